This design comes from an exercise in tuning for small area, a short achievable clock period and few clock cycles per item on the open sky130 flow, not from production work.
In this exercise RTL edits were held to simulation tests only and were not proved equivalent to the original.
Order is by start time. A run may have started before the one above it ended, and the first run may already hold edits.
The series may have gaps, and a smaller design here may also do less where the tests do not look.

## flow/run.sh

```bash
#!/bin/bash
# synth_recipe.tcl (not shown) runs the flow's synth.tcl, then flattens the netlist and writes it again
# the make line also repeats each setting of config.mk as NAME=value (left out here)
make -C /OpenROAD-flow-scripts/flow DESIGN_CONFIG=/design/flow/config.mk WORK_HOME=/design/flow/orfs CLKGATE_MAP_FILE= SYNTH_SCRIPT=/design/flow/synth_recipe.tcl finish
```

## flow/config.mk

```make
export PLATFORM = sky130hd
export DESIGN_NAME = positional_list_engine_core
export DESIGN_NICKNAME = positional_list_engine_core
export VERILOG_FILES = /design/flow/design.v
export SDC_FILE = /design/flow/constraint.sdc
export NUM_CORES = 8
export LEC_CHECK = 0
export CAP_MARGIN = 20
export CORE_MARGIN = 2
export CORE_UTILIZATION = 22
export PLACE_DENSITY = 0.4
export SLEW_MARGIN = 20
```

## flow/constraint.sdc

```tcl
create_clock -name core_clock -period 7.5 [get_ports {clk_i}]
set_input_delay 1.5000 -clock core_clock [delete_from_list [all_inputs] [get_ports {clk_i}]]
set_output_delay 1.5000 -clock core_clock [all_outputs]
set_load 0.01 [all_outputs]
```

## flow/design.v

```verilog
package plec_pkg;
  localparam int CAPACITY_DEF   = 64;
  localparam int ENTRY_BITS_DEF = 8;
  localparam int OP_BITS     = 3;
  localparam int INDEX_BITS  = 7;
  localparam int VALUE_BITS  = 8;
  localparam int COUNT_BITS  = 8;
  localparam int STATUS_BITS = 2;
  typedef enum logic [OP_BITS-1:0] {
    OP_INSERT = 3'd0,
    OP_APPEND = 3'd1,
    OP_REMOVE = 3'd2,
    OP_READ   = 3'd3,
    OP_SWAP   = 3'd4
  } op_e;
  typedef enum logic [STATUS_BITS-1:0] {
    ST_OK    = 2'd0,
    ST_RANGE = 2'd1,
    ST_FULL  = 2'd2
  } status_e;
  typedef struct packed {
    op_e  op;
    logic commit;
  } cell_cmd_t;
endpackage
module plec_cell #(
  parameter int POS        = 0,
  parameter int ENTRY_BITS = plec_pkg::ENTRY_BITS_DEF,
  parameter int CNT_BITS   = 8
) (
  input  logic                          clk_i,
  input  plec_pkg::cell_cmd_t           cmd_i,
  input  logic [plec_pkg::INDEX_BITS-1:0] ia_i,
  input  logic [plec_pkg::INDEX_BITS-1:0] ib_i,
  input  logic [CNT_BITS-1:0]           count_i,
  input  logic [ENTRY_BITS-1:0]         wr_value_i,
  input  logic [ENTRY_BITS-1:0]         val_a_i,
  input  logic [ENTRY_BITS-1:0]         val_b_i,
  input  logic [ENTRY_BITS-1:0]         prev_i,
  input  logic [ENTRY_BITS-1:0]         next_i,
  output logic [ENTRY_BITS-1:0]         value_o,
  output logic [ENTRY_BITS-1:0]         sel_a_o,
  output logic [ENTRY_BITS-1:0]         sel_b_o
);
  logic [ENTRY_BITS-1:0] entry_q, entry_d;
  logic                  at_a, at_b, above_a, at_end;
  assign at_a    = (32'(ia_i) == POS);
  assign at_b    = (32'(ib_i) == POS);
  assign above_a = (POS > 32'(ia_i));
  assign at_end  = (32'(count_i) == POS);
  assign sel_a_o = at_a ? entry_q : '0;
  assign sel_b_o = at_b ? entry_q : '0;
  assign value_o = entry_q;
  always_comb begin
    entry_d = entry_q;
    if (cmd_i.commit) begin
      unique case (cmd_i.op)
        plec_pkg::OP_INSERT: begin
          if (at_a) begin
            entry_d = wr_value_i;
          end else if (above_a) begin
            entry_d = prev_i;
          end
        end
        plec_pkg::OP_APPEND: begin
          if (at_end) begin
            entry_d = wr_value_i;
          end
        end
        plec_pkg::OP_REMOVE: begin
          if (at_a || above_a) begin
            entry_d = next_i;
          end
        end
        plec_pkg::OP_SWAP: begin
          if (at_a) begin
            entry_d = val_b_i;
          end else if (at_b) begin
            entry_d = val_a_i;
          end
        end
        default: entry_d = entry_q;
      endcase
    end
  end
  always_ff @(posedge clk_i) begin
    entry_q <= entry_d;
  end
endmodule
module positional_list_engine_core #(
  parameter int CAPACITY   = plec_pkg::CAPACITY_DEF,
  parameter int ENTRY_BITS = plec_pkg::ENTRY_BITS_DEF
) (
  input  logic                              clk_i,
  input  logic                              rst_ni,
  input  logic                              req_valid_i,
  output logic                              req_ready_o,
  input  logic [plec_pkg::OP_BITS-1:0]      req_op_i,
  input  logic [plec_pkg::INDEX_BITS-1:0]   req_index_i,
  input  logic [plec_pkg::INDEX_BITS-1:0]   req_index_b_i,
  input  logic [plec_pkg::VALUE_BITS-1:0]   req_entry_value_i,
  output logic                              rsp_valid_o,
  input  logic                              rsp_ready_i,
  output logic [plec_pkg::VALUE_BITS-1:0]   rsp_read_value_o,
  output logic [plec_pkg::COUNT_BITS-1:0]   rsp_entry_count_o,
  output logic [plec_pkg::STATUS_BITS-1:0]  rsp_status_o
);
  localparam int CNT_BITS = $clog2(CAPACITY + 1);
  logic                  req_valid_q, req_valid_d;
  plec_pkg::op_e                   op_q;
  logic [plec_pkg::INDEX_BITS-1:0] ia_q, ib_q;
  logic [ENTRY_BITS-1:0] wr_value_q;
  logic [ENTRY_BITS+plec_pkg::VALUE_BITS-1:0] wr_ext;
  logic [CNT_BITS-1:0]   count_q, count_d;
  logic                  out_valid_q, out_valid_d;
  logic [plec_pkg::VALUE_BITS-1:0] out_value_q;
  logic [plec_pkg::COUNT_BITS-1:0] out_count_q;
  plec_pkg::status_e               out_status_q;
  logic                  accept, commit, is_full, a_out, b_out;
  plec_pkg::status_e               status;
  plec_pkg::cell_cmd_t             cmd;
  logic [ENTRY_BITS-1:0] cell_val [CAPACITY];
  logic [ENTRY_BITS-1:0] sel_a [CAPACITY];
  logic [ENTRY_BITS-1:0] sel_b [CAPACITY];
  logic [ENTRY_BITS-1:0] val_a, val_b, rd_value;
  logic [ENTRY_BITS+plec_pkg::VALUE_BITS-1:0] rd_ext;
  logic [CNT_BITS+plec_pkg::COUNT_BITS-1:0]   cnt_ext;
  assign commit      = req_valid_q && (!out_valid_q || rsp_ready_i);
  assign req_ready_o = !req_valid_q || commit;
  assign accept      = req_valid_i && req_ready_o;
  assign req_valid_d = accept ? 1'b1 : (commit ? 1'b0 : req_valid_q);
  assign out_valid_d = commit ? 1'b1 : (rsp_ready_i ? 1'b0 : out_valid_q);
  assign wr_ext = {{ENTRY_BITS{1'b0}}, req_entry_value_i};
  always_ff @(posedge clk_i or negedge rst_ni) begin
    if (!rst_ni) begin
      req_valid_q <= 1'b0;
      out_valid_q <= 1'b0;
      count_q     <= '0;
    end else begin
      req_valid_q <= req_valid_d;
      out_valid_q <= out_valid_d;
      count_q     <= count_d;
    end
  end
  always_ff @(posedge clk_i) begin
    if (accept) begin
      op_q       <= plec_pkg::op_e'(req_op_i);
      ia_q       <= req_index_i;
      ib_q       <= req_index_b_i;
      wr_value_q <= wr_ext[ENTRY_BITS-1:0];
    end
  end
  assign is_full = (count_q == CNT_BITS'(CAPACITY));
  assign a_out   = (32'(ia_q) >= 32'(count_q));
  assign b_out   = (32'(ib_q) >= 32'(count_q));
  always_comb begin
    unique case (op_q)
      plec_pkg::OP_INSERT: status = a_out ? plec_pkg::ST_RANGE : (is_full ? plec_pkg::ST_FULL : plec_pkg::ST_OK);
      plec_pkg::OP_APPEND: status = is_full ? plec_pkg::ST_FULL : plec_pkg::ST_OK;
      plec_pkg::OP_REMOVE: status = a_out ? plec_pkg::ST_RANGE : plec_pkg::ST_OK;
      plec_pkg::OP_READ:   status = a_out ? plec_pkg::ST_RANGE : plec_pkg::ST_OK;
      plec_pkg::OP_SWAP:   status = (a_out || b_out) ? plec_pkg::ST_RANGE : plec_pkg::ST_OK;
      default:   status = plec_pkg::ST_OK;
    endcase
  end
  assign cmd.op     = op_q;
  assign cmd.commit = commit && (status == plec_pkg::ST_OK);
  always_comb begin
    count_d = count_q;
    if (cmd.commit) begin
      case (op_q)
        plec_pkg::OP_INSERT, plec_pkg::OP_APPEND: count_d = count_q + CNT_BITS'(1);
        plec_pkg::OP_REMOVE:            count_d = count_q - CNT_BITS'(1);
        default:              count_d = count_q;
      endcase
    end
  end
  for (genvar i = 0; i < CAPACITY; i++) begin : g_cell
    logic [ENTRY_BITS-1:0] prev_val, next_val;
    if (i == 0) begin : g_first
      assign prev_val = cell_val[i];
    end else begin : g_prev
      assign prev_val = cell_val[i-1];
    end
    if (i == CAPACITY - 1) begin : g_last
      assign next_val = cell_val[i];
    end else begin : g_next
      assign next_val = cell_val[i+1];
    end
    plec_cell #(
      .POS       (i),
      .ENTRY_BITS(ENTRY_BITS),
      .CNT_BITS  (CNT_BITS)
    ) u_cell (
      .clk_i     (clk_i),
      .cmd_i     (cmd),
      .ia_i      (ia_q),
      .ib_i      (ib_q),
      .count_i   (count_q),
      .wr_value_i(wr_value_q),
      .val_a_i   (val_a),
      .val_b_i   (val_b),
      .prev_i    (prev_val),
      .next_i    (next_val),
      .value_o   (cell_val[i]),
      .sel_a_o   (sel_a[i]),
      .sel_b_o   (sel_b[i])
    );
  end
  always_comb begin
    val_a = '0;
    val_b = '0;
    for (int k = 0; k < CAPACITY; k++) begin
      val_a = val_a | sel_a[k];
      val_b = val_b | sel_b[k];
    end
  end
  assign rd_value = ((status == plec_pkg::ST_OK) && (op_q == plec_pkg::OP_READ || op_q == plec_pkg::OP_REMOVE))
                    ? val_a : '0;
  assign rd_ext   = {{plec_pkg::VALUE_BITS{1'b0}}, rd_value};
  assign cnt_ext  = {{plec_pkg::COUNT_BITS{1'b0}}, count_d};
  always_ff @(posedge clk_i) begin
    if (commit) begin
      out_value_q  <= rd_ext[plec_pkg::VALUE_BITS-1:0];
      out_count_q  <= cnt_ext[plec_pkg::COUNT_BITS-1:0];
      out_status_q <= status;
    end
  end
  assign rsp_valid_o       = out_valid_q;
  assign rsp_read_value_o  = out_value_q;
  assign rsp_entry_count_o = out_count_q;
  assign rsp_status_o      = out_status_q;
endmodule
```

==> results.json, run 1 <==
{
  "status": "no timing/DRC/antenna violations",
  "maxSlewViolCount": 0,
  "setup_tns_ns": 0,
  "via_count": 54300,
  "drv_cap": 0,
  "startpoint": "ia_q[1]",
  "reg2reg_from": "ia_q[1]",
  "synth_top_area_cell": "edfxtp_1",
  "root_buffer": "clkbuf_16",
  "place_ws_ns": 1.86,
  "grt_overflow_total": 0,
  "slew_headroom_pct": 10.7,
  "wl_met3_mm": 65.0,
  "insertion_delay_ns": 0.77,
  "hold_violations": 0,
  "r2r_setup_slack_ns": 1.57,
  "grt_max_degree": 151,
  "routed.top_layer": "met5",
  "tritoncts": "done",
  "cts_buffers": 74,
  "synth_seq_area_share_pct": 40.8,
  "met1_length_mm": 173,
  "drive_gt1_share_pct": 18.2,
  "core_area_sq_um": 187000,
  "die_x_um": 437,
  "syn-cell-area_sq_um": 41300,
  "synth_edf_count": 554,
  "first_iter_violations": 14400,
  "clock_sink_count": 563,
  "cp-end-kind": "flip-flop",
  "drcViolationCount": 0,
  "die_area_sq_um": 191000,
  "fmax_ghz": 0.169,
  "async_flop_share_pct": 1.60,
  "finalCritPeriodShare_pct": 79.1,
  "post_drt_wl_per_cell_um": 68.5,
  "holdBufCountCts": 0,
  "drt-vias-per-instance": 8.06,
  "fillers": 19700,
  "rr_worst_depth": 9,
  "crit_end": "g_cell[50].u_cell.entry_q[3]",
  "area_delta_synth_final_pct": 19.9,
  "finClkSkew_ns": 0.0341,
  "io_pins": 49,
  "syn_area_per_cell_sq_um": 10.1,
  "cp.arrival_ns": 6.40,
  "setup_viol": 0,
  "ys.flop_type": "edfxtp_1",
  "cts_max_level": 3,
  "grt_pass1_wl_mm": 574,
  "grt_usage_pct": 46.4,
  "first_pass_iters": 15,
  "mostFrequentLayoutCells": "554 x edfxtp_1, 485 x a222oi_1, 461 x o221ai_1",
  "ant_nets": 0,
  "path_class": "reg2reg",
  "row_count": 159,
  "required_ns": 7.96,
  "ys_ff_latch": 563,
  "io_buffers": 47,
  "clk_pin_slew_worst_paths_ns": 0.06,
  "fin_nets": 4158,
  "synthTopCellsByArea": "edfxtp_1 40%, a222oi_1 12%, o221ai_1 9.8%",
  "final_common_cell": "edfxtp_1",
  "synth_top_area_share_pct": 40.3,
  "rr_endpoint": "g_cell[50].u_cell.entry_q[3]",
  "antenna_found_initial": 131,
  "yosysUniqueCellTypes": 84,
  "rsz0062_at_grt": "no",
  "clk_path_buf_depth": 3,
  "dpl.hpwl_mm": 343,
  "worstHoldPathType": "reg2reg",
  "globalplace.congestion": 1.16,
  "cp_max_fo": 33,
  "chipHeight_um": 437,
  "initial_core_util_pct": 22.1,
  "post_cts_resized": 0,
  "crit_path_start_kind": "flip-flop",
  "wl_met2_mm": 179,
  "synth_cells": 4096,
  "first_global_vias": 47200,
  "ys_warn_count": 68,
  "cts_setup_buffers": 0,
  "setup_slack_ns": 1.57,
  "drt_wl_total_mm": 461,
  "worst_pin_slew_ns": 1.34,
  "period_needed_ns": 5.93
}
-- metal layers --
metal,vias to the layer above,global-route usage (%)
met4,44,35.2
met5,-,0.0252
met1,28000,57.1
met2,6067,62.8
met3,1613,20.8
li1,18500,-
-- registers in the layout, summed over array words and instances (netlist names) --
register / count
g_cell.u_cell.entry_q: 512
out_value_q: 8
wr_value_q: 8
count_q: 7
ia_q: 7
ib_q: 7
out_count_q: 7
op_q: 3
out_status_q: 2
out_valid_q: 1
req_valid_q: 1
-- per-stage QoR --
step                      std cells  util, %  hold slack, ns  cell area [sq um]
after CTS                      6653     26.3           0.497              49100
after global placement         6514     24.9           0.481              46500
after floorplan                4096        -           0.457              41300
final                          6734     26.5           0.497              49500
after global routing           6678     26.4           0.537              49400
after detailed placement       6523     25.0           0.479              46800
-- synthesized netlist by cell type, types with 50 or more instances --
cell type	number
a21oi_1	173
o22ai_1	50
edfxtp_1	554
o21ai_0	106
nand2_1	330
nor3_1	77
nor2_1	190
o21ai_1	63
o221ai_1	461
buf_2	156
nand3_1	123
a222oi_1	485
a22oi_1	202
o221ai_2	54
nand4_1	60
a32oi_1	64
clkbuf_1	287
-- critical path: stages, from the launching register on --
cell,delay (ns)
edfxtp_1,0.68
buf_4,0.36
and4b_2,0.61
nand4b_1,0.53
nand4_1,0.91
nor4_1,0.59
nand4_1,0.52
nor3_2,0.36
buf_4,0.62
o221ai_1,0.26
-- cells by family (layout without fill, tap and decap cells) --
kind of cell,after synthesis,in the layout,share of synthesized area (%)
adder cells (fa/ha/maj),18,18,0.545
buffers and inverters,507,576,5.47
AO/OA/AOI/OAI,1911,1911,38.6
other,1,75,0.00908
XOR/XNOR,4,4,0.0848
AND/OR/NAND/NOR,1022,1022,12.7
flip-flops,563,563,40.8
multiplexers,70,70,1.84
-- area by class of cell --
cell class              count  area, sq um  share of cell area [%]
flip-flops and latches    563        16900                    34.1
multi-input cells        3026        23100                    46.7
inverters                  12         45.0                  0.0910
well taps                2495         3120                    6.30
repair buffers            434         3830                    7.73
clock buffers              91         1980                    4.00
diodes                     74          185                   0.374
clock inverters            39          365                   0.738
-- worst min-delay path by stage --
stage / start / slack [ns] / endpoint / cells after the start
final: req_valid_q / 0.50 / out_valid_q / 1
after global placement: req_valid_q / 0.48 / out_valid_q / 1
after CTS: req_valid_q / 0.50 / out_valid_q / 1
after detailed placement: req_valid_q / 0.48 / out_valid_q / 1
after global routing: req_valid_q / 0.54 / out_valid_q / 1
after floorplan: req_valid_q / 0.46 / out_valid_q / 1
Testbench counts, summed over its fixed seeds: cycles 16,016, items 16,000.
Power of run 1 is not shown: the default activity estimate is doubtful for this run.
==> run 2, diff against run 1 <==
==> flow/design.v (replaced) <==
package plec_pkg;
  localparam int CAPACITY_DEF   = 64;
  localparam int ENTRY_BITS_DEF = 8;
  localparam int OP_BITS     = 3;
  localparam int INDEX_BITS  = 7;
  localparam int VALUE_BITS  = 8;
  localparam int COUNT_BITS  = 8;
  localparam int STATUS_BITS = 2;
  localparam logic [OP_BITS-1:0] OP_INSERT = 3'd0;
  localparam logic [OP_BITS-1:0] OP_APPEND = 3'd1;
  localparam logic [OP_BITS-1:0] OP_REMOVE = 3'd2;
  localparam logic [OP_BITS-1:0] OP_READ   = 3'd3;
  localparam logic [OP_BITS-1:0] OP_SWAP   = 3'd4;
  localparam logic [STATUS_BITS-1:0] ST_OK    = 2'd0;
  localparam logic [STATUS_BITS-1:0] ST_RANGE = 2'd1;
  localparam logic [STATUS_BITS-1:0] ST_FULL  = 2'd2;
endpackage
module plec_bit (
  input  logic clk_i,
  input  logic sel_q_i,
  input  logic sel_p_i,
  input  logic sel_n_i,
  input  logic sel_x_i,
  input  logic sel_y_i,
  input  logic prev_i,
  input  logic next_i,
  input  logic x_i,
  input  logic y_i,
  output logic q_o
);
  always_ff @(posedge clk_i) begin
    q_o <= (sel_q_i & q_o) | (sel_p_i & prev_i) | (sel_n_i & next_i)
         | (sel_x_i & x_i) | (sel_y_i & y_i);
  end
endmodule
module plec_cell #(
  parameter int W = 8
) (
  input  logic         clk_i,
  input  logic         sel_q_i,
  input  logic         sel_p_i,
  input  logic         sel_n_i,
  input  logic         sel_x_i,
  input  logic         sel_y_i,
  input  logic [W-1:0] prev_i,
  input  logic [W-1:0] next_i,
  input  logic [W-1:0] x_i,
  input  logic [W-1:0] y_i,
  output logic [W-1:0] q_o
);
  for (genvar b = 0; b < W; b++) begin : g_bit
    plec_bit u_bit (
      .clk_i  (clk_i),
      .sel_q_i(sel_q_i),
      .sel_p_i(sel_p_i),
      .sel_n_i(sel_n_i),
      .sel_x_i(sel_x_i),
      .sel_y_i(sel_y_i),
      .prev_i (prev_i[b]),
      .next_i (next_i[b]),
      .x_i    (x_i[b]),
      .y_i    (y_i[b]),
      .q_o    (q_o[b])
    );
  end
endmodule
module plec_mux8 #(
  parameter int N = 8,
  parameter int W = 8
) (
  input  logic [N-1:0]   sel_i,
  input  logic [N*W-1:0] data_i,
  output logic [W-1:0]   val_o
);
  always_comb begin
    val_o = '0;
    for (int i = 0; i < N; i++) begin
      val_o = val_o | ({W{sel_i[i]}} & data_i[i*W +: W]);
    end
  end
endmodule
module plec_rdport #(
  parameter int W     = 8,
  parameter bit EXTRA = 1'b0
) (
  input  logic [7:0]    row_i,
  input  logic [7:0]    col_i,
  input  logic          extra_sel_i,
  input  logic [W-1:0]  extra_i,
  input  logic [64*W-1:0] data_i,
  output logic [W-1:0]  val_o
);
  for (genvar b = 0; b < W; b++) begin : g_bit
    logic [7:0] row_val;
    logic [63:0] bit_data;
    for (genvar i = 0; i < 64; i++) begin : g_data
      assign bit_data[i] = data_i[i*W + b];
    end
    for (genvar r = 0; r < 8; r++) begin : g_row
      plec_mux8 #(.N(8), .W(1)) u_col (
        .sel_i (col_i),
        .data_i(bit_data[r*8 +: 8]),
        .val_o (row_val[r])
      );
    end
    if (EXTRA) begin : g_extra
      plec_mux8 #(.N(9), .W(1)) u_row (
        .sel_i ({extra_sel_i, row_i}),
        .data_i({extra_i[b], row_val}),
        .val_o (val_o[b])
      );
    end else begin : g_plain
      plec_mux8 #(.N(8), .W(1)) u_row (
        .sel_i (row_i),
        .data_i(row_val),
        .val_o (val_o[b])
      );
    end
  end
endmodule
module positional_list_engine_core #(
  parameter int CAPACITY   = plec_pkg::CAPACITY_DEF,
  parameter int ENTRY_BITS = plec_pkg::ENTRY_BITS_DEF
) (
  input  logic                              clk_i,
  input  logic                              rst_ni,
  input  logic                              req_valid_i,
  output logic                              req_ready_o,
  input  logic [plec_pkg::OP_BITS-1:0]      req_op_i,
  input  logic [plec_pkg::INDEX_BITS-1:0]   req_index_i,
  input  logic [plec_pkg::INDEX_BITS-1:0]   req_index_b_i,
  input  logic [plec_pkg::VALUE_BITS-1:0]   req_entry_value_i,
  output logic                              rsp_valid_o,
  input  logic                              rsp_ready_i,
  output logic [plec_pkg::VALUE_BITS-1:0]   rsp_read_value_o,
  output logic [plec_pkg::COUNT_BITS-1:0]   rsp_entry_count_o,
  output logic [plec_pkg::STATUS_BITS-1:0]  rsp_status_o
);
  localparam int W  = ENTRY_BITS;
  localparam int RW = plec_pkg::VALUE_BITS + 7 + plec_pkg::STATUS_BITS;
  logic       rv_q, rdy_q;
  logic       ins_q, app_q, rem_q, rd_q, swp_q;
  logic [7:0] eq_ah_q, gt_ah_q, eq_al_q, gt_al_q, eq_bh_q, eq_bl_q;
  logic       a_in_q, b_in_q;
  logic [W-1:0] wv_q;
  logic [6:0] count_q, count_d;
  logic [7:0] eq_ch, eq_cl;
  logic          v0_q, v1_q;
  logic [RW-1:0] d0_q;
  logic [W+1:0]  d1_q;    
  logic          fire, pop, take, go;
  logic          rv_d, v0_d, v1_d;
  logic [1:0]    cdelta;    
  assign fire        = rv_q & ~v1_q;
  assign pop         = v0_q & rsp_ready_i;
  assign take        = ~(rv_q & v1_q);
  assign req_ready_o = rdy_q;
  logic [6:0] cnt_next;
  logic [7:0] eq_ah_n, gt_ah_n, eq_al_n, gt_al_n, eq_bh_n, eq_bl_n;
  logic       a_lt0, a_lt1, a_ltm, b_lt0, b_lt1, b_ltm;
  always_comb begin
    for (int k = 0; k < 8; k++) begin
      eq_ah_n[k] = ~req_index_i[6] & (req_index_i[5:3] == 3'(k));
      eq_al_n[k] = (req_index_i[2:0] == 3'(k));
      gt_ah_n[k] = ~req_index_i[6] & (3'(k) > req_index_i[5:3]);
      gt_al_n[k] = (3'(k) > req_index_i[2:0]);
      eq_bh_n[k] = ~req_index_b_i[6] & (req_index_b_i[5:3] == 3'(k)) & (req_op_i == plec_pkg::OP_SWAP);
      eq_bl_n[k] = (req_index_b_i[2:0] == 3'(k));
    end
  end
  assign a_lt0 = (req_index_i < count_q);
  assign a_lt1 = (req_index_i <= count_q);
  assign a_ltm = ({1'b0, req_index_i} + 8'd1 < {1'b0, count_q});
  assign b_lt0 = (req_index_b_i < count_q);
  assign b_lt1 = (req_index_b_i <= count_q);
  assign b_ltm = ({1'b0, req_index_b_i} + 8'd1 < {1'b0, count_q});
  always_ff @(posedge clk_i) begin
    if (take) begin
      ins_q   <= (req_op_i == plec_pkg::OP_INSERT);
      app_q   <= (req_op_i == plec_pkg::OP_APPEND);
      rem_q   <= (req_op_i == plec_pkg::OP_REMOVE);
      rd_q    <= (req_op_i == plec_pkg::OP_READ);
      swp_q   <= (req_op_i == plec_pkg::OP_SWAP);
      eq_ah_q <= eq_ah_n;
      eq_al_q <= eq_al_n;
      gt_ah_q <= gt_ah_n;
      gt_al_q <= gt_al_n;
      eq_bh_q <= eq_bh_n;
      eq_bl_q <= eq_bl_n;
      a_in_q  <= cdelta[0] ? a_lt1 : (cdelta[1] ? a_ltm : a_lt0);
      b_in_q  <= cdelta[0] ? b_lt1 : (cdelta[1] ? b_ltm : b_lt0);
      wv_q    <= req_entry_value_i;
    end
  end
  logic spare, full, ok;
  assign spare = ~(ins_q | app_q | rem_q | rd_q | swp_q);
  assign full  = count_q[6];
  assign ok = (ins_q & a_in_q & ~full) | (app_q & ~full) | ((rem_q | rd_q) & a_in_q)
            | (swp_q & a_in_q & b_in_q) | spare;
  assign go = fire & ok;
  logic [1:0] status;
  assign status[0] = ((ins_q | rem_q | rd_q) & ~a_in_q) | (swp_q & ~(a_in_q & b_in_q));
  assign status[1] = (ins_q & a_in_q & full) | (app_q & full);
  assign cdelta[0] = go & (ins_q | app_q);
  assign cdelta[1] = go & rem_q;
  assign count_d   = cdelta[0] ? count_q + 7'd1 : (cdelta[1] ? count_q - 7'd1 : count_q);
  always_comb begin
    for (int k = 0; k < 8; k++) begin
      eq_ch[k] = (count_q[5:3] == 3'(k));
      eq_cl[k] = (count_q[2:0] == 3'(k));
    end
  end
  logic [7:0] r_xa, r_xc, r_y, r_pg, r_pe, r_ng, r_ne;
  logic [7:0] ge_al;
  assign ge_al = gt_al_q | eq_al_q;
  always_comb begin
    for (int r = 0; r < 8; r++) begin
      r_xa[r] = go & (ins_q | swp_q) & eq_ah_q[r];
      r_xc[r] = go & app_q & eq_ch[r];
      r_y[r]  = go & eq_bh_q[r];
      r_pg[r] = go & ins_q & gt_ah_q[r];
      r_pe[r] = go & ins_q & eq_ah_q[r];
      r_ng[r] = go & rem_q & gt_ah_q[r];
      r_ne[r] = go & rem_q & eq_ah_q[r];
    end
  end
  logic [W-1:0] q [CAPACITY];
  logic [CAPACITY*W-1:0] q_flat;
  logic [W-1:0] val_a, x_bus;
  for (genvar i = 0; i < CAPACITY; i++) begin : g_flat
    assign q_flat[i*W +: W] = q[i];
  end
  plec_rdport #(.W(W), .EXTRA(1'b0)) u_rd_a (
    .row_i(eq_ah_q), .col_i(eq_al_q), .extra_sel_i(1'b0), .extra_i('0),
    .data_i(q_flat), .val_o(val_a));
  plec_rdport #(.W(W), .EXTRA(1'b1)) u_rd_b (
    .row_i(eq_bh_q), .col_i(eq_bl_q), .extra_sel_i(~swp_q), .extra_i(wv_q),
    .data_i(q_flat), .val_o(x_bus));
  for (genvar i = 0; i < CAPACITY; i++) begin : g_cell
    localparam int R = i / 8;
    localparam int C = i % 8;
    logic sx, sy, sp, sn;
    assign sx = (r_xa[R] & eq_al_q[C]) | (r_xc[R] & eq_cl[C]);
    assign sy = r_y[R] & eq_bl_q[C];
    assign sp = r_pg[R] | (r_pe[R] & gt_al_q[C]);
    assign sn = r_ng[R] | (r_ne[R] & ge_al[C]);
    plec_cell #(.W(W)) u_cell (
      .clk_i  (clk_i),
      .sel_q_i(~(sx | sy | sp | sn)),
      .sel_p_i(sp),
      .sel_n_i(sn),
      .sel_x_i(sx),
      .sel_y_i(sy),
      .prev_i (q[(i == 0) ? 0 : i-1]),
      .next_i (q[(i == CAPACITY-1) ? i : i+1]),
      .x_i    (x_bus),
      .y_i    (val_a),
      .q_o    (q[i])
    );
  end
  logic [RW-1:0] rsp_new;
  logic [W-1:0]  rd_value;
  assign rd_value = (ok & (rd_q | rem_q)) ? val_a : '0;
  assign rsp_new  = {rd_value, count_d, status};
  assign rv_d = take ? req_valid_i : rv_q;
  assign v0_d = pop ? (v1_q | fire) : (v0_q | fire);
  assign v1_d = pop ? 1'b0 : (v1_q | (v0_q & fire));
  always_ff @(posedge clk_i or negedge rst_ni) begin
    if (!rst_ni) begin
      rv_q    <= 1'b0;
      rdy_q   <= 1'b1;
      v0_q    <= 1'b0;
      v1_q    <= 1'b0;
      count_q <= '0;
    end else begin
      rv_q    <= rv_d;
      rdy_q   <= ~(rv_d & v1_d);
      v0_q    <= v0_d;
      v1_q    <= v1_d;
      count_q <= count_d;
    end
  end
  always_ff @(posedge clk_i) begin
    if (pop ? (v1_q | fire) : (~v0_q & fire)) d0_q <= (pop & v1_q) ? {d1_q[W+1:2], count_q, d1_q[1:0]} : rsp_new;
    if (~pop & v0_q & fire) d1_q <= {rd_value, status};
  end
  assign rsp_valid_o       = v0_q;
  assign rsp_read_value_o  = d0_q[RW-1 -: W];
  assign rsp_entry_count_o = {1'b0, d0_q[8:2]};
  assign rsp_status_o      = d0_q[1:0];
endmodule
--- a/flow/config.mk
+++ b/flow/config.mk
@@ -7,6 +7,8 @@
 export LEC_CHECK = 0
 export CAP_MARGIN = 20
 export CORE_MARGIN = 2
-export CORE_UTILIZATION = 22
-export PLACE_DENSITY = 0.4
+export CORE_UTILIZATION = 50
+export PLACE_DENSITY = 0.65
+export SETUP_SLACK_MARGIN = 4.5
 export SLEW_MARGIN = 20
+export SYNTH_HIERARCHICAL = 1
==> run 2 against run 1 <==
Compared with the run above: area after synthesis down 14%; synthesized cell count down 4.8%; the run now fails in 5_1_grt.
==> results.json, run 2 <==
{
  "globalplace.congestion": 1.03,
  "ys.flop_type": "dfxtp_1",
  "ys_ff_latch": 613,
  "root_buffer": "clkbuf_16",
  "async_flop_share_pct": 1.79,
  "synth_common_cells": "1065 x a22oi_1, 530 x nand2_1, 520 x a222oi_1",
  "io_pins": 49,
  "syn_area_per_cell_sq_um": 9.16,
  "row_count": 97,
  "chipHeight_um": 271,
  "cts_max_level": 3,
  "syn-cell-area_sq_um": 35700,
  "cts_buffers": 73,
  "stop_error": "[ERROR GRT-0232] Routing congestion too high. Check the congestion heatmap in the GUI.",
  "grt_usage_pct": 62.3,
  "clk_path_buf_depth": 3,
  "grt_overflow_total": 5,
  "synth_seq_area_share_pct": 37.1,
  "haltStage": "5_1_grt",
  "yosysMostFrequentCell": "a22oi_1",
  "synth_top_area_share_pct": 28.7,
  "io_buffers": 47,
  "synth_top_area_cell": "dfxtp_1",
  "holdBufCountCts": 0,
  "yosysUniqueCellTypes": 60,
  "clock_sink_count": 613,
  "synth_cells": 3898,
  "placed_cells": 4824,
  "synthTopCellsByArea": "dfxtp_1 29%, a22oi_1 22%, a222oi_1 15%",
  "grt_max_degree": 82,
  "status": "aborted with a tool error",
  "initial_core_util_pct": 50.7,
  "synth_edf_count": 90,
  "die_x_um": 271,
  "dpl.hpwl_mm": 116,
  "ys_warn_count": 11
}
==> run 2: timing repair <==
item | in CTS
setup buffers | 145
gates resized for setup | 181
pin swaps | 100
gates cloned | 34
setup endpoints to repair | 542
==> run 2: metrics by stage <==
| stage | setup slack [ns] | area, sq um |
|---|---|---|
| global placement | 3.30 | 37600 |
| floorplan | 3.60 | 35700 |
| CTS | 4.36 | 43200 |
| detailed placement | 3.23 | 37600 |
==> run 2: per-layer routing <==
metal / GRT overflow / GRT usage, %
met1: 0 / 67.0
met2: 2 / 77.1
met3: 0 / 45.5
met4: 0 / 53.6
met5: 3 / 27.7
==> run 2: how the worst max path moves through the flow <==
stage	start	end	slack [ns]	depth (start not counted)
3_3_place_gp	eq_bl_q[1]	g_cell[47].u_cell.g_bit[0].u_bit.q_o	3.30	8
4_1_cts	eq_bl_q[3]	g_cell[21].u_cell.g_bit[7].u_bit.q_o	4.36	14
3_5_place_dp	eq_bl_q[1]	g_cell[54].u_cell.g_bit[0].u_bit.q_o	3.23	8
2_1_floorplan	eq_al_q[5]	d0_q[10]	3.60	6
==> run 2: logic make-up after synthesis <==
kind of cell	after synthesis	share of synthesized area [%]
buffers and inverters	157	1.70
DFF	613	37.1
AOI/OAI and AO/OA	1906	42.8
and+or+nand+nor	1143	16.0
adders and majority gates	45	1.58
xor gates and xnor gates	19	0.466
other	1	0.0105
muxes	14	0.431
==> run 2: modules after synthesis (local to each module, per instance), excerpt <==
module / area, sq um / cells / times used
plec_bit: 41.3 / 4 / 512
positional_list_engine_core: 9250 / 1130 / 1
Testbench counts for the RTL of run 2, summed over its fixed seeds: cycles 16,016, items 16,000.
==> run 3, diff against run 2 <==
--- a/flow/config.mk
+++ b/flow/config.mk
@@ -7,8 +7,10 @@
 export LEC_CHECK = 0
 export CAP_MARGIN = 20
 export CORE_MARGIN = 2
-export CORE_UTILIZATION = 50
-export PLACE_DENSITY = 0.65
-export SETUP_SLACK_MARGIN = 4.5
+export CORE_UTILIZATION = 45
+export CTS_CLUSTER_DIAMETER = 80
+export CTS_CLUSTER_SIZE = 25
+export PLACE_DENSITY = 0.55
+export SETUP_SLACK_MARGIN = 4
 export SLEW_MARGIN = 20
 export SYNTH_HIERARCHICAL = 1
==> run 3 against run 2 <==
Compared with the run above: now clean on timing, DRC and antenna; area after synthesis unchanged; synthesized cell count unchanged.
==> results.json, run 3 <==
{
  "status": "no timing/DRC/antenna violations",
  "async_flop_share_pct": 1.79,
  "ys_warn_count": 11,
  "ys_ff_latch": 613,
  "yosysMostFrequentCell": "a22oi_1",
  "grt_usage_pct": 51.1,
  "post_drt_wl_per_cell_um": 43.0,
  "cts_buffers": 39,
  "worstHoldPathType": "reg2reg",
  "setup_viol": 0,
  "design_area_sq_um": 40300,
  "cp.arrival_ns": 4.18,
  "dpl.hpwl_mm": 132,
  "via_count": 45500,
  "tritoncts": "done",
  "insertion_delay_ns": 0.68,
  "row_count": 103,
  "clk_pin_slew_worst_paths_ns": 0.09,
  "path_class": "reg2reg",
  "syn_area_per_cell_sq_um": 9.16,
  "first_pass_iters": 17,
  "rsz0062_at_grt": "yes",
  "yosysUniqueCellTypes": 60,
  "cp-end-kind": "flip-flop",
  "largest_reg_flops": 512,
  "hold_violations": 0,
  "drt-vias-per-instance": 8.96,
  "synth_seq_area_share_pct": 37.1,
  "setup_tns_ns": 0,
  "synth_top_area_share_pct": 28.7,
  "synth_common_cells": "1065 x a22oi_1, 530 x nand2_1, 520 x a222oi_1",
  "syn-cell-area_sq_um": 35700,
  "r2r_setup_slack_ns": 3.86,
  "chipHeight_um": 286,
  "drv_cap": 0,
  "timing.hold.ws_ns": 0.561,
  "cts_max_level": 2,
  "antenna_found_initial": 18,
  "drt_wl_total_mm": 218,
  "synthTopCellsByArea": "dfxtp_1 29%, a22oi_1 22%, a222oi_1 15%",
  "top_regs": "g_cell.u_cell.g_bit.u_bit.q_o: 512 flops, d0_q: 17 flops, d1_q: 10 flops",
  "finClkSkew_ns": 0.0356,
  "synth_top_area_cell": "dfxtp_1",
  "root_buffer": "clkbuf_16",
  "ant_nets": 0,
  "first_iter_violations": 12000,
  "initial_core_util_pct": 45.3,
  "mostFrequentLayoutCells": "1058 x a22oi_1, 529 x nand2_1, 520 x a222oi_1",
  "area_delta_synth_final_pct": 12.8,
  "io_buffers": 47,
  "core_area_sq_um": 78700,
  "slew_headroom_pct": 15.7,
  "required_ns": 8.04,
  "finalCritPeriodShare_pct": 48.6,
  "fmax_ghz": 0.275,
  "grt_overflow_total": 0,
  "placed_cells": 4944,
  "holdBufCountCts": 0,
  "drcViolationCount": 0,
  "stdcell_count": 5079,
  "clock_sink_count": 613,
  "final_common_cell": "a22oi_1",
  "synth_cells": 3898,
  "regMostFlops": "g_cell.u_cell.g_bit.u_bit.q_o",
  "synth_edf_count": 90,
  "period_needed_ns": 3.64,
  "maxSlewViolCount": 0,
  "io_pins": 49,
  "cp_max_fo": 44,
  "die_area_sq_um": 81600,
  "ys.flop_type": "dfxtp_1",
  "grt_pass1_wl_mm": 309,
  "post_dp_cell_area_sq_um": 37900,
  "globalplace.congestion": 1.05,
  "worst_pin_slew_ns": 1.26,
  "first_global_vias": 42600,
  "drive_gt1_share_pct": 8.73,
  "grt_max_degree": 82,
  "crit_path_start_kind": "flip-flop",
  "fin_nets": 4052,
  "die_x_um": 286,
  "clk_path_buf_depth": 3
}
-- run 3: cell counts after synthesis --
Identical to the previous run, type by type.
-- run 3: per-stage QoR --
step                      utilization (%)  worst slack, ns
after CTS                            50.4             3.88
final                                51.1             3.86
after floorplan                         -             3.60
after global routing                 51.1             3.99
after detailed placement             48.1             3.23
after global placement               48.1             3.26
-- run 3: worst max-delay path: stages, from the launching register on --
cell,delay (ns)
edfxtp_1,0.47
buf_4,0.37
a22oi_1,0.29
nand4_1,0.54
a222oi_1,0.53
buf_4,0.20
nand3_4,0.17
buf_12,0.33
a222oi_1,0.38
nand2_1,0.10
-- run 3: layout make-up --
| cell class | instances | area [sq um] |
|---|---|---|
| repair buffers | 165 | 1760 |
| clock inverters | 27 | 335 |
| flip-flops and latches | 613 | 13200 |
| clock buffers | 44 | 1060 |
| inverters | 26 | 97.6 |
| fillers | 7230 | 38500 |
| well taps | 1050 | 1310 |
| multi-input cells | 3133 | 22400 |
| diodes | 21 | 52.6 |
-- run 3: what timing repair did --
action                                  4_1_cts  5_1_grt
resized for setup                            37       58
cloned                                        4        0
pin swaps                                    20       19
endpoints found under the setup margin      511      517
setup buffers                                20       17
-- run 3: routing by layer --
metal	routed length, um	global-route usage (%)	vias to the layer above
met4	21300	38.7	8
met1	73200	60.3	21500
li1	-	-	17300
met2	85400	69.7	5178
met3	38100	26.5	1565
met5	217	2.50	-
-- run 3: logic make-up after synthesis --
group | count (synthesis) | synth area share [%]
compound gates | 1906 | 42.8
fa+ha+maj | 45 | 1.58
buf+inv | 157 | 1.70
flops | 613 | 37.1
simple gates | 1143 | 16.0
mux | 14 | 0.431
other cells | 1 | 0.0105
xor+xnor | 19 | 0.466
-- run 3: path summary, 6_finish.rpt --
kind	from	endpoint	cells past startpoint
min	d1_q[5]	d0_q[12]	1
min in group asynchronous	rst_ni	v0_q	1
max in group asynchronous	rst_ni	count_q[1]	1
min reg2reg	d1_q[5]	d0_q[12]	1
max reg2reg	eq_bl_q[4]	g_cell[26].u_cell.g_bit[1].u_bit.q_o	9
max	eq_bl_q[4]	g_cell[26].u_cell.g_bit[1].u_bit.q_o	9
-- run 3: modules after synthesis, one instance, submodules excluded, a selection --
module / flops+latches / cells inside / cell area (sq um)
plec_bit: 1 / 4 / 41.3
positional_list_engine_core: 101 / 1130 / 9250
Power of run 3 is not shown: the default activity estimate is doubtful for this run.
==> run 4, diff against run 3 <==
==> flow/design.v (replaced) <==
package plec_pkg;
  localparam int CAPACITY_DEF   = 64;
  localparam int ENTRY_BITS_DEF = 8;
  localparam int OP_BITS     = 3;
  localparam int INDEX_BITS  = 7;
  localparam int VALUE_BITS  = 8;
  localparam int COUNT_BITS  = 8;
  localparam int STATUS_BITS = 2;
  localparam logic [OP_BITS-1:0] OP_INSERT = 3'd0;
  localparam logic [OP_BITS-1:0] OP_APPEND = 3'd1;
  localparam logic [OP_BITS-1:0] OP_REMOVE = 3'd2;
  localparam logic [OP_BITS-1:0] OP_READ   = 3'd3;
  localparam logic [OP_BITS-1:0] OP_SWAP   = 3'd4;
  localparam logic [STATUS_BITS-1:0] ST_OK    = 2'd0;
  localparam logic [STATUS_BITS-1:0] ST_RANGE = 2'd1;
  localparam logic [STATUS_BITS-1:0] ST_FULL  = 2'd2;
endpackage
module plec_bit (
  input  logic clk_i,
  input  logic sel_q_i,
  input  logic sel_p_i,
  input  logic sel_n_i,
  input  logic sel_x_i,
  input  logic sel_y_i,
  input  logic prev_i,
  input  logic next_i,
  input  logic x_i,
  input  logic y_i,
  output logic q_o
);
  always_ff @(posedge clk_i) begin
    q_o <= (sel_q_i & q_o) | (sel_p_i & prev_i) | (sel_n_i & next_i)
         | (sel_x_i & x_i) | (sel_y_i & y_i);
  end
endmodule
module plec_cell #(
  parameter int W = 8
) (
  input  logic         clk_i,
  input  logic         sel_q_i,
  input  logic         sel_p_i,
  input  logic         sel_n_i,
  input  logic         sel_x_i,
  input  logic         sel_y_i,
  input  logic [W-1:0] prev_i,
  input  logic [W-1:0] next_i,
  input  logic [W-1:0] x_i,
  input  logic [W-1:0] y_i,
  output logic [W-1:0] q_o
);
  for (genvar b = 0; b < W; b++) begin : g_bit
    plec_bit u_bit (
      .clk_i  (clk_i),
      .sel_q_i(sel_q_i),
      .sel_p_i(sel_p_i),
      .sel_n_i(sel_n_i),
      .sel_x_i(sel_x_i),
      .sel_y_i(sel_y_i),
      .prev_i (prev_i[b]),
      .next_i (next_i[b]),
      .x_i    (x_i[b]),
      .y_i    (y_i[b]),
      .q_o    (q_o[b])
    );
  end
endmodule
module plec_mux8 #(
  parameter int N = 8,
  parameter int W = 8
) (
  input  logic [N-1:0]   sel_i,
  input  logic [N*W-1:0] data_i,
  output logic [W-1:0]   val_o
);
  always_comb begin
    val_o = '0;
    for (int i = 0; i < N; i++) begin
      val_o = val_o | ({W{sel_i[i]}} & data_i[i*W +: W]);
    end
  end
endmodule
module plec_colreg (
  input  logic       clk_i,
  input  logic [7:0] d_i,
  output logic [7:0] q_o
);
  always_ff @(posedge clk_i) begin
    q_o <= d_i;
  end
endmodule
module plec_rdport #(
  parameter int W     = 8,
  parameter bit EXTRA = 1'b0
) (
  input  logic          clk_i,
  input  logic [7:0]    col_d_i,
  input  logic [7:0]    row_i,
  input  logic          extra_sel_i,
  input  logic [W-1:0]  extra_i,
  input  logic [64*W-1:0] data_i,
  output logic [W-1:0]  val_o,
  output logic [31:0]   col_o      
);
  logic [7:0] col [4];
  for (genvar g = 0; g < 4; g++) begin : g_grp
    plec_colreg u_col_q (.clk_i(clk_i), .d_i(col_d_i), .q_o(col[g]));
    assign col_o[g*8 +: 8] = col[g];
  end
  for (genvar b = 0; b < W; b++) begin : g_bit
    logic [7:0] row_val;
    logic [63:0] bit_data;
    for (genvar i = 0; i < 64; i++) begin : g_data
      assign bit_data[i] = data_i[i*W + b];
    end
    for (genvar r = 0; r < 8; r++) begin : g_row
      plec_mux8 #(.N(8), .W(1)) u_col (
        .sel_i (col[r/2]),
        .data_i(bit_data[r*8 +: 8]),
        .val_o (row_val[r])
      );
    end
    if (EXTRA) begin : g_extra
      plec_mux8 #(.N(9), .W(1)) u_row (
        .sel_i ({extra_sel_i, row_i}),
        .data_i({extra_i[b], row_val}),
        .val_o (val_o[b])
      );
    end else begin : g_plain
      plec_mux8 #(.N(8), .W(1)) u_row (
        .sel_i (row_i),
        .data_i(row_val),
        .val_o (val_o[b])
      );
    end
  end
endmodule
module positional_list_engine_core #(
  parameter int CAPACITY   = plec_pkg::CAPACITY_DEF,
  parameter int ENTRY_BITS = plec_pkg::ENTRY_BITS_DEF
) (
  input  logic                              clk_i,
  input  logic                              rst_ni,
  input  logic                              req_valid_i,
  output logic                              req_ready_o,
  input  logic [plec_pkg::OP_BITS-1:0]      req_op_i,
  input  logic [plec_pkg::INDEX_BITS-1:0]   req_index_i,
  input  logic [plec_pkg::INDEX_BITS-1:0]   req_index_b_i,
  input  logic [plec_pkg::VALUE_BITS-1:0]   req_entry_value_i,
  output logic                              rsp_valid_o,
  input  logic                              rsp_ready_i,
  output logic [plec_pkg::VALUE_BITS-1:0]   rsp_read_value_o,
  output logic [plec_pkg::COUNT_BITS-1:0]   rsp_entry_count_o,
  output logic [plec_pkg::STATUS_BITS-1:0]  rsp_status_o
);
  localparam int W  = ENTRY_BITS;
  localparam int RW = plec_pkg::VALUE_BITS + 7 + plec_pkg::STATUS_BITS;
  logic       rv_q, rdy_q;
  logic       ins_q, app_q, rem_q, rd_q, swp_q;
  logic [1:0] st_q;                        
  logic [7:0] eq_ah_q, gt_ah_q;            
  logic [7:0] gt_al_q;                     
  logic [7:0] eq_bh_q;                     
  logic [W-1:0] wv_q;
  logic [6:0] count_q, count_d;
  logic       inc_q, dec_q;                
  logic          v0_q, v1_q, v2_q;
  logic [RW-1:0] d0_q;
  logic [W+1:0]  d1_q;    
  logic [W+3:0]  d2_q;    
  logic          fire, pop;
  logic          rv_d, v0_d, v1_d;
  logic          inc, dec;
  assign fire        = rv_q;
  assign pop         = v0_q & rsp_ready_i;
  assign req_ready_o = rdy_q;
  assign inc = fire & inc_q;
  assign dec = fire & dec_q;
  assign count_d = inc ? count_q + 7'd1 : (dec ? count_q - 7'd1 : count_q);
  logic       n_ins, n_app, n_rem, n_rd, n_swp;
  logic [7:0] n_eq_ah, n_gt_ah, n_eq_al, n_gt_al, n_eq_bh, n_eq_bl;
  logic [6:0] count_m;
  logic [7:0] c_eq_h, c_gt_h, c_eq_l, c_gt_l, m_eq_h, m_eq_l;
  logic       c_full, c_63, d_full;
  logic       a_lt, a_eq, a_eqm, b_lt, b_eq, b_eqm;
  logic       a_in, b_in, a_ok, b_ok;
  logic [1:0] n_st;
  assign n_ins = (req_op_i == plec_pkg::OP_INSERT);
  assign n_app = (req_op_i == plec_pkg::OP_APPEND);
  assign n_rem = (req_op_i == plec_pkg::OP_REMOVE);
  assign n_rd  = (req_op_i == plec_pkg::OP_READ);
  assign n_swp = (req_op_i == plec_pkg::OP_SWAP);
  assign count_m = count_q - 7'd1;
  assign c_full  = count_q[6];
  assign c_63    = (count_q == 7'd63);
  always_comb begin
    for (int k = 0; k < 8; k++) begin
      n_eq_ah[k] = ~req_index_i[6] & (req_index_i[5:3] == 3'(k));
      n_gt_ah[k] = ~req_index_i[6] & (3'(k) > req_index_i[5:3]);
      n_eq_al[k] = (req_index_i[2:0] == 3'(k));
      n_gt_al[k] = (3'(k) > req_index_i[2:0]);
      n_eq_bh[k] = ~req_index_b_i[6] & (req_index_b_i[5:3] == 3'(k));
      n_eq_bl[k] = (req_index_b_i[2:0] == 3'(k));
      c_eq_h[k]  = ~count_q[6] & (count_q[5:3] == 3'(k));
      c_gt_h[k]  = count_q[6] | (count_q[5:3] > 3'(k));
      c_eq_l[k]  = (count_q[2:0] == 3'(k));
      c_gt_l[k]  = (count_q[2:0] > 3'(k));
      m_eq_h[k]  = ~count_m[6] & (count_m[5:3] == 3'(k));
      m_eq_l[k]  = (count_m[2:0] == 3'(k));
    end
  end
  assign a_lt  = (|(n_eq_ah & c_gt_h)) | ((|(n_eq_ah & c_eq_h)) & (|(n_eq_al & c_gt_l)));
  assign a_eq  = (|(n_eq_ah & c_eq_h)) & (|(n_eq_al & c_eq_l));
  assign a_eqm = (|(n_eq_ah & m_eq_h)) & (|(n_eq_al & m_eq_l));
  assign b_lt  = (|(n_eq_bh & c_gt_h)) | ((|(n_eq_bh & c_eq_h)) & (|(n_eq_bl & c_gt_l)));
  assign b_eq  = (|(n_eq_bh & c_eq_h)) & (|(n_eq_bl & c_eq_l));
  assign b_eqm = (|(n_eq_bh & m_eq_h)) & (|(n_eq_bl & m_eq_l));
  assign a_in   = inc ? (a_lt | a_eq) : (dec ? (a_lt & ~a_eqm) : a_lt);
  assign b_in   = inc ? (b_lt | b_eq) : (dec ? (b_lt & ~b_eqm) : b_lt);
  assign d_full = inc ? c_63 : (~dec & c_full);
  assign a_ok = (n_ins & a_in & ~d_full) | ((n_rem | n_rd) & a_in) | (n_swp & a_in & b_in);
  assign b_ok = n_swp & a_in & b_in;
  assign n_st[0] = ((n_ins | n_rem | n_rd) & ~a_in) | (n_swp & ~(a_in & b_in));
  assign n_st[1] = (n_ins & a_in & d_full) | (n_app & d_full);
  always_ff @(posedge clk_i) begin
    begin
      ins_q   <= n_ins;
      app_q   <= n_app;
      rem_q   <= n_rem;
      rd_q    <= n_rd;
      swp_q   <= n_swp;
      st_q    <= n_st;
      inc_q   <= (n_ins & a_in & ~d_full) | (n_app & ~d_full);
      dec_q   <= n_rem & a_in;
      eq_ah_q <= n_eq_ah & {8{a_ok}};
      gt_ah_q <= n_gt_ah & {8{a_ok}};
      gt_al_q <= n_gt_al;
      eq_bh_q <= n_eq_bh & {8{b_ok}};
      wv_q    <= req_entry_value_i;
    end
  end
  logic [7:0] eq_ch, eq_cl;
  always_comb begin
    for (int k = 0; k < 8; k++) begin
      eq_ch[k] = ~count_q[6] & (count_q[5:3] == 3'(k));
      eq_cl[k] = (count_q[2:0] == 3'(k));
    end
  end
  logic [7:0] r_xa, r_xc, r_y, r_pg, r_pe, r_ng, r_ne;
  always_comb begin
    for (int r = 0; r < 8; r++) begin
      r_xa[r] = fire & (ins_q | swp_q) & eq_ah_q[r];
      r_xc[r] = fire & app_q & eq_ch[r];
      r_y[r]  = fire & eq_bh_q[r];
      r_pg[r] = fire & ins_q & gt_ah_q[r];
      r_pe[r] = fire & ins_q & eq_ah_q[r];
      r_ng[r] = fire & rem_q & gt_ah_q[r];
      r_ne[r] = fire & rem_q & eq_ah_q[r];
    end
  end
  logic [W-1:0] q [CAPACITY];
  logic [CAPACITY*W-1:0] q_flat;
  logic [W-1:0] val_a, x_bus;
  logic [31:0]  cols_a, cols_b;
  for (genvar i = 0; i < CAPACITY; i++) begin : g_flat
    assign q_flat[i*W +: W] = q[i];
  end
  plec_rdport #(.W(W), .EXTRA(1'b0)) u_rd_a (
    .clk_i(clk_i), .col_d_i(n_eq_al),
    .row_i(eq_ah_q), .extra_sel_i(1'b0), .extra_i('0),
    .data_i(q_flat), .val_o(val_a), .col_o(cols_a));
  plec_rdport #(.W(W), .EXTRA(1'b1)) u_rd_b (
    .clk_i(clk_i), .col_d_i(n_eq_bl),
    .row_i(eq_bh_q), .extra_sel_i(~swp_q), .extra_i(wv_q),
    .data_i(q_flat), .val_o(x_bus), .col_o(cols_b));
  for (genvar i = 0; i < CAPACITY; i++) begin : g_cell
    localparam int R = i / 8;
    localparam int C = i % 8;
    logic sx, sy, sp, sn;
    logic ea, eb;
    assign ea = cols_a[(R/2)*8 + C];
    assign eb = cols_b[(R/2)*8 + C];
    assign sx = (r_xa[R] & ea) | (r_xc[R] & eq_cl[C]);
    assign sy = r_y[R] & eb;
    assign sp = r_pg[R] | (r_pe[R] & gt_al_q[C]);
    assign sn = r_ng[R] | (r_ne[R] & (gt_al_q[C] | ea));
    plec_cell #(.W(W)) u_cell (
      .clk_i  (clk_i),
      .sel_q_i(~(sx | sy | sp | sn)),
      .sel_p_i(sp),
      .sel_n_i(sn),
      .sel_x_i(sx),
      .sel_y_i(sy),
      .prev_i (q[(i == 0) ? 0 : i-1]),
      .next_i (q[(i == CAPACITY-1) ? i : i+1]),
      .x_i    (x_bus),
      .y_i    (val_a),
      .q_o    (q[i])
    );
  end
  logic [RW-1:0] rsp_new;
  logic [W-1:0]  rd_value;
  assign rd_value = (rd_q | rem_q) ? val_a : '0;
  assign rsp_new  = {rd_value, count_d, st_q};
  logic vs0, vs1, vs2, v2_d;
  logic [6:0] cnt1;
  assign vs0  = pop ? v1_q : v0_q;
  assign vs1  = pop ? v2_q : v1_q;
  assign vs2  = pop ? 1'b0 : v2_q;
  assign rv_d = req_valid_i & rdy_q;
  assign v0_d = vs0 | fire;
  assign v1_d = vs1 | (fire & vs0);
  assign v2_d = vs2 | (fire & vs1);
  assign cnt1 = ~v2_q ? count_q : (d2_q[1] ? count_q + 7'd1 : (d2_q[0] ? count_q - 7'd1 : count_q));
  always_ff @(posedge clk_i or negedge rst_ni) begin
    if (!rst_ni) begin
      rv_q    <= 1'b0;
      rdy_q   <= 1'b1;
      v0_q    <= 1'b0;
      v1_q    <= 1'b0;
      v2_q    <= 1'b0;
      count_q <= '0;
    end else begin
      rv_q    <= rv_d;
      rdy_q   <= ~v2_d & ~(v1_d & rv_d);
      v0_q    <= v0_d;
      v1_q    <= v1_d;
      v2_q    <= v2_d;
      count_q <= count_d;
    end
  end
  always_ff @(posedge clk_i) begin
    if (pop & v1_q)              d0_q <= {d1_q[W+1:2], cnt1, d1_q[1:0]};
    else if (~vs0 & fire)        d0_q <= rsp_new;
    if (pop & v2_q)              d1_q <= d2_q[W+3:2];
    else if (vs0 & ~vs1 & fire)  d1_q <= {rd_value, st_q};
    if (vs1 & fire)              d2_q <= {rd_value, st_q, dec, inc};
  end
  assign rsp_valid_o       = v0_q;
  assign rsp_read_value_o  = d0_q[RW-1 -: W];
  assign rsp_entry_count_o = {1'b0, d0_q[8:2]};
  assign rsp_status_o      = d0_q[1:0];
endmodule
--- a/flow/config.mk
+++ b/flow/config.mk
@@ -9,8 +9,8 @@
 export CORE_MARGIN = 2
 export CORE_UTILIZATION = 45
 export CTS_CLUSTER_DIAMETER = 80
-export CTS_CLUSTER_SIZE = 25
+export CTS_CLUSTER_SIZE = 20
 export PLACE_DENSITY = 0.55
-export SETUP_SLACK_MARGIN = 4
+export SETUP_SLACK_MARGIN = 4.3
 export SLEW_MARGIN = 20
 export SYNTH_HIERARCHICAL = 1
==> run 4 against run 3 <==
Compared with the run above: still clean on timing, DRC and antenna; critical path depth decreased by 1; non-clock buffer count is 32 higher; sequential share of layout area is 1.4 points higher; fmax rose by 12%; final cell count increased by 1.8%; core utilization up 0.51 points; worst setup slack better by 0.38 ns; global-route usage is 3.1 points lower; largest cell class unchanged.
==> results.json, run 4 <==
{
  "status": "no timing/DRC/antenna violations",
  "cp_max_fo": 47,
  "initial_core_util_pct": 45.6,
  "tritoncts": "done",
  "synth_top_area_share_pct": 34.6,
  "setup_slack_ns": 4.24,
  "core_area_sq_um": 79300,
  "mostFrequentLayoutCells": "1065 x a22oi_1, 612 x dfxtp_1, 577 x nand2_1",
  "grt_pass1_wl_mm": 296,
  "antenna_found_initial": 18,
  "die_area_sq_um": 82600,
  "async_flop_share_pct": 1.78,
  "crit_top_cell": "a222oi_1",
  "clock_sink_count": 676,
  "cp_cell_sequence": "buf_4, a22oi_1, nand4_1, a222oi_1, nand3_4, buf_8, a222oi_1, nand2_1",
  "fmax_ghz": 0.307,
  "chipHeight_um": 287,
  "drive_gt1_share_pct": 10.9,
  "grt_usage_pct": 48.0,
  "io_buffers": 47,
  "setup_tns_ns": 0,
  "dpl.hpwl_mm": 136,
  "clk_path_buf_depth": 3,
  "setup_viol": 0,
  "slew_headroom_pct": 11.8,
  "synthTopCellsByArea": "dfxtp_1 35%, a22oi_1 22%, a222oi_1 14%",
  "via_count": 44800,
  "hold_violations": 0,
  "cp-end-kind": "flip-flop",
  "first_global_vias": 41400,
  "top_regs": "g_cell.u_cell.g_bit.u_bit.q_o: 512 flops, u_rd_a.g_grp.u_col_q.q_o: 32 flops, u_rd_b.g_grp.u_col_q.q_o: 32 flops",
  "synth_edf_count": 39,
  "final_common_cell": "a22oi_1",
  "regMostFlops": "g_cell.u_cell.g_bit.u_bit.q_o",
  "syn-cell-area_sq_um": 36100,
  "globalplace.congestion": 1.06,
  "finClkSkew_ns": 0.0375,
  "first_iter_violations": 12200,
  "row_count": 103,
  "syn_area_per_cell_sq_um": 9.12,
  "ant_nets": 0,
  "place_ws_ns": 2.97,
  "cpMaxStageDelayCell": "a222oi_1",
  "synth_top_area_cell": "dfxtp_1",
  "path_class": "reg2reg",
  "insertion_delay_ns": 0.66,
  "grt_max_degree": 73,
  "worst_pin_slew_ns": 1.32,
  "required_ns": 8.00,
  "cts_max_level": 2,
  "worstHoldPathType": "reg2reg",
  "die_x_um": 287,
  "yosysUniqueCellTypes": 84,
  "yosysMostFrequentCell": "a22oi_1",
  "post_drt_wl_per_cell_um": 40.2,
  "cp.arrival_ns": 3.76,
  "rsz0062_at_grt": "yes",
  "ys.flop_type": "dfxtp_1",
  "max_stage_delay_ns": 0.87,
  "fin_nets": 4124,
  "drv_cap": 0,
  "crit_path_start_kind": "flip-flop",
  "drt_wl_total_mm": 208,
  "holdBufCountCts": 0,
  "largest_reg_flops": 512,
  "finalCritPeriodShare_pct": 43.5,
  "root_buffer": "clkbuf_16",
  "area_delta_synth_final_pct": 13.3,
  "ys_ff_latch": 676,
  "ys_warn_count": 16,
  "io_pins": 49,
  "drt-vias-per-instance": 8.66,
  "clk_pin_slew_worst_paths_ns": 0.09,
  "synth_seq_area_share_pct": 38.7,
  "cts_buffers": 45,
  "maxSlewViolCount": 0,
  "period_needed_ns": 3.26,
  "synth_common_cells": "1067 x a22oi_1, 625 x dfxtp_1, 579 x nand2_1",
  "grt_overflow_total": 0,
  "drcViolationCount": 0,
  "synth_cells": 3961,
  "first_pass_iters": 14
}
[run 4: area by class of cell]
class,instances,area [sq um]
Sequential cell,676,14000
Clock inverter,16,168
Multi-Input combinational cell,3139,22400
Inverter,29,116
Tap cell,1050,1310
Fill cell,7370,38300
Clock buffer,55,1180
Timing Repair Buffer,197,1680
Antenna cell,6,15.0
[run 4: metrics by stage]
stage	instances	hold WS, ns	cell area, sq um	util (%)
after floorplan	3963	0.426	36200	-
after global placement	5054	0.486	38500	48.5
after detailed placement	5055	0.487	38600	48.7
after CTS	5147	0.523	40500	51.1
after global routing	5162	0.529	40900	51.6
final	5168	0.530	40900	51.7
[run 4: worst paths after layout]
| path | from | endpoint | slack (ns) | depth (start not counted) |
|---|---|---|---|---|
| worst max-delay path | u_rd_b.g_grp[0].u_col_q.q_o[2] | g_cell[57].u_cell.g_bit[6].u_bit.q_o | 4.24 | 8 |
| worst min-delay path | d2_q[6] | d1_q[4] | 0.53 | 2 |
| worst max register to register | u_rd_b.g_grp[0].u_col_q.q_o[2] | g_cell[57].u_cell.g_bit[6].u_bit.q_o | 4.24 | 8 |
| worst min register to register | d2_q[6] | d1_q[4] | 0.53 | 2 |
| max in group asynchronous | rst_ni | count_q[0] | 5.79 | 1 |
| min in group asynchronous | rst_ni | count_q[4] | 1.24 | 1 |
[run 4: kinds of logic (layout without fill, tap and decap cells)]
family	Yosys count	count (layout)	synth area share (%)
buffers and inverters	150	297	1.70
AO/OA/AOI/OAI	1913	1913	42.9
multiplexers	11	11	0.388
other	1	9	0.0104
AND/OR/NAND/NOR	1177	1179	15.4
flip-flops	676	676	38.7
XOR/XNOR	24	24	0.620
adder cells (fa/ha/maj)	9	9	0.301
[run 4: layer usage]
metal,vias to the layer above,share of wire (%),GRT usage [%]
li1,17600,-,-
met1,21400,35,61.0
met2,4704,41,68.3
met3,1118,17,18.9
met4,14,7.7,28.5
met5,-,0.039,0
[run 4: Yosys stat by module (local to each module, per instance), excerpt]
| module | flip-flops and latches | cells | area, sq um |
|---|---|---|---|
| plec_bit | 1 | 4 | 41.3 |
| plec_colreg | 8 | 8 | 160 |
| positional_list_engine_core | 100 | 1129 | 8420 |
[run 4: worst max-delay path: cells and delay by family, from the launching register on]
kind            cells  cell delay (ns)
flops               1             0.31
buf+inv             2             0.56
compound gates      3             1.60
simple gates        3             0.61
[run 4: repair_timing]
item	in CTS	in global routing
setup endpoints to repair	554	457
cloned	2	0
pin swaps	18	15
gates resized for setup	111	75
setup buffers	19	15
Testbench counts for the RTL of run 4, summed over its fixed seeds: cycles 16,016, items 16,000.
Power of run 4 is not shown: the default activity estimate is doubtful for this run.
==> run 5, diff against run 4 <==
--- a/flow/design.v
+++ b/flow/design.v
@@ -92,20 +92,26 @@
   parameter int W     = 8,
   parameter bit EXTRA = 1'b0
 ) (
-  input  logic          clk_i,
-  input  logic [7:0]    col_d_i,
-  input  logic [7:0]    row_i,
-  input  logic          extra_sel_i,
-  input  logic [W-1:0]  extra_i,
+  input  logic            clk_i,
+  input  logic [7:0]      col_d_i,
+  input  logic [7:0]      row_d_i,
+  input  logic            extra_sel_i,
+  input  logic [W-1:0]    extra_i,
   input  logic [64*W-1:0] data_i,
-  output logic [W-1:0]  val_o,
-  output logic [31:0]   col_o      
+  output logic [2*W-1:0]  val_o,      
+  output logic [31:0]     col_o,      
+  output logic [15:0]     row_o       
 );
   logic [7:0] col [4];
+  logic [7:0] row [2];
   for (genvar g = 0; g < 4; g++) begin : g_grp
     plec_colreg u_col_q (.clk_i(clk_i), .d_i(col_d_i), .q_o(col[g]));
     assign col_o[g*8 +: 8] = col[g];
   end
+  for (genvar h = 0; h < 2; h++) begin : g_half
+    plec_colreg u_row_q (.clk_i(clk_i), .d_i(row_d_i), .q_o(row[h]));
+    assign row_o[h*8 +: 8] = row[h];
+  end
   for (genvar b = 0; b < W; b++) begin : g_bit
     logic [7:0] row_val;
     logic [63:0] bit_data;
@@ -119,18 +125,20 @@
         .val_o (row_val[r])
       );
     end
-    if (EXTRA) begin : g_extra
-      plec_mux8 #(.N(9), .W(1)) u_row (
-        .sel_i ({extra_sel_i, row_i}),
-        .data_i({extra_i[b], row_val}),
-        .val_o (val_o[b])
-      );
-    end else begin : g_plain
-      plec_mux8 #(.N(8), .W(1)) u_row (
-        .sel_i (row_i),
-        .data_i(row_val),
-        .val_o (val_o[b])
-      );
+    for (genvar h = 0; h < 2; h++) begin : g_half
+      if (EXTRA) begin : g_extra
+        plec_mux8 #(.N(9), .W(1)) u_row (
+          .sel_i ({extra_sel_i, row[h]}),
+          .data_i({extra_i[b], row_val}),
+          .val_o (val_o[h*W + b])
+        );
+      end else begin : g_plain
+        plec_mux8 #(.N(8), .W(1)) u_row (
+          .sel_i (row[h]),
+          .data_i(row_val),
+          .val_o (val_o[h*W + b])
+        );
+      end
     end
   end
 endmodule
@@ -157,9 +165,10 @@
   logic       rv_q, rdy_q;
   logic       ins_q, app_q, rem_q, rd_q, swp_q;
   logic [1:0] st_q;                        
-  logic [7:0] eq_ah_q, gt_ah_q;            
+  logic [7:0] gt_ah_q;                     
+  logic [7:0] eq_ah_q [2];                 
   logic [7:0] gt_al_q;                     
-  logic [7:0] eq_bh_q;                     
+  logic [7:0] eq_bh_q [2];                 
   logic [W-1:0] wv_q;
   logic [6:0] count_q, count_d;
   logic       inc_q, dec_q;                
@@ -231,10 +240,8 @@
       st_q    <= n_st;
       inc_q   <= (n_ins & a_in & ~d_full) | (n_app & ~d_full);
       dec_q   <= n_rem & a_in;
-      eq_ah_q <= n_eq_ah & {8{a_ok}};
       gt_ah_q <= n_gt_ah & {8{a_ok}};
       gt_al_q <= n_gt_al;
-      eq_bh_q <= n_eq_bh & {8{b_ok}};
       wv_q    <= req_entry_value_i;
     end
   end
@@ -248,30 +255,37 @@
   logic [7:0] r_xa, r_xc, r_y, r_pg, r_pe, r_ng, r_ne;
   always_comb begin
     for (int r = 0; r < 8; r++) begin
-      r_xa[r] = fire & (ins_q | swp_q) & eq_ah_q[r];
+      r_xa[r] = fire & (ins_q | swp_q) & eq_ah_q[r/4][r];
       r_xc[r] = fire & app_q & eq_ch[r];
-      r_y[r]  = fire & eq_bh_q[r];
+      r_y[r]  = fire & eq_bh_q[r/4][r];
       r_pg[r] = fire & ins_q & gt_ah_q[r];
-      r_pe[r] = fire & ins_q & eq_ah_q[r];
+      r_pe[r] = fire & ins_q & eq_ah_q[r/4][r];
       r_ng[r] = fire & rem_q & gt_ah_q[r];
-      r_ne[r] = fire & rem_q & eq_ah_q[r];
+      r_ne[r] = fire & rem_q & eq_ah_q[r/4][r];
     end
   end
   logic [W-1:0] q [CAPACITY];
   logic [CAPACITY*W-1:0] q_flat;
-  logic [W-1:0] val_a, x_bus;
+  logic [W-1:0] val_a;
+  logic [2*W-1:0] val_a2, x_bus2;
+  logic [15:0]  rows_a, rows_b;
   logic [31:0]  cols_a, cols_b;
   for (genvar i = 0; i < CAPACITY; i++) begin : g_flat
     assign q_flat[i*W +: W] = q[i];
   end
   plec_rdport #(.W(W), .EXTRA(1'b0)) u_rd_a (
-    .clk_i(clk_i), .col_d_i(n_eq_al),
-    .row_i(eq_ah_q), .extra_sel_i(1'b0), .extra_i('0),
-    .data_i(q_flat), .val_o(val_a), .col_o(cols_a));
+    .clk_i(clk_i), .col_d_i(n_eq_al), .row_d_i(n_eq_ah & {8{a_ok}}),
+    .extra_sel_i(1'b0), .extra_i('0),
+    .data_i(q_flat), .val_o(val_a2), .col_o(cols_a), .row_o(rows_a));
   plec_rdport #(.W(W), .EXTRA(1'b1)) u_rd_b (
-    .clk_i(clk_i), .col_d_i(n_eq_bl),
-    .row_i(eq_bh_q), .extra_sel_i(~swp_q), .extra_i(wv_q),
-    .data_i(q_flat), .val_o(x_bus), .col_o(cols_b));
+    .clk_i(clk_i), .col_d_i(n_eq_bl), .row_d_i(n_eq_bh & {8{b_ok}}),
+    .extra_sel_i(~swp_q), .extra_i(wv_q),
+    .data_i(q_flat), .val_o(x_bus2), .col_o(cols_b), .row_o(rows_b));
+  assign eq_ah_q[0] = rows_a[7:0];
+  assign eq_ah_q[1] = rows_a[15:8];
+  assign eq_bh_q[0] = rows_b[7:0];
+  assign eq_bh_q[1] = rows_b[15:8];
+  assign val_a = val_a2[W-1:0];
   for (genvar i = 0; i < CAPACITY; i++) begin : g_cell
     localparam int R = i / 8;
     localparam int C = i % 8;
@@ -292,8 +306,8 @@
       .sel_y_i(sy),
       .prev_i (q[(i == 0) ? 0 : i-1]),
       .next_i (q[(i == CAPACITY-1) ? i : i+1]),
-      .x_i    (x_bus),
-      .y_i    (val_a),
+      .x_i    (x_bus2[(R/4)*W +: W]),
+      .y_i    (val_a2[(R/4)*W +: W]),
       .q_o    (q[i])
     );
   end
==> run 5 against run 4 <==
Compared with the run above: critical path depth unchanged; critical path type unchanged; largest cell class unchanged; via count is 2.5% higher; core utilization fell by 0.30 points; sequential share of layout area decreased by 0.13 points; die area up 2.5%; worst setup slack lost 0.015 ns.
==> results.json, run 5 <==
{
  "max_stage_delay_ns": 0.75,
  "cp_top_family": "compound AO/OA/AOI/OAI gates",
  "drv_cap": 0,
  "first_pass_iters": 15,
  "row_count": 105,
  "slew_headroom_pct": 13.8,
  "synth_comb_area_leader": "compound AO/OA/AOI/OAI gates",
  "regMostFlops": "g_cell.u_cell.g_bit.u_bit.q_o",
  "setup_viol": 0,
  "insertion_delay_ns": 0.65,
  "synth_xor_area_share_pct": 0.668,
  "multi_input_area_sq_um": 22900,
  "holdBufCountCts": 0,
  "worstHoldPathType": "reg2reg",
  "tritoncts": "done",
  "period_needed_ns": 3.27,
  "synth_common_cells": "1111 x a22oi_1, 641 x dfxtp_1, 567 x nand2_1",
  "grt_overflow_total": 0,
  "register_area_sq_um": 14300,
  "rr_worst_depth": 8,
  "cp_max_fo": 32,
  "ys.flop_type": "dfxtp_1",
  "cpMaxStageDelayCell": "a222oi_1",
  "crit_cells": 8,
  "synth_cells": 4053,
  "mostFrequentLayoutCells": "1111 x a22oi_1, 629 x dfxtp_1, 565 x nand2_1",
  "cp.buffers_inverters": 2,
  "setup_tns_ns": 0,
  "die_x_um": 291,
  "worst_pin_slew_ns": 1.29,
  "fillers": 7561,
  "via_count": 45900,
  "clock_sink_count": 692,
  "path_class": "reg2reg",
  "die_area_sq_um": 84700,
  "drcViolationCount": 0,
  "crit_path_start_kind": "flip-flop",
  "r2r_setup_slack_ns": 4.23,
  "drt-vias-per-instance": 8.63,
  "finalCritPeriodShare_pct": 43.6,
  "io_buffers": 47,
  "antenna_found_initial": 16,
  "clk_path_buf_depth": 3,
  "maxSlewViolCount": 0,
  "hold_depth": 2,
  "required_ns": 8.02,
  "status": "no timing/DRC/antenna violations",
  "synth_edf_count": 39,
  "syn_area_per_cell_sq_um": 9.14,
  "root_buffer": "clkbuf_16",
  "cp-end-kind": "flip-flop",
  "top_regs": "g_cell.u_cell.g_bit.u_bit.q_o: 512 flops, u_rd_a.g_grp.u_col_q.q_o: 32 flops, u_rd_b.g_grp.u_col_q.q_o: 32 flops",
  "io_pins": 49,
  "yosys.area_share.adder_pct": 0.317,
  "largest_reg_flops": 512,
  "synth_top_area_cell": "dfxtp_1",
  "hold_violations": 0,
  "grt_usage_pct": 47.6,
  "cp.arrival_ns": 3.79,
  "synth_top_area_share_pct": 34.6,
  "clk_pin_slew_worst_paths_ns": 0.09,
  "grt_max_degree": 65,
  "drt_wl_total_mm": 213,
  "yosysMostFrequentCell": "a22oi_1",
  "core_area_sq_um": 81800,
  "chipHeight_um": 291,
  "first_iter_violations": 11800,
  "initial_core_util_pct": 45.3,
  "ys_ff_latch": 692,
  "grt_pass1_wl_mm": 304,
  "drive_gt1_share_pct": 11.0,
  "cp_cell_sequence": "buf_4, a22oi_1, nand4_1, a222oi_1, nand3_1, buf_4, a222oi_1, nand2_1",
  "fmax_ghz": 0.305,
  "synthMuxAreaShare_pct": 0.412,
  "globalplace.congestion": 1.01,
  "rsz0062_at_grt": "no",
  "cts_max_level": 2,
  "final_common_cell": "a22oi_1",
  "ys_warn_count": 22,
  "synth-compound-area-share_pct": 43.1,
  "synth_seq_area_share_pct": 38.6,
  "syn-cell-area_sq_um": 37100,
  "cts_buffers": 46,
  "synth-simple-area-share_pct": 15.2,
  "post_drt_wl_per_cell_um": 40.0,
  "area_delta_synth_final_pct": 13.4,
  "fin_nets": 4240,
  "async_flop_share_pct": 1.73,
  "yosysUniqueCellTypes": 81,
  "dpl.hpwl_mm": 141,
  "first_global_vias": 42500,
  "finClkSkew_ns": 0.0252,
  "ant_nets": 0,
  "synthTopCellsByArea": "dfxtp_1 35%, a22oi_1 23%, a222oi_1 14%"
}
==> run 5: changes by cell type in the layout (fill, tap and decap cells not counted), moves of 12 or more <==
cell,change
a22oi_1,+46
buf_4,+23
nor2_2,+21
a22o_1,+20
dfxtp_1,+17
nor2_1,-17
a22o_2,-16
a221oi_2,+13
nand2_1,-12
nand3_1,+12
==> run 5: worst register-to-register path: cells and delay by family, from the launching register on <==
kind                   cells  cell delay [ns]
AO/OA/AOI/OAI              3             1.57
buffers and inverters      2             0.56
flip-flops                 1             0.31
AND/OR/NAND/NOR            3             0.70
==> run 5: Yosys stat by module, one instance, submodules excluded, a selection <==
module	times used	area, sq um
plec_bit	512	41.3
plec_colreg	12	160
positional_list_engine_core	1	8030
==> run 5: path summary, 6_finish.rpt <==
kind                                                      from                              endpoint
worst max-delay path            u_rd_b.g_grp[0].u_col_q.q_o[0]  g_cell[49].u_cell.g_bit[4].u_bit.q_o
worst min-delay path                                  d2_q[10]                               d1_q[8]
worst max register to register  u_rd_b.g_grp[0].u_col_q.q_o[0]  g_cell[49].u_cell.g_bit[4].u_bit.q_o
worst min register to register                        d2_q[10]                               d1_q[8]
max in group asynchronous                               rst_ni                            count_q[0]
min in group asynchronous                               rst_ni                                  v2_q
==> run 5: cell type report <==
class | instances | area share, %
multi-input combinational | 3217 | 54.5
sequential | 692 | 34.1
timing repair buffer | 218 | 4.29
tap | 1070 | 3.19
clock buffer | 57 | 2.96
clock inverter | 21 | 0.592
inverter | 29 | 0.259
antenna | 17 | 0.101
==> run 5: layer usage <==
layer  wire, um  global-route usage, %  share of wire [%]
met2      85400                   66.6                 40
met4      17600                   33.2                8.3
met1      74200                   59.2                 35
met3      35300                   19.5                 17
met5        210                      0              0.099
==> run 5: repair_timing <==
item | 4_1_cts | 5_1_grt
gates cloned | 1 | 0
hold endpoints to repair | 0 | 0
setup endpoints to repair | 516 | 526
pin swaps | 16 | 12
setup buffers | 19 | 20
gates resized for setup | 117 | 62
==> run 5: cells by family after synthesis <==
logic type | Yosys count
flops | 692
mux | 12
simple gates | 1192
xor+xnor | 25
compound gates | 1974
buf+inv | 147
other cells | 1
fa+ha+maj | 10
==> run 5: per-stage QoR <==
| step | utilization (%) | cell area (sq um) | cells | setup WS (ns) | hold WS, ns |
|---|---|---|---|---|---|
| final | 51.3 | 42000 | 5321 | 4.23 | 0.526 |
| after detailed placement | 48.2 | 39500 | 5185 | 2.53 | 0.520 |
| after global placement | 48.1 | 39400 | 5181 | 2.62 | 0.512 |
| after global routing | 51.3 | 42000 | 5309 | 4.30 | 0.564 |
| after floorplan | - | 37100 | 4055 | 4.07 | 0.422 |
| after CTS | 50.8 | 41600 | 5283 | 4.28 | 0.541 |
Testbench counts for the RTL of run 5, summed over its fixed seeds: cycles 16,016, items 16,000.
Power of run 5 is not shown: the default activity estimate is doubtful for this run.
==> run 6, diff against run 5 <==
--- a/flow/config.mk
+++ b/flow/config.mk
@@ -11,6 +11,6 @@
 export CTS_CLUSTER_DIAMETER = 80
 export CTS_CLUSTER_SIZE = 20
 export PLACE_DENSITY = 0.55
-export SETUP_SLACK_MARGIN = 4.3
+export SETUP_SLACK_MARGIN = 4.5
 export SLEW_MARGIN = 20
 export SYNTH_HIERARCHICAL = 1
==> run 6 against run 5 <==
Compared with the run above: area after synthesis is the same; die area unchanged; clock skew shrank 0.0076 ns; worst setup slack gained 0.18 ns; first-iteration DRC count decreased by 1.7%; register-to-register slack better by 0.18 ns; routed wire length fell by 1.2%; still clean on timing, DRC and antenna.
==> results.json, run 6 <==
{
  "worstHoldPathType": "reg2reg",
  "largest_reg_flops": 512,
  "rr_endpoint": "u_rd_b.g_half[0].u_row_q.q_o[6]",
  "grt_max_degree": 65,
  "syn-cell-area_sq_um": 37100,
  "antenna_found_initial": 10,
  "finalCritPeriodShare_pct": 41.2,
  "fin_nets": 4296,
  "hold_end": "d1_q[7]",
  "path_class": "reg2reg",
  "drive_gt1_share_pct": 14.7,
  "first_iter_violations": 11600,
  "root_buffer": "clkbuf_16",
  "regMostFlops": "g_cell.u_cell.g_bit.u_bit.q_o",
  "grt_usage_pct": 46.7,
  "synth_cells": 4053,
  "rsz0062_at_grt": "yes",
  "initial_core_util_pct": 45.3,
  "insertion_delay_ns": 0.65,
  "yosysMostFrequentCell": "a22oi_1",
  "grt_pass1_wl_mm": 299,
  "drt-vias-per-instance": 8.52,
  "synthTopCellsByArea": "dfxtp_1 35%, a22oi_1 23%, a222oi_1 14%",
  "first_global_vias": 42200,
  "drv_cap": 0,
  "cp-end-kind": "flip-flop",
  "io_pins": 49,
  "drt_wl_total_mm": 210,
  "globalplace.congestion": 1.02,
  "maxSlewViolCount": 0,
  "worst_pin_slew_ns": 1.23,
  "synth_common_cells": "1111 x a22oi_1, 641 x dfxtp_1, 567 x nand2_1",
  "dpl.hpwl_mm": 140,
  "cp.arrival_ns": 3.61,
  "fillers": 7602,
  "fmax_ghz": 0.323,
  "period_needed_ns": 3.09,
  "via_count": 45700,
  "startpoint": "count_q[1]",
  "setup_viol": 0,
  "first_pass_iters": 15,
  "setup_tns_ns": 0,
  "hold_depth": 2,
  "holdBufCountCts": 0,
  "ys_ff_latch": 692,
  "ys.flop_type": "dfxtp_1",
  "clk_pin_slew_worst_paths_ns": 0.09,
  "final_common_cell": "a22oi_1",
  "crit_path_start_kind": "flip-flop",
  "cts_max_level": 2,
  "hold_violations": 0,
  "io_buffers": 47,
  "synth_top_area_share_pct": 34.6,
  "grt_overflow_total": 0,
  "register_area_sq_um": 14300,
  "top_regs": "g_cell.u_cell.g_bit.u_bit.q_o: 512 flops, u_rd_a.g_grp.u_col_q.q_o: 32 flops, u_rd_b.g_grp.u_col_q.q_o: 32 flops",
  "multi_input_area_sq_um": 23500,
  "ant_nets": 0,
  "ys_warn_count": 22,
  "row_count": 105,
  "fin_util_pct": 52.6,
  "cp_max_fo": 6,
  "finClkSkew_ns": 0.0177,
  "status": "no timing/DRC/antenna violations",
  "synth_seq_area_share_pct": 38.6,
  "synth_top_area_cell": "dfxtp_1",
  "hold_start": "d2_q[9]",
  "die_x_um": 291,
  "async_flop_share_pct": 1.73,
  "clock_sink_count": 692,
  "clk_path_buf_depth": 3,
  "syn_area_per_cell_sq_um": 9.14,
  "yosysUniqueCellTypes": 81,
  "die_area_sq_um": 84700,
  "chipHeight_um": 291,
  "synth_edf_count": 39,
  "mostFrequentLayoutCells": "1111 x a22oi_1, 628 x dfxtp_1, 565 x nand2_1",
  "drcViolationCount": 0,
  "required_ns": 8.01,
  "rr_worst_depth": 12,
  "reg2reg_from": "count_q[1]",
  "post_drt_wl_per_cell_um": 39.2,
  "tritoncts": "done",
  "timing.hold.ws_ns": 0.538,
  "r2r_setup_slack_ns": 4.41,
  "cts_buffers": 46,
  "slew_headroom_pct": 17.9,
  "core_area_sq_um": 81800,
  "area_delta_synth_final_pct": 16.2
}
## run 6: worst max path at each step
stage	slack, ns	to	depth (start not counted)
6_report	4.41	u_rd_b.g_half[0].u_row_q.q_o[6]	12
4_1_cts	4.49	g_cell[22].u_cell.g_bit[5].u_bit.q_o	7
5_1_grt	4.34	u_rd_a.g_half[0].u_row_q.q_o[4]	12
3_5_place_dp	2.57	inc_q	8
3_3_place_gp	2.68	inc_q	8
2_1_floorplan	4.07	u_rd_b.g_half[0].u_row_q.q_o[1]	9
## run 6: Yosys stat by module, one instance, submodules excluded, excerpt
module	copies in the design	flops+latches
plec_bit	512	1
plec_colreg	12	8
positional_list_engine_core	1	84
## run 6: per-stage QoR
stage | instances | setup slack, ns | cell area (sq um)
detailed placement | 5191 | 2.57 | 39600
CTS | 5300 | 4.49 | 42000
global route | 5360 | 4.34 | 43000
finish | 5367 | 4.41 | 43100
floorplan | 4055 | 4.07 | 37100
global placement | 5190 | 2.68 | 39500
## run 6: cell families after synthesis
kind of cell / share of synthesized area, %
buffers and inverters: 1.70
and+or+nand+nor: 15.2
other: 0.0101
muxes: 0.412
DFF: 38.6
xor gates and xnor gates: 0.668
adders and majority gates: 0.317
AOI/OAI and AO/OA: 43.1
## run 6: final cells by class
type / count / share of cell area [%]
flip-flops and latches: 692 / 33.3
diodes: 11 / 0.0639
well taps: 1070 / 3.11
clock inverters: 19 / 0.448
repair buffers: 274 / 5.50
inverters: 29 / 0.270
multi-input cells: 3217 / 54.5
clock buffers: 55 / 2.81
## run 6: layer usage
| metal | up-vias | wire (um) | track usage, % |
|---|---|---|---|
| met5 | - | 103 | 0 |
| met4 | 8 | 16200 | 29.5 |
| met3 | 1034 | 34900 | 17.9 |
| met2 | 4498 | 83700 | 65.2 |
| met1 | 22000 | 75200 | 60.1 |
| li1 | 18200 | - | - |
## run 6: worst max-delay path, stage by stage, from the launching register on
cell,delay [ns]
dfrtp_4,0.53
clkinvlp_4,0.15
ha_4,0.20
nor3b_4,0.29
xor2_4,0.26
or3b_1,0.40
a211oi_2,0.29
a221oi_2,0.07
buf_4,0.19
o32ai_4,0.24
buf_12,0.16
clkbuf_16,0.15
nor4_4,0.04
## run 6: timing repair
| action | in CTS | in global routing |
|---|---|---|
| pin swaps | 29 | 42 |
| setup endpoints to repair | 602 | 534 |
| gates cloned | 1 | 3 |
| setup buffers | 34 | 53 |
| endpoints found under the hold margin | 0 | 0 |
| resized for setup | 246 | 133 |
Power of run 6 is not shown: the default activity estimate is doubtful for this run.
==> run 7, diff against run 6 <==
--- a/flow/design.v
+++ b/flow/design.v
@@ -163,7 +163,7 @@
   localparam int W  = ENTRY_BITS;
   localparam int RW = plec_pkg::VALUE_BITS + 7 + plec_pkg::STATUS_BITS;
   logic       rv_q, rdy_q;
-  logic       ins_q, app_q, rem_q, rd_q, swp_q;
+  logic       swp_q;
   logic [1:0] st_q;                        
   logic [7:0] gt_ah_q;                     
   logic [7:0] eq_ah_q [2];                 
@@ -172,6 +172,7 @@
   logic [W-1:0] wv_q;
   logic [6:0] count_q, count_d;
   logic       inc_q, dec_q;                
+  logic       f_xa_q, f_xc_q, f_y_q, f_p_q, f_n_q, f_rd_q;
   logic          v0_q, v1_q, v2_q;
   logic [RW-1:0] d0_q;
   logic [W+1:0]  d1_q;    
@@ -182,8 +183,8 @@
   assign fire        = rv_q;
   assign pop         = v0_q & rsp_ready_i;
   assign req_ready_o = rdy_q;
-  assign inc = fire & inc_q;
-  assign dec = fire & dec_q;
+  assign inc = inc_q;      
+  assign dec = dec_q;
   assign count_d = inc ? count_q + 7'd1 : (dec ? count_q - 7'd1 : count_q);
   logic       n_ins, n_app, n_rem, n_rd, n_swp;
   logic [7:0] n_eq_ah, n_gt_ah, n_eq_al, n_gt_al, n_eq_bh, n_eq_bl;
@@ -191,7 +192,7 @@
   logic [7:0] c_eq_h, c_gt_h, c_eq_l, c_gt_l, m_eq_h, m_eq_l;
   logic       c_full, c_63, d_full;
   logic       a_lt, a_eq, a_eqm, b_lt, b_eq, b_eqm;
-  logic       a_in, b_in, a_ok, b_ok;
+  logic       a_in, b_in, b_ok;
   logic [1:0] n_st;
   assign n_ins = (req_op_i == plec_pkg::OP_INSERT);
   assign n_app = (req_op_i == plec_pkg::OP_APPEND);
@@ -226,21 +227,22 @@
   assign a_in   = inc ? (a_lt | a_eq) : (dec ? (a_lt & ~a_eqm) : a_lt);
   assign b_in   = inc ? (b_lt | b_eq) : (dec ? (b_lt & ~b_eqm) : b_lt);
   assign d_full = inc ? c_63 : (~dec & c_full);
-  assign a_ok = (n_ins & a_in & ~d_full) | ((n_rem | n_rd) & a_in) | (n_swp & a_in & b_in);
   assign b_ok = n_swp & a_in & b_in;
   assign n_st[0] = ((n_ins | n_rem | n_rd) & ~a_in) | (n_swp & ~(a_in & b_in));
   assign n_st[1] = (n_ins & a_in & d_full) | (n_app & d_full);
   always_ff @(posedge clk_i) begin
     begin
-      ins_q   <= n_ins;
-      app_q   <= n_app;
-      rem_q   <= n_rem;
-      rd_q    <= n_rd;
       swp_q   <= n_swp;
       st_q    <= n_st;
-      inc_q   <= (n_ins & a_in & ~d_full) | (n_app & ~d_full);
-      dec_q   <= n_rem & a_in;
-      gt_ah_q <= n_gt_ah & {8{a_ok}};
+      inc_q   <= rv_d & ((n_ins & a_in & ~d_full) | (n_app & ~d_full));
+      dec_q   <= rv_d & n_rem & a_in;
+      f_xa_q  <= rv_d & ((n_ins & a_in & ~d_full) | b_ok);
+      f_xc_q  <= rv_d & n_app & ~d_full;
+      f_y_q   <= rv_d & b_ok;
+      f_p_q   <= rv_d & n_ins & a_in & ~d_full;
+      f_n_q   <= rv_d & n_rem & a_in;
+      f_rd_q  <= (n_rd | n_rem) & a_in;
+      gt_ah_q <= n_gt_ah;
       gt_al_q <= n_gt_al;
       wv_q    <= req_entry_value_i;
     end
@@ -255,13 +257,13 @@
   logic [7:0] r_xa, r_xc, r_y, r_pg, r_pe, r_ng, r_ne;
   always_comb begin
     for (int r = 0; r < 8; r++) begin
-      r_xa[r] = fire & (ins_q | swp_q) & eq_ah_q[r/4][r];
-      r_xc[r] = fire & app_q & eq_ch[r];
-      r_y[r]  = fire & eq_bh_q[r/4][r];
-      r_pg[r] = fire & ins_q & gt_ah_q[r];
-      r_pe[r] = fire & ins_q & eq_ah_q[r/4][r];
-      r_ng[r] = fire & rem_q & gt_ah_q[r];
-      r_ne[r] = fire & rem_q & eq_ah_q[r/4][r];
+      r_xa[r] = f_xa_q & eq_ah_q[r/4][r];
+      r_xc[r] = f_xc_q & eq_ch[r];
+      r_y[r]  = f_y_q & eq_bh_q[r/4][r];
+      r_pg[r] = f_p_q & gt_ah_q[r];
+      r_pe[r] = f_p_q & eq_ah_q[r/4][r];
+      r_ng[r] = f_n_q & gt_ah_q[r];
+      r_ne[r] = f_n_q & eq_ah_q[r/4][r];
     end
   end
   logic [W-1:0] q [CAPACITY];
@@ -274,11 +276,11 @@
     assign q_flat[i*W +: W] = q[i];
   end
   plec_rdport #(.W(W), .EXTRA(1'b0)) u_rd_a (
-    .clk_i(clk_i), .col_d_i(n_eq_al), .row_d_i(n_eq_ah & {8{a_ok}}),
+    .clk_i(clk_i), .col_d_i(n_eq_al), .row_d_i(n_eq_ah),
     .extra_sel_i(1'b0), .extra_i('0),
     .data_i(q_flat), .val_o(val_a2), .col_o(cols_a), .row_o(rows_a));
   plec_rdport #(.W(W), .EXTRA(1'b1)) u_rd_b (
-    .clk_i(clk_i), .col_d_i(n_eq_bl), .row_d_i(n_eq_bh & {8{b_ok}}),
+    .clk_i(clk_i), .col_d_i(n_eq_bl), .row_d_i(n_eq_bh & {8{n_swp}}),
     .extra_sel_i(~swp_q), .extra_i(wv_q),
     .data_i(q_flat), .val_o(x_bus2), .col_o(cols_b), .row_o(rows_b));
   assign eq_ah_q[0] = rows_a[7:0];
@@ -313,7 +315,7 @@
   end
   logic [RW-1:0] rsp_new;
   logic [W-1:0]  rd_value;
-  assign rd_value = (rd_q | rem_q) ? val_a : '0;
+  assign rd_value = f_rd_q ? val_a : '0;
   assign rsp_new  = {rd_value, count_d, st_q};
   logic vs0, vs1, vs2, v2_d;
   logic [6:0] cnt1;
==> run 7 against run 6 <==
Compared with the run above: still clean; synthesized cell count is 1.3% lower; area after synthesis increased by 0.13%; global-route usage rose by 0.13 points; routed wire length fell by 0.62%; critical path depth shrank 4; clock skew grew 0.015 ns; register-to-register slack hardly changed; via count is 1.2% lower; sequential share of layout area grew 1.2 points; critical path type unchanged; critical endpoint is now g_cell[1].u_cell.g_bit[5].u_bit.q_o; largest cell class unchanged; highest routed layer unchanged.
==> results.json, run 7 <==
{
  "fmax_ghz": 0.323,
  "die_x_um": 291,
  "grt_pass1_wl_mm": 299,
  "ant_nets": 0,
  "finalCritPeriodShare_pct": 41.2,
  "cts_max_level": 2,
  "dpl.hpwl_mm": 138,
  "ys.flop_type": "dfxtp_1",
  "drt-vias-per-instance": 8.67,
  "grt_overflow_total": 0,
  "holdBufCountCts": 0,
  "synth_top_area_cell": "dfxtp_1",
  "synth_common_cells": "1106 x a22oi_1, 642 x dfxtp_1, 572 x nand2_1",
  "yosysMostFrequentCell": "a22oi_1",
  "multi_input_area_sq_um": 22900,
  "required_ns": 8.00,
  "largest_reg_flops": 512,
  "clk_pin_slew_worst_paths_ns": 0.09,
  "top_regs": "g_cell.u_cell.g_bit.u_bit.q_o: 512 flops, u_rd_a.g_grp.u_col_q.q_o: 32 flops, u_rd_b.g_grp.u_col_q.q_o: 32 flops",
  "setup_tns_ns": 0,
  "root_buffer": "clkbuf_16",
  "register_area_sq_um": 14400,
  "grt_max_degree": 65,
  "antenna_found_initial": 8,
  "placed_cells": 5102,
  "cp_max_fo": 32,
  "synth_seq_area_share_pct": 38.6,
  "drt_wl_total_mm": 209,
  "post_drt_wl_per_cell_um": 40.1,
  "yosysUniqueCellTypes": 78,
  "clock_sink_count": 693,
  "worst_pin_slew_ns": 1.19,
  "stdcell_count": 5211,
  "hold_violations": 0,
  "ys_warn_count": 22,
  "final_common_cell": "a22oi_1",
  "fin_nets": 4135,
  "crit_path_start_kind": "flip-flop",
  "startpoint": "u_rd_b.g_grp[3].u_col_q.q_o[6]",
  "finClkSkew_ns": 0.0330,
  "rr_endpoint": "g_cell[1].u_cell.g_bit[5].u_bit.q_o",
  "status": "no timing/DRC/antenna violations",
  "row_count": 105,
  "period_needed_ns": 3.09,
  "die_area_sq_um": 84800,
  "io_pins": 49,
  "globalplace.congestion": 1.00,
  "max_stage_delay_ns": 0.57,
  "cp-end-kind": "flip-flop",
  "r2r_setup_slack_ns": 4.41,
  "cpMaxStageDelayCell": "a222oi_1",
  "io_buffers": 47,
  "drive_gt1_share_pct": 9.42,
  "initial_core_util_pct": 45.3,
  "tritoncts": "done",
  "path_class": "reg2reg",
  "via_count": 45200,
  "regMostFlops": "g_cell.u_cell.g_bit.u_bit.q_o",
  "crit_end": "g_cell[1].u_cell.g_bit[5].u_bit.q_o",
  "syn-cell-area_sq_um": 37100,
  "syn_area_per_cell_sq_um": 9.28,
  "slew_headroom_pct": 20.6,
  "clk_path_buf_depth": 3,
  "rsz0062_at_grt": "yes",
  "fillers": 7539,
  "async_flop_share_pct": 1.73,
  "first_pass_iters": 14,
  "drcViolationCount": 0,
  "first_global_vias": 41900,
  "cp.arrival_ns": 3.59,
  "ys_ff_latch": 693,
  "rr_worst_depth": 8,
  "cts_buffers": 47,
  "reg2reg_from": "u_rd_b.g_grp[3].u_col_q.q_o[6]",
  "setup_viol": 0,
  "core_area_sq_um": 81800,
  "maxSlewViolCount": 0,
  "mostFrequentLayoutCells": "1106 x a22oi_1, 596 x dfxtp_1, 572 x nand2_1",
  "drv_cap": 0,
  "area_delta_synth_final_pct": 12.5,
  "cp_cell_sequence": "a22oi_1, nand4_1, a22o_1, a221oi_2, nand3_1, buf_4, a222oi_1, nand2_1",
  "fin_util_pct": 51.0,
  "synth_top_area_share_pct": 34.6,
  "insertion_delay_ns": 0.65,
  "grt_usage_pct": 46.8,
  "chipHeight_um": 291,
  "synthTopCellsByArea": "dfxtp_1 35%, a22oi_1 22%, a222oi_1 14%",
  "synth_cells": 3999,
  "worstHoldPathType": "reg2reg",
  "synth_edf_count": 39,
  "first_iter_violations": 11700
}
run 7: changes by cell type in the layout (fill, tap and decap cells not counted), sizes merged, moves of 10 or more:
cell	delta
a21oi	-61
buf	-104
nor2	-124
nor2b	+57
nor3	+10
nor4	-19
o21a	+129
or2	-36
run 7: worst max-delay path, delay by kind of cell, from the launching register on:
family                 cells  cell delay [ns]
AO/OA/AOI/OAI              4             1.36
AND/OR/NAND/NOR            3             0.66
buffers and inverters      1             0.34
flip-flops                 1             0.54
run 7: through the flow:
stage          instance area (sq um)  hold WS, ns  setup slack, ns
2_1_floorplan                  37100        0.406             4.45
3_3_place_gp                   39300        0.463             3.54
3_5_place_dp                   39300        0.449             3.44
4_1_cts                        41300        0.479             4.50
5_1_grt                        41700        0.505             4.43
6_report                       41700        0.471             4.41
run 7: worst min path at each step:
| stage | startpoint | to | cells after the start |
|---|---|---|---|
| finish | st_q[1] | d2_q[3] | 0 |
| global route | st_q[1] | d2_q[3] | 0 |
| CTS | st_q[1] | d2_q[3] | 0 |
| detailed placement | st_q[1] | d2_q[3] | 0 |
| global placement | st_q[1] | d2_q[3] | 0 |
| floorplan | dec_q | d2_q[1] | 0 |
run 7: repair_timing:
action	CTS	global route
pin swaps	8	17
resized for setup	129	81
setup buffers	7	11
setup endpoints to repair	510	470
run 7: cells by family after synthesis:
group	share of synthesized area [%]
fa+ha+maj	0.263
xor+xnor	0.610
buf+inv	1.68
simple gates	13.9
flops	38.6
compound gates	44.5
mux	0.415
other cells	0.0101
run 7: cell type report:
| class | instances | share of cell area, % |
|---|---|---|
| Clock inverter | 20 | 0.615 |
| Timing Repair Buffer | 172 | 3.30 |
| Multi-Input combinational cell | 3151 | 54.9 |
| Inverter | 34 | 0.306 |
| Sequential cell | 693 | 34.5 |
| Antenna cell | 13 | 0.0780 |
| Clock buffer | 58 | 3.09 |
| Tap cell | 1070 | 3.21 |
run 7: modules after synthesis, one instance, submodules excluded, a selection:
| module | flip-flops and latches | cells | cell area [sq um] | copies in the design |
|---|---|---|---|---|
| positional_list_engine_core | 85 | 1055 | 8080 | 1 |
| plec_colreg | 8 | 8 | 160 | 12 |
| plec_bit | 1 | 4 | 41.3 | 512 |
run 7: layer usage:
| layer | share of wire (%) | wire [um] | track usage (%) | vias up |
|---|---|---|---|---|
| met5 | 0.011 | 22 | 0.681 | - |
| met4 | 7.9 | 16500 | 30.1 | 4 |
| met3 | 16 | 33200 | 16.7 | 1131 |
| met2 | 41 | 85300 | 67.5 | 4526 |
| met1 | 35 | 73800 | 59.1 | 21700 |
| li1 | - | - | - | 17800 |
Testbench counts for the RTL of run 7, summed over its fixed seeds: cycles 16,016, items 16,000.
Power of run 7 is not shown: the default activity estimate is doubtful for this run.
==> run 8, diff against run 7 <==
--- a/flow/config.mk
+++ b/flow/config.mk
@@ -11,6 +11,6 @@
 export CTS_CLUSTER_DIAMETER = 80
 export CTS_CLUSTER_SIZE = 20
 export PLACE_DENSITY = 0.55
-export SETUP_SLACK_MARGIN = 4.5
+export SETUP_SLACK_MARGIN = 4.8
 export SLEW_MARGIN = 20
 export SYNTH_HIERARCHICAL = 1
==> run 8 against run 7 <==
Compared with the run above: first-iteration DRC count is 1.1% lower; die area stayed put; core utilization is 2.2 points higher; fmax grew 11%; register-to-register slack improved by 0.33 ns; critical path type is now reg2out.
==> results.json, run 8 <==
{
  "first_iter_violations": 11600,
  "place_ws_ns": 3.49,
  "synth_seq_area_share_pct": 38.6,
  "hold_depth": 0,
  "synth_top_area_share_pct": 34.6,
  "core_area_sq_um": 81800,
  "clk_pin_slew_worst_paths_ns": 0.09,
  "cp_cell_sequence": "buf_6",
  "synthTopCellsByArea": "dfxtp_1 35%, a22oi_1 22%, a222oi_1 14%",
  "cp-end-kind": "output pin",
  "die_x_um": 291,
  "path_class": "reg2out",
  "grt_overflow_total": 0,
  "synth_common_cells": "1106 x a22oi_1, 642 x dfxtp_1, 572 x nand2_1",
  "design_area_sq_um": 43500,
  "cpMaxStageDelayCell": "dfstp_2",
  "chipHeight_um": 291,
  "regMostFlops": "g_cell.u_cell.g_bit.u_bit.q_o",
  "cp.arrival_ns": 1.29,
  "synth_edf_count": 39,
  "cp_top_family": "flip-flops",
  "die_area_sq_um": 84800,
  "initial_core_util_pct": 45.3,
  "mostFrequentLayoutCells": "1090 x a22oi_1, 616 x dfxtp_1, 572 x nand2_1",
  "cp.buffers_inverters": 1,
  "syn-cell-area_sq_um": 37100,
  "crit_path_start_kind": "flip-flop",
  "finalCritPeriodShare_pct": 37.1,
  "setup_slack_ns": 4.71,
  "rr_endpoint": "g_cell[41].u_cell.g_bit[5].u_bit.q_o",
  "hold_start": "st_q[1]",
  "syn_area_per_cell_sq_um": 9.28,
  "setup_tns_ns": 0,
  "hold_violations": 0,
  "post_dp_cell_area_sq_um": 39700,
  "first_pass_iters": 17,
  "final_common_cell": "a22oi_1",
  "clock_sink_count": 693,
  "fmax_ghz": 0.359,
  "io_buffers": 47,
  "r2r_setup_slack_ns": 4.74,
  "cts_max_level": 2,
  "root_buffer": "clkbuf_16",
  "finClkSkew_ns": 0.0404,
  "setup_viol": 0,
  "grt_pass1_wl_mm": 297,
  "yosysMostFrequentCell": "a22oi_1",
  "ys_warn_count": 22,
  "rr_worst_depth": 8,
  "required_ns": 6.00,
  "post_drt_wl_per_cell_um": 39.7,
  "max_stage_delay_ns": 0.55,
  "drcViolationCount": 0,
  "antenna_found_initial": 10,
  "cp_max_fo": 2,
  "async_flop_share_pct": 1.73,
  "area_delta_synth_final_pct": 17.3,
  "worst_pin_slew_ns": 1.14,
  "maxSlewViolCount": 0,
  "tritoncts": "done",
  "crit_cells": 1,
  "hold_end": "d2_q[3]",
  "worstHoldPathType": "reg2reg",
  "via_count": 45700,
  "slew_headroom_pct": 23.4,
  "drt-vias-per-instance": 8.59,
  "ant_nets": 0,
  "yosysUniqueCellTypes": 78,
  "ys_ff_latch": 693,
  "drive_gt1_share_pct": 13.6,
  "insertion_delay_ns": 0.66,
  "globalplace.congestion": 0.991,
  "synth_cells": 3999,
  "dpl.hpwl_mm": 137,
  "rsz0062_at_grt": "yes",
  "first_global_vias": 41500,
  "top_regs": "g_cell.u_cell.g_bit.u_bit.q_o: 512 flops, u_rd_a.g_grp.u_col_q.q_o: 32 flops, u_rd_b.g_grp.u_col_q.q_o: 32 flops",
  "cts_buffers": 46,
  "ys.flop_type": "dfxtp_1",
  "io_pins": 49,
  "largest_reg_flops": 512,
  "drt_wl_total_mm": 211,
  "grt_max_degree": 65,
  "clk_path_buf_depth": 3,
  "period_needed_ns": 2.79,
  "reg2reg_from": "u_rd_a.g_grp[3].u_col_q.q_o[0]",
  "synth_top_area_cell": "dfxtp_1",
  "grt_usage_pct": 46.4,
  "fin_nets": 4258,
  "row_count": 105,
  "status": "no timing/DRC/antenna violations",
  "drv_cap": 0
}
-- run 8: repair_timing --
| item | 4_1_cts | 5_1_grt |
|---|---|---|
| setup endpoints to repair | 638 | 542 |
| endpoints found under the hold margin | 0 | 0 |
| hold buffers | 0 | 0 |
| pin swaps | 33 | 78 |
| gates resized for setup | 265 | 209 |
| cloned | 0 | 8 |
| setup buffers | 43 | 54 |
-- run 8: modules after synthesis (local to each module, per instance), a selection --
module,times used,cells inside,flip-flops and latches,cell area (sq um)
positional_list_engine_core,1,1055,85,8080
plec_bit,512,4,1,41.3
plec_colreg,12,8,8,160
-- run 8: metal layers --
metal | track usage [%] | share of wire [%] | vias up
li1 | - | - | 18000
met1 | 60.5 | 36 | 21900
met2 | 65.7 | 40 | 4636
met3 | 16.6 | 17 | 1034
met4 | 26.3 | 7.3 | 4
met5 | 0.737 | 0.049 | -
-- run 8: worst max-delay path by stage --
stage	end	startpoint	slack, ns
after floorplan	dec_q	req_index_i[5]	4.49
after global placement	dec_q	req_index_i[1]	3.47
after detailed placement	dec_q	req_index_i[1]	3.49
after CTS	req_ready_o	rdy_q	4.69
after global routing	req_ready_o	rdy_q	4.68
final	req_ready_o	rdy_q	4.71
-- run 8: worst reg2reg max path: stages, from the launching register on --
cell and delay [ns]:
dfxtp_1 0.31, buf_4 0.23, a22oi_1 0.24, nand4_1 0.41
a22oi_1 0.30, nand4_1 0.13, buf_4 0.35, a222oi_1 0.52
nand2_1 0.13
-- run 8: logic make-up (layout without fill, tap and decap cells) --
family,Yosys count,in the layout,share of synthesized area [%]
AOI/OAI and AO/OA,2031,2031,44.5
and+or+nand+nor,1072,1072,13.9
DFF,693,693,38.6
buffers and inverters,157,401,1.68
xor gates and xnor gates,25,25,0.610
muxes,12,12,0.415
adders and majority gates,8,8,0.263
other,1,4,0.0101
-- run 8: through the flow --
| step | hold slack [ns] | cells | utilization [%] |
|---|---|---|---|
| 2_1_floorplan | 0.406 | 4001 | - |
| 3_3_place_gp | 0.466 | 5138 | 48.4 |
| 3_5_place_dp | 0.447 | 5139 | 48.5 |
| 4_1_cts | 0.487 | 5253 | 51.4 |
| 5_1_grt | 0.511 | 5315 | 53.2 |
| 6_report | 0.488 | 5316 | 53.2 |
-- run 8: final cells by class --
type | instances | area, sq um
Antenna cell | 1 | 2.50
Clock buffer | 55 | 1260
Clock inverter | 16 | 189
Fill cell | 7415 | 38300
Inverter | 34 | 131
Multi-Input combinational cell | 3151 | 23500
Sequential cell | 693 | 14400
Tap cell | 1070 | 1340
Timing Repair Buffer | 296 | 2740
Power of run 8 is not shown: the default activity estimate is doubtful for this run.
==> run 9, diff against run 8 <==
--- a/flow/design.v
+++ b/flow/design.v
@@ -99,12 +99,12 @@
   input  logic [W-1:0]    extra_i,
   input  logic [64*W-1:0] data_i,
   output logic [2*W-1:0]  val_o,      
-  output logic [31:0]     col_o,      
+  output logic [15:0]     col_o,      
   output logic [15:0]     row_o       
 );
-  logic [7:0] col [4];
+  logic [7:0] col [2];
   logic [7:0] row [2];
-  for (genvar g = 0; g < 4; g++) begin : g_grp
+  for (genvar g = 0; g < 2; g++) begin : g_grp
     plec_colreg u_col_q (.clk_i(clk_i), .d_i(col_d_i), .q_o(col[g]));
     assign col_o[g*8 +: 8] = col[g];
   end
@@ -120,7 +120,7 @@
     end
     for (genvar r = 0; r < 8; r++) begin : g_row
       plec_mux8 #(.N(8), .W(1)) u_col (
-        .sel_i (col[r/2]),
+        .sel_i (col[r/4]),
         .data_i(bit_data[r*8 +: 8]),
         .val_o (row_val[r])
       );
@@ -271,7 +271,7 @@
   logic [W-1:0] val_a;
   logic [2*W-1:0] val_a2, x_bus2;
   logic [15:0]  rows_a, rows_b;
-  logic [31:0]  cols_a, cols_b;
+  logic [15:0]  cols_a, cols_b;
   for (genvar i = 0; i < CAPACITY; i++) begin : g_flat
     assign q_flat[i*W +: W] = q[i];
   end
@@ -293,8 +293,8 @@
     localparam int C = i % 8;
     logic sx, sy, sp, sn;
     logic ea, eb;
-    assign ea = cols_a[(R/2)*8 + C];
-    assign eb = cols_b[(R/2)*8 + C];
+    assign ea = cols_a[(R/4)*8 + C];
+    assign eb = cols_b[(R/4)*8 + C];
     assign sx = (r_xa[R] & ea) | (r_xc[R] & eq_cl[C]);
     assign sy = r_y[R] & eb;
     assign sp = r_pg[R] | (r_pe[R] & gt_al_q[C]);
==> run 9 against run 8 <==
Compared with the run above: still clean on timing, DRC and antenna; non-clock buffer count up 45; worst setup slack lost 0.078 ns; count of clock-buffer cells in the layout down 2; critical endpoint is now g_cell[34].u_cell.g_bit[6].u_bit.q_o.
==> results.json, run 9 <==
{
  "rr_endpoint": "g_cell[34].u_cell.g_bit[6].u_bit.q_o",
  "ant_nets": 0,
  "hold_end": "d2_q[3]",
  "die_x_um": 289,
  "grt_max_degree": 65,
  "synthTopCellsByArea": "dfxtp_1 33%, a22oi_1 23%, a222oi_1 14%",
  "synth_xor_area_share_pct": 0.452,
  "cp_top_family": "compound AO/OA/AOI/OAI gates",
  "synth_seq_area_share_pct": 37.5,
  "syn-cell-area_sq_um": 36500,
  "hold_violations": 0,
  "yosysMostFrequentCell": "a22oi_1",
  "cp_max_fo": 8,
  "synth_comb_area_leader": "compound AO/OA/AOI/OAI gates",
  "slew_headroom_pct": 15.4,
  "cp.buffers_inverters": 5,
  "ys_ff_latch": 661,
  "io_pins": 49,
  "setup_viol": 0,
  "globalplace.congestion": 1.03,
  "fin_util_pct": 55.3,
  "ys.flop_type": "dfxtp_1",
  "hold_depth": 0,
  "chipHeight_um": 289,
  "synth_edf_count": 39,
  "antenna_found_initial": 13,
  "synth-compound-area-share_pct": 44.3,
  "period_needed_ns": 2.86,
  "drive_gt1_share_pct": 16.1,
  "setup_tns_ns": 0,
  "synth_cells": 3992,
  "maxSlewViolCount": 0,
  "reg2reg_from": "u_rd_b.g_grp[0].u_col_q.q_o[4]",
  "synth_top_area_share_pct": 33.4,
  "cp-end-kind": "flip-flop",
  "clock_sink_count": 661,
  "area_delta_synth_final_pct": 21.7,
  "grt_overflow_total": 0,
  "drt-vias-per-instance": 8.71,
  "first_iter_violations": 12800,
  "cp_cell_sequence": "buf_12, buf_12, a22oi_2, nand4_1, buf_6, a222oi_1, nand3_2, buf_6, clkbuf_16, a222oi_1, nand2_1",
  "row_count": 104,
  "r2r_setup_slack_ns": 4.64,
  "post_drt_wl_per_cell_um": 41.1,
  "worstHoldPathType": "reg2reg",
  "drt_wl_total_mm": 220,
  "finalCritPeriodShare_pct": 38.2,
  "synth_top_area_cell": "dfxtp_1",
  "insertion_delay_ns": 0.66,
  "cts_max_level": 2,
  "rr_worst_depth": 11,
  "tritoncts": "done",
  "post_dp_cell_area_sq_um": 38900,
  "max_stage_delay_ns": 0.52,
  "cp.arrival_ns": 3.37,
  "clk_path_buf_depth": 3,
  "first_global_vias": 41400,
  "fmax_ghz": 0.349,
  "top_regs": "g_cell.u_cell.g_bit.u_bit.q_o: 512 flops, d0_q: 17 flops",
  "worst_pin_slew_ns": 1.27,
  "status": "no timing/DRC/antenna violations",
  "synth-simple-area-share_pct": 15.6,
  "mostFrequentLayoutCells": "1052 x a22oi_1, 588 x dfxtp_1, 574 x nand2_1",
  "yosysUniqueCellTypes": 83,
  "syn_area_per_cell_sq_um": 9.15,
  "grt_pass1_wl_mm": 296,
  "clk_pin_slew_worst_paths_ns": 0.09,
  "synthMuxAreaShare_pct": 0.302,
  "hold_start": "st_q[1]",
  "cpMaxStageDelayCell": "a222oi_1",
  "first_pass_iters": 17,
  "design_area_sq_um": 44400,
  "async_flop_share_pct": 1.82,
  "largest_reg_flops": 512,
  "io_buffers": 47,
  "path_class": "reg2reg",
  "drcViolationCount": 0,
  "placed_cells": 5094,
  "yosys.area_share.adder_pct": 0.240,
  "core_area_sq_um": 80400,
  "rsz0062_at_grt": "yes",
  "required_ns": 8.01,
  "crit_path_start_kind": "flip-flop",
  "root_buffer": "clkbuf_16",
  "stdcell_count": 5349,
  "final_common_cell": "a22oi_1",
  "drv_cap": 0,
  "regMostFlops": "g_cell.u_cell.g_bit.u_bit.q_o",
  "via_count": 46600,
  "dpl.hpwl_mm": 137,
  "synth_common_cells": "1105 x a22oi_1, 610 x dfxtp_1, 574 x nand2_1",
  "ys_warn_count": 22,
  "initial_core_util_pct": 45.4,
  "grt_usage_pct": 47.6,
  "finClkSkew_ns": 0.0525,
  "cts_buffers": 44,
  "fin_nets": 4297,
  "die_area_sq_um": 83400
}
-- run 9: cell count changes after synthesis, moves of 6 or more --
cell     change
xnor2_1      -7
nor3_1       -6
buf_2        -7
o21a_1      -62
dfxtp_1     -32
o21ai_0      +6
nor2_1      +12
nor2b_1     +71
inv_1        -8
-- run 9: metal layers --
| metal | vias up | routed length (um) | track usage (%) |
|---|---|---|---|
| li1 | 18100 | - | - |
| met1 | 22300 | 78600 | 63.4 |
| met3 | 1242 | 41500 | 22.4 |
| met2 | 4955 | 80900 | 62.4 |
| met5 | - | 278 | 0.170 |
| met4 | 18 | 18600 | 26.5 |
-- run 9: logic make-up (layout without fill, tap and decap cells) --
| logic type | after synthesis | count (layout) |
|---|---|---|
| compound gates | 1985 | 1985 |
| simple gates | 1165 | 1165 |
| fa+ha+maj | 7 | 7 |
| flops | 661 | 661 |
| buf+inv | 147 | 437 |
| xor+xnor | 18 | 18 |
| mux | 8 | 8 |
| other cells | 1 | 8 |
-- run 9: layout make-up --
class                   instances  area (sq um)
clock buffers                  53          1230
multi-input cells            3186         23900
repair buffers                341          3950
inverters                      27           115
well taps                    1060          1330
diodes                          5          12.5
flip-flops and latches        661         13800
clock inverters                16           185
fillers                      7256         36000
-- run 9: worst reg2reg max path, delay by kind of cell, from the launching register on --
family                 cells  cell delay (ns)
AOI/OAI and AO/OA          3             0.99
buffers and inverters      5             0.90
DFF                        1             0.36
and+or+nand+nor            3             0.49
-- run 9: worst max-delay path by stage --
stage / startpoint / to / cells after the start
floorplan: req_index_i[1] / dec_q / 9
global placement: count_q[3] / g_cell[36].u_cell.g_bit[1].u_bit.q_o / 7
detailed placement: count_q[3] / g_cell[23].u_cell.g_bit[5].u_bit.q_o / 7
CTS: rdy_q / req_ready_o / 1
global route: u_rd_b.g_grp[0].u_col_q.q_o[3] / g_cell[47].u_cell.g_bit[6].u_bit.q_o / 10
finish: u_rd_b.g_grp[0].u_col_q.q_o[4] / g_cell[34].u_cell.g_bit[6].u_bit.q_o / 11
-- run 9: per-module statistics from Yosys, one instance, submodules excluded, a selection --
module / area (sq um) / times used / flops+latches
plec_bit: 41.3 / 512 / 1
positional_list_engine_core: 8120 / 1 / 85
plec_colreg: 160 / 8 / 8
-- run 9: per-stage QoR --
| step | setup WS, ns | hold WS [ns] |
|---|---|---|
| 2_1_floorplan | 4.48 | 0.406 |
| 5_1_grt | 4.59 | 0.539 |
| 6_report | 4.64 | 0.528 |
| 3_5_place_dp | 3.40 | 0.507 |
| 4_1_cts | 4.71 | 0.523 |
| 3_3_place_gp | 3.41 | 0.501 |
-- run 9: what timing repair did --
action | 4_1_cts | 5_1_grt
resized for setup | 340 | 322
pin swaps | 76 | 142
setup buffers | 75 | 71
setup endpoints to repair | 610 | 555
endpoints found under the hold margin | 0 | 0
gates cloned | 3 | 32
hold buffers | 0 | 0
Testbench counts for the RTL of run 9, summed over its fixed seeds: cycles 16,016, items 16,000.
Power of run 9 is not shown: the default activity estimate is doubtful for this run.
==> run 10, diff against run 9 <==
--- a/flow/design.v
+++ b/flow/design.v
@@ -99,12 +99,12 @@
   input  logic [W-1:0]    extra_i,
   input  logic [64*W-1:0] data_i,
   output logic [2*W-1:0]  val_o,      
-  output logic [15:0]     col_o,      
+  output logic [31:0]     col_o,      
   output logic [15:0]     row_o       
 );
-  logic [7:0] col [2];
+  logic [7:0] col [4];
   logic [7:0] row [2];
-  for (genvar g = 0; g < 2; g++) begin : g_grp
+  for (genvar g = 0; g < 4; g++) begin : g_grp
     plec_colreg u_col_q (.clk_i(clk_i), .d_i(col_d_i), .q_o(col[g]));
     assign col_o[g*8 +: 8] = col[g];
   end
@@ -120,7 +120,7 @@
     end
     for (genvar r = 0; r < 8; r++) begin : g_row
       plec_mux8 #(.N(8), .W(1)) u_col (
-        .sel_i (col[r/4]),
+        .sel_i (col[r/2]),
         .data_i(bit_data[r*8 +: 8]),
         .val_o (row_val[r])
       );
@@ -271,7 +271,7 @@
   logic [W-1:0] val_a;
   logic [2*W-1:0] val_a2, x_bus2;
   logic [15:0]  rows_a, rows_b;
-  logic [15:0]  cols_a, cols_b;
+  logic [31:0]  cols_a, cols_b;
   for (genvar i = 0; i < CAPACITY; i++) begin : g_flat
     assign q_flat[i*W +: W] = q[i];
   end
@@ -293,8 +293,8 @@
     localparam int C = i % 8;
     logic sx, sy, sp, sn;
     logic ea, eb;
-    assign ea = cols_a[(R/4)*8 + C];
-    assign eb = cols_b[(R/4)*8 + C];
+    assign ea = cols_a[(R/2)*8 + C];
+    assign eb = cols_b[(R/2)*8 + C];
     assign sx = (r_xa[R] & ea) | (r_xc[R] & eq_cl[C]);
     assign sy = r_y[R] & eb;
     assign sp = r_pg[R] | (r_pe[R] & gt_al_q[C]);
--- a/flow/config.mk
+++ b/flow/config.mk
@@ -11,6 +11,6 @@
 export CTS_CLUSTER_DIAMETER = 80
 export CTS_CLUSTER_SIZE = 20
 export PLACE_DENSITY = 0.55
-export SETUP_SLACK_MARGIN = 4.8
+export SETUP_SLACK_MARGIN = 5.0
 export SLEW_MARGIN = 20
 export SYNTH_HIERARCHICAL = 1
==> run 10 against run 9 <==
Compared with the run above: still clean on timing, DRC and antenna; routed wire length decreased by 0.35%; sequential cell count increased by 32; critical path depth increased by 1; non-clock buffer count increased by 36; global-route usage increased by 0.73 points; register-to-register slack got worse by 0.02 ns; synthesized cell count increased by 0.18%; count of clock-buffer cells in the layout unchanged; area after synthesis increased by 1.6%; die area increased by 1.6%; sequential share of layout area increased by 0.54 points; design area increased by 2.8%; highest routed layer unchanged.
==> results.json, run 10 <==
{
  "cp-end-kind": "flip-flop",
  "ys.flop_type": "dfxtp_1",
  "area_delta_synth_final_pct": 23.2,
  "drt-vias-per-instance": 8.62,
  "final_common_cell": "a22oi_1",
  "worst_pin_slew_ns": 1.23,
  "finalCritPeriodShare_pct": 38.4,
  "ys_ff_latch": 693,
  "cp.buffers_inverters": 5,
  "syn_area_per_cell_sq_um": 9.28,
  "synth_edf_count": 39,
  "cp_top_family": "compound AO/OA/AOI/OAI gates",
  "clk_pin_slew_worst_paths_ns": 0.09,
  "required_ns": 8.03,
  "yosysMostFrequentCell": "a22oi_1",
  "root_buffer": "clkbuf_16",
  "drive_gt1_share_pct": 16.7,
  "synthTopCellsByArea": "dfxtp_1 35%, a22oi_1 22%, a222oi_1 14%",
  "synth_top_area_cell": "dfxtp_1",
  "post_drt_wl_per_cell_um": 40.5,
  "rr_worst_depth": 12,
  "hold_end": "d2_q[3]",
  "status": "no timing/DRC/antenna violations",
  "synth_common_cells": "1106 x a22oi_1, 642 x dfxtp_1, 572 x nand2_1",
  "ys_warn_count": 22,
  "cp_max_fo": 6,
  "maxSlewViolCount": 0,
  "synth_seq_area_share_pct": 38.6,
  "rr_endpoint": "g_cell[18].u_cell.g_bit[6].u_bit.q_o",
  "grt_max_degree": 65,
  "globalplace.congestion": 1.03,
  "mostFrequentLayoutCells": "1074 x a22oi_1, 616 x dfxtp_1, 569 x nand2_1",
  "chipHeight_um": 291,
  "r2r_setup_slack_ns": 4.62,
  "synth_cells": 3999,
  "max_stage_delay_ns": 0.35,
  "setup_tns_ns": 0,
  "holdBufCountCts": 0,
  "first_pass_iters": 17,
  "via_count": 46700,
  "drcViolationCount": 0,
  "cp.arrival_ns": 3.41,
  "io_pins": 49,
  "ant_nets": 0,
  "hold_depth": 0,
  "dpl.hpwl_mm": 138,
  "cp_cell_sequence": "buf_12, buf_8, buf_6, a22oi_2, nand4_1, buf_6, a22o_1, a221oi_4, nand3_4, buf_12, a222oi_1, nand2_1",
  "first_global_vias": 42700,
  "worstHoldPathType": "reg2reg",
  "regMostFlops": "g_cell.u_cell.g_bit.u_bit.q_o",
  "synth_top_area_share_pct": 34.6,
  "yosysUniqueCellTypes": 78,
  "drv_cap": 0,
  "row_count": 105,
  "grt_usage_pct": 48.3,
  "fmax_ghz": 0.347,
  "grt_overflow_total": 0,
  "io_buffers": 47,
  "drt_wl_total_mm": 219,
  "antenna_found_initial": 17,
  "crit_path_start_kind": "flip-flop",
  "finClkSkew_ns": 0.0438,
  "grt_pass1_wl_mm": 307,
  "reg2reg_from": "u_rd_b.g_grp[2].u_col_q.q_o[2]",
  "rsz0062_at_grt": "yes",
  "setup_viol": 0,
  "die_area_sq_um": 84800,
  "period_needed_ns": 2.88,
  "hold_start": "st_q[1]",
  "async_flop_share_pct": 1.73,
  "cts_max_level": 2,
  "fillers": 7151,
  "cpMaxStageDelayCell": "a222oi_1",
  "clock_sink_count": 693,
  "top_regs": "g_cell.u_cell.g_bit.u_bit.q_o: 512 flops, u_rd_a.g_grp.u_col_q.q_o: 32 flops, u_rd_b.g_grp.u_col_q.q_o: 32 flops",
  "cts_buffers": 46,
  "hold_violations": 0,
  "initial_core_util_pct": 45.3,
  "crit_cells": 12,
  "startpoint": "u_rd_b.g_grp[2].u_col_q.q_o[2]",
  "syn-cell-area_sq_um": 37100,
  "path_class": "reg2reg",
  "die_x_um": 291,
  "tritoncts": "done",
  "core_area_sq_um": 81800,
  "first_iter_violations": 12600,
  "slew_headroom_pct": 17.8,
  "largest_reg_flops": 512,
  "clk_path_buf_depth": 3,
  "insertion_delay_ns": 0.67,
  "fin_nets": 4339
}
==> run 10: changes by cell type in the layout (fill, tap and decap cells not counted), moves of 12 or more <==
cell       previous run  this run
o21a_1               66       129
nor2b_1             114        57
buf_4               151       179
dfxtp_1             588       616
a22oi_1            1052      1074
a22oi_2              53        32
clkbuf_16            72        53
a22o_1               54        39
nor2b_2              25        11
buf_16                7        20
a22o_2               25        37
buf_6                61        73
==> run 10: worst max path at each step <==
stage	endpoint	slack [ns]
2_1_floorplan	dec_q	4.49
3_3_place_gp	dec_q	3.48
3_5_place_dp	dec_q	3.44
4_1_cts	req_ready_o	4.66
5_1_grt	g_cell[18].u_cell.g_bit[6].u_bit.q_o	4.60
6_report	g_cell[18].u_cell.g_bit[6].u_bit.q_o	4.62
==> run 10: layout make-up <==
type	instances	area [sq um]	area share, %
multi-input cells	3151	24000	52.5
diodes	14	35.0	0.0766
inverters	34	141	0.309
repair buffers	377	4290	9.39
clock inverters	21	299	0.654
clock buffers	53	1220	2.67
flip-flops and latches	693	14400	31.5
well taps	1070	1340	2.93
==> run 10: metal layers <==
metal	wire length, um	track usage [%]	up-vias
li1	-	-	18200
met1	76900	61.1	22400
met2	86000	66.9	4829
met3	37300	20.5	1218
met4	19000	31.1	4
met5	61	1.53	-
==> run 10: cell families after synthesis <==
kind of cell	after synthesis	synth area share (%)
AO/OA/AOI/OAI	2031	44.5
other	1	0.0101
XOR/XNOR	25	0.610
multiplexers	12	0.415
flip-flops	693	38.6
buffers and inverters	157	1.68
AND/OR/NAND/NOR	1072	13.9
adder cells (fa/ha/maj)	8	0.263
==> run 10: through the flow <==
step | util, % | hold slack, ns | cell area [sq um] | std cells | setup slack (ns)
2_1_floorplan | - | 0.406 | 37500 | 4001 | 4.49
3_3_place_gp | 48.5 | 0.494 | 39700 | 5127 | 3.48
3_5_place_dp | 48.6 | 0.463 | 39800 | 5131 | 3.44
4_1_cts | 54.6 | 0.494 | 44700 | 5358 | 4.66
5_1_grt | 55.8 | 0.524 | 45700 | 5405 | 4.60
6_report | 55.9 | 0.488 | 45700 | 5413 | 4.62
==> run 10: per-module statistics from Yosys (local to each module, per instance), a selection <==
| module | copies in the design | area [sq um] | cells inside |
|---|---|---|---|
| plec_colreg | 12 | 160 | 8 |
| positional_list_engine_core | 1 | 8080 | 1055 |
| plec_bit | 512 | 41.3 | 4 |
==> run 10: repair_timing <==
item | 4_1_cts | 5_1_grt
setup endpoints to repair | 679 | 606
cloned | 19 | 8
pin swaps | 148 | 137
resized for setup | 538 | 137
setup buffers | 134 | 33
Testbench counts for the RTL of run 10, summed over its fixed seeds: cycles 16,016, items 16,000.
Power of run 10 is not shown: the default activity estimate is doubtful for this run.
==> run 11, diff against run 10 <==
--- a/flow/config.mk
+++ b/flow/config.mk
@@ -8,9 +8,9 @@
 export CAP_MARGIN = 20
 export CORE_MARGIN = 2
 export CORE_UTILIZATION = 45
-export CTS_CLUSTER_DIAMETER = 80
-export CTS_CLUSTER_SIZE = 20
+export CTS_CLUSTER_DIAMETER = 100
+export CTS_CLUSTER_SIZE = 22
 export PLACE_DENSITY = 0.55
-export SETUP_SLACK_MARGIN = 5.0
+export SETUP_SLACK_MARGIN = 4.8
 export SLEW_MARGIN = 20
 export SYNTH_HIERARCHICAL = 1
==> run 11 against run 10 <==
Compared with the run above: die area is the same; clock skew is 0.0012 ns lower; register-to-register slack better by 0.09 ns; first-iteration DRC count shrank 5.3%; synthesized cell count unchanged; worst setup slack better by 0.095 ns; design area fell by 5.2%; global-route usage decreased by 2.1 points; count of clock-buffer cells in the layout decreased by 7; area after synthesis unchanged; sequential share of layout area rose by 1.7 points; largest cell class unchanged; highest routed layer unchanged.
==> results.json, run 11 <==
{
  "die_area_sq_um": 84800,
  "largest_reg_flops": 512,
  "mostFrequentLayoutCells": "1089 x a22oi_1, 616 x dfxtp_1, 572 x nand2_1",
  "setup_tns_ns": 0,
  "die_x_um": 291,
  "ant_nets": 0,
  "slew_headroom_pct": 13.9,
  "status": "no timing/DRC/antenna violations",
  "ys.flop_type": "dfxtp_1",
  "insertion_delay_ns": 0.65,
  "synth_cells": 3999,
  "wl_met3_mm": 34.7,
  "root_buffer": "clkbuf_16",
  "required_ns": 8.00,
  "synth_top_area_cell": "dfxtp_1",
  "drv_cap": 0,
  "drcViolationCount": 0,
  "antenna_found_initial": 9,
  "synthTopCellsByArea": "dfxtp_1 35%, a22oi_1 22%, a222oi_1 14%",
  "fmax_ghz": 0.359,
  "first_pass_iters": 14,
  "clk_pin_slew_worst_paths_ns": 0.10,
  "io_buffers": 47,
  "wl_met2_mm": 84.1,
  "cts_buffers": 39,
  "worstHoldPathType": "reg2reg",
  "hold_violations": 0,
  "maxSlewViolCount": 0,
  "via_count": 45500,
  "core_area_sq_um": 81800,
  "io_pins": 49,
  "top_regs": "g_cell.u_cell.g_bit.u_bit.q_o: 512 flops, u_rd_a.g_grp.u_col_q.q_o: 32 flops, u_rd_b.g_grp.u_col_q.q_o: 32 flops",
  "syn-cell-area_sq_um": 37100,
  "routed.top_layer": "met5",
  "yosysUniqueCellTypes": 78,
  "worst_pin_slew_ns": 1.29,
  "finClkSkew_ns": 0.0426,
  "grt_overflow_total": 0,
  "first_global_vias": 41300,
  "max_stage_delay_ns": 0.46,
  "rsz0062_at_grt": "yes",
  "clock_sink_count": 693,
  "fin_nets": 4254,
  "finalCritPeriodShare_pct": 37.2,
  "grt_max_degree": 65,
  "tritoncts": "done",
  "synth_edf_count": 39,
  "path_class": "reg2reg",
  "drive_gt1_share_pct": 13.5,
  "period_needed_ns": 2.79,
  "yosysMostFrequentCell": "a22oi_1",
  "grt_pass1_wl_mm": 297,
  "synth_seq_area_share_pct": 38.6,
  "cp_cell_sequence": "buf_4, a22oi_1, nand4_1, a221oi_2, nand3_1, buf_12, a222oi_1, nand2_1",
  "dpl.hpwl_mm": 137,
  "met1_length_mm": 75.3,
  "clk_path_buf_depth": 3,
  "globalplace.congestion": 0.991,
  "final_common_cell": "a22oi_1",
  "cp-end-kind": "flip-flop",
  "first_iter_violations": 11900,
  "ys_warn_count": 22,
  "grt_usage_pct": 46.2,
  "crit_path_start_kind": "flip-flop",
  "setup_viol": 0,
  "async_flop_share_pct": 1.73,
  "row_count": 105,
  "cp_max_fo": 32,
  "ys_ff_latch": 693,
  "cp.arrival_ns": 3.29,
  "drt_wl_total_mm": 210,
  "drt-vias-per-instance": 8.58,
  "post_drt_wl_per_cell_um": 39.6,
  "initial_core_util_pct": 45.3,
  "area_delta_synth_final_pct": 16.7,
  "synth_top_area_share_pct": 34.6,
  "cts_max_level": 2,
  "regMostFlops": "g_cell.u_cell.g_bit.u_bit.q_o",
  "syn_area_per_cell_sq_um": 9.28,
  "cpMaxStageDelayCell": "a221oi_2",
  "synth_common_cells": "1106 x a22oi_1, 642 x dfxtp_1, 572 x nand2_1",
  "chipHeight_um": 291
}
[run 11: modules after synthesis, one instance, submodules excluded, excerpt]
module / cell area (sq um) / cells inside
plec_bit: 41.3 / 4
plec_colreg: 160 / 8
positional_list_engine_core: 8080 / 1055
[run 11: cell type report]
class | instances | area (sq um)
Antenna cell | 2 | 5.00
Clock buffer | 46 | 1060
Clock inverter | 7 | 92.6
Fill cell | 7468 | 38500
Inverter | 34 | 131
Multi-Input combinational cell | 3151 | 23500
Sequential cell | 693 | 14400
Tap cell | 1070 | 1340
Timing Repair Buffer | 299 | 2800
[run 11: metrics by stage]
stage	hold WS, ns	setup slack (ns)	std cells	utilization [%]	instance area, sq um
after floorplan	0.406	4.49	4001	-	37300
after global placement	0.466	3.47	5138	48.4	39600
after detailed placement	0.447	3.49	5139	48.5	39700
after CTS	0.489	4.70	5234	51.1	41800
after global routing	0.513	4.69	5300	52.9	43300
final	0.501	4.71	5302	52.9	43300
[run 11: critical path: cells and delay by family (launching register included)]
kind,cells,cell delay (ns)
and+or+nand+nor,3,0.69
AOI/OAI and AO/OA,3,1.10
DFF,1,0.40
buffers and inverters,2,0.40
[run 11: kinds of logic (layout without fill, tap and decap cells)]
group                    count (synthesis)  count (layout)  share of synthesized area [%]
buffers and inverters                  157             386                           1.68
flip-flops                             693             693                           38.6
adder cells (fa/ha/maj)                  8               8                          0.263
AND/OR/NAND/NOR                       1072            1072                           13.9
XOR/XNOR                                25              25                          0.610
multiplexers                            12              12                          0.415
other                                    1               5                         0.0101
AO/OA/AOI/OAI                         2031            2031                           44.5
[run 11: final timing paths]
check	start	end	slack [ns]	cells after the start
max in group asynchronous	rst_ni	count_q[5]	5.79	1
min in group asynchronous	rst_ni	count_q[0]	1.24	1
max	u_rd_b.g_grp[0].u_col_q.q_o[5]	g_cell[60].u_cell.g_bit[0].u_bit.q_o	4.71	8
max reg2reg	u_rd_b.g_grp[0].u_col_q.q_o[5]	g_cell[60].u_cell.g_bit[0].u_bit.q_o	4.71	8
min reg2reg	st_q[1]	d2_q[3]	0.50	0
min	st_q[1]	d2_q[3]	0.50	0
[run 11: routing by layer]
metal	vias to the layer above	GRT usage (%)
met5	-	1.59
met4	6	26.0
met3	1006	15.7
met2	4610	65.4
met1	21900	61.0
li1	18000	-
[run 11: repair_timing]
action | CTS | global route
setup buffers | 42 | 58
pin swaps | 33 | 89
endpoints found under the setup margin | 641 | 549
gates resized for setup | 271 | 212
hold buffers | 0 | 0
gates cloned | 0 | 8
Power of run 11 is not shown: the default activity estimate is doubtful for this run.
==> run 12, diff against run 11 <==
--- a/flow/config.mk
+++ b/flow/config.mk
@@ -7,10 +7,10 @@
 export LEC_CHECK = 0
 export CAP_MARGIN = 20
 export CORE_MARGIN = 2
-export CORE_UTILIZATION = 45
+export CORE_UTILIZATION = 52
 export CTS_CLUSTER_DIAMETER = 100
 export CTS_CLUSTER_SIZE = 22
-export PLACE_DENSITY = 0.55
+export PLACE_DENSITY = 0.62
 export SETUP_SLACK_MARGIN = 4.8
 export SLEW_MARGIN = 20
 export SYNTH_HIERARCHICAL = 1
==> run 12 against run 11 <==
Compared with the run above: register-to-register slack lost 0.18 ns; count of clock-buffer cells in the layout shrank 3; die area shrank 13%; worst hold slack gained 0.026 ns; routed wire length grew 1.8%; sequential cell count is the same; critical path type unchanged.
==> results.json, run 12 <==
{
  "via_count": 47400,
  "drive_gt1_share_pct": 14.9,
  "ys_warn_count": 22,
  "yosysUniqueCellTypes": 78,
  "fin_nets": 4249,
  "initial_core_util_pct": 52.7,
  "drt-vias-per-instance": 9.16,
  "post_drt_wl_per_cell_um": 41.3,
  "design_area_sq_um": 43800,
  "cts_buffers": 38,
  "cp-end-kind": "flip-flop",
  "slew_headroom_pct": 23.4,
  "clk_pin_slew_worst_paths_ns": 0.09,
  "ant_nets": 0,
  "drcViolationCount": 0,
  "largest_reg_flops": 512,
  "grt_pass1_wl_mm": 293,
  "die_x_um": 271,
  "required_ns": 8.00,
  "insertion_delay_ns": 0.64,
  "async_flop_share_pct": 1.73,
  "grt_overflow_total": 0,
  "synth_top_area_cell": "dfxtp_1",
  "first_pass_iters": 22,
  "first_global_vias": 42000,
  "register_area_sq_um": 14500,
  "cp.arrival_ns": 3.47,
  "setup_tns_ns": 0,
  "maxSlewViolCount": 0,
  "dpl.hpwl_mm": 130,
  "row_count": 97,
  "top_regs": "g_cell.u_cell.g_bit.u_bit.q_o: 512 flops, u_rd_a.g_grp.u_col_q.q_o: 32 flops, u_rd_b.g_grp.u_col_q.q_o: 32 flops",
  "synth_seq_area_share_pct": 38.6,
  "io_pins": 49,
  "cp_max_fo": 14,
  "clock_sink_count": 693,
  "crit_path_start_kind": "flip-flop",
  "rsz0062_at_grt": "yes",
  "max_stage_delay_ns": 0.50,
  "tritoncts": "done",
  "crit_top_cell": "buf_12",
  "yosysMostFrequentCell": "a22oi_1",
  "first_iter_violations": 15200,
  "drt_wl_total_mm": 214,
  "grt_max_degree": 65,
  "core_area_sq_um": 70400,
  "syn_area_per_cell_sq_um": 9.28,
  "grt_usage_pct": 52.5,
  "ys.flop_type": "dfxtp_1",
  "synth_top_area_share_pct": 34.6,
  "finClkSkew_ns": 0.0352,
  "multi_input_area_sq_um": 23700,
  "cts_max_level": 2,
  "period_needed_ns": 2.96,
  "antenna_found_initial": 19,
  "mostFrequentLayoutCells": "1066 x a22oi_1, 578 x dfxtp_1, 572 x nand2_1",
  "fillers": 5833,
  "hold_violations": 0,
  "clk_path_buf_depth": 3,
  "path_class": "reg2reg",
  "fin_util_pct": 62.2,
  "io_buffers": 47,
  "drv_cap": 0,
  "fmax_ghz": 0.337,
  "root_buffer": "clkbuf_16",
  "die_area_sq_um": 73500,
  "chipHeight_um": 271,
  "holdBufCountCts": 0,
  "final_common_cell": "a22oi_1",
  "setup_viol": 0,
  "finalCritPeriodShare_pct": 39.5,
  "area_delta_synth_final_pct": 18.0,
  "syn-cell-area_sq_um": 37100,
  "synthTopCellsByArea": "dfxtp_1 35%, a22oi_1 22%, a222oi_1 14%",
  "ys_ff_latch": 693,
  "status": "no timing/DRC/antenna violations",
  "synth_edf_count": 39,
  "regMostFlops": "g_cell.u_cell.g_bit.u_bit.q_o",
  "worst_pin_slew_ns": 1.15,
  "cpMaxStageDelayCell": "a221oi_2",
  "worstHoldPathType": "reg2reg",
  "post_dp_cell_area_sq_um": 39100,
  "synth_common_cells": "1106 x a22oi_1, 642 x dfxtp_1, 572 x nand2_1",
  "synth_cells": 3999,
  "globalplace.congestion": 1.04,
  "cp_cell_sequence": "buf_12, buf_12, a22oi_1, nand4_1, a221oi_2, nand3_4, buf_6, buf_12, a222oi_1, nand2_1"
}
==> run 12: cell counts after synthesis <==
No cell type changed its count.
==> run 12: repair_timing <==
action | CTS | global route
setup endpoints to repair | 624 | 572
pin swaps | 38 | 147
gates cloned | 2 | 25
setup buffers | 38 | 92
resized for setup | 329 | 285
==> run 12: worst max-delay path, delay by kind of cell (launching register included) <==
kind | cells | cell delay, ns
AOI/OAI and AO/OA | 3 | 1.07
buffers and inverters | 4 | 0.64
DFF | 1 | 0.33
and+or+nand+nor | 3 | 0.77
==> run 12: final cells by class <==
cell class              instances  share of cell area, %
well taps                     940                   2.69
inverters                      34                  0.306
flip-flops and latches        693                   33.0
clock buffers                  43                   2.26
diodes                         15                 0.0857
clock inverters                 5                  0.114
repair buffers                295                   7.31
multi-input cells            3151                   54.2
==> run 12: through the flow <==
step           setup WS (ns)  instances  hold WS [ns]
4_1_cts                 4.74       5044         0.523
3_5_place_dp            3.53       4956         0.511
3_3_place_gp            3.57       4956         0.503
6_report                4.54       5176         0.527
2_1_floorplan           4.49       4001         0.406
5_1_grt                 4.51       5162         0.560
==> run 12: modules after synthesis (local to each module, per instance), a selection <==
module                       cells inside  flip-flops and latches  cell area (sq um)
plec_colreg                             8                       8                160
plec_bit                                4                       1               41.3
positional_list_engine_core          1055                      85               8080
==> run 12: path summary, 6_finish.rpt <==
check	from	endpoint	slack, ns	cells after the start
worst min-delay path	d2_q[8]	d1_q[6]	0.53	2
worst min register to register	d2_q[8]	d1_q[6]	0.53	2
worst max register to register	u_rd_b.g_grp[0].u_col_q.q_o[3]	g_cell[24].u_cell.g_bit[3].u_bit.q_o	4.54	10
max in group asynchronous	rst_ni	count_q[5]	5.76	1
worst max-delay path	u_rd_b.g_grp[0].u_col_q.q_o[3]	g_cell[24].u_cell.g_bit[3].u_bit.q_o	4.54	10
min in group asynchronous	rst_ni	count_q[4]	1.25	1
==> run 12: layer usage <==
| metal | vias to the layer above | share of wire (%) | track usage [%] |
|---|---|---|---|
| li1 | 18000 | - | - |
| met1 | 22100 | 33 | 65.8 |
| met2 | 5556 | 37 | 71.6 |
| met3 | 1711 | 19 | 23.4 |
| met4 | 12 | 11 | 36.3 |
| met5 | - | 0.11 | 0 |
==> run 12: kinds of logic (layout without fill, tap and decap cells) <==
group                    count (synthesis)  after routing  synth area share (%)
other                                    1             18                0.0101
XOR/XNOR                                25             25                 0.610
AND/OR/NAND/NOR                       1072           1072                  13.9
AO/OA/AOI/OAI                         2031           2031                  44.5
flip-flops                             693            693                  38.6
buffers and inverters                  157            377                  1.68
multiplexers                            12             12                 0.415
adder cells (fa/ha/maj)                  8              8                 0.263
Power of run 12 is not shown: the default activity estimate is doubtful for this run.
==> run 13, diff against run 12 <==
--- a/flow/config.mk
+++ b/flow/config.mk
@@ -7,10 +7,10 @@
 export LEC_CHECK = 0
 export CAP_MARGIN = 20
 export CORE_MARGIN = 2
-export CORE_UTILIZATION = 52
+export CORE_UTILIZATION = 45
 export CTS_CLUSTER_DIAMETER = 100
 export CTS_CLUSTER_SIZE = 22
-export PLACE_DENSITY = 0.62
-export SETUP_SLACK_MARGIN = 4.8
+export PLACE_DENSITY = 0.55
+export SETUP_SLACK_MARGIN = 4.65
 export SLEW_MARGIN = 20
 export SYNTH_HIERARCHICAL = 1
==> run 13 against run 12 <==
Compared with the run above: die area up 15%; design area fell by 3.8%; sequential share of layout area grew 1.1 points; core utilization decreased by 11 points; global-route usage down 6.7 points; final cell count rose by 1.7%; highest routed layer unchanged; clock skew grew 0.0082 ns; critical path depth decreased by 2; area after synthesis is the same; first-iteration DRC count down 25%; fmax up 0.57%; sequential cell count stayed put; critical endpoint is now g_cell[44].u_cell.g_bit[2].u_bit.q_o; still clean on timing, DRC and antenna.
==> results.json, run 13 <==
{
  "register_area_sq_um": 14400,
  "path_class": "reg2reg",
  "antenna_found_initial": 16,
  "async_flop_share_pct": 1.73,
  "mostFrequentLayoutCells": "1104 x a22oi_1, 622 x dfxtp_1, 572 x nand2_1",
  "die_area_sq_um": 84800,
  "grt_overflow_total": 0,
  "final_common_cell": "a22oi_1",
  "cts_max_level": 2,
  "hold_violations": 0,
  "die_x_um": 291,
  "clock_sink_count": 693,
  "grt_pass1_wl_mm": 294,
  "ys_ff_latch": 693,
  "dpl.hpwl_mm": 137,
  "row_count": 105,
  "area_delta_synth_final_pct": 13.5,
  "synth-simple-area-share_pct": 13.9,
  "drcViolationCount": 0,
  "top_regs": "g_cell.u_cell.g_bit.u_bit.q_o: 512 flops, u_rd_a.g_grp.u_col_q.q_o: 32 flops, u_rd_b.g_grp.u_col_q.q_o: 32 flops",
  "clk_pin_slew_worst_paths_ns": 0.09,
  "grt_usage_pct": 45.8,
  "first_pass_iters": 15,
  "io_buffers": 47,
  "wl_met2_mm": 83.0,
  "cts_buffers": 38,
  "insertion_delay_ns": 0.64,
  "synth_top_area_cell": "dfxtp_1",
  "yosys.area_share.adder_pct": 0.263,
  "post_drt_wl_per_cell_um": 39.0,
  "tritoncts": "done",
  "drv_cap": 0,
  "multi_input_area_sq_um": 23100,
  "synth_common_cells": "1106 x a22oi_1, 642 x dfxtp_1, 572 x nand2_1",
  "synth-compound-area-share_pct": 44.5,
  "synth_top_area_share_pct": 34.6,
  "syn-cell-area_sq_um": 37100,
  "maxSlewViolCount": 0,
  "initial_core_util_pct": 45.3,
  "ys.flop_type": "dfxtp_1",
  "cp.arrival_ns": 3.44,
  "yosysMostFrequentCell": "a22oi_1",
  "synth_comb_area_leader": "compound AO/OA/AOI/OAI gates",
  "crit_path_start_kind": "flip-flop",
  "routed.top_layer": "met5",
  "rsz0062_at_grt": "yes",
  "cp_max_fo": 32,
  "setup_slack_ns": 4.55,
  "synthTopCellsByArea": "dfxtp_1 35%, a22oi_1 22%, a222oi_1 14%",
  "synth_seq_area_share_pct": 38.6,
  "wl_met3_mm": 33.2,
  "fillers": 7546,
  "synth_cells": 3999,
  "first_iter_violations": 11400,
  "worst_pin_slew_ns": 1.26,
  "cp-end-kind": "flip-flop",
  "syn_area_per_cell_sq_um": 9.28,
  "yosysUniqueCellTypes": 78,
  "required_ns": 7.99,
  "clk_path_buf_depth": 3,
  "synthMuxAreaShare_pct": 0.415,
  "first_global_vias": 41500,
  "drt-vias-per-instance": 8.53,
  "place_ws_ns": 3.46,
  "finClkSkew_ns": 0.0435,
  "io_pins": 49,
  "root_buffer": "clkbuf_16",
  "grt_max_degree": 65,
  "regMostFlops": "g_cell.u_cell.g_bit.u_bit.q_o",
  "ant_nets": 0,
  "slew_headroom_pct": 15.5,
  "ys_warn_count": 22,
  "fin_nets": 4217,
  "period_needed_ns": 2.95,
  "via_count": 44900,
  "synth_xor_area_share_pct": 0.610,
  "setup_tns_ns": 0,
  "largest_reg_flops": 512,
  "fmax_ghz": 0.339,
  "finalCritPeriodShare_pct": 39.3,
  "chipHeight_um": 291,
  "worstHoldPathType": "reg2reg",
  "met1_length_mm": 73.4,
  "drt_wl_total_mm": 205,
  "setup_viol": 0,
  "synth_edf_count": 39,
  "drive_gt1_share_pct": 11.0,
  "globalplace.congestion": 0.998,
  "core_area_sq_um": 81800,
  "status": "no timing/DRC/antenna violations"
}
## run 13: routing by layer
layer,GRT usage (%),vias to the layer above
li1,-,17900
met1,58.3,21500
met2,64.8,4415
met3,17.7,983
met4,28.2,18
met5,0.681,-
## run 13: modules after synthesis (local to each module, per instance), excerpt
module | cells inside | flip-flops and latches | area [sq um] | copies in the design
plec_bit | 4 | 1 | 41.3 | 512
plec_colreg | 8 | 8 | 160 | 12
positional_list_engine_core | 1055 | 85 | 8080 | 1
## run 13: layout make-up
class | count | area share [%]
repair buffers | 263 | 5.04
inverters | 34 | 0.318
well taps | 1070 | 3.18
flip-flops and latches | 693 | 34.1
diodes | 5 | 0.0297
clock inverters | 7 | 0.128
multi-input cells | 3151 | 54.8
clock buffers | 42 | 2.34
## run 13: stage by stage
step                util [%]  instances  cell area [sq um]  hold slack [ns]
floorplan                  -       4001              37200            0.406
global placement        48.4       5139              39600            0.472
detailed placement      48.5       5143              39700            0.477
CTS                     50.8       5219              41600            0.498
global route            51.5       5260              42100            0.523
finish                  51.5       5265              42100            0.491
## run 13: repair_timing
action,4_1_cts,5_1_grt
gates cloned,0,1
setup endpoints to repair,570,551
hold buffers,0,0
resized for setup,175,99
setup buffers,27,39
pin swaps,26,45
## run 13: worst max-delay path, stage by stage (launching register included)
cell and delay (ns):
dfxtp_1 0.37, buf_4 0.27, a22oi_1 0.20, nand4_1 0.52, a22oi_1 0.34, nand4_1 0.14, buf_4 0.36, a222oi_1 0.42
nand2_1 0.09
## run 13: path summary, 6_finish.rpt
check                      cells after the start  slack, ns                                    to                      startpoint
max reg2reg                                    8       4.55  g_cell[44].u_cell.g_bit[2].u_bit.q_o  u_rd_a.g_grp[2].u_col_q.q_o[4]
max in group asynchronous                      1       5.74                            count_q[0]                          rst_ni
min reg2reg                                    0       0.49                               d2_q[3]                         st_q[1]
min in group asynchronous                      1       1.27                            count_q[1]                          rst_ni
max                                            8       4.55  g_cell[44].u_cell.g_bit[2].u_bit.q_o  u_rd_a.g_grp[2].u_col_q.q_o[4]
min                                            0       0.49                               d2_q[3]                         st_q[1]
## run 13: cells by family after synthesis
kind of cell               after synthesis
and+or+nand+nor                       1072
muxes                                   12
AOI/OAI and AO/OA                     2031
other                                    1
buffers and inverters                  157
DFF                                    693
adders and majority gates                8
xor gates and xnor gates                25
Power of run 13 is not shown: the default activity estimate is doubtful for this run.
==> run 14, diff against run 13 <==
--- a/flow/config.mk
+++ b/flow/config.mk
@@ -11,6 +11,6 @@
 export CTS_CLUSTER_DIAMETER = 100
 export CTS_CLUSTER_SIZE = 22
 export PLACE_DENSITY = 0.55
-export SETUP_SLACK_MARGIN = 4.65
+export SETUP_SLACK_MARGIN = 4.9
 export SLEW_MARGIN = 20
 export SYNTH_HIERARCHICAL = 1
==> run 14 against run 13 <==
Compared with the run above: core utilization rose by 3.7 points; global-route usage increased by 2.6 points; worst hold slack got worse by 0.0050 ns; critical path type is now reg2out; still clean on timing, DRC and antenna; critical endpoint is now req_ready_o.
==> results.json, run 14 <==
{
  "status": "no timing/DRC/antenna violations",
  "cpMaxStageDelayCell": "dfstp_2",
  "synthTopCellsByArea": "dfxtp_1 35%, a22oi_1 22%, a222oi_1 14%",
  "synth_edf_count": 39,
  "synth_common_cells": "1106 x a22oi_1, 642 x dfxtp_1, 572 x nand2_1",
  "fin_util_pct": 55.2,
  "final_common_cell": "a22oi_1",
  "regMostFlops": "g_cell.u_cell.g_bit.u_bit.q_o",
  "area_delta_synth_final_pct": 21.7,
  "use_met1_pct": 61.6,
  "finClkSkew_ns": 0.0418,
  "io_buffers": 47,
  "startpoint": "rdy_q",
  "synth_seq_area_share_pct": 38.6,
  "post_drt_wl_per_cell_um": 42.0,
  "first_iter_violations": 12300,
  "maxSlewViolCount": 0,
  "yosys.area_share.adder_pct": 0.263,
  "synth_comb_area_leader": "compound AO/OA/AOI/OAI gates",
  "ys_warn_count": 22,
  "grt_usage_pct": 48.4,
  "synthMuxAreaShare_pct": 0.415,
  "yosysMostFrequentCell": "a22oi_1",
  "clk_pin_slew_worst_paths_ns": 0.10,
  "crit_cells": 1,
  "drcViolationCount": 0,
  "drt_wl_total_mm": 226,
  "syn-cell-area_sq_um": 37100,
  "setup_viol": 0,
  "dpl.hpwl_mm": 139,
  "synth_top_area_share_pct": 34.6,
  "drive_gt1_share_pct": 17.2,
  "cp.buffers_inverters": 1,
  "tritoncts": "done",
  "row_count": 105,
  "grt_overflow_total": 0,
  "antenna_found_initial": 23,
  "top_regs": "g_cell.u_cell.g_bit.u_bit.q_o: 512 flops, u_rd_a.g_grp.u_col_q.q_o: 32 flops, u_rd_b.g_grp.u_col_q.q_o: 32 flops",
  "fillers": 7297,
  "synth-simple-area-share_pct": 13.9,
  "r2r_setup_slack_ns": 4.76,
  "slew_headroom_pct": 14.8,
  "cts_buffers": 39,
  "grt_pass1_wl_mm": 307,
  "syn_area_per_cell_sq_um": 9.28,
  "cp_max_fo": 2,
  "synth_xor_area_share_pct": 0.610,
  "globalplace.congestion": 1.01,
  "reg2reg_from": "u_rd_b.g_grp[0].u_col_q.q_o[2]",
  "use_met2_pct": 68.2,
  "drv_cap": 0,
  "path_class": "reg2out",
  "cp-end-kind": "output pin",
  "cp.arrival_ns": 1.30,
  "first_global_vias": 42300,
  "ant_nets": 0,
  "first_pass_iters": 15,
  "worst_pin_slew_ns": 1.27,
  "mostFrequentLayoutCells": "1048 x a22oi_1, 590 x dfxtp_1, 571 x nand2_1",
  "cp_cell_sequence": "buf_6",
  "grtUsageMet3_pct": 18.0,
  "synth_cells": 3999,
  "cts_max_level": 2,
  "rr_worst_depth": 10,
  "initial_core_util_pct": 45.3,
  "hold_start": "st_q[1]",
  "max_stage_delay_ns": 0.56,
  "clock_sink_count": 693,
  "rsz0062_at_grt": "yes",
  "async_flop_share_pct": 1.73,
  "period_needed_ns": 2.80,
  "die_area_sq_um": 84800,
  "worstHoldPathType": "reg2reg",
  "crit_end": "req_ready_o",
  "insertion_delay_ns": 0.65,
  "setup_slack_ns": 4.70,
  "finalCritPeriodShare_pct": 37.3,
  "fmax_ghz": 0.358,
  "root_buffer": "clkbuf_16",
  "fin_nets": 4305,
  "rr_endpoint": "g_cell[62].u_cell.g_bit[3].u_bit.q_o",
  "synth_top_area_cell": "dfxtp_1",
  "die_x_um": 291,
  "ys.flop_type": "dfxtp_1",
  "ys_ff_latch": 693,
  "synth-compound-area-share_pct": 44.5,
  "yosysUniqueCellTypes": 78,
  "drt-vias-per-instance": 8.79,
  "hold_violations": 0,
  "clk_path_buf_depth": 3,
  "io_pins": 49,
  "largest_reg_flops": 512,
  "grt_max_degree": 65,
  "place_ws_ns": 3.33,
  "via_count": 47300,
  "cp_top_family": "flip-flops",
  "holdBufCountCts": 0,
  "required_ns": 6.00,
  "crit_path_start_kind": "flip-flop",
  "top_usage_layer": "met2",
  "chipHeight_um": 291,
  "core_area_sq_um": 81800,
  "hold_depth": 0,
  "setup_tns_ns": 0
}
-- run 14: timing repair --
item | CTS | global route
setup buffers | 77 | 84
gates resized for setup | 389 | 342
endpoints found under the setup margin | 643 | 592
gates cloned | 3 | 25
pin swaps | 81 | 170
hold endpoints to repair | 0 | 0
-- run 14: worst min-delay path by stage --
| stage | end | slack [ns] |
|---|---|---|
| 6_report | d2_q[3] | 0.49 |
| 5_1_grt | d2_q[3] | 0.50 |
| 4_1_cts | d2_q[3] | 0.48 |
| 3_5_place_dp | d2_q[3] | 0.47 |
| 3_3_place_gp | d2_q[3] | 0.46 |
| 2_1_floorplan | d2_q[1] | 0.41 |
-- run 14: final cells by class --
| cell class | instances | area (sq um) | area share (%) |
|---|---|---|---|
| Tap cell | 1070 | 1340 | 2.97 |
| Timing Repair Buffer | 350 | 3950 | 8.75 |
| Clock inverter | 10 | 116 | 0.258 |
| Sequential cell | 693 | 14500 | 32.0 |
| Antenna cell | 31 | 77.6 | 0.172 |
| Multi-Input combinational cell | 3151 | 24000 | 53.2 |
| Clock buffer | 44 | 1030 | 2.27 |
| Inverter | 34 | 140 | 0.310 |
-- run 14: per-module statistics from Yosys, one instance, submodules excluded, excerpt --
module                       flops+latches  area [sq um]  cells  copies in the design
positional_list_engine_core             85          8080   1055                     1
plec_colreg                              8           160      8                    12
plec_bit                                 1          41.3      4                   512
-- run 14: cells by family (layout without fill, tap and decap cells) --
family | after synthesis | in the layout
AOI/OAI and AO/OA | 2031 | 2031
xor gates and xnor gates | 25 | 25
adders and majority gates | 8 | 8
buffers and inverters | 157 | 438
DFF | 693 | 693
muxes | 12 | 12
other | 1 | 34
and+or+nand+nor | 1072 | 1072
-- run 14: per-layer routing --
layer  wire length, um  share of wire [%]
met2             88500                 39
met1             77600                 34
met3             39600                 18
met4             20400                9.0
met5                34              0.015
-- run 14: metrics by stage --
step	cell area, sq um	std cells	hold WS [ns]
after global placement	39600	5108	0.464
after CTS	42500	5243	0.485
after floorplan	37400	4001	0.406
after detailed placement	39600	5109	0.471
final	45100	5383	0.486
after global routing	45100	5354	0.495
Power of run 14 is not shown: the default activity estimate is doubtful for this run.
==> run 15, diff against run 14 <==
--- a/flow/design.v
+++ b/flow/design.v
@@ -162,7 +162,7 @@
 );
   localparam int W  = ENTRY_BITS;
   localparam int RW = plec_pkg::VALUE_BITS + 7 + plec_pkg::STATUS_BITS;
-  logic       rv_q, rdy_q;
+  logic       rv_q, busy_q;                
   logic       swp_q;
   logic [1:0] st_q;                        
   logic [7:0] gt_ah_q;                     
@@ -182,7 +182,7 @@
   logic          inc, dec;
   assign fire        = rv_q;
   assign pop         = v0_q & rsp_ready_i;
-  assign req_ready_o = rdy_q;
+  assign req_ready_o = ~busy_q;
   assign inc = inc_q;      
   assign dec = dec_q;
   assign count_d = inc ? count_q + 7'd1 : (dec ? count_q - 7'd1 : count_q);
@@ -322,7 +322,7 @@
   assign vs0  = pop ? v1_q : v0_q;
   assign vs1  = pop ? v2_q : v1_q;
   assign vs2  = pop ? 1'b0 : v2_q;
-  assign rv_d = req_valid_i & rdy_q;
+  assign rv_d = req_valid_i & ~busy_q;
   assign v0_d = vs0 | fire;
   assign v1_d = vs1 | (fire & vs0);
   assign v2_d = vs2 | (fire & vs1);
@@ -330,14 +330,14 @@
   always_ff @(posedge clk_i or negedge rst_ni) begin
     if (!rst_ni) begin
       rv_q    <= 1'b0;
-      rdy_q   <= 1'b1;
+      busy_q  <= 1'b0;
       v0_q    <= 1'b0;
       v1_q    <= 1'b0;
       v2_q    <= 1'b0;
       count_q <= '0;
     end else begin
       rv_q    <= rv_d;
-      rdy_q   <= ~v2_d & ~(v1_d & rv_d);
+      busy_q  <= v2_d | (v1_d & rv_d);
       v0_q    <= v0_d;
       v1_q    <= v1_d;
       v2_q    <= v2_d;
--- a/flow/config.mk
+++ b/flow/config.mk
@@ -11,6 +11,6 @@
 export CTS_CLUSTER_DIAMETER = 100
 export CTS_CLUSTER_SIZE = 22
 export PLACE_DENSITY = 0.55
-export SETUP_SLACK_MARGIN = 4.9
+export SETUP_SLACK_MARGIN = 4.8
 export SLEW_MARGIN = 20
 export SYNTH_HIERARCHICAL = 1
==> run 15 against run 14 <==
Compared with the run above: die area increased by 0.25%; global-route usage is 1.5 points lower; sequential cell count is the same; still clean; synthesized cell count is 0.50% higher; critical path depth rose by 8; count of clock-buffer cells in the layout grew 3; largest cell class unchanged; worst hold slack better by 0.049 ns; clock skew down 0.015 ns; area after synthesis is 0.25% higher; highest routed layer unchanged; via count down 2.7%.
==> results.json, run 15 <==
{
  "ant_nets": 0,
  "mostFrequentLayoutCells": "1092 x a22oi_1, 609 x dfxtp_1, 567 x nand2_1",
  "required_ns": 7.99,
  "finClkSkew_ns": 0.0267,
  "synth_top_area_share_pct": 34.5,
  "hold_violations": 0,
  "period_needed_ns": 2.86,
  "rr_worst_depth": 9,
  "cp.arrival_ns": 3.36,
  "clk_path_buf_depth": 3,
  "regMostFlops": "g_cell.u_cell.g_bit.u_bit.q_o",
  "post_dp_cell_area_sq_um": 39600,
  "grt_overflow_total": 0,
  "synth_seq_area_share_pct": 38.5,
  "cp_max_fo": 32,
  "fin_nets": 4249,
  "initial_core_util_pct": 45.4,
  "ys.flop_type": "dfxtp_1",
  "drv_cap": 0,
  "row_count": 105,
  "die_area_sq_um": 85000,
  "hold_start": "d1_q[4]",
  "root_buffer": "clkbuf_16",
  "drt_wl_total_mm": 215,
  "maxSlewViolCount": 0,
  "final_common_cell": "a22oi_1",
  "die_x_um": 292,
  "holdBufCountCts": 0,
  "io_pins": 49,
  "post_drt_wl_per_cell_um": 40.5,
  "synth_cells": 4019,
  "first_iter_violations": 12800,
  "synth_edf_count": 39,
  "syn_area_per_cell_sq_um": 9.26,
  "async_flop_share_pct": 1.73,
  "drcViolationCount": 0,
  "ys_ff_latch": 693,
  "chipHeight_um": 292,
  "ys_warn_count": 22,
  "reg2reg_from": "u_rd_b.g_grp[0].u_col_q.q_o[3]",
  "antenna_found_initial": 19,
  "yosysMostFrequentCell": "a22oi_1",
  "status": "no timing/DRC/antenna violations",
  "first_global_vias": 42500,
  "area_delta_synth_final_pct": 16.6,
  "top_regs": "g_cell.u_cell.g_bit.u_bit.q_o: 512 flops, u_rd_a.g_grp.u_col_q.q_o: 32 flops, u_rd_b.g_grp.u_col_q.q_o: 32 flops",
  "cts_max_level": 2,
  "rsz0062_at_grt": "yes",
  "place_ws_ns": 3.42,
  "finalCritPeriodShare_pct": 38.2,
  "fillers": 7546,
  "largest_reg_flops": 512,
  "globalplace.congestion": 1.06,
  "grt_pass1_wl_mm": 300,
  "drive_gt1_share_pct": 12.8,
  "setup_viol": 0,
  "clock_sink_count": 693,
  "setup_slack_ns": 4.64,
  "hold_end": "d0_q[11]",
  "worst_pin_slew_ns": 1.34,
  "synth_top_area_cell": "dfxtp_1",
  "rr_endpoint": "g_cell[56].u_cell.g_bit[1].u_bit.q_o",
  "grt_usage_pct": 46.8,
  "synthTopCellsByArea": "dfxtp_1 35%, a22oi_1 22%, a222oi_1 14%",
  "syn-cell-area_sq_um": 37200,
  "grt_max_degree": 65,
  "clk_pin_slew_worst_paths_ns": 0.09,
  "core_area_sq_um": 82000,
  "via_count": 46000,
  "yosysUniqueCellTypes": 70,
  "cts_buffers": 38,
  "tritoncts": "done",
  "path_class": "reg2reg",
  "design_area_sq_um": 43400,
  "hold_depth": 2,
  "setup_tns_ns": 0,
  "r2r_setup_slack_ns": 4.64,
  "cp-end-kind": "flip-flop",
  "drt-vias-per-instance": 8.68,
  "slew_headroom_pct": 10.7,
  "crit_path_start_kind": "flip-flop",
  "first_pass_iters": 15,
  "io_buffers": 47,
  "worstHoldPathType": "reg2reg",
  "fmax_ghz": 0.349,
  "synth_common_cells": "1106 x a22oi_1, 642 x dfxtp_1, 567 x nand2_1",
  "insertion_delay_ns": 0.63,
  "dpl.hpwl_mm": 137
}
## run 15: area by class of cell
type	instances	area [sq um]	area share (%)
antenna	11	27.5	0.0635
clock buffer	47	1060	2.44
clock inverter	4	38.8	0.0894
inverter	28	110	0.254
multi-input combinational	3175	23700	54.6
sequential	693	14400	33.3
tap	1070	1340	3.09
timing repair buffer	277	2720	6.26
## run 15: modules after synthesis, one instance, submodules excluded, excerpt
module	cell area, sq um	flops+latches	copies in the design
plec_bit	41.3	1	512
plec_colreg	160	8	12
positional_list_engine_core	8170	85	1
## run 15: how the worst max path moves through the flow
stage | startpoint | end | slack, ns
floorplan | req_index_b_i[0] | f_xa_q | 4.52
global placement | req_index_b_i[1] | f_y_q | 3.50
detailed placement | req_index_b_i[1] | f_xa_q | 3.42
CTS | req_op_i[1] | u_rd_b.g_half[0].u_row_q.q_o[3] | 4.79
global route | u_rd_b.g_grp[0].u_col_q.q_o[3] | g_cell[38].u_cell.g_bit[1].u_bit.q_o | 4.63
finish | u_rd_b.g_grp[0].u_col_q.q_o[3] | g_cell[56].u_cell.g_bit[1].u_bit.q_o | 4.64
## run 15: timing repair
action,4_1_cts,5_1_grt
gates cloned,0,12
gates resized for setup,283,221
setup endpoints to repair,626,571
pin swaps,47,83
setup buffers,51,44
## run 15: logic make-up after synthesis
kind of cell | after synthesis | synth area share (%)
flops | 693 | 38.5
fa+ha+maj | 7 | 0.235
xor+xnor | 28 | 0.679
compound gates | 2044 | 44.5
mux | 11 | 0.363
other cells | 1 | 0.0101
simple gates | 1082 | 14.0
buf+inv | 153 | 1.71
## run 15: layer usage
layer  GRT usage, %  vias up  wire [um]
li1               -    18000          -
met2           64.8     4868      83500
met1           60.5    21900      74900
met3           18.2     1224      38300
met5              0        -        167
met4           29.4       10      17900
## run 15: worst max-delay path, cell delays in order (launching register included)
cell and delay [ns]:
dfxtp_2 0.34, buf_12 0.16, a22oi_1 0.20, nand4_1 0.13
buf_4 0.20, a222oi_1 0.67, nand3_1 0.18, buf_6 0.30
a222oi_1 0.39, nand2_1 0.11
## run 15: per-stage QoR
stage | hold slack, ns | instances | util, %
after global routing | 0.547 | 5294 | 52.9
after global placement | 0.508 | 5136 | 48.2
after detailed placement | 0.515 | 5136 | 48.3
after floorplan | 0.406 | 4021 | -
final | 0.535 | 5305 | 52.9
after CTS | 0.540 | 5238 | 50.9
Testbench counts for the RTL of run 15, summed over its fixed seeds: cycles 16,016, items 16,000.
Power of run 15 is not shown: the default activity estimate is doubtful for this run.

==> what the ideal ports hide <==
No port has a modelled driver above. Below, the same layouts with a new extraction and two added sets of constraints. Step 1 (the two cells are an assumption about what drives the block):
set clk [get_ports {clk_i}]
set_driving_cell -lib_cell sky130_fd_sc_hd__clkbuf_16 $clk
set_driving_cell -lib_cell sky130_fd_sc_hd__buf_2 [delete_from_list [all_inputs] $clk]
Step 2 also shifts input and output timing later by t, the mid clock arrival at the registers, as if the neighbouring blocks saw the same clock. Three values: ideal, step 1, step 2; two values: the first two.
run | t (ns) | slack for setup (ns) | worst setup path after step 2 | slew at the worst register clock pin (ns)
run 1 | 0.841 | 1.566 / 1.566 / 1.566 | register to register | 0.07 / 0.07
run 3 | 0.727 | 3.858 / 3.858 / 3.541 | input to register | 0.11 / 0.11
run 4 | 0.715 | 4.241 / 4.241 / 3.749 | input to register | 0.09 / 0.09
run 5 | 0.715 | 4.226 / 4.226 / 3.701 | input to register | 0.09 / 0.09
run 6 | 0.720 | 4.409 / 4.409 / 3.726 | input to register | 0.09 / 0.09
run 7 | 0.710 | 4.408 / 4.408 / 3.927 | input to register | 0.10 / 0.10
run 8 | 0.704 | 4.715 / 4.650 / 4.115 | input to register | 0.09 / 0.09
run 9 | 0.696 | 4.636 / 4.636 / 4.198 | input to register | 0.10 / 0.10
run 10 | 0.709 | 4.618 / 4.618 / 4.151 | input to register | 0.10 / 0.10
run 11 | 0.708 | 4.712 / 4.637 / 4.103 | input to register | 0.11 / 0.11
run 12 | 0.688 | 4.536 / 4.536 / 4.194 | input to register | 0.11 / 0.11
run 13 | 0.697 | 4.553 / 4.553 / 4.028 | input to register | 0.10 / 0.10
run 14 | 0.706 | 4.704 / 4.631 / 4.239 | input to register | 0.11 / 0.11
run 15 | 0.678 | 4.636 / 4.636 / 3.998 | input to register | 0.10 / 0.10
After both steps setup and hold are still met in every run listed. The setup slack of run 6, which loses most, moves by 0.000 ns with the drivers and by -0.683 ns with both steps.
